Context: an optimization exercise on an open-source flow, tuned for small area. The choices shown serve that exercise and are no tape-out recipe. RTL that was checked went through simulation tests only; none was proved equivalent to the original. The runs stand in the order in which they began. Some may have run side by side, so a run need not build on the results above it, and the first need not be the original design. Some runs may be left out. An edit can pass the tests and still lose a function that they never use. No functional check of the RTL was part of runs 3 and 11. Power is estimated from default activity; no workload was simulated.

File: constraint.sdc
create_clock -name core_clock -period 5.0 [get_ports {clock}]
set_input_delay 1.0000 -clock core_clock [delete_from_list [all_inputs] [get_ports {clock}]]
set_output_delay 1.0000 -clock core_clock [all_outputs]
set_load 0.01 [all_outputs]
File: run.sh
#!/bin/bash
# synth_recipe.tcl (not shown) runs the flow's synth.tcl, then flattens the netlist and writes it again
# the make line also repeats each setting of config.mk as NAME=value (left out here)
make -C /OpenROAD-flow-scripts/flow DESIGN_CONFIG=/design/flow/config.mk WORK_HOME=/design/flow/orfs CLKGATE_MAP_FILE= SYNTH_SCRIPT=/design/flow/synth_recipe.tcl finish
File: config.mk
export PLATFORM = sky130hd
export DESIGN_NAME = gamepad_edge_repeat_deadzone_unit
export DESIGN_NICKNAME = gamepad_edge_repeat_deadzone_unit
export VERILOG_FILES = /design/flow/design.v
export SDC_FILE = /design/flow/constraint.sdc
export NUM_CORES = 4
export LEC_CHECK = 0
export CAP_MARGIN = 20
export CORE_MARGIN = 2
export CORE_UTILIZATION = 40
export SLEW_MARGIN = 20
File: design.v
`timescale 1ns / 1ps
package gerd_pkg;
   localparam int NUM_BUTTONS = 32;
   localparam int MASK_WIDTH  = 32;
   localparam int CNT_WIDTH   = 9;
   localparam logic [MASK_WIDTH-1:0] BUTTON_MASK =
      (NUM_BUTTONS >= MASK_WIDTH) ? {MASK_WIDTH{1'b1}}
                                  : MASK_WIDTH'((64'd1 << NUM_BUTTONS) - 64'd1);
   typedef enum logic [1:0] {
      REG_HOLD_DELAY    = 2'd0,
      REG_REPEAT_PERIOD = 2'd1,
      REG_DEAD_ZONE     = 2'd2
   } reg_index_type;
   localparam logic [7:0] RESET_HOLD_DELAY    = 8'd30;
   localparam logic [7:0] RESET_REPEAT_PERIOD = 8'd6;
   localparam logic [7:0] RESET_DEAD_ZONE     = 8'd20;
   typedef struct packed {
      logic [7:0] hold_delay;
      logic [7:0] repeat_period;
      logic [7:0] dead_zone;
   } cfg_type;
endpackage
`timescale 1ns / 1ps
module gerd_stick (
   input  logic        [7:0] raw,
   input  logic        [7:0] dead_zone,
   output logic signed [7:0] offset
);
   logic [7:0] centered;
   logic [7:0] magnitude;
   always_comb begin
      centered  = raw ^ 8'h80;
      magnitude = centered[7] ? (~centered + 8'd1) : centered;
      offset    = (magnitude < dead_zone) ? 8'sd0 : $signed(centered);
   end
endmodule
`timescale 1ns / 1ps
module gerd_lane (
   input  logic             clock,
   input  logic             reset,
   input  logic             advance,
   input  logic             held,
   input  gerd_pkg::cfg_type cfg,
   output logic             fire
);
   logic [gerd_pkg::CNT_WIDTH-1:0] cnt_ff;
   logic [gerd_pkg::CNT_WIDTH-1:0] cnt_in;
   logic [gerd_pkg::CNT_WIDTH:0]   count_next;
   logic [gerd_pkg::CNT_WIDTH:0]   delay_ext;
   logic [gerd_pkg::CNT_WIDTH:0]   past_delay;
   logic                           wrap;
   always_comb begin
      count_next = {1'b0, cnt_ff} + (gerd_pkg::CNT_WIDTH+1)'(1);
      delay_ext  = (gerd_pkg::CNT_WIDTH+1)'(cfg.hold_delay);
      past_delay = count_next - delay_ext;
      wrap = (count_next > delay_ext) &&
             (past_delay >= (gerd_pkg::CNT_WIDTH+1)'(cfg.repeat_period));
      fire = 1'b0;
      cnt_in = '0;
      if (held) begin
         fire = wrap || (count_next == (gerd_pkg::CNT_WIDTH+1)'(1));
         cnt_in = wrap ? gerd_pkg::CNT_WIDTH'(cfg.hold_delay)
                       : count_next[gerd_pkg::CNT_WIDTH-1:0];
      end
   end
   always_ff @(posedge clock) begin
      if (reset) begin
         cnt_ff <= '0;
      end else if (advance) begin
         cnt_ff <= cnt_in;
      end
   end
endmodule
`timescale 1ns / 1ps
module gamepad_edge_repeat_deadzone_unit (
   input  logic               clock,
   input  logic               reset,
   input  logic               req_valid,
   output logic               req_stall,
   input  logic        [31:0] req_buttons,
   input  logic        [7:0]  req_stick_x_raw,
   input  logic        [7:0]  req_stick_y_raw,
   output logic               rsp_valid,
   input  logic               rsp_stall,
   output logic        [31:0] rsp_pressed_mask,
   output logic        [31:0] rsp_released_mask,
   output logic        [31:0] rsp_held_mask,
   output logic        [31:0] rsp_repeat_mask,
   output logic signed [7:0]  rsp_stick_x_offset,
   output logic signed [7:0]  rsp_stick_y_offset,
   input  logic               csr_valid,
   output logic               csr_ready,
   input  logic        [1:0]  csr_index,
   input  logic        [7:0]  csr_data
);
   gerd_pkg::cfg_type cfg_ff;
   gerd_pkg::cfg_type cfg_in;
   assign csr_ready = 1'b1;
   always_comb begin
      cfg_in = cfg_ff;
      if (csr_valid) begin
         unique case (csr_index)
            gerd_pkg::REG_HOLD_DELAY:    cfg_in.hold_delay    = csr_data;
            gerd_pkg::REG_REPEAT_PERIOD: cfg_in.repeat_period = csr_data;
            gerd_pkg::REG_DEAD_ZONE:     cfg_in.dead_zone     = csr_data;
            default:                     cfg_in = cfg_ff;  
         endcase
      end
   end
   always_ff @(posedge clock) begin
      if (reset) begin
         cfg_ff.hold_delay    <= gerd_pkg::RESET_HOLD_DELAY;
         cfg_ff.repeat_period <= gerd_pkg::RESET_REPEAT_PERIOD;
         cfg_ff.dead_zone     <= gerd_pkg::RESET_DEAD_ZONE;
      end else begin
         cfg_ff <= cfg_in;
      end
   end
   logic rsp_valid_ff;
   logic accept;
   assign req_stall = rsp_valid_ff && rsp_stall;
   assign accept    = req_valid && !req_stall;
   assign rsp_valid = rsp_valid_ff;
   logic [31:0]                     cur_buttons;
   logic [gerd_pkg::NUM_BUTTONS-1:0] lane_fire;
   logic [31:0]                     repeat_in;
   assign cur_buttons = req_buttons & gerd_pkg::BUTTON_MASK;
   for (genvar lane = 0; lane < gerd_pkg::NUM_BUTTONS; lane++) begin : g_lane
      gerd_lane u_lane (
         .clock   (clock),
         .reset   (reset),
         .advance (accept),
         .held    (cur_buttons[lane]),
         .cfg     (cfg_ff),
         .fire    (lane_fire[lane])
      );
   end
   assign repeat_in = 32'(lane_fire);
   logic signed [7:0] stick_x_in;
   logic signed [7:0] stick_y_in;
   gerd_stick u_stick_x (
      .raw       (req_stick_x_raw),
      .dead_zone (cfg_ff.dead_zone),
      .offset    (stick_x_in)
   );
   gerd_stick u_stick_y (
      .raw       (req_stick_y_raw),
      .dead_zone (cfg_ff.dead_zone),
      .offset    (stick_y_in)
   );
   logic [31:0]       prev_ff;
   logic [31:0]       pressed_ff;
   logic [31:0]       released_ff;
   logic [31:0]       held_ff;
   logic [31:0]       repeat_ff;
   logic signed [7:0] stick_x_ff;
   logic signed [7:0] stick_y_ff;
   always_ff @(posedge clock) begin
      if (reset) begin
         prev_ff      <= '0;
         rsp_valid_ff <= 1'b0;
      end else begin
         if (accept) begin
            prev_ff      <= cur_buttons;
            rsp_valid_ff <= 1'b1;
         end else if (!rsp_stall) begin
            rsp_valid_ff <= 1'b0;
         end
      end
   end
   always_ff @(posedge clock) begin
      if (accept) begin
         pressed_ff  <= cur_buttons & ~prev_ff;
         released_ff <= ~cur_buttons & prev_ff;
         held_ff     <= cur_buttons;
         repeat_ff   <= repeat_in;
         stick_x_ff  <= stick_x_in;
         stick_y_ff  <= stick_y_in;
      end
   end
   assign rsp_pressed_mask   = pressed_ff;
   assign rsp_released_mask  = released_ff;
   assign rsp_held_mask      = held_ff;
   assign rsp_repeat_mask    = repeat_ff;
   assign rsp_stick_x_offset = stick_x_ff;
   assign rsp_stick_y_offset = stick_y_ff;
endmodule
==> results of run 1 <==
## through the flow
stage / hold WS, ns / instances / util (%) / total power [mW]
after global placement: 0.4515 / 7057 / 44.01 / 6.433
final: 0.4650 / 7169 / 45.84 / 10.90
after CTS: 0.4652 / 7169 / 45.81 / 11.02
after global routing: 0.4857 / 7169 / 45.84 / 11.43
after detailed placement: 0.4572 / 7057 / 44.01 / 6.471
after floorplan: 0.4451 / 5443 / - / 5.673
## layout make-up
type	instances	area, um2	area share [%]
Multi-Input combinational cell	4498	31400	62.15
Clock inverter	38	389.1	0.7702
Inverter	277	1056	2.090
Clock buffer	74	1595	3.158
Timing Repair Buffer	305	2974	5.887
Tap cell	1488	1862	3.685
Sequential cell	489	11250	22.26
## placed cells by master (no fill, tap or decap), types with 29 or more instances in the layout
cell type        instances
mux2i_1                123
o21ai_0                406
o22ai_1                 60
fa_1                    32
edfxtp_1               144
o31ai_1                 43
and3_1                  83
buf_4                   84
a211oi_1                32
inv_1                  260
o21a_1                  98
nor2_1                 455
nand4_1                101
o31a_1                  46
o211ai_1                37
nand2b_1                62
nand2_1                452
xnor2_1                245
clkbuf_16               61
nor3b_1                 29
xor2_1                 112
nor4_1                  38
or3_1                   29
a21o_1                  65
ha_1                   592
a21oi_1                407
a31oi_1                 46
nand3_1                204
a21boi_0                34
o2bb2ai_1               31
clkdlybuf4s50_1        207
dfxtp_1                336
nor2b_1                165
nor3_1                 134
## synth_stat cells, drive strengths merged (32+ instances only)
master	number
ha	592
nor2	458
nand2	454
o21ai	410
a21oi	407
dfxtp	345
inv	275
xnor2	245
nand3	204
nor2b	165
edfxtp	144
clkbuf	143
nor3	135
mux2i	123
xor2	112
nand4	101
o21a	98
and3	83
a21o	65
nand2b	62
o22ai	60
a31oi	46
o31a	46
o31ai	44
nor4	41
o211ai	37
buf	36
a21boi	35
a211oi	32
fa	32
## flip-flops by register name, indices dropped and copies added, names as in the netlist, 8 cells and up
register	count
stick_y_ff	8
released_ff	32
repeat_ff	32
pressed_ff	32
stick_x_ff	8
g_lane.u_lane.cnt_ff	288
cfg_ff	24
prev_ff	32
held_ff	32
## report_power, final
part           internal (mW)  switching, mW  total (mW)
combinational          0.848           1.21        2.06
clock                   2.62           1.89        4.51
sequential              4.24         0.0992        4.34
total                   7.71           3.20        10.9
## per-layer routing
metal  vias up  track usage (%)  share of wire (%)
li1      20380                -                  -
met1     19280            30.64                 45
met2       963            39.18                 46
met3       232            2.789                5.2
met4         2            7.922                3.3
met5         -                0             0.0089
## worst paths after layout
| path | slack (ns) | end | cells after the start |
|---|---|---|---|
| setup / recovery | 0.44 | g_lane[5].u_lane.cnt_ff[8]$_SDFFE_PP0P_ | 17 |
| hold / removal | 0.46 | prev_ff[20]$_SDFFE_PP0P_ | 2 |
| setup reg to reg | 0.44 | g_lane[5].u_lane.cnt_ff[8]$_SDFFE_PP0P_ | 17 |
| hold reg to reg | 0.46 | prev_ff[20]$_SDFFE_PP0P_ | 2 |
## worst register-to-register path: cells and delay by family (launching register included)
kind / cells / cell delay [ns]
AND/OR/NAND/NOR: 5 / 1.21
AO/OA/AOI/OAI: 6 / 1.19
flip-flops: 1 / 0.88
adder cells (fa/ha/maj): 3 / 0.82
buffers and inverters: 2 / 0.28
XOR/XNOR: 1 / 0.13
## kinds of logic after synthesis
group	count (synthesis)	share of synthesized area, %
compound gates	1500	21.47
buf+inv	456	3.972
xor+xnor	357	7.056
mux	129	2.931
fa+ha+maj	624	18.16
simple gates	1887	21.06
other cells	1	0.008462
flops	489	25.34
==> notes.md, run 1 <==
* Buffers and inverters on the worst path at 2
* Syn Nets at 6130
* Hold Vio Cnt, Final at 0
* DR vias/cell at 5.699
* Cell area after placement at 48500 um2
* PortBufs at 208
* Netlist Area Pre-Place at 44320 um2
* EDFF count, synth at 144
* Hold Crit Class: reg -> reg
* Clock tree sinks at 489
* DRT antenna net count at 0
* Worst Setup SP: cfg_ff[16]$_SDFFE_PP0P_
* Slew @ Worst Pin at 1.087 ns
* Starting Density at 40.21%
* Post-CTS sizing at 0
* Post-Syn Area per Cell at 8.142 um2
* Nets at 6318
* Share of post-route cells with drive strength above 1 at 4.982%
* Setup crit start kind: flop
* Final setup viols at 0
* CP max stage delay at 0.88 ns
* Die Y-Extent at 336.9 um
* Period utilization at 91.25%
* CTS tree: done
* Main synth FF type: dfxtp_1
* Async SR Flop Fraction at 0%
* Total iterations of the first detailed-routing run at 6
* Fillers at 10890
* Die ar. at 113500 um2
* CP required at 5.60 ns
* First-pass GRT wire length at 212300 um
* Via count at 40850
* Final wirelength at 135000 um
* Max Fanout on Critical Path at 32
* Cell accounting for the most synthesized area: ha_1
* Unique masters post-synth at 94
* Max VDD drop at 0.2707 mV
* Final instance area at 50520 um2
* Antenna violations before repair at 1
* Area of the core at 110200 um2
* Syn. warnings at 3
* Largest net degree at the start of global routing at 103
* Global route overflow at 0
* Area added between synthesis and finish at 14.00%
* Leak at 20.98 nW
* F_max at 219.2 MHz
* Setup CP Type: reg -> reg
* Final Max Tran Viols at 0
* Die W at 336.9 um
* Final TNS setup at 0 ns
* Row cnt at 122
* Arrival @ worst endpoint at 5.16 ns
* Final RePlAce weighted congestion at 0.8499
* GRT Util Overall at 23.24%
* Number of post-CTS setup repair buffers at 0
* Synth Instances at 5443
* DR WL/cell at 18.83 um
* Hpwl dp at 92810 um
* Top cell type's share of synthesized area at 16.71%
* Pwr dens at 215.8 nW/um2
* I/O Pins at 210
* Tmin final at 4.562 ns
* Count of state elements after synthesis at 489
* 1st-iter DRT viols at 2840
* Insertion delay to the later sink of the worst-skew pair at 0.68 ns
* Max_slew headroom at 27.46%
* RR Startpoint: cfg_ff[16]$_SDFFE_PP0P_
* Ant. Diodes at 0
* CTS max path bufs at 3
* Crit-path cells: ha_1, fa_1, inv_1, a21oi_1, nor2b_1, nor2_1, xnor2_1, ha_1, and2_1, o21ai_0, o21ai_0, o41ai_1, and3_1, a221oi_2, buf_4, or4b_2, a21oi_1
* Hold_buf cts at 0
* TritonCTS Buffers at 60
* Final setup margin at 0.4376 ns
* Crit. End Element: flop
* Min-delay src: prev_ff[20]$_SDFFE_PP0P_
* Root Buffer Master: clkbuf_16
* Slowest cell on the critical path: dfxtp_4
* RSZ-0062 raised after global routing: no
* Register area share after synthesis at 25.34%
* # Max-Cap Violations at 0
* Vias in the first global route at 38320
* Place WS at 0.2378 ns
* Skew final at 0.03157 ns
* Status: finished clean
* Clk slew on worst S/H paths at 0.06 ns
* Top cell family by delay on the critical path: simple AND/OR/NAND/NOR gates
* Largest cells by area after synthesis: ha_1 (17%), dfxtp_1 (16%), edfxtp_1 (9.8%)
* H-tree Lvls at 2
* Drc violations at 0
==> run 2: changes to the inputs <==
==> design.v (replaced) <==
`timescale 1ns / 1ps
package gerd_pkg;
   localparam int NUM_BUTTONS = 32;
   localparam int CNT_WIDTH   = 9;
   localparam logic [7:0] RESET_HOLD_DELAY    = 8'd30;
   localparam logic [7:0] RESET_REPEAT_PERIOD = 8'd6;
   localparam logic [7:0] RESET_DEAD_ZONE     = 8'd20;
endpackage
`timescale 1ns / 1ps
module gerd_stick (
   input  logic        [7:0] raw,
   input  logic        [7:0] dead_zone,
   output logic signed [7:0] offset
);
   logic [7:0] centered;
   logic [7:0] magnitude;
   always_comb begin
      centered  = raw ^ 8'h80;
      magnitude = centered[7] ? (~centered + 8'd1) : centered;
      offset    = (magnitude < dead_zone) ? 8'sd0 : $signed(centered);
   end
endmodule
`timescale 1ns / 1ps
module gerd_lane (
   input  logic                           clock,
   input  logic                           reset,
   input  logic                           advance,
   input  logic                           held,
   input  logic [gerd_pkg::CNT_WIDTH-1:0] wrap_at,     
   input  logic                           wrap_at_one,  
   input  logic [gerd_pkg::CNT_WIDTH-1:0] delay_p1,    
   output logic                           fire,
   output logic                           level         
);
   localparam int W = gerd_pkg::CNT_WIDTH;
   logic [W-1:0] s_ff;
   logic [W-1:0] s_in;
   logic [W-1:0] inc;
   logic         zero;
   logic         first;
   logic         wrap;
   always_comb begin
      zero  = (s_ff == '0);
      first = (s_ff[W-1:1] == '0);
      wrap  = (s_ff >= wrap_at) | (zero & wrap_at_one);
      inc   = s_ff + W'(1);
      inc[0] = inc[0] & ~zero;
      inc[1] = inc[1] | zero;
      fire  = held & (first | wrap);
      s_in  = '0;
      if (held) s_in = wrap ? delay_p1 : inc;
   end
   assign level = ~zero;
   always_ff @(posedge clock) begin
      if (reset) begin
         s_ff <= '0;
      end else if (advance) begin
         s_ff <= s_in;
      end
   end
endmodule
`timescale 1ns / 1ps
module gamepad_edge_repeat_deadzone_unit (
   input  logic               clock,
   input  logic               reset,
   input  logic               req_valid,
   output logic               req_stall,
   input  logic        [31:0] req_buttons,
   input  logic        [7:0]  req_stick_x_raw,
   input  logic        [7:0]  req_stick_y_raw,
   output logic               rsp_valid,
   input  logic               rsp_stall,
   output logic        [31:0] rsp_pressed_mask,
   output logic        [31:0] rsp_released_mask,
   output logic        [31:0] rsp_held_mask,
   output logic        [31:0] rsp_repeat_mask,
   output logic signed [7:0]  rsp_stick_x_offset,
   output logic signed [7:0]  rsp_stick_y_offset,
   input  logic               csr_valid,
   output logic               csr_ready,
   input  logic        [1:0]  csr_index,
   input  logic        [7:0]  csr_data
);
   logic [7:0] delay_ff;
   logic [7:0] period_ff;
   logic [7:0] dz_ff;
   assign csr_ready = 1'b1;
   always_ff @(posedge clock) begin
      if (reset) begin
         delay_ff  <= gerd_pkg::RESET_HOLD_DELAY;
         period_ff <= gerd_pkg::RESET_REPEAT_PERIOD;
         dz_ff     <= gerd_pkg::RESET_DEAD_ZONE;
      end else if (csr_valid) begin
         case (csr_index)
            2'd0:    delay_ff  <= csr_data;
            2'd1:    period_ff <= csr_data;
            2'd2:    dz_ff     <= csr_data;
            default: ;
         endcase
      end
   end
   logic [7:0] period_min1;
   logic [8:0] wrap_at;
   logic [8:0] delay_p1;
   logic       wrap_at_one;
   assign period_min1 = {period_ff[7:1], period_ff[0] | (period_ff[7:1] == 7'd0)};
   assign wrap_at     = {1'b0, delay_ff} + {1'b0, period_min1};
   assign delay_p1    = {1'b0, delay_ff} + 9'd1;
   assign wrap_at_one = (wrap_at == 9'd1);
   logic rsp_valid_ff;
   logic accept;
   assign req_stall = rsp_valid_ff & rsp_stall;
   assign accept    = req_valid & ~req_stall;
   assign rsp_valid = rsp_valid_ff;
   always_ff @(posedge clock) begin
      if (reset) begin
         rsp_valid_ff <= 1'b0;
      end else if (accept) begin
         rsp_valid_ff <= 1'b1;
      end else if (!rsp_stall) begin
         rsp_valid_ff <= 1'b0;
      end
   end
   logic [31:0] fire;
   logic [31:0] level;
   logic [31:0] prev_ff;
   logic [31:0] repeat_ff;
   for (genvar lane = 0; lane < gerd_pkg::NUM_BUTTONS; lane++) begin : g_lane
      gerd_lane u_lane (
         .clock       (clock),
         .reset       (reset),
         .advance     (accept),
         .held        (req_buttons[lane]),
         .wrap_at     (wrap_at),
         .wrap_at_one (wrap_at_one),
         .delay_p1    (delay_p1),
         .fire        (fire[lane]),
         .level       (level[lane])
      );
   end
   logic signed [7:0] stick_x_in;
   logic signed [7:0] stick_y_in;
   logic signed [7:0] stick_x_ff;
   logic signed [7:0] stick_y_ff;
   gerd_stick u_stick_x (
      .raw       (req_stick_x_raw),
      .dead_zone (dz_ff),
      .offset    (stick_x_in)
   );
   gerd_stick u_stick_y (
      .raw       (req_stick_y_raw),
      .dead_zone (dz_ff),
      .offset    (stick_y_in)
   );
   always_ff @(posedge clock) begin
      if (accept) begin
         prev_ff    <= level;
         repeat_ff  <= fire;
         stick_x_ff <= stick_x_in;
         stick_y_ff <= stick_y_in;
      end
   end
   assign rsp_held_mask      = level;
   assign rsp_pressed_mask   = level & ~prev_ff;
   assign rsp_released_mask  = ~level & prev_ff;
   assign rsp_repeat_mask    = repeat_ff;
   assign rsp_stick_x_offset = stick_x_ff;
   assign rsp_stick_y_offset = stick_y_ff;
endmodule
==> run 2 against run 1 <==
Compared with the run above:
- still clean
- global-route usage up 0.45 points
- count of clock-buffer cells in the layout down 8
- fmax down 1.5%
- wire length down 30%
- worst hold slack better by 0.033 ns
- clock power down 15%
- core utilization up 0.55 points
- largest power group unchanged
==> notes.md, run 2 <==
* Reg with most FFs: g_lane.u_lane.s_ff
* Leak at 13.73 nW (-35%)
* RR Startpoint: period_ff[3]$_SDFFE_PP0P_
* R2R Setup Slk at 0.37 ns (-0.07 ns)
* Share of post-route cells with drive strength above 1 at 7.716% (+2.7 points)
* Insertion delay to the later sink of the worst-skew pair at 0.61 ns (-0.07 ns)
* Register area share after synthesis at 29.11% (+3.8 points)
* Via count at 27190 (-33%)
* Arrival @ worst endpoint at 5.17 ns (about the same)
* M3 GR Usage at 3.105% (+0.32 points)
* Slew @ Worst Pin at 0.9953 ns (-0.09187 ns)
* Final setup margin at 0.3701 ns (-0.06746 ns)
* Top cell type's share of synthesized area at 21.04% (+4.3 points)
* Max Fanout on Critical Path at 19 (-41%)
* Final wirelength at 94020 um (-30%)
* Setup CP Type: reg -> reg
* RSZ-0062 raised after global routing: no
* TritonCTS Buffers at 51 (-15%)
* DRT antenna net count at 0 (unchanged)
* First-pass GRT wire length at 146200 um (-31%)
* Syn Nets at 3813 (-38%)
* PortBufs at 208 (unchanged)
* Regs by FF count: g_lane.u_lane.s_ff: 288 flops, prev_ff: 32 flops, repeat_ff: 32 flops
* Top-count cell post-synth: dfxtp_1
* CTS max path bufs at 3 (unchanged)
* Hold slack at 0.4975 ns (+0.03256 ns)
* F_max at 216.0 MHz (-1.5%)
* Cell accounting for the most synthesized area: dfxtp_1
* Comb pwr share at 25.8% (+6.9 points)
* Net Sw Frac at 32.34% (+3.0 points)
* Max VDD drop at 0.2513 mV (-7.2%)
* Tmin final at 4.630 ns (+0.06746 ns)
* Period utilization at 92.60% (+1.3 points)
* Hold Vio Cnt, Final at 0 (unchanged)
* Syn. warnings at 3 (unchanged)
* Die ar. at 76650 um2 (-32%)
* Die Y-Extent at 276.9 um (-18%)
* Hold Crit Class: reg -> reg
* Status: finished clean
* Die W at 276.9 um (-18%)
* # Max-Cap Violations at 0 (unchanged)
* Area added between synthesis and finish at 15.38%
* Skew final at 0.01176 ns (-0.01982 ns)
* Post-synth top cells: dfxtp_1 (313), ha_1 (281), nand2_1 (254), nor2_1 (184), inv_1 (165)
* DR WL/cell at 20.62 um (+9.5%)
* Post-Syn Area per Cell at 8.587 um2 (+5.5%)
* GRT Util Overall at 23.70% (+0.45 points)
* Final setup viols at 0 (unchanged)
* Psw at 3.208 mW (+0.29%)
* Netlist Area Pre-Place at 29780 um2 (-33%)
* Root Buffer Master: clkbuf_16
* Unique masters post-synth at 80 (-15%)
* Total iterations of the first detailed-routing run at 6 (unchanged)
* Starting Density at 40.20% (about the same)
* Worst reg2reg endpoint: g_lane[16].u_lane.s_ff[6]$_SDFFE_PP0P_
* Largest cells by area after synthesis: dfxtp_1 (21%), ha_1 (12%), edfxtp_1 (8.1%)
* Hpwl dp at 60200 um (-35%)
* Area of the core at 74070 um2 (-33%)
* 1st-iter DRT viols at 2208 (-22%)
* Crit. End Element: flop
* Main synth FF type: dfxtp_1
* CP Capture Point: g_lane[16].u_lane.s_ff[6]$_SDFFE_PP0P_
* Antenna violations before repair at 1 (unchanged)
* Place WS at 0.4011 ns (+0.1633 ns)
* Reg power frac at 35.6% (-4.2 points)
* Max reg flops at 288 (unchanged)
* Vias in the first global route at 25260 (-34%)
* Synth Instances at 3468 (-36%)
* CP required at 5.54 ns (-0.06 ns)
* Worst R2R Path Depth at 15 (-2)
* GRT met1 Usage at 32.75% (+2.1 points)
* Count of state elements after synthesis at 393 (-20%)
* Int Power at 6.712 mW (-13%)
* Pwr dens at 288.7 nW/um2 (+34%)
* Nets at 3893 (-38%)
* Top Usage Layer GRT: met2
* Largest net degree at the start of global routing at 109 (+5.8%)
* Final Max Tran Viols at 0 (unchanged)
* Final TNS setup at 0 ns (unchanged)
* Setup crit start kind: flop
* Async SR Flop Fraction at 0% (unchanged)
* CTS tree: done
* Worst Setup SP: period_ff[3]$_SDFFE_PP0P_
* EDFF count, synth at 80 (-44%)
* Most common cell after layout, fill and taps aside: dfxtp_1
* Clock tree sinks at 393 (-20%)
* Global route overflow at 0 (unchanged)
* Most frequent cells in the layout: dfxtp_1 (313), ha_1 (279), nand2_1 (254)
* GR Util met2 at 38.16% (-1.0 points)
* H-tree Lvls at 2 (unchanged)
* Final RePlAce weighted congestion at 0.8255 (-2.9%)
* Drc violations at 0 (unchanged)
* DR vias/cell at 5.964 (+4.7%)
* Row cnt at 100 (-18%)
* Ant. Diodes at 0 (unchanged)
* Clock share of power at 38.6% (-2.7 points)
* Number of post-CTS setup repair buffers at 0 (unchanged)
* Hold_buf cts at 0 (unchanged)
* Max_slew headroom at 33.32% (+5.9 points)
* Clk slew on worst S/H paths at 0.07 ns (about the same)
* I/O Pins at 210 (unchanged)
-- run 2: changes by cell type after synthesis, sizes merged, moves of 93 or more --
cell	delta
inv	-110
ha	-311
nand2	-200
a21oi	-316
nor2	-267
o21ai	-290
xnor2	-234
nand4	-93
-- run 2: how the worst min path moves through the flow --
stage / start / to / slack (ns) / depth (start not counted)
3_5_place_dp: dz_ff[5]$_SDFFE_PP0P_ / dz_ff[5]$_SDFFE_PP0P_ / 0.49 / 2
3_3_place_gp: dz_ff[6]$_SDFFE_PP0P_ / dz_ff[6]$_SDFFE_PP0P_ / 0.48 / 2
2_1_floorplan: g_lane[12].u_lane.s_ff[8]$_SDFFE_PP0P_ / g_lane[12].u_lane.s_ff[8]$_SDFFE_PP0P_ / 0.46 / 2
5_1_grt: period_ff[2]$_SDFFE_PP1P_ / period_ff[2]$_SDFFE_PP1P_ / 0.53 / 1
4_1_cts: dz_ff[5]$_SDFFE_PP0P_ / dz_ff[5]$_SDFFE_PP0P_ / 0.51 / 2
6_report: dz_ff[5]$_SDFFE_PP0P_ / dz_ff[5]$_SDFFE_PP0P_ / 0.50 / 2
-- run 2: per-stage QoR --
| step | power [mW] | instance area, um2 | instances | util (%) |
|---|---|---|---|---|
| after floorplan | 5.169 | 29790 | 3468 | - |
| after global placement | 6.119 | 32610 | 4463 | 44.03 |
| after detailed placement | 6.149 | 32640 | 4464 | 44.07 |
| after CTS | 10.01 | 34350 | 4559 | 46.38 |
| after global routing | 10.37 | 34360 | 4559 | 46.39 |
| final | 9.919 | 34360 | 4559 | 46.39 |
-- run 2: power groups by stage --
stage          clock [mW]  sequential (mW)  combinational, mW
6_report             3.83             3.53               2.56
5_1_grt              4.02             3.55               2.80
3_3_place_gp            0             3.60               2.52
3_5_place_dp            0             3.60               2.55
4_1_cts              3.92             3.53               2.56
2_1_floorplan           0             3.58               1.59
-- run 2: critical path: stages (launching register included) --
cell and delay, ns:
dfxtp_1 0.33, nor4_1 0.27, a21o_1 0.16, ha_2 0.18
inv_1 0.06, fa_2 0.38, nand2b_1 0.20, a21oi_4 0.21
a31oi_1 0.22, o21a_2 0.49, nand4_4 0.32, buf_4 0.37
nor2_1 0.06, or3_1 0.65, o41ai_1 0.50, o2bb2ai_1 0.15
-- run 2: kinds of logic (layout without fill, tap and decap cells) --
family                     Yosys count  in the layout  share of synthesized area [%]
and+or+nand+nor                   1389           1389                          25.70
AOI/OAI and AO/OA                  735            735                          18.43
buffers and inverters              422            544                          6.479
DFF                                393            393                          29.11
adders and majority gates          312            312                          12.95
muxes                              174            174                          6.059
xor gates and xnor gates            42             42                          1.260
other                                1              1                        0.01259
-- run 2: final cells by class --
class | count | area [um2]
Fill cell | 7175 | 39710
Multi-Input combinational cell | 2653 | 19400
Sequential cell | 393 | 8668
Timing Repair Buffer | 284 | 2749
Clock buffer | 66 | 1480
Tap cell | 969 | 1212
Inverter | 165 | 621.8
Clock inverter | 29 | 231.5
-- run 2: routing by layer --
layer | routed length, um | vias up
li1 | - | 13260
met1 | 43430 | 13020
met2 | 42300 | 758
met3 | 5481 | 156
met4 | 2802 | 0
met5 | 0 | -
-- run 2: timing repair --
item,4_1_cts,5_1_grt
resized for setup,0,1
hold endpoints to repair,0,0
setup endpoints to repair,0,2
==> run 3: changes to the inputs <==
--- a/design.v
+++ b/design.v
@@ -22,42 +22,34 @@
 endmodule
 `timescale 1ns / 1ps
 module gerd_lane (
-   input  logic                           clock,
-   input  logic                           reset,
-   input  logic                           advance,
-   input  logic                           held,
-   input  logic [gerd_pkg::CNT_WIDTH-1:0] wrap_at,     
+   input  logic [gerd_pkg::CNT_WIDTH-1:0] s,
+   input  logic [gerd_pkg::CNT_WIDTH-1:0] wrap_at,      
    input  logic                           wrap_at_one,  
-   input  logic [gerd_pkg::CNT_WIDTH-1:0] delay_p1,    
-   output logic                           fire,
+   input  logic [gerd_pkg::CNT_WIDTH-1:0] delay_p1,     
+   output logic                           fire_held,    
+   output logic [gerd_pkg::CNT_WIDTH-1:0] s_held,       
    output logic                           level         
 );
    localparam int W = gerd_pkg::CNT_WIDTH;
-   logic [W-1:0] s_ff;
-   logic [W-1:0] s_in;
    logic [W-1:0] inc;
    logic         zero;
    logic         first;
    logic         wrap;
+   function automatic logic less(input logic [W-1:0] a, input logic [W-1:0] b);
+      less = 1'b0;
+      for (int i = 0; i < W; i++) less = (~a[i] & b[i]) | ((~a[i] | b[i]) & less);
+   endfunction
    always_comb begin
-      zero  = (s_ff == '0);
-      first = (s_ff[W-1:1] == '0);
-      wrap  = (s_ff >= wrap_at) | (zero & wrap_at_one);
-      inc   = s_ff + W'(1);
+      zero   = (s == '0);
+      first  = (s[W-1:1] == '0);
+      wrap   = ~less(s, wrap_at) | (zero & wrap_at_one);
+      inc    = s + W'(1);
       inc[0] = inc[0] & ~zero;
       inc[1] = inc[1] | zero;
-      fire  = held & (first | wrap);
-      s_in  = '0;
-      if (held) s_in = wrap ? delay_p1 : inc;
+      fire_held = first | wrap;
+      s_held    = wrap ? delay_p1 : inc;
    end
    assign level = ~zero;
-   always_ff @(posedge clock) begin
-      if (reset) begin
-         s_ff <= '0;
-      end else if (advance) begin
-         s_ff <= s_in;
-      end
-   end
 endmodule
 `timescale 1ns / 1ps
 module gamepad_edge_repeat_deadzone_unit (
@@ -107,41 +99,47 @@
    assign wrap_at     = {1'b0, delay_ff} + {1'b0, period_min1};
    assign delay_p1    = {1'b0, delay_ff} + 9'd1;
    assign wrap_at_one = (wrap_at == 9'd1);
-   logic rsp_valid_ff;
    logic accept;
-   assign req_stall = rsp_valid_ff & rsp_stall;
+   assign req_stall = rsp_valid & rsp_stall;
    assign accept    = req_valid & ~req_stall;
-   assign rsp_valid = rsp_valid_ff;
    always_ff @(posedge clock) begin
       if (reset) begin
-         rsp_valid_ff <= 1'b0;
+         rsp_valid <= 1'b0;
       end else if (accept) begin
-         rsp_valid_ff <= 1'b1;
+         rsp_valid <= 1'b1;
       end else if (!rsp_stall) begin
-         rsp_valid_ff <= 1'b0;
+         rsp_valid <= 1'b0;
       end
    end
+   localparam int W = gerd_pkg::CNT_WIDTH;
    logic [31:0] fire;
-   logic [31:0] level;
-   logic [31:0] prev_ff;
-   logic [31:0] repeat_ff;
+   logic [31:0] level;      
+   logic [31:0] prev_ff;    
    for (genvar lane = 0; lane < gerd_pkg::NUM_BUTTONS; lane++) begin : g_lane
+      logic [W-1:0] s_ff;
+      logic [W-1:0] s_held;
+      logic         fire_held;
       gerd_lane u_lane (
-         .clock       (clock),
-         .reset       (reset),
-         .advance     (accept),
-         .held        (req_buttons[lane]),
+         .s           (s_ff),
          .wrap_at     (wrap_at),
          .wrap_at_one (wrap_at_one),
          .delay_p1    (delay_p1),
-         .fire        (fire[lane]),
-         .level       (level[lane])
+         .fire_held   (fire_held),
+         .s_held      (s_held),
+         .level       ()
       );
+      assign level[lane] = (s_ff != '0);
+      assign fire[lane] = req_buttons[lane] & fire_held;
+      always_ff @(posedge clock) begin
+         if (reset) begin
+            s_ff <= '0;
+         end else if (accept) begin
+            s_ff <= req_buttons[lane] ? s_held : '0;
+         end
+      end
    end
    logic signed [7:0] stick_x_in;
    logic signed [7:0] stick_y_in;
-   logic signed [7:0] stick_x_ff;
-   logic signed [7:0] stick_y_ff;
    gerd_stick u_stick_x (
       .raw       (req_stick_x_raw),
       .dead_zone (dz_ff),
@@ -154,16 +152,13 @@
    );
    always_ff @(posedge clock) begin
       if (accept) begin
-         prev_ff    <= level;
-         repeat_ff  <= fire;
-         stick_x_ff <= stick_x_in;
-         stick_y_ff <= stick_y_in;
+         prev_ff            <= level;
+         rsp_repeat_mask    <= fire;
+         rsp_stick_x_offset <= stick_x_in;
+         rsp_stick_y_offset <= stick_y_in;
       end
    end
-   assign rsp_held_mask      = level;
-   assign rsp_pressed_mask   = level & ~prev_ff;
-   assign rsp_released_mask  = ~level & prev_ff;
-   assign rsp_repeat_mask    = repeat_ff;
-   assign rsp_stick_x_offset = stick_x_ff;
-   assign rsp_stick_y_offset = stick_y_ff;
+   assign rsp_held_mask     = level;
+   assign rsp_pressed_mask  = level & ~prev_ff;
+   assign rsp_released_mask = ~level & prev_ff;
 endmodule
==> flow/run.sh (new file) <==
#!/bin/bash
# Own layout flow: the standard synthesis, then the same synthesis again with an
# area-oriented ABC mapping script (same registers and names, checked below), then the standard flow's
# standard layout steps with the port buffers made of buf_1 cells.
# Each tool's output goes to a log file of its own in the work folder.
set -euo pipefail
W=$(pwd)
R=$W/orfs/results/$FLOW_PLATFORM/gamepad_edge_repeat_deadzone_unit/base

bash standard.sh synth > $W/log_1_standard_synth.txt 2>&1
cp $R/1_2_yosys.v $W/std_1_2_yosys.v

# 2. the same synthesis with the area-oriented ABC script
sed "s|log_cmd abc {\*}\$abc_args|set abc_args [lreplace \$abc_args 1 1 $W/flow/abc_area.script]; log_cmd abc {*}\$abc_args|" \
    $FLOW_HOME/scripts/synth.tcl > $W/own_orfs_synth.tcl
grep -q "abc_area.script" $W/own_orfs_synth.tcl
sed "s|source \$::env(SCRIPTS_DIR)/synth.tcl|source $W/own_orfs_synth.tcl|" $W/synth_recipe.tcl > $W/own_synth.tcl
grep -q "own_orfs_synth.tcl" $W/own_synth.tcl
rm -f $R/1_2_yosys.v $R/1_2_yosys.sdc $R/1_synth.odb $R/1_synth.sdc
bash standard.sh SYNTH_SCRIPT=$W/own_synth.tcl synth > $W/log_2_own_synth.txt 2>&1
cp $R/1_2_yosys.v $W/own_1_2_yosys.v

regs() { grep -oE "sky130_fd_sc_hd__(dfxtp|edfxtp|dfrtp|dfstp|dfbbp|dfrbp|sdfxtp|dlxtp)_[0-9]+ +[^ ]+" "$1" | sed -E 's/_[0-9]+ +/ /' | sort; }
if ! diff <(regs $W/std_1_2_yosys.v) <(regs $W/own_1_2_yosys.v) > $W/log_3_register_diff.txt; then
   echo "registers differ from the standard synthesis; using it" >> $W/log_3_register_diff.txt
   rm -f $R/1_2_yosys.v $R/1_2_yosys.sdc $R/1_synth.odb $R/1_synth.sdc
   bash standard.sh synth > $W/log_2b_standard_synth_again.txt 2>&1
fi

# 3. the standard layout steps
bash standard.sh "BUFFER_PORTS_ARGS=-buffer_cell sky130_fd_sc_hd__buf_1" finish > $W/log_4_layout.txt 2>&1
==> flow/abc_area.script (new file) <==
strash
dc2
&get -n
&st
&dch -f
&nf -R 1000 -p
&put
topo
stime -c
==> standard.sh (new file) <==
#!/bin/bash
# synth_recipe.tcl (not shown) runs the flow's synth.tcl, then flattens the netlist and writes it again
# the make line also repeats each setting of config.mk as NAME=value (left out here)
make -C /OpenROAD-flow-scripts/flow DESIGN_CONFIG=/design/flow/config.mk WORK_HOME=/design/flow/orfs CLKGATE_MAP_FILE= SYNTH_SCRIPT=/design/flow/synth_recipe.tcl "${@:-finish}"
--- a/config.mk
+++ b/config.mk
@@ -7,5 +7,6 @@
 export LEC_CHECK = 0
 export CAP_MARGIN = 20
 export CORE_MARGIN = 2
-export CORE_UTILIZATION = 40
+export CORE_UTILIZATION = 50
+export GPL_TIMING_DRIVEN = 0
 export SLEW_MARGIN = 20
removed: run.sh
==> run 3 against run 2 <==
Compared with the run above:
- still clean
- worst hold slack worse by 0.029 ns
- non-clock buffer count is 25 higher
- clock power is about 10% lower
- die area is 33% lower
- clock skew is 0.0033 ns higher
- via count is 4.4% lower
- sequential share of layout area is 3.7 points higher
- global-route usage is 7.4 points higher
- setup slack worse by 0.16 ns
- synthesized cell count is 11% lower
- cell area is 13% lower
- largest cell class unchanged
==> notes.md, run 3 <==
* Status: finished clean
* Hold Crit Class: reg -> reg
* EDFF count, synth at 80 (unchanged)
* Top cell type's share of synthesized area at 25.37% (+4.3 points)
* # Max-Cap Violations at 0 (unchanged)
* Pwr dens at 311.3 nW/um2 (+7.8%)
* Tmin final at 4.791 ns (+0.1608 ns)
* Crit. End Element: flop
* TritonCTS Buffers at 47 (-7.8%)
* Register area share after synthesis at 35.10% (+6.0 points)
* CTS tree: done
* H-tree Lvls at 2 (unchanged)
* Fillers at 4460 (-38%)
* Vias in the first global route at 23090 (-8.6%)
* Syn. warnings at 3 (unchanged)
* Syn Nets at 3246 (-15%)
* Root Buffer Master: clkbuf_16
* Post-synthesis adder-cell area fraction at 5.888% (-7.1 points)
* Max reg flops at 288 (unchanged)
* R2R Setup Slk at 0.21 ns (-0.16 ns)
* Post-synthesis simple-gate area fraction at 22.51% (-3.2 points)
* Most frequent cells in the layout: nand2_1 (439), nor2_1 (360), dfxtp_1 (312)
* Count of state elements after synthesis at 393 (unchanged)
* Unique masters post-synth at 47 (-41%)
* Crit-path cells: buf_12, ha_4, fa_1, a21o_1, a21oi_2, o21bai_1, a21oi_2, xnor2_4, buf_16, and4_1, and3_4, buf_12, a21oi_2, o21ai_0, and2_0
* Fin util at 61.45% (+15 points)
* Clock tree sinks at 393 (unchanged)
* Hold Vio Cnt, Final at 0 (unchanged)
* Final setup viols at 0 (unchanged)
* Die W at 226.2 um (-18%)
* Max Fanout on Critical Path at 19 (unchanged)
* DRT antenna net count at 0 (unchanged)
* Final setup margin at 0.2093 ns (-0.1608 ns)
* Main synth FF type: dfxtp_1
* F_max at 208.7 MHz (-3.4%)
* Most common cell after layout, fill and taps aside: nand2_1
* Post-Syn Area per Cell at 7.984 um2 (-7.0%)
* Setup CP Type: reg -> reg
* Final RePlAce weighted congestion at 0.8458 (+2.5%)
* Slew @ Worst Pin at 0.9489 ns (-0.04637 ns)
* Final Max Tran Viols at 0 (unchanged)
* Die Y-Extent at 226.2 um (-18%)
* Tot Pwr at 9.346 mW (-5.8%)
* Drc violations at 0 (unchanged)
* Slowest cell on the critical path: a21oi_2
* First-pass GRT wire length at 126800 um (-13%)
* Nets at 3605 (-7.4%)
* Post-synthesis mux area share at 1.069% (-5.0 points)
* Largest cells by area after synthesis: dfxtp_1 (25%), edfxtp_1 (9.7%), nand2_1 (6.7%)
* Max VDD drop at 0.3000 mV (+19%)
* Clk slew on worst S/H paths at 0.06 ns (about the same)
* Top-count cell post-synth: nand2_1
* CP required at 5.34 ns (-0.20 ns)
* Antenna violations before repair at 3 (+2)
* DR vias/cell at 6.258 (+4.9%)
* Die ar. at 51180 um2 (-33%)
* Synth Instances at 3093 (-11%)
* Post-synth top cells: nand2_1 (441), nor2_1 (360), dfxtp_1 (313), o21ai_0 (295), a22oi_1 (195)
* GRT Util Overall at 31.13% (+7.4 points)
* Ant. Diodes at 0 (unchanged)
* Skew final at 0.01509 ns (+0.003336 ns)
* Place WS at -0.6127 ns (-1.014 ns)
* Top cell family by delay on the critical path: compound AO/OA/AOI/OAI gates
* Starting Density at 50.55% (+10 points)
* Setup crit start kind: flop
* Global route overflow at 0 (unchanged)
* CP max stage delay at 0.52 ns (-0.13 ns)
* Final wirelength at 82130 um (-13%)
* Area of the core at 48850 um2 (-34%)
* 1st-iter DRT viols at 2435 (+10%)
* Leak at 10.39 nW (-24%)
* I/O Pins at 210 (unchanged)
* Arrival @ worst endpoint at 5.14 ns (-0.03 ns)
* Hpwl dp at 51890 um (-14%)
* Area added between synthesis and finish at 21.56%
* Largest net degree at the start of global routing at 99 (-9.2%)
* Share of post-route cells with drive strength above 1 at 6.649% (-1.1 points)
* Most frequent CP cell: a21oi_2
* CTS max path bufs at 3 (unchanged)
* Main combinational cell family by area after synthesis: compound AO/OA/AOI/OAI gates
* Max_slew headroom at 36.60% (+3.3 points)
* Regs by FF count: g_lane.s_ff: 288 flops, prev_ff: 32 flops, rsp_repeat_mask: 32 flops
* Post-synthesis compound-gate area fraction at 27.12% (+8.7 points)
* Worst Setup SP: delay_ff[0]$_SDFFE_PP0P_
* Row cnt at 81 (-19%)
* Total iterations of the first detailed-routing run at 6 (unchanged)
* Async SR Flop Fraction at 0% (unchanged)
* DR WL/cell at 19.78 um (-4.1%)
* Insertion delay to the later sink of the worst-skew pair at 0.60 ns (about the same)
* Netlist Area Pre-Place at 24690 um2 (-17%)
* RR Startpoint: delay_ff[0]$_SDFFE_PP0P_
* PortBufs at 208 (unchanged)
* Period utilization at 95.81% (+3.2 points)
* Buffers and inverters on the worst path at 3 (+1)
* Reg with most FFs: g_lane.s_ff
* Via count at 25990 (-4.4%)
* Cell accounting for the most synthesized area: dfxtp_1
* XOR/XNOR Fraction of Synth Area at 6.491% (+5.2 points)
* Min-delay src: period_ff[0]$_SDFFE_PP0P_
## run 3: cell types whose count changed in the layout (fill, tap and decap cells not counted), sizes merged, moves of 94 or more
cell           previous run  this run
a22oi                    61       195
and3                    158        64
buf                      77       309
clkdlybuf4s50           207         0
clkinv                   21       120
ha                      281        89
inv                     167         2
mux2i                   145        23
nand2                   254       441
nand3                   154        19
nor2                    191       360
o21ai                   120       295
xnor2                    11       129
## run 3: layout make-up
| cell class | count | area (um2) | share of cell area, % |
|---|---|---|---|
| multi-input combinational | 2584 | 16110 | 53.66 |
| tap | 664 | 830.8 | 2.768 |
| buffer | 1 | 7.507 | 0.02501 |
| sequential | 393 | 8672 | 28.89 |
| clock buffer | 80 | 1504 | 5.010 |
| timing repair buffer | 308 | 2415 | 8.045 |
| clock inverter | 6 | 33.78 | 0.1125 |
| inverter | 117 | 446.7 | 1.488 |
## run 3: logic make-up (layout without fill, tap and decap cells)
| family | after synthesis | after routing |
|---|---|---|
| AO/OA/AOI/OAI | 1055 | 1056 |
| XOR/XNOR | 183 | 183 |
| adder cells (fa/ha/maj) | 122 | 122 |
| buffers and inverters | 118 | 512 |
| flip-flops | 393 | 393 |
| multiplexers | 26 | 26 |
| other | 1 | 1 |
| AND/OR/NAND/NOR | 1195 | 1196 |
## run 3: layer usage
layer | GRT usage (%) | vias up | wire [um]
met4 | 10.82 | 2 | 2468
met3 | 4.111 | 179 | 6456
met1 | 43.44 | 12340 | 36250
met2 | 49.30 | 1005 | 36940
li1 | - | 12470 | -
met5 | 0 | - | 9
## run 3: stage by stage
stage               area [um2]  hold WS (ns)  TNS (ns)  std cells
floorplan                24800        0.4305         0       3093
global placement         26410        0.4571  -2515.40       3965
detailed placement       27840        0.4588    -66.80       4026
CTS                      29700        0.4665   -0.2742       4126
global route             30020        0.4915  -0.06712       4153
finish                   30020        0.4685         0       4153
## run 3: power breakdown
| group | internal (mW) | switching (mW) | total, mW |
|---|---|---|---|
| registers | 3.41 | 0.150 | 3.56 |
| logic | 0.879 | 1.47 | 2.35 |
| clock network | 2.03 | 1.41 | 3.44 |
| total | 6.32 | 3.03 | 9.35 |
## run 3: timing repair
item	CTS	global route
resized for setup	37	15
setup endpoints to repair	296	266
gates cloned	1	1
pin swaps	3	1
hold buffers	0	0
setup buffers	13	26
## run 3: path summary, 6_finish.rpt
path | endpoint | cells after the start
hold reg to reg | period_ff[0]$_SDFFE_PP0P_ | 2
hold / removal | period_ff[0]$_SDFFE_PP0P_ | 2
setup / recovery | rsp_repeat_mask[30]$_DFFE_PP_ | 15
setup reg to reg | rsp_repeat_mask[30]$_DFFE_PP_ | 15
## run 3: tightest hold or removal path: stages, from the launching register on
cell	delay, ns
dfxtp_1	0.32
nand2_1	0.05
a21oi_1	0.05
==> run 4: changes to the inputs <==
--- a/design.v
+++ b/design.v
@@ -10,14 +10,21 @@
 module gerd_stick (
    input  logic        [7:0] raw,
    input  logic        [7:0] dead_zone,
+   input  logic        [7:0] dead_zone_m1,    
    output logic signed [7:0] offset
 );
-   logic [7:0] centered;
-   logic [7:0] magnitude;
+   logic [7:0] m;
+   logic [7:0] limit;
+   logic       in_zone;
+   function automatic logic less(input logic [7:0] a, input logic [7:0] b);
+      less = 1'b0;
+      for (int i = 0; i < 8; i++) less = (~a[i] & b[i]) | ((~a[i] | b[i]) & less);
+   endfunction
    always_comb begin
-      centered  = raw ^ 8'h80;
-      magnitude = centered[7] ? (~centered + 8'd1) : centered;
-      offset    = (magnitude < dead_zone) ? 8'sd0 : $signed(centered);
+      m      = {1'b0, raw[7] ? raw[6:0] : ~raw[6:0]};
+      limit  = raw[7] ? dead_zone : dead_zone_m1;
+      in_zone = less(m, limit) & (raw[7] | (dead_zone != 8'd0));
+      offset = in_zone ? 8'sd0 : $signed({~raw[7], raw[6:0]});
    end
 endmodule
 `timescale 1ns / 1ps
@@ -73,32 +80,37 @@
    input  logic        [1:0]  csr_index,
    input  logic        [7:0]  csr_data
 );
-   logic [7:0] delay_ff;
-   logic [7:0] period_ff;
+   logic [8:0] delay_p1;       
+   logic [7:0] period_m1;      
+   logic [8:0] wrap_at;        
+   logic       wrap_at_one;    
    logic [7:0] dz_ff;
+   logic [8:0] delay_p1_in;
+   logic [7:0] period_m1_in;
+   logic [8:0] wrap_at_in;
    assign csr_ready = 1'b1;
+   always_comb begin
+      delay_p1_in  = delay_p1;
+      period_m1_in = period_m1;
+      if (csr_valid && csr_index == 2'd0) delay_p1_in = {1'b0, csr_data} + 9'd1;
+      if (csr_valid && csr_index == 2'd1) period_m1_in = csr_data - {7'd0, csr_data != 8'd0};
+      wrap_at_in = delay_p1_in + {1'b0, period_m1_in};
+   end
    always_ff @(posedge clock) begin
       if (reset) begin
-         delay_ff  <= gerd_pkg::RESET_HOLD_DELAY;
-         period_ff <= gerd_pkg::RESET_REPEAT_PERIOD;
-         dz_ff     <= gerd_pkg::RESET_DEAD_ZONE;
-      end else if (csr_valid) begin
-         case (csr_index)
-            2'd0:    delay_ff  <= csr_data;
-            2'd1:    period_ff <= csr_data;
-            2'd2:    dz_ff     <= csr_data;
-            default: ;
-         endcase
+         delay_p1    <= {1'b0, gerd_pkg::RESET_HOLD_DELAY} + 9'd1;
+         period_m1   <= gerd_pkg::RESET_REPEAT_PERIOD - 8'd1;
+         wrap_at     <= {1'b0, gerd_pkg::RESET_HOLD_DELAY} + {1'b0, gerd_pkg::RESET_REPEAT_PERIOD};
+         wrap_at_one <= 1'b0;
+         dz_ff       <= gerd_pkg::RESET_DEAD_ZONE;
+      end else begin
+         delay_p1    <= delay_p1_in;
+         period_m1   <= period_m1_in;
+         wrap_at     <= wrap_at_in;
+         wrap_at_one <= (wrap_at_in == 9'd1);
+         if (csr_valid && csr_index == 2'd2) dz_ff <= csr_data;
       end
    end
-   logic [7:0] period_min1;
-   logic [8:0] wrap_at;
-   logic [8:0] delay_p1;
-   logic       wrap_at_one;
-   assign period_min1 = {period_ff[7:1], period_ff[0] | (period_ff[7:1] == 7'd0)};
-   assign wrap_at     = {1'b0, delay_ff} + {1'b0, period_min1};
-   assign delay_p1    = {1'b0, delay_ff} + 9'd1;
-   assign wrap_at_one = (wrap_at == 9'd1);
    logic accept;
    assign req_stall = rsp_valid & rsp_stall;
    assign accept    = req_valid & ~req_stall;
@@ -140,15 +152,19 @@
    end
    logic signed [7:0] stick_x_in;
    logic signed [7:0] stick_y_in;
+   logic        [7:0] dz_m1;
+   assign dz_m1 = dz_ff - 8'd1;
    gerd_stick u_stick_x (
-      .raw       (req_stick_x_raw),
-      .dead_zone (dz_ff),
-      .offset    (stick_x_in)
+      .raw          (req_stick_x_raw),
+      .dead_zone    (dz_ff),
+      .dead_zone_m1 (dz_m1),
+      .offset       (stick_x_in)
    );
    gerd_stick u_stick_y (
-      .raw       (req_stick_y_raw),
-      .dead_zone (dz_ff),
-      .offset    (stick_y_in)
+      .raw          (req_stick_y_raw),
+      .dead_zone    (dz_ff),
+      .dead_zone_m1 (dz_m1),
+      .offset       (stick_y_in)
    );
    always_ff @(posedge clock) begin
       if (accept) begin
--- a/flow/run.sh
+++ b/flow/run.sh
@@ -1,6 +1,7 @@
 #!/bin/bash
 # Own layout flow: the standard synthesis, then the same synthesis again with an
-# area-oriented ABC mapping script (same registers and names, checked below), then the standard flow's
+# area-oriented ABC mapping script and without the adder cell mapping (same registers and
+# names, checked below), then the standard flow's
 # standard layout steps with the port buffers made of buf_1 cells.
 # Each tool's output goes to a log file of its own in the work folder.
 set -euo pipefail
@@ -17,7 +18,7 @@
 sed "s|source \$::env(SCRIPTS_DIR)/synth.tcl|source $W/own_orfs_synth.tcl|" $W/synth_recipe.tcl > $W/own_synth.tcl
 grep -q "own_orfs_synth.tcl" $W/own_synth.tcl
 rm -f $R/1_2_yosys.v $R/1_2_yosys.sdc $R/1_synth.odb $R/1_synth.sdc
-bash standard.sh SYNTH_SCRIPT=$W/own_synth.tcl synth > $W/log_2_own_synth.txt 2>&1
+bash standard.sh SYNTH_SCRIPT=$W/own_synth.tcl ADDER_MAP_FILE= synth > $W/log_2_own_synth.txt 2>&1
 cp $R/1_2_yosys.v $W/own_1_2_yosys.v
 
 regs() { grep -oE "sky130_fd_sc_hd__(dfxtp|edfxtp|dfrtp|dfstp|dfbbp|dfrbp|sdfxtp|dlxtp)_[0-9]+ +[^ ]+" "$1" | sed -E 's/_[0-9]+ +/ /' | sort; }
--- a/config.mk
+++ b/config.mk
@@ -8,5 +8,7 @@
 export CAP_MARGIN = 20
 export CORE_MARGIN = 2
 export CORE_UTILIZATION = 50
+export CTS_CLUSTER_DIAMETER = 150
+export CTS_CLUSTER_SIZE = 30
 export GPL_TIMING_DRIVEN = 0
 export SLEW_MARGIN = 20
==> run 4 against run 3 <==
Compared with the run above:
- still clean
- global-route usage down 2.4 points
- sequential share of layout area up 4.1 points
- critical path depth up 1
- wire length down 8.3%
- cell area down 9.9%
- worst hold slack better by 0.038 ns
- fmax up 0.70%
- setup slack better by 0.033 ns
- register-to-register slack better by 0.03 ns
- power down 20%
- synthesized cell count down 1.2%
- via count down 7.6%
- critical path type unchanged
- largest cell class unchanged
==> notes.md, run 4 <==
* Max reg flops at 288 (unchanged)
* Final Max Tran Viols at 0 (unchanged)
* Arrival @ worst endpoint at 5.26 ns (+0.12 ns)
* Finished Layout Cells at 3940 (-5.1%)
* GRT Util Overall at 28.74% (-2.4 points)
* Cell accounting for the most synthesized area: dfxtp_1
* Skew final at 0.03920 ns (+0.02410 ns)
* Area of the core at 47750 um2 (-2.3%)
* Via count at 24030 (-7.6%)
* Area of the multi-input gates at 15010 um2 (-6.8%)
* Tmin final at 4.757 ns (-0.03329 ns)
* Syn. warnings at 3 (unchanged)
* Hold Crit Class: reg -> reg
* PortBufs at 208 (unchanged)
* Final setup viols at 0 (unchanged)
* Syn Nets at 3119 (-3.9%)
* Hold Vio Cnt, Final at 0 (unchanged)
* Main combinational cell family by area after synthesis: compound AO/OA/AOI/OAI gates
* Largest net degree at the start of global routing at 114 (+15%)
* DRT antenna net count at 0 (unchanged)
* Clk slew on worst S/H paths at 0.12 ns (+0.06 ns)
* Hpwl dp at 45800 um (-12%)
* Starting Density at 50.63% (+0.078 points)
* Tot Pwr at 7.431 mW (-20%)
* Pwr dens at 274.9 nW/um2 (-12%)
* Post-Syn Area per Cell at 7.910 um2 (-0.92%)
* Row cnt at 80 (-1.2%)
* Count of state elements after synthesis at 404 (+2.8%)
* Die W at 223.9 um (-1.0%)
* Most frequent cells in the layout: nor2_1 (540), a21oi_1 (455), dfxtp_1 (312)
* Share of post-route cells with drive strength above 1 at 2.887% (-3.8 points)
* Top-count cell post-synth: nor2_1
* Antenna violations before repair at 0 (-3)
* Final TNS setup at 0 ns (unchanged)
* Final RePlAce weighted congestion at 0.8125 (-3.9%)
* EDFF count, synth at 80 (unchanged)
* Vias in the first global route at 21840 (-5.4%)
* Post-synthesis compound-gate area fraction at 24.94% (-2.2 points)
* Fin util at 56.62% (-4.8 points)
* Root Buffer Master: clkbuf_16
* Hold_buf cts at 0 (unchanged)
* Global route overflow at 0 (unchanged)
* Status: finished clean
* Max_slew headroom at 23.15% (-13 points)
* Unique masters post-synth at 47 (unchanged)
* Die ar. at 50120 um2 (-2.1%)
* Top cell type's share of synthesized area at 26.83% (+1.5 points)
* Max VDD drop at 0.2734 mV (-8.9%)
* Hold path depth at 2 (unchanged)
* # Max-Cap Violations at 0 (unchanged)
* Post-synthesis adder-cell area fraction at 5.631% (-0.26 points)
* Worst R2R Path Depth at 16 (+1)
* CP required at 5.50 ns (+0.16 ns)
* Leak at 9.153 nW (-12%)
* Post-synthesis simple-gate area fraction at 22.47% (-0.033 points)
* Reg with most FFs: g_lane.s_ff
* Hold worst-path end: dz_ff[7]$_SDFFE_PP0P_
* Worst reg2reg endpoint: g_lane[2].s_ff[8]$_SDFFE_PP0P_
* DR vias/cell at 6.098 (-2.6%)
* Ant. Diodes at 0 (unchanged)
* DR WL/cell at 19.11 um (-3.4%)
* Crit. End Element: flop
* Synth Instances at 3056 (-1.2%)
* Post-synthesis mux area share at 1.982% (+0.91 points)
* Post-synth top cells: nor2_1 (540), a21oi_1 (473), dfxtp_1 (324), nand2_1 (224), o21ai_0 (162)
* Slew @ Worst Pin at 1.146 ns (+0.1967 ns)
* Main synth FF type: dfxtp_1
* F_max at 210.2 MHz (+0.70%)
* Place WS at -0.2610 ns (+0.3517 ns)
* Total iterations of the first detailed-routing run at 5 (-1)
* Clock tree sinks at 404 (+2.8%)
* Netlist Area Pre-Place at 24170 um2 (-2.1%)
* Reg area at 8914 um2 (+2.8%)
* Async SR Flop Fraction at 0% (unchanged)
* First-pass GRT wire length at 116800 um (-7.9%)
* Most common cell after layout, fill and taps aside: nor2_1
* Insertion delay to the later sink of the worst-skew pair at 0.56 ns (-0.04 ns)
* Regs by FF count: g_lane.s_ff: 288 flops, prev_ff: 32 flops, rsp_repeat_mask: 32 flops
* CTS max path bufs at 3 (unchanged)
* H-tree Lvls at 1 (-1)
* Nets at 3379 (-6.3%)
* Largest cells by area after synthesis: dfxtp_1 (27%), edfxtp_1 (9.9%), a21oi_1 (9.8%)
* Fillers at 4575 (+2.6%)
* CTS tree: done
* Setup CP Type: reg -> reg
* DP Cell Count at 3910 (-2.9%)
* Register area share after synthesis at 36.77% (+1.7 points)
* XOR/XNOR Fraction of Synth Area at 6.667% (+0.18 points)
* Setup crit start kind: flop
* Final wirelength at 75290 um (-8.3%)
* RSZ-0062 raised after global routing: no
* RR Startpoint: wrap_at[1]$_SDFF_PP0_
* TritonCTS Buffers at 17 (-64%)
* Min-delay src: dz_ff[7]$_SDFFE_PP0P_
* Area added between synthesis and finish at 11.83%
* 1st-iter DRT viols at 1998 (-18%)
* I/O Pins at 210 (unchanged)
* Final setup margin at 0.2426 ns (+0.03329 ns)
* Die Y-Extent at 223.9 um (-1.0%)
* R2R Setup Slk at 0.24 ns (+0.03 ns)
* Period utilization at 95.15% (-0.67 points)
* Drc violations at 0 (unchanged)
* Max Fanout on Critical Path at 21 (+2)
[run 4: cell count changes after synthesis, moves of 89 or more]
cell     before  now
a21oi_1     158  473
nand2_1     441  224
nor2_1      360  540
o21ai_0     295  162
a22oi_1     195   93
ha_1         89    0
maj3_1       32  136
[run 4: kinds of logic (layout without fill, tap and decap cells)]
logic type | Yosys count | in the layout
compound gates | 1015 | 1015
simple gates | 1175 | 1175
fa+ha+maj | 136 | 136
mux | 44 | 44
xor+xnor | 184 | 184
flops | 404 | 404
other cells | 1 | 1
buf+inv | 97 | 366
[run 4: what timing repair did]
item	CTS	global route
resized for setup	1	2
setup buffers	0	2
pin swaps	0	0
setup endpoints to repair	9	11
[run 4: where the power goes]
group / switching, mW / internal, mW / leakage, nW
Sequential: 0.220 / 3.50 / 3.42
Clock: 1.10 / 0.661 / 0.229
Combinational: 1.24 / 0.702 / 5.51
[run 4: cell type report]
cell class,count,share of cell area [%]
Tap cell,615,2.846
Clock inverter,1,0.06017
Buffer,1,0.02777
Clock buffer,27,1.712
Sequential cell,404,32.97
Inverter,96,1.393
Multi-Input combinational cell,2555,55.53
Timing Repair Buffer,241,5.461
[run 4: worst max-delay path by stage]
| stage | from | endpoint | slack, ns | depth (start not counted) |
|---|---|---|---|---|
| finish | wrap_at[1]$_SDFF_PP0_ | g_lane[2].s_ff[8]$_SDFFE_PP0P_ | 0.24 | 16 |
| global route | csr_data[2] | wrap_at_one$_SDFF_PP0_ | 0.07 | 17 |
| CTS | wrap_at[0]$_SDFF_PP0_ | g_lane[2].s_ff[8]$_SDFFE_PP0P_ | 0.05 | 14 |
| detailed placement | wrap_at[0]$_SDFF_PP0_ | g_lane[2].s_ff[0]$_SDFFE_PP0P_ | -0.26 | 13 |
| global placement | reset | wrap_at[8]$_SDFF_PP0_ | -8.88 | 2 |
| floorplan | wrap_at[1]$_SDFF_PP0_ | g_lane[2].s_ff[0]$_SDFFE_PP0P_ | 0.09 | 13 |
[run 4: through the flow]
step,hold slack (ns),instance area (um2)
final,0.5069,27030
after detailed placement,0.4866,26450
after CTS,0.5063,26930
after global routing,0.5309,27030
after floorplan,0.4465,24190
after global placement,0.4778,25740
[run 4: routing by layer]
metal	part of all wire (%)	up-vias	global-route usage (%)
met4	2.1	0	7.161
met5	0	-	0
met3	5.9	107	3.004
met1	45	11460	38.62
li1	-	11730	-
met2	47	728	49.44
[run 4: critical path, cell delays in order, from the launching register on]
cell	delay [ns]
dfxtp_1	0.35
clkinv_2	0.33
buf_12	0.33
maj3_1	0.36
maj3_1	0.36
maj3_1	0.37
maj3_1	0.36
maj3_1	0.36
maj3_1	0.36
maj3_1	0.36
maj3_1	0.43
a21oi_4	0.16
buf_12	0.15
o21ai_0	0.08
a21oi_1	0.17
a21oi_1	0.06
nor2_1	0.10
==> run 5: changes to the inputs <==
--- a/design.v
+++ b/design.v
@@ -10,21 +10,14 @@
 module gerd_stick (
    input  logic        [7:0] raw,
    input  logic        [7:0] dead_zone,
-   input  logic        [7:0] dead_zone_m1,    
    output logic signed [7:0] offset
 );
-   logic [7:0] m;
-   logic [7:0] limit;
-   logic       in_zone;
-   function automatic logic less(input logic [7:0] a, input logic [7:0] b);
-      less = 1'b0;
-      for (int i = 0; i < 8; i++) less = (~a[i] & b[i]) | ((~a[i] | b[i]) & less);
-   endfunction
+   logic [7:0] centered;
+   logic [7:0] magnitude;
    always_comb begin
-      m      = {1'b0, raw[7] ? raw[6:0] : ~raw[6:0]};
-      limit  = raw[7] ? dead_zone : dead_zone_m1;
-      in_zone = less(m, limit) & (raw[7] | (dead_zone != 8'd0));
-      offset = in_zone ? 8'sd0 : $signed({~raw[7], raw[6:0]});
+      centered  = raw ^ 8'h80;
+      magnitude = centered[7] ? (~centered + 8'd1) : centered;
+      offset    = (magnitude < dead_zone) ? 8'sd0 : $signed(centered);
    end
 endmodule
 `timescale 1ns / 1ps
@@ -152,19 +145,15 @@
    end
    logic signed [7:0] stick_x_in;
    logic signed [7:0] stick_y_in;
-   logic        [7:0] dz_m1;
-   assign dz_m1 = dz_ff - 8'd1;
    gerd_stick u_stick_x (
-      .raw          (req_stick_x_raw),
-      .dead_zone    (dz_ff),
-      .dead_zone_m1 (dz_m1),
-      .offset       (stick_x_in)
+      .raw       (req_stick_x_raw),
+      .dead_zone (dz_ff),
+      .offset    (stick_x_in)
    );
    gerd_stick u_stick_y (
-      .raw          (req_stick_y_raw),
-      .dead_zone    (dz_ff),
-      .dead_zone_m1 (dz_m1),
-      .offset       (stick_y_in)
+      .raw       (req_stick_y_raw),
+      .dead_zone (dz_ff),
+      .offset    (stick_y_in)
    );
    always_ff @(posedge clock) begin
       if (accept) begin
--- a/flow/run.sh
+++ b/flow/run.sh
@@ -1,7 +1,6 @@
 #!/bin/bash
 # Own layout flow: the standard synthesis, then the same synthesis again with an
-# area-oriented ABC mapping script and without the adder cell mapping (same registers and
-# names, checked below), then the standard flow's
+# area-oriented ABC mapping script (same registers and names, checked below), then the standard flow's
 # standard layout steps with the port buffers made of buf_1 cells.
 # Each tool's output goes to a log file of its own in the work folder.
 set -euo pipefail
@@ -18,7 +17,7 @@
 sed "s|source \$::env(SCRIPTS_DIR)/synth.tcl|source $W/own_orfs_synth.tcl|" $W/synth_recipe.tcl > $W/own_synth.tcl
 grep -q "own_orfs_synth.tcl" $W/own_synth.tcl
 rm -f $R/1_2_yosys.v $R/1_2_yosys.sdc $R/1_synth.odb $R/1_synth.sdc
-bash standard.sh SYNTH_SCRIPT=$W/own_synth.tcl ADDER_MAP_FILE= synth > $W/log_2_own_synth.txt 2>&1
+bash standard.sh SYNTH_SCRIPT=$W/own_synth.tcl synth > $W/log_2_own_synth.txt 2>&1
 cp $R/1_2_yosys.v $W/own_1_2_yosys.v
 
 regs() { grep -oE "sky130_fd_sc_hd__(dfxtp|edfxtp|dfrtp|dfstp|dfbbp|dfrbp|sdfxtp|dlxtp)_[0-9]+ +[^ ]+" "$1" | sed -E 's/_[0-9]+ +/ /' | sort; }
--- a/config.mk
+++ b/config.mk
@@ -8,7 +8,5 @@
 export CAP_MARGIN = 20
 export CORE_MARGIN = 2
 export CORE_UTILIZATION = 50
-export CTS_CLUSTER_DIAMETER = 150
-export CTS_CLUSTER_SIZE = 30
 export GPL_TIMING_DRIVEN = 0
 export SLEW_MARGIN = 20
==> run 5 against run 4 <==
Compared with the run above:
- synthesized area is 4.5% higher
- register-to-register slack worse by 0.12 ns
- cell area is 8.2% higher
- non-clock buffer count is 3 lower
- synthesized cell count is 3.5% higher
- fmax is 2.4% lower
- global-route usage is 2.3 points higher
- power is 35% higher
- critical endpoint is now rsp_repeat_mask[4]$_DFFE_PP_
- largest power group unchanged
==> notes.md, run 5 <==
* RR Startpoint: wrap_at[3]$_SDFF_PP0_
* Area of the multi-input gates at 15770 um2 (+5.0%)
* Reg with most FFs: g_lane.s_ff
* First-pass GRT wire length at 131300 um (+12%)
* Clock share of power at 34.3% (+10 points)
* Arrival @ worst endpoint at 5.22 ns (-0.04 ns)
* Final TNS setup at 0 ns (unchanged)
* EDFF count, synth at 80 (unchanged)
* Hold Crit Class: reg -> reg
* PortBufs at 208 (unchanged)
* Status: finished clean
* Final RePlAce weighted congestion at 0.8516 (+4.8%)
* Nets at 3608 (+6.8%)
* Synth Instances at 3164 (+3.5%)
* Clock tree sinks at 404 (unchanged)
* Area added between synthesis and finish at 15.69%
* Psw at 3.501 mW (+36%)
* Final setup margin at 0.1273 ns (-0.1153 ns)
* Top-count cell post-synth: a21oi_1
* Largest cells by area after synthesis: dfxtp_1 (26%), edfxtp_1 (9.5%), a21oi_1 (8.4%)
* Pwr dens at 342.8 nW/um2 (+25%)
* GRT Util Overall at 31.07% (+2.3 points)
* Total iterations of the first detailed-routing run at 5 (unchanged)
* Post-synth top cells: a21oi_1 (426), nor2_1 (331), dfxtp_1 (324), nand2_1 (300), o21ai_0 (231)
* Via count at 25760 (+7.2%)
* Comb pwr share at 26.6% (+0.5 points)
* Area of the core at 50070 um2 (+4.9%)
* Setup CP Type: reg -> reg
* Max_slew headroom at 24.12% (+0.97 points)
* DRT antenna net count at 0 (unchanged)
* Int Power at 6.522 mW (+34%)
* Period utilization at 97.45% (+2.3 points)
* Top cell type's share of synthesized area at 25.66% (-1.2 points)
* Antenna violations before repair at 2 (+2)
* Root Buffer Master: clkbuf_16
* DR WL/cell at 20.24 um (+5.9%)
* DP Cell Count at 4073 (+4.2%)
* H-tree Lvls at 2 (+1)
* Leak at 9.909 nW (+8.3%)
* RSZ-0062 raised after global routing: no
* Netlist Area Pre-Place at 25270 um2 (+4.5%)
* Max Fanout on Critical Path at 19 (-9.5%)
* Unique masters post-synth at 51 (+8.5%)
* Hold_buf cts at 0 (unchanged)
* Drc violations at 0 (unchanged)
* Finished Layout Cells at 4162 (+5.6%)
* Max reg flops at 288 (unchanged)
* Reg area at 8929 um2 (+0.17%)
* Final setup viols at 0 (unchanged)
* CTS tree: done
* 1st-iter DRT viols at 2260 (+13%)
* Async SR Flop Fraction at 0% (unchanged)
* Regs by FF count: g_lane.s_ff: 288 flops, prev_ff: 32 flops, rsp_repeat_mask: 32 flops
* CP required at 5.34 ns (-0.16 ns)
* Net Sw Frac at 34.93% (+0.40 points)
* Skew final at 0.01667 ns (-0.02253 ns)
* Tmin final at 4.873 ns (+0.1153 ns)
* Slew @ Worst Pin at 1.137 ns (-0.008950 ns)
* Die W at 228.8 um (+2.2%)
* Worst Setup SP: wrap_at[3]$_SDFF_PP0_
* Register area share after synthesis at 35.17% (-1.6 points)
* Starting Density at 50.48% (-0.15 points)
* Vias in the first global route at 23560 (+7.9%)
* Row cnt at 82 (+2.5%)
* Number of post-CTS setup repair buffers at 0 (unchanged)
* Final wirelength at 84250 um (+12%)
* I/O Pins at 210 (unchanged)
* Most common cell after layout, fill and taps aside: a21oi_1
* Most frequent cells in the layout: a21oi_1 (403), nor2_1 (331), dfxtp_1 (310)
* Count of state elements after synthesis at 404 (unchanged)
* Syn Nets at 3320 (+6.4%)
* Place WS at -0.2221 ns (+0.03888 ns)
* CTS max path bufs at 3 (unchanged)
* Syn. warnings at 3 (unchanged)
* Cell accounting for the most synthesized area: dfxtp_1
* Clk slew on worst S/H paths at 0.06 ns (-0.06 ns)
* Crit. End Element: flop
* F_max at 205.2 MHz (-2.4%)
* Die Y-Extent at 228.8 um (+2.2%)
* Max VDD drop at 0.2948 mV (+7.8%)
* # Max-Cap Violations at 0 (unchanged)
* Fillers at 4704 (+2.8%)
* Post-Syn Area per Cell at 7.988 um2 (+0.98%)
* Insertion delay to the later sink of the worst-skew pair at 0.59 ns (+0.03 ns)
* Hold Vio Cnt, Final at 0 (unchanged)
* Fin util at 58.40% (+1.8 points)
* Main synth FF type: dfxtp_1
* Reg power frac at 39.1% (-11 points)
* Global route overflow at 0 (unchanged)
* Final Max Tran Viols at 0 (unchanged)
* TritonCTS Buffers at 48 (+31)
* DR vias/cell at 6.189 (+1.5%)
* Setup crit start kind: flop
* Share of post-route cells with drive strength above 1 at 4.556% (+1.7 points)
* Die ar. at 52360 um2 (+4.5%)
* Largest net degree at the start of global routing at 116 (+1.8%)
* Min-delay src: dz_ff[2]$_SDFFE_PP1P_
* Ant. Diodes at 0 (unchanged)
* Hpwl dp at 49330 um (+7.7%)
==> run 5: changes by cell type after synthesis, moves of 55 or more <==
cell	before	now
nand2_1	224	300
ha_1	0	92
maj3_1	136	80
o21ai_0	162	231
a31oi_1	13	68
nor2_1	540	331
clkinv_1	96	202
==> run 5: cells by family (layout without fill, tap and decap cells) <==
family / Yosys count / after routing / synth area share (%)
other cells: 1 / 1 / 0.01484
buf+inv: 203 / 529 / 3.030
mux: 18 / 18 / 0.7971
xor+xnor: 187 / 187 / 6.481
flops: 404 / 404 / 35.17
compound gates: 1132 / 1132 / 27.05
simple gates: 1046 / 1046 / 19.65
fa+ha+maj: 173 / 173 / 7.802
==> run 5: area by class of cell <==
| cell class | count | share of cell area, % |
|---|---|---|
| plain buffers | 1 | 0.02568 |
| clock buffers | 74 | 4.998 |
| clock inverters | 14 | 0.2354 |
| inverters | 202 | 2.726 |
| multi-input cells | 2557 | 53.92 |
| flip-flops and latches | 404 | 30.54 |
| well taps | 672 | 2.876 |
| repair buffers | 238 | 4.681 |
==> run 5: stage by stage <==
step           total power, mW  instance area (um2)  hold WS (ns)
3_3_place_gp             6.465                26920        0.4676
2_1_floorplan            5.555                25300        0.4372
5_1_grt                  10.53                29240        0.5129
3_5_place_dp             6.584                27590        0.4641
4_1_cts                  10.03                29160        0.4789
6_report                 10.02                29240        0.4728
==> run 5: worst paths after layout <==
path	slack, ns	depth (start not counted)	end
worst max register to register	0.13	11	rsp_repeat_mask[4]$_DFFE_PP_
worst max-delay path	0.13	11	rsp_repeat_mask[4]$_DFFE_PP_
worst min register to register	0.47	2	dz_ff[2]$_SDFFE_PP1P_
worst min-delay path	0.47	2	dz_ff[2]$_SDFFE_PP1P_
==> run 5: worst max-delay path, stage by stage (launching register included) <==
cell and delay [ns]:
dfxtp_2 0.88, clkinv_2 0.69, buf_12 0.39, maj3_1 0.34
a21oi_1 0.12, o2bb2ai_1 0.10, maj3_1 0.36, maj3_1 0.36
maj3_1 0.40, a21oi_2 0.56, o21ai_0 0.19, and2_0 0.21
==> run 5: timing repair <==
item                                    4_1_cts  5_1_grt
endpoints found under the setup margin       70       20
gates resized for setup                       9        4
pin swaps                                     0        0
==> run 5: layer usage <==
metal  routed length, um  track usage [%]  up-vias  part of all wire [%]
li1                    -                -    12420                     -
met1               37620            43.17    12260                    45
met2               38010            50.29      936                    45
met3                6566            4.778      137                   7.8
met4                2057            8.279        0                   2.4
met5                   0                0        -                     0
==> run 5: power by group through the flow <==
| stage | registers (mW) | logic, mW | clock network, mW |
|---|---|---|---|
| after floorplan | 3.88 | 1.67 | 0 |
| after global routing | 3.95 | 2.96 | 3.62 |
| after detailed placement | 3.98 | 2.61 | 0 |
| after global placement | 4.01 | 2.45 | 0 |
| after CTS | 3.91 | 2.63 | 3.49 |
| final | 3.92 | 2.67 | 3.44 |
==> run 6: changes to the inputs <==
--- a/design.v
+++ b/design.v
@@ -10,14 +10,21 @@
 module gerd_stick (
    input  logic        [7:0] raw,
    input  logic        [7:0] dead_zone,
+   input  logic        [7:0] dead_zone_m1,    
    output logic signed [7:0] offset
 );
-   logic [7:0] centered;
-   logic [7:0] magnitude;
+   logic [7:0] m;
+   logic [7:0] limit;
+   logic       in_zone;
+   function automatic logic less(input logic [7:0] a, input logic [7:0] b);
+      less = 1'b0;
+      for (int i = 0; i < 8; i++) less = (~a[i] & b[i]) | ((~a[i] | b[i]) & less);
+   endfunction
    always_comb begin
-      centered  = raw ^ 8'h80;
-      magnitude = centered[7] ? (~centered + 8'd1) : centered;
-      offset    = (magnitude < dead_zone) ? 8'sd0 : $signed(centered);
+      m      = {1'b0, raw[7] ? raw[6:0] : ~raw[6:0]};
+      limit  = raw[7] ? dead_zone : dead_zone_m1;
+      in_zone = less(m, limit) & (raw[7] | (dead_zone != 8'd0));
+      offset = in_zone ? 8'sd0 : $signed({~raw[7], raw[6:0]});
    end
 endmodule
 `timescale 1ns / 1ps
@@ -145,15 +152,19 @@
    end
    logic signed [7:0] stick_x_in;
    logic signed [7:0] stick_y_in;
+   logic        [7:0] dz_m1;
+   assign dz_m1 = dz_ff - 8'd1;
    gerd_stick u_stick_x (
-      .raw       (req_stick_x_raw),
-      .dead_zone (dz_ff),
-      .offset    (stick_x_in)
+      .raw          (req_stick_x_raw),
+      .dead_zone    (dz_ff),
+      .dead_zone_m1 (dz_m1),
+      .offset       (stick_x_in)
    );
    gerd_stick u_stick_y (
-      .raw       (req_stick_y_raw),
-      .dead_zone (dz_ff),
-      .offset    (stick_y_in)
+      .raw          (req_stick_y_raw),
+      .dead_zone    (dz_ff),
+      .dead_zone_m1 (dz_m1),
+      .offset       (stick_y_in)
    );
    always_ff @(posedge clock) begin
       if (accept) begin
--- a/flow/run.sh
+++ b/flow/run.sh
@@ -1,6 +1,7 @@
 #!/bin/bash
 # Own layout flow: the standard synthesis, then the same synthesis again with an
-# area-oriented ABC mapping script (same registers and names, checked below), then the standard flow's
+# area-oriented ABC mapping script and without the adder cell mapping (same registers and
+# names, checked below), then the standard flow's
 # standard layout steps with the port buffers made of buf_1 cells.
 # Each tool's output goes to a log file of its own in the work folder.
 set -euo pipefail
@@ -17,7 +18,7 @@
 sed "s|source \$::env(SCRIPTS_DIR)/synth.tcl|source $W/own_orfs_synth.tcl|" $W/synth_recipe.tcl > $W/own_synth.tcl
 grep -q "own_orfs_synth.tcl" $W/own_synth.tcl
 rm -f $R/1_2_yosys.v $R/1_2_yosys.sdc $R/1_synth.odb $R/1_synth.sdc
-bash standard.sh SYNTH_SCRIPT=$W/own_synth.tcl synth > $W/log_2_own_synth.txt 2>&1
+bash standard.sh SYNTH_SCRIPT=$W/own_synth.tcl ADDER_MAP_FILE= synth > $W/log_2_own_synth.txt 2>&1
 cp $R/1_2_yosys.v $W/own_1_2_yosys.v
 
 regs() { grep -oE "sky130_fd_sc_hd__(dfxtp|edfxtp|dfrtp|dfstp|dfbbp|dfrbp|sdfxtp|dlxtp)_[0-9]+ +[^ ]+" "$1" | sed -E 's/_[0-9]+ +/ /' | sort; }
--- a/config.mk
+++ b/config.mk
@@ -5,8 +5,10 @@
 export SDC_FILE = /design/flow/constraint.sdc
 export NUM_CORES = 4
 export LEC_CHECK = 0
-export CAP_MARGIN = 20
+export CAP_MARGIN = 0
 export CORE_MARGIN = 2
 export CORE_UTILIZATION = 50
+export CTS_CLUSTER_DIAMETER = 120
+export CTS_CLUSTER_SIZE = 25
 export GPL_TIMING_DRIVEN = 0
-export SLEW_MARGIN = 20
+export SLEW_MARGIN = 0
==> run 6 against run 5 <==
Compared with the run above:
- setup slack better by 0.11 ns
- wire length down 11%
- first-iteration DRC count down 15%
- largest power group unchanged
- sequential cell count unchanged
- final cell count down 5.2%
- power down 24%
- still clean on timing, DRC and antenna
==> notes.md, run 6 <==
* Count of state elements after synthesis at 404 (unchanged)
* Worst reg2reg endpoint: g_lane[2].s_ff[0]$_SDFFE_PP0P_
* Tmin final at 4.762 ns (-0.1109 ns)
* Pwr dens at 280.7 nW/um2 (-18%)
* Ant. Diodes at 0 (unchanged)
* RSZ-0062 raised after global routing: no
* Max VDD drop at 0.2837 mV (-3.7%)
* Nets at 3379 (-6.3%)
* Int Power at 5.002 mW (-23%)
* Row cnt at 80 (-2.4%)
* Most frequent cells in the layout: nor2_1 (540), a21oi_1 (468), dfxtp_1 (314)
* Share of post-route cells with drive strength above 1 at 2.433% (-2.1 points)
* Max_slew headroom at 8.769% (-15 points)
* Setup crit start kind: flop
* Hold Crit Class: reg -> reg
* DR vias/cell at 6.090 (-1.6%)
* PortBufs at 208 (unchanged)
* Largest net degree at the start of global routing at 145 (+25%)
* Most common cell after layout, fill and taps aside: nor2_1
* Fillers at 4567 (-2.9%)
* Setup CP Type: reg -> reg
* Die Y-Extent at 223.9 um (-2.2%)
* Antenna violations before repair at 0 (-2)
* DRT antenna net count at 0 (unchanged)
* TritonCTS Buffers at 20 (-58%)
* CTS tree: done
* Final wirelength at 75160 um (-11%)
* Fin util at 56.62% (-1.8 points)
* Buffers and inverters on the worst path at 1 (-1)
* I/O Pins at 210 (unchanged)
* Hpwl dp at 45630 um (-7.5%)
* DR WL/cell at 19.06 um (-5.9%)
* Via count at 24020 (-6.7%)
* Regs by FF count: g_lane.s_ff: 288 flops, prev_ff: 32 flops, rsp_repeat_mask: 32 flops
* Vias in the first global route at 21920 (-7.0%)
* Net Sw Frac at 34.10% (-0.83 points)
* Insertion delay to the later sink of the worst-skew pair at 0.57 ns (-0.02 ns)
* Most frequent CP cell: maj3_1
* # Max-Cap Violations at 0 (unchanged)
* CP max stage delay at 0.53 ns (-0.35 ns)
* Number of post-CTS setup repair buffers at 0 (unchanged)
* Total iterations of the first detailed-routing run at 5 (unchanged)
* Max reg flops at 288 (unchanged)
* Final RePlAce weighted congestion at 0.8125 (-4.6%)
* H-tree Lvls at 1 (-1)
* Syn Nets at 3119 (-6.1%)
* EDFF count, synth at 80 (unchanged)
* Reg power frac at 48.8% (+9.7 points)
* Netlist Area Pre-Place at 24170 um2 (-4.4%)
* Leak at 9.161 nW (-7.6%)
* Clock tree sinks at 404 (unchanged)
* Area of the multi-input gates at 14960 um2 (-5.1%)
* Starting Density at 50.63% (+0.15 points)
* CP required at 5.46 ns (+0.12 ns)
* Cell accounting for the most synthesized area: dfxtp_1
* Largest cells by area after synthesis: dfxtp_1 (27%), edfxtp_1 (9.9%), a21oi_1 (9.8%)
* Min-delay src: g_lane[10].s_ff[4]$_SDFFE_PP0P_
* R2R Setup Slk at 0.24 ns (+0.11 ns)
* First-pass GRT wire length at 116900 um (-11%)
* Crit-path cells: buf_12, nand2b_1, maj3_1, maj3_1, maj3_1, maj3_1, maj3_1, maj3_1, maj3_1, maj3_1, a21oi_4, o22ai_1, a22oi_1, nor2_1
* Synth Instances at 3056 (-3.4%)
* Slowest cell on the critical path: dfxtp_4
* Unique masters post-synth at 47 (-7.8%)
* CTS max path bufs at 3 (unchanged)
* Status: finished clean
* Top-count cell post-synth: nor2_1
* Skew final at 0.02804 ns (+0.01138 ns)
* Drc violations at 0 (unchanged)
* Cell area after placement at 26400 um2 (-4.3%)
* Syn. warnings at 3 (unchanged)
* Reg with most FFs: g_lane.s_ff
* Post-Syn Area per Cell at 7.910 um2 (-0.97%)
* Post-synth top cells: nor2_1 (540), a21oi_1 (473), dfxtp_1 (324), nand2_1 (224), o21ai_0 (162)
* F_max at 210.0 MHz (+2.3%)
* Async SR Flop Fraction at 0% (unchanged)
* Area added between synthesis and finish at 11.84%
* RR Startpoint: wrap_at[0]$_SDFF_PP0_
* Clock share of power at 25.6% (-8.7 points)
* Top cell family by delay on the critical path: adder cells
* Hold path depth at 2 (unchanged)
* Period utilization at 95.24% (-2.2 points)
* Reg area at 8904 um2 (-0.28%)
* GRT Util Overall at 28.75% (-2.3 points)
* Clk slew on worst S/H paths at 0.10 ns (+0.04 ns)
* Final Max Tran Viols at 0 (unchanged)
* Hold Vio Cnt, Final at 0 (unchanged)
* 1st-iter DRT viols at 1932 (-15%)
* Final instance area at 27040 um2 (-7.5%)
* Register area share after synthesis at 36.77% (+1.6 points)
* Slew @ Worst Pin at 1.367 ns (+0.2299 ns)
* Comb pwr share at 25.7% (-0.9 points)
* Hold worst-path end: g_lane[10].s_ff[4]$_SDFFE_PP0P_
* Top cell type's share of synthesized area at 26.83% (+1.2 points)
* Main synth FF type: dfxtp_1
* Arrival @ worst endpoint at 5.22 ns (about the same)
* Tot Pwr at 7.590 mW (-24%)
* Final setup viols at 0 (unchanged)
* Global route overflow at 0 (unchanged)
* Die W at 223.9 um (-2.2%)
* Crit. End Element: flop
* Worst R2R Path Depth at 14 (+3)
* Area of the core at 47750 um2 (-4.6%)
* Psw at 2.588 mW (-26%)
* Final TNS setup at 0 ns (unchanged)
* Die ar. at 50120 um2 (-4.3%)
* Root Buffer Master: clkbuf_16
* Max Fanout on Critical Path at 21 (+2)
## run 6: changes by cell type in the layout (fill, tap and decap cells not counted), moves of 65 or more
cell      before  now
nor2_1       331  540
clkinv_1     194   87
ha_1          92    0
nand2_1      298  222
o21ai_0      231  161
a21oi_1      403  468
## run 6: per-layer routing
layer  wire [um]  part of all wire, %  GRT usage [%]
met5           0                    0              0
met4        2054                  2.7          8.366
met3        4691                  6.2          2.387
met2       34560                   46          49.10
met1       33860                   45          38.85
## run 6: through the flow
stage | hold WS [ns] | cells | setup slack, ns
global route | 0.5319 | 3944 | 0.04041
global placement | 0.4778 | 3879 | -8.878
finish | 0.5015 | 3944 | 0.2382
CTS | 0.5018 | 3944 | 0.008828
detailed placement | 0.4867 | 3909 | -0.4583
floorplan | 0.4465 | 3056 | 0.08980
## run 6: worst max path at each step
stage,from,end,slack (ns),cells after the start
2_1_floorplan,wrap_at[1]$_SDFF_PP0_,g_lane[2].s_ff[0]$_SDFFE_PP0P_,0.09,13
6_report,wrap_at[0]$_SDFF_PP0_,g_lane[2].s_ff[0]$_SDFFE_PP0P_,0.24,14
5_1_grt,wrap_at[0]$_SDFF_PP0_,g_lane[6].s_ff[3]$_SDFFE_PP0P_,0.04,15
3_5_place_dp,wrap_at[4]$_SDFF_PP0_,g_lane[2].s_ff[3]$_SDFFE_PP0P_,-0.46,11
3_3_place_gp,reset,wrap_at[8]$_SDFF_PP0_,-8.88,2
4_1_cts,wrap_at[0]$_SDFF_PP0_,g_lane[2].s_ff[8]$_SDFFE_PP0P_,0.009,15
## run 6: worst register-to-register path, stage by stage, from the launching register on
cell	delay, ns
dfxtp_4	0.53
buf_12	0.26
nand2b_1	0.12
maj3_1	0.36
maj3_1	0.36
maj3_1	0.37
maj3_1	0.37
maj3_1	0.36
maj3_1	0.36
maj3_1	0.37
maj3_1	0.44
a21oi_4	0.37
o22ai_1	0.15
a22oi_1	0.19
nor2_1	0.05
## run 6: cells by family (layout without fill, tap and decap cells)
group           Yosys count  after routing  share of synthesized area, %
flops                   404            404                         36.77
buf+inv                  97            370                         1.522
mux                      44             44                         1.982
compound gates         1015           1015                         24.94
fa+ha+maj               136            136                         5.631
other cells               1              1                       0.01551
simple gates           1175           1175                         22.47
xor+xnor                184            184                         6.667
## run 6: final cells by class
| cell class | instances | share of cell area (%) |
|---|---|---|
| Buffer | 1 | 0.02777 |
| Clock buffer | 34 | 2.124 |
| Clock inverter | 1 | 0.1111 |
| Inverter | 96 | 1.388 |
| Multi-Input combinational cell | 2555 | 55.34 |
| Sequential cell | 404 | 32.93 |
| Tap cell | 615 | 2.846 |
| Timing Repair Buffer | 238 | 5.230 |
## run 6: repair_timing
item,in CTS,in global routing
hold buffers,0,0
endpoints found under the setup margin,55,55
gates resized for setup,2,7
## run 6: power groups by stage
stage | combinational, mW | sequential (mW) | clock (mW)
2_1_floorplan | 1.21 | 3.73 | 0
3_3_place_gp | 1.78 | 3.80 | 0
3_5_place_dp | 1.92 | 3.77 | 0
4_1_cts | 1.93 | 3.70 | 2.01
5_1_grt | 2.14 | 3.72 | 2.10
6_report | 1.95 | 3.70 | 1.94
==> run 7: changes to the inputs <==
--- a/config.mk
+++ b/config.mk
@@ -5,10 +5,10 @@
 export SDC_FILE = /design/flow/constraint.sdc
 export NUM_CORES = 4
 export LEC_CHECK = 0
-export CAP_MARGIN = 0
+export CAP_MARGIN = 10
 export CORE_MARGIN = 2
-export CORE_UTILIZATION = 50
+export CORE_UTILIZATION = 55
 export CTS_CLUSTER_DIAMETER = 120
-export CTS_CLUSTER_SIZE = 25
+export CTS_CLUSTER_SIZE = 22
 export GPL_TIMING_DRIVEN = 0
-export SLEW_MARGIN = 0
+export SLEW_MARGIN = 10
==> run 7 against run 6 <==
Compared with the run above:
- core utilization grew 6.1 points
- register-to-register slack lost 0.04 ns
- first-iteration DRC count grew 17%
- synthesized area is the same
- largest power group unchanged
- via count grew 1.0%
- critical path depth grew 1
- sequential cell count is the same
- cell area grew 0.31%
- still clean
- sequential share of layout area shrank 0.11 points
- non-clock buffer count grew 3
- final cell count shrank 0.56%
==> notes.md, run 7 <==
* RSZ-0062 raised after global routing: no
* Metal2 WL at 33350 um (-3.5%)
* Skew final at 0.02442 ns (-0.003627 ns)
* Arrival @ worst endpoint at 5.32 ns (+0.10 ns)
* Top cell family by delay on the critical path: adder cells
* Regs by FF count: g_lane.s_ff: 288 flops, prev_ff: 32 flops, rsp_repeat_mask: 32 flops
* PortBufs at 208 (unchanged)
* Leak at 9.219 nW (+0.64%)
* Post-Syn Area per Cell at 7.910 um2 (unchanged)
* CTS tree: done
* Most frequent cells in the layout: nor2_1 (540), a21oi_1 (466), dfxtp_1 (314)
* Clk slew on worst S/H paths at 0.10 ns (about the same)
* Pwr dens at 282.4 nW/um2 (+0.61%)
* DR WL/cell at 18.71 um (-1.8%)
* Period utilization at 96.09% (+0.85 points)
* Slew @ Worst Pin at 1.250 ns (-0.1168 ns)
* Hold Crit Class: reg -> reg
* Max reg flops at 288 (unchanged)
* RR Startpoint: wrap_at[0]$_SDFF_PP0_
* Starting Density at 55.87% (+5.2 points)
* Share of post-route cells with drive strength above 1 at 2.638% (+0.20 points)
* Post-synthesis compound-gate area fraction at 24.94% (unchanged)
* Root Buffer Master: clkbuf_16
* Most frequent CP cell: maj3_1
* First-pass GRT wire length at 115200 um (-1.5%)
* DR vias/cell at 6.186 (+1.6%)
* F_max at 208.1 MHz (-0.88%)
* Post-synthesis simple-gate area fraction at 22.47% (unchanged)
* Syn. warnings at 3 (unchanged)
* Async SR Flop Fraction at 0% (unchanged)
* Main combinational cell family by area after synthesis: compound AO/OA/AOI/OAI gates
* Hold worst-path end: dz_ff[7]$_SDFFE_PP0P_
* Number of post-CTS setup repair buffers at 0 (unchanged)
* Top cell type's share of synthesized area at 26.83% (unchanged)
* Area added between synthesis and finish at 12.19%
* # Max-Cap Violations at 0 (unchanged)
* M1 WL at 32410 um (-4.3%)
* Die ar. at 45640 um2 (-8.9%)
* Most common cell after layout, fill and taps aside: nor2_1
* Final instance area at 27120 um2 (+0.31%)
* I/O Pins at 210 (unchanged)
* Max Fanout on Critical Path at 23 (+9.5%)
* Final RePlAce weighted congestion at 0.8417 (+3.6%)
* Final TNS setup at 0 ns (unchanged)
* CP required at 5.51 ns (+0.05 ns)
* Via count at 24260 (+1.0%)
* Reg with most FFs: g_lane.s_ff
* Buffers and inverters on the worst path at 1 (unchanged)
* Critical path depth in cells at 15 (+1)
* Insertion delay to the later sink of the worst-skew pair at 0.57 ns (about the same)
* Global route overflow at 0 (unchanged)
* Fin util at 62.68% (+6.1 points)
* Worst R2R Path Depth at 15 (+1)
* Row cnt at 76 (-5.0%)
* Place WS at -0.3144 ns (+0.1439 ns)
* Syn Nets at 3119 (unchanged)
* Netlist Area Pre-Place at 24170 um2 (unchanged)
* Min-delay src: dz_ff[7]$_SDFFE_PP0P_
* Final setup margin at 0.1957 ns (-0.04251 ns)
* Setup CP Type: reg -> reg
* Main synth FF type: dfxtp_1
* Cell area after placement at 26430 um2 (about the same)
* Final setup viols at 0 (unchanged)
* Status: finished clean
* Max VDD drop at 0.2524 mV (-11%)
* Count of state elements after synthesis at 404 (unchanged)
* Nets at 3384 (+0.15%)
* Total iterations of the first detailed-routing run at 6 (+1)
* Max_slew headroom at 16.17% (+7.4 points)
* Die Y-Extent at 213.6 um (-4.6%)
* Final Max Tran Viols at 0 (unchanged)
* CP max stage delay at 0.57 ns (+0.04 ns)
* GRT Util Overall at 31.32% (+2.6 points)
* XOR/XNOR Fraction of Synth Area at 6.667% (unchanged)
* Antenna violations before repair at 1 (+1)
* Final wirelength at 73400 um (-2.3%)
* Cell accounting for the most synthesized area: dfxtp_1
* Unique masters post-synth at 47 (unchanged)
* Drc violations at 0 (unchanged)
* Largest cells by area after synthesis: dfxtp_1 (27%), edfxtp_1 (9.9%), a21oi_1 (9.8%)
* Vias in the first global route at 21990 (+0.34%)
* Hold_buf cts at 0 (unchanged)
* Crit. End Element: flop
* 1st-iter DRT viols at 2251 (+17%)
* Top-count cell post-synth: nor2_1
* Fillers at 3962 (-13%)
* H-tree Lvls at 1 (unchanged)
* CTS max path bufs at 3 (unchanged)
* Clock tree sinks at 404 (unchanged)
* R2R Setup Slk at 0.20 ns (-0.04 ns)
* EDFF count, synth at 80 (unchanged)
* Post-synthesis adder-cell area fraction at 5.631% (unchanged)
* Post-synth top cells: nor2_1 (540), a21oi_1 (473), dfxtp_1 (324), nand2_1 (224), o21ai_0 (162)
* Uppermost routed layer: met4
* Hold Vio Cnt, Final at 0 (unchanged)
* Hold path depth at 2 (unchanged)
* Setup crit start kind: flop
* DRT antenna net count at 0 (unchanged)
* Post-synthesis mux area share at 1.982% (unchanged)
* Worst reg2reg endpoint: g_lane[2].s_ff[8]$_SDFFE_PP0P_
* Slowest cell on the critical path: dfxtp_2
* Hpwl dp at 44840 um (-1.7%)
* Tot Pwr at 7.660 mW (+0.92%)
* Register area share after synthesis at 36.77% (unchanged)
* Routed met3 length at 5299 um (+13%)
* Die W at 213.6 um (-4.6%)
* Area of the core at 43270 um2 (-9.4%)
* TritonCTS Buffers at 22 (+10%)
* Synth Instances at 3056 (unchanged)
* Crit-path cells: buf_12, nand2b_1, maj3_1, maj3_1, maj3_1, maj3_1, maj3_1, maj3_1, maj3_1, maj3_1, a21oi_4, o21ai_0, a21oi_1, a21oi_1, nor2_1
* Tmin final at 4.804 ns (+0.04251 ns)
* Largest net degree at the start of global routing at 108 (-26%)
[run 7: tightest hold or removal path: stages (launching register included)]
cell and delay, ns:
dfxtp_1 0.33, clkinv_1 0.06, a211oi_1 0.06
[run 7: area by class of cell]
cell class	instances	area (um2)	area share, %
inverter	96	375.4	1.384
buffer	1	7.507	0.02768
sequential	404	8901	32.82
timing repair buffer	241	1484	5.472
clock inverter	1	16.27	0.05998
tap	585	732.0	2.699
multi-input combinational	2555	14970	55.20
clock buffer	38	631.9	2.330
antenna	1	2.502	0.009227
[run 7: cells by family (layout without fill, tap and decap cells)]
family | after synthesis | count (layout)
and+or+nand+nor | 1175 | 1175
AOI/OAI and AO/OA | 1015 | 1015
DFF | 404 | 404
xor gates and xnor gates | 184 | 184
adders and majority gates | 136 | 136
buffers and inverters | 97 | 377
muxes | 44 | 44
other | 1 | 2
[run 7: worst max-delay path by stage]
| stage | startpoint | end | slack [ns] |
|---|---|---|---|
| floorplan | wrap_at[1]$_SDFF_PP0_ | g_lane[2].s_ff[0]$_SDFFE_PP0P_ | 0.09 |
| global placement | reset | wrap_at[8]$_SDFF_PP0_ | -8.32 |
| detailed placement | wrap_at[0]$_SDFF_PP0_ | g_lane[2].s_ff[8]$_SDFFE_PP0P_ | -0.31 |
| CTS | wrap_at[0]$_SDFF_PP0_ | g_lane[2].s_ff[8]$_SDFFE_PP0P_ | 0.05 |
| global route | wrap_at[0]$_SDFF_PP0_ | g_lane[2].s_ff[8]$_SDFFE_PP0P_ | 0.003 |
| finish | wrap_at[0]$_SDFF_PP0_ | g_lane[2].s_ff[8]$_SDFFE_PP0P_ | 0.20 |
[run 7: power breakdown]
part | switching [mW] | internal, mW | total [mW] | leakage [nW]
Clock | 1.14 | 0.876 | 2.02 | 0.308
Sequential | 0.196 | 3.50 | 3.70 | 3.42
Combinational | 1.25 | 0.700 | 1.95 | 5.49
[run 7: what timing repair did]
item,in CTS,in global routing
endpoints found under the setup margin,9,37
gates cloned,0,0
resized for setup,1,7
pin swaps,0,0
[run 7: metrics by stage]
stage          hold WS [ns]  instances
2_1_floorplan        0.4465       3056
3_3_place_gp         0.4760       3849
3_5_place_dp         0.4832       3881
4_1_cts              0.4993       3920
5_1_grt              0.5135       3921
6_report             0.4942       3922
[run 7: per-layer routing]
layer	vias to the layer above	GRT usage, %
met5	-	0
met1	11450	43.19
met2	904	51.74
met3	163	2.944
met4	0	10.27
li1	11740	-
==> run 8: changes to the inputs <==
--- a/design.v
+++ b/design.v
@@ -32,16 +32,13 @@
    input  logic [gerd_pkg::CNT_WIDTH-1:0] s,
    input  logic [gerd_pkg::CNT_WIDTH-1:0] wrap_at,      
    input  logic                           wrap_at_one,  
-   input  logic [gerd_pkg::CNT_WIDTH-1:0] delay_p1,     
    output logic                           fire_held,    
-   output logic [gerd_pkg::CNT_WIDTH-1:0] s_held,       
-   output logic                           level         
+   output logic                           wrap,         
+   output logic [gerd_pkg::CNT_WIDTH-1:0] inc           
 );
    localparam int W = gerd_pkg::CNT_WIDTH;
-   logic [W-1:0] inc;
    logic         zero;
    logic         first;
-   logic         wrap;
    function automatic logic less(input logic [W-1:0] a, input logic [W-1:0] b);
       less = 1'b0;
       for (int i = 0; i < W; i++) less = (~a[i] & b[i]) | ((~a[i] | b[i]) & less);
@@ -54,9 +51,7 @@
       inc[0] = inc[0] & ~zero;
       inc[1] = inc[1] | zero;
       fire_held = first | wrap;
-      s_held    = wrap ? delay_p1 : inc;
    end
-   assign level = ~zero;
 endmodule
 `timescale 1ns / 1ps
 module gamepad_edge_repeat_deadzone_unit (
@@ -127,27 +122,27 @@
    logic [31:0] fire;
    logic [31:0] level;      
    logic [31:0] prev_ff;    
+   logic keep;
+   assign keep = ~accept & ~reset;
    for (genvar lane = 0; lane < gerd_pkg::NUM_BUTTONS; lane++) begin : g_lane
       logic [W-1:0] s_ff;
-      logic [W-1:0] s_held;
+      logic [W-1:0] inc;
       logic         fire_held;
+      logic         wrap;
+      logic         step;
       gerd_lane u_lane (
          .s           (s_ff),
          .wrap_at     (wrap_at),
          .wrap_at_one (wrap_at_one),
-         .delay_p1    (delay_p1),
          .fire_held   (fire_held),
-         .s_held      (s_held),
-         .level       ()
+         .wrap        (wrap),
+         .inc         (inc)
       );
       assign level[lane] = (s_ff != '0);
-      assign fire[lane] = req_buttons[lane] & fire_held;
+      assign fire[lane]  = req_buttons[lane] & fire_held;
+      assign step        = accept & ~reset & req_buttons[lane];
       always_ff @(posedge clock) begin
-         if (reset) begin
-            s_ff <= '0;
-         end else if (accept) begin
-            s_ff <= req_buttons[lane] ? s_held : '0;
-         end
+         s_ff <= ({W{step & wrap}} & delay_p1) | ({W{step & ~wrap}} & inc) | ({W{keep}} & s_ff);
       end
    end
    logic signed [7:0] stick_x_in;
--- a/config.mk
+++ b/config.mk
@@ -5,10 +5,10 @@
 export SDC_FILE = /design/flow/constraint.sdc
 export NUM_CORES = 4
 export LEC_CHECK = 0
-export CAP_MARGIN = 10
+export CAP_MARGIN = 0
 export CORE_MARGIN = 2
-export CORE_UTILIZATION = 55
+export CORE_UTILIZATION = 50
 export CTS_CLUSTER_DIAMETER = 120
-export CTS_CLUSTER_SIZE = 22
+export CTS_CLUSTER_SIZE = 25
 export GPL_TIMING_DRIVEN = 0
-export SLEW_MARGIN = 10
+export SLEW_MARGIN = 0
==> run 8 against run 7 <==
Compared with the run above:
- final cell count decreased by 11%
- worst hold slack improved by 0.0095 ns
- setup slack improved by 0.099 ns
- clock power decreased by 3%
- critical path type unchanged
- largest power group unchanged
==> notes.md, run 8 <==
* Status: finished clean
* Crit-path cells: clkinv_4, maj3_1, maj3_1, maj3_1, maj3_1, maj3_1, a21oi_1, a221oi_1, a21oi_1, o21ai_0, nand3b_1, nor3b_1, a221o_1
* Max reg flops at 288 (unchanged)
* Max VDD drop at 0.3583 mV (+42%)
* Row cnt at 77 (+1.3%)
* Final RePlAce weighted congestion at 0.8316 (-1.2%)
* RR Startpoint: wrap_at[2]$_SDFF_PP1_
* Unique masters post-synth at 42 (-11%)
* Top-count cell post-synth: dfxtp_1
* TritonCTS Buffers at 20 (-9.1%)
* Max Fanout on Critical Path at 34 (+48%)
* Slowest cell on the critical path: dfxtp_2
* Area added between synthesis and finish at 12.11% (about the same)
* Vias in the first global route at 20130 (-8.4%)
* H-tree Lvls at 1 (unchanged)
* Reg with most FFs: g_lane.s_ff
* Critical path depth in cells at 13 (-2)
* Max_slew headroom at 35.70% (+20 points)
* Die Y-Extent at 216.1 um (+1.1%)
* Leak at 8.140 nW (-12%)
* Worst Setup SP: wrap_at[2]$_SDFF_PP1_
* Clk slew on worst S/H paths at 0.11 ns (about the same)
* Most common cell after layout, fill and taps aside: dfxtp_1
* Final wirelength at 69860 um (-4.8%)
* Area of the core at 44320 um2 (+2.4%)
* Hold_buf cts at 0 (unchanged)
* Tmin final at 4.705 ns (-0.09896 ns)
* Total iterations of the first detailed-routing run at 6 (unchanged)
* Cell area after placement at 24570 um2 (-7.0%)
* Final instance area at 25210 um2 (-7.0%)
* R2R Setup Slk at 0.29 ns (+0.10 ns)
* Largest net degree at the start of global routing at 83 (-23%)
* CP Capture Point: g_lane[27].s_ff[1]$_DFF_P_
* Share of post-route cells with drive strength above 1 at 2.640% (about the same)
* Syn Nets at 2673 (-14%)
* Final Max Tran Viols at 0 (unchanged)
* Pwr dens at 275.4 nW/um2 (-2.5%)
* CP max stage delay at 0.77 ns (+0.20 ns)
* Number of post-CTS setup repair buffers at 0 (unchanged)
* Final TNS setup at 0 ns (unchanged)
* CP required at 5.53 ns (+0.02 ns)
* Slew @ Worst Pin at 0.9645 ns (-0.2853 ns)
* Hpwl dp at 42450 um (-5.3%)
* I/O Pins at 210 (unchanged)
* Largest cells by area after synthesis: dfxtp_1 (29%), edfxtp_1 (11%), a22oi_1 (7.8%)
* Setup CP Type: reg -> reg
* DRT antenna net count at 0 (unchanged)
* Global route overflow at 0 (unchanged)
* Post-Syn Area per Cell at 8.617 um2 (+8.9%)
* Ant. Diodes at 0 (-1)
* 1st-iter DRT viols at 2021 (-10%)
* Worst reg2reg endpoint: g_lane[27].s_ff[1]$_DFF_P_
* Place WS at -0.6904 ns (-0.3759 ns)
* Final setup viols at 0 (unchanged)
* Die W at 216.1 um (+1.1%)
* Root Buffer Master: clkbuf_16
* Area of the multi-input gates at 13020 um2 (-13%)
* Setup crit start kind: flop
* PortBufs at 208 (unchanged)
* F_max at 212.5 MHz (+2.1%)
* Regs by FF count: g_lane.s_ff: 288 flops, prev_ff: 32 flops, rsp_repeat_mask: 32 flops
* Top cell type's share of synthesized area at 28.84% (+2.0 points)
* Crit. End Element: flop
* Most frequent CP cell: maj3_1
* Via count at 21610 (-11%)
* EDFF count, synth at 80 (unchanged)
* Reg area at 8907 um2 (about the same)
* # Max-Cap Violations at 0 (unchanged)
* Worst R2R Path Depth at 13 (-2)
* Count of state elements after synthesis at 404 (unchanged)
* Starting Density at 50.75% (-5.1 points)
* GRT Util Overall at 28.87% (-2.5 points)
* Nets at 2928 (-13%)
* Period utilization at 94.11% (-2.0 points)
* Tot Pwr at 6.943 mW (-9.4%)
* Antenna violations before repair at 1 (unchanged)
* Syn. warnings at 3 (unchanged)
* Hold Crit Class: reg -> reg
* Most frequent cells in the layout: dfxtp_1 (309), o21ai_0 (296), a22oi_1 (234)
* Post-synth top cells: dfxtp_1 (324), o21ai_0 (296), a22oi_1 (234), nand2_1 (224), clkinv_1 (160)
* Fillers at 4079 (+3.0%)
* Synth Instances at 2610 (-15%)
* Top cell family by delay on the critical path: adder cells
* Arrival @ worst endpoint at 5.23 ns (-0.09 ns)
* Hold Vio Cnt, Final at 0 (unchanged)
* DR WL/cell at 20.13 um (+7.5%)
* RSZ-0062 raised after global routing: no
* Register area share after synthesis at 39.52% (+2.8 points)
* Skew final at 0.04287 ns (+0.01845 ns)
* First-pass GRT wire length at 109300 um (-5.1%)
* Final setup margin at 0.2947 ns (+0.09896 ns)
* Netlist Area Pre-Place at 22490 um2 (-7.0%)
* Clock tree sinks at 404 (unchanged)
* Insertion delay to the later sink of the worst-skew pair at 0.57 ns (about the same)
* Main synth FF type: dfxtp_1
* CTS max path bufs at 3 (unchanged)
* Async SR Flop Fraction at 0% (unchanged)
* Die ar. at 46690 um2 (+2.3%)
* Cell accounting for the most synthesized area: dfxtp_1
* Buffers and inverters on the worst path at 1 (unchanged)
* Drc violations at 0 (unchanged)
* CTS tree: done
* DR vias/cell at 6.225 (+0.62%)
[run 8: changes by cell type in the layout (fill, tap and decap cells not counted), sizes merged, moves of 16 or more]
cell,before,now
a22oi,93,234
clkinv,96,160
o21ai,162,296
nand3b,1,17
nor3b,21,59
nor2,540,139
a21oi,473,137
a221o,0,64
a211oi,22,1
and2,70,48
mux2,31,0
nor3,11,36
a31o,34,1
o22ai,82,58
[run 8: area by class of cell]
class,instances,area share [%]
plain buffers,1,0.02978
clock buffers,35,2.293
clock inverters,1,0.1191
inverters,160,2.456
multi-input cells,2045,51.63
flip-flops and latches,404,35.33
well taps,592,2.938
repair buffers,233,5.206
[run 8: worst min path at each step]
stage / from / to / slack (ns) / cells after the start
3_5_place_dp: dz_ff[7]$_SDFFE_PP0P_ / dz_ff[7]$_SDFFE_PP0P_ / 0.49 / 2
2_1_floorplan: dz_ff[7]$_SDFFE_PP0P_ / dz_ff[7]$_SDFFE_PP0P_ / 0.44 / 2
3_3_place_gp: dz_ff[7]$_SDFFE_PP0P_ / dz_ff[7]$_SDFFE_PP0P_ / 0.49 / 2
4_1_cts: dz_ff[7]$_SDFFE_PP0P_ / dz_ff[7]$_SDFFE_PP0P_ / 0.50 / 2
5_1_grt: dz_ff[7]$_SDFFE_PP0P_ / dz_ff[7]$_SDFFE_PP0P_ / 0.53 / 2
6_report: dz_ff[7]$_SDFFE_PP0P_ / dz_ff[7]$_SDFFE_PP0P_ / 0.50 / 2
[run 8: metrics by stage]
step                utilization, %  std cells  hold slack, ns
global route                 56.89       3471          0.5330
finish                       56.89       3471          0.5037
detailed placement           55.43       3434          0.4893
floorplan                        -       2610          0.4449
global placement             54.22       3410          0.4868
CTS                          56.82       3470          0.5047
[run 8: worst min-delay path, delay by kind of cell, from the launching register on]
family,cells,cell delay (ns)
flip-flops,1,0.35
AO/OA/AOI/OAI,1,0.05
AND/OR/NAND/NOR,1,0.06
[run 8: routing by layer]
layer / vias up / global-route usage [%] / share of wire (%)
met3: 106 / 3.565 / 6.7
met5: - / 0 / 0.017
met1: 10410 / 40.78 / 45
met2: 671 / 46.93 / 46
li1: 10420 / - / -
met4: 2 / 7.215 / 2.2
[run 8: report_power, final]
part / internal (mW) / switching [mW] / total, mW
logic: 0.477 / 0.854 / 1.33
registers: 3.47 / 0.198 / 3.66
clock network: 0.809 / 1.14 / 1.95
[run 8: logic make-up after synthesis]
kind of cell	Yosys count	share of synthesized area (%)
adder cells (fa/ha/maj)	121	5.386
flip-flops	404	39.52
other	1	0.01667
AO/OA/AOI/OAI	925	26.51
buffers and inverters	161	2.704
AND/OR/NAND/NOR	812	18.62
XOR/XNOR	186	7.244
[run 8: timing repair]
action                                  in CTS  in global routing
gates resized for setup                      3                  2
pin swaps                                    0                  0
endpoints found under the setup margin     135                 10
endpoints found under the hold margin        0                  0
gates cloned                                 0                  0
==> run 9: changes to the inputs <==
--- a/config.mk
+++ b/config.mk
@@ -7,7 +7,7 @@
 export LEC_CHECK = 0
 export CAP_MARGIN = 0
 export CORE_MARGIN = 2
-export CORE_UTILIZATION = 50
+export CORE_UTILIZATION = 60
 export CTS_CLUSTER_DIAMETER = 120
 export CTS_CLUSTER_SIZE = 25
 export GPL_TIMING_DRIVEN = 0
==> run 9 against run 8 <==
Compared with the run above:
- still clean on timing, DRC and antenna
- die area is 16% lower
- first-iteration DRC count is 5.2% higher
- count of clock-buffer cells in the layout is 1 lower
- critical path depth stayed put
- cell area is 0.74% lower
- power is 0.90% lower
- worst hold slack better by 0.020 ns
- sequential cell count stayed put
- setup slack worse by 0.052 ns
- highest routed layer unchanged
==> notes.md, run 9 <==
* Syn. warnings at 3 (unchanged)
* Largest net degree at the start of global routing at 83 (unchanged)
* Psw at 2.138 mW (-2.4%)
* Clock share of power at 27.7% (-0.4 points)
* Final setup margin at 0.2423 ns (-0.05241 ns)
* Post-synthesis compound-gate area fraction at 26.51% (unchanged)
* R2R Setup Slk at 0.24 ns (-0.05 ns)
* Skew final at 0.02775 ns (-0.01512 ns)
* Post-synthesis simple-gate area fraction at 18.62% (unchanged)
* DRT antenna net count at 0 (unchanged)
* Area of the core at 36790 um2 (-17%)
* Largest cells by area after synthesis: dfxtp_1 (29%), edfxtp_1 (11%), a22oi_1 (7.8%)
* Place WS at -0.5541 ns (+0.1362 ns)
* Worst R2R Path Depth at 13 (unchanged)
* PortBufs at 208 (unchanged)
* Total iterations of the first detailed-routing run at 6 (unchanged)
* Pwr dens at 275.0 nW/um2 (-0.16%)
* Main synth FF type: dfxtp_1
* Die ar. at 39050 um2 (-16%)
* Max VDD drop at 0.2320 mV (-35%)
* Cell area after placement at 24380 um2 (-0.75%)
* Register area share after synthesis at 39.52% (unchanged)
* F_max at 210.2 MHz (-1.1%)
* Tmin final at 4.758 ns (+0.05241 ns)
* I/O Pins at 210 (unchanged)
* Min-delay src: dz_ff[7]$_SDFFE_PP0P_
* Synth Instances at 2610 (unchanged)
* Max_slew headroom at 35.90% (+0.20 points)
* Reg power frac at 53.2% (+0.4 points)
* Worst Setup SP: wrap_at[2]$_SDFF_PP1_
* Fillers at 3113 (-24%)
* RSZ-0062 raised after global routing: no
* Int Power at 4.743 mW (-0.20%)
* Final instance area at 25030 um2 (-0.74%)
* GRT Util Overall at 33.35% (+4.5 points)
* Worst reg2reg endpoint: g_lane[27].s_ff[3]$_DFF_P_
* Count of state elements after synthesis at 404 (unchanged)
* Antenna violations before repair at 1 (unchanged)
* Via count at 21850 (+1.1%)
* Final TNS setup at 0 ns (unchanged)
* Final RePlAce weighted congestion at 0.8635 (+3.8%)
* Main combinational cell family by area after synthesis: compound AO/OA/AOI/OAI gates
* EDFF count, synth at 80 (unchanged)
* Most common cell after layout, fill and taps aside: dfxtp_1
* Area added between synthesis and finish at 11.28%
* Vias in the first global route at 20250 (+0.57%)
* Reg with most FFs: g_lane.s_ff
* Die W at 197.6 um (-8.6%)
* Final setup viols at 0 (unchanged)
* Hold Vio Cnt, Final at 0 (unchanged)
* Clk slew on worst S/H paths at 0.11 ns (about the same)
* Leak at 8.125 nW (-0.18%)
* Fin util at 68.03% (+11 points)
* Max reg flops at 288 (unchanged)
* First-pass GRT wire length at 105200 um (-3.7%)
* Post-synthesis mux area share at 0% (unchanged)
* DR vias/cell at 6.532 (+4.9%)
* Net Sw Frac at 31.07% (-0.48 points)
* CTS max path bufs at 3 (unchanged)
* Hold slack at 0.5236 ns (+0.01994 ns)
* Unique masters post-synth at 42 (unchanged)
* DR WL/cell at 19.94 um (-0.94%)
* Cell accounting for the most synthesized area: dfxtp_1
* Row cnt at 70 (-9.1%)
* Status: finished clean
* Crit. End Element: flop
* Ant. Diodes at 0 (unchanged)
* CTS tree: done
* Setup crit start kind: flop
* Slew @ Worst Pin at 0.9615 ns (-0.002940 ns)
* H-tree Lvls at 1 (unchanged)
* Final Max Tran Viols at 0 (unchanged)
* GRT met1 Usage at 45.88% (+5.1 points)
* Comb pwr share at 19.1% (about the same)
* Top-count cell post-synth: dfxtp_1
* Share of post-route cells with drive strength above 1 at 2.607% (-0.033 points)
* Post-Syn Area per Cell at 8.617 um2 (unchanged)
* TritonCTS Buffers at 20 (unchanged)
* XOR/XNOR Fraction of Synth Area at 7.244% (unchanged)
* Post-synthesis adder-cell area fraction at 5.386% (unchanged)
* Period utilization at 95.15% (+1.0 points)
* M3 GR Usage at 3.688% (+0.12 points)
* Hpwl dp at 40940 um (-3.6%)
* Hold Crit Class: reg -> reg
* Regs by FF count: g_lane.s_ff: 288 flops, prev_ff: 32 flops, rsp_repeat_mask: 32 flops
* DP Cell Count at 3309 (-3.6%)
* Top Usage Layer GRT: met2
* Netlist Area Pre-Place at 22490 um2 (unchanged)
* Global route overflow at 0 (unchanged)
* Die Y-Extent at 197.6 um (-8.6%)
* Top cell type's share of synthesized area at 28.84% (unchanged)
* 1st-iter DRT viols at 2126 (+5.2%)
* Max Fanout on Critical Path at 34 (unchanged)
* Async SR Flop Fraction at 0% (unchanged)
* Insertion delay to the later sink of the worst-skew pair at 0.55 ns (-0.02 ns)
* Arrival @ worst endpoint at 5.26 ns (+0.03 ns)
* GR Util met2 at 55.13% (+8.2 points)
* Clock tree sinks at 404 (unchanged)
* Finished Layout Cells at 3345 (-3.6%)
* Nets at 2927 (-0.034%)
* Most frequent cells in the layout: dfxtp_1 (309), o21ai_0 (296), a22oi_1 (234)
* Drc violations at 0 (unchanged)
* Root Buffer Master: clkbuf_16
* CP required at 5.51 ns (-0.02 ns)
* CP Capture Point: g_lane[27].s_ff[3]$_DFF_P_
* Tot Pwr at 6.881 mW (-0.90%)
* RR Startpoint: wrap_at[2]$_SDFF_PP1_
* Syn Nets at 2673 (unchanged)
* Post-synth top cells: dfxtp_1 (324), o21ai_0 (296), a22oi_1 (234), nand2_1 (224), clkinv_1 (160)
* Number of post-CTS setup repair buffers at 0 (unchanged)
* # Max-Cap Violations at 0 (unchanged)
* Starting Density at 61.14% (+10 points)
* Setup CP Type: reg -> reg
* Final wirelength at 66700 um (-4.5%)
run 9: kinds of logic after synthesis:
kind of cell,after synthesis
other,1
adders and majority gates,121
and+or+nand+nor,812
AOI/OAI and AO/OA,925
DFF,404
xor gates and xnor gates,186
buffers and inverters,161
run 9: what timing repair did:
item	CTS	global route
hold buffers	0	0
resized for setup	3	2
endpoints found under the setup margin	125	11
run 9: final cells by class:
class / instances / area [um2] / area share [%]
plain buffers: 1 / 7.507 / 0.03000
multi-input cells: 2045 / 13020 / 52.02
repair buffers: 232 / 1285 / 5.135
clock inverters: 1 / 30.03 / 0.1200
clock buffers: 34 / 574.3 / 2.295
inverters: 160 / 618.1 / 2.470
well taps: 468 / 585.6 / 2.340
flip-flops and latches: 404 / 8907 / 35.59
run 9: worst min-delay path by stage:
stage | endpoint | slack (ns) | depth (start not counted)
4_1_cts | period_m1[2]$_SDFF_PP1_ | 0.52 | 2
2_1_floorplan | dz_ff[7]$_SDFFE_PP0P_ | 0.44 | 2
3_5_place_dp | period_m1[2]$_SDFF_PP1_ | 0.49 | 2
6_report | dz_ff[7]$_SDFFE_PP0P_ | 0.52 | 2
3_3_place_gp | dz_ff[7]$_SDFFE_PP0P_ | 0.48 | 2
5_1_grt | period_m1[2]$_SDFF_PP1_ | 0.56 | 2
run 9: routing by layer:
layer	wire length (um)	vias to the layer above
met1	28550	10430
met4	2021	2
met3	5559	166
li1	-	10400
met2	30550	851
met5	13	-
run 9: power by group through the flow:
stage,registers (mW),logic [mW],clock network [mW]
6_report,3.66,1.31,1.91
2_1_floorplan,3.68,0.794,0
3_5_place_dp,3.73,1.29,0
4_1_cts,3.65,1.30,1.93
5_1_grt,3.68,1.44,2.05
3_3_place_gp,3.76,1.18,0
run 9: worst max-delay path, cell delays in order, from the launching register on:
cell	delay, ns
dfxtp_2	0.77
clkinv_4	0.58
maj3_1	0.50
maj3_1	0.36
maj3_1	0.36
maj3_1	0.37
maj3_1	0.37
a21oi_1	0.14
a221oi_1	0.08
a21oi_1	0.16
o21ai_0	0.13
nand3b_1	0.43
nor3b_1	0.29
a221o_1	0.13
==> run 10: changes to the inputs <==
--- a/flow/run.sh
+++ b/flow/run.sh
@@ -2,7 +2,8 @@
 # Own layout flow: the standard synthesis, then the same synthesis again with an
 # area-oriented ABC mapping script and without the adder cell mapping (same registers and
 # names, checked below), then the standard flow's
-# standard layout steps with the port buffers made of buf_1 cells.
+# standard layout steps with the port buffers made of buf_1 cells and a clock tree
+# without dummy loads.
 # Each tool's output goes to a log file of its own in the work folder.
 set -euo pipefail
 W=$(pwd)
@@ -29,4 +30,6 @@
 fi
 
 # 3. the standard layout steps
-bash standard.sh "BUFFER_PORTS_ARGS=-buffer_cell sky130_fd_sc_hd__buf_1" finish > $W/log_4_layout.txt 2>&1
+bash standard.sh "BUFFER_PORTS_ARGS=-buffer_cell sky130_fd_sc_hd__buf_1" \
+   "CTS_ARGS=-sink_clustering_enable -repair_clock_nets -sink_clustering_size 25 -sink_clustering_max_diameter 120 -dont_use_dummy_load" \
+   finish > $W/log_4_layout.txt 2>&1
--- a/config.mk
+++ b/config.mk
@@ -7,7 +7,7 @@
 export LEC_CHECK = 0
 export CAP_MARGIN = 0
 export CORE_MARGIN = 2
-export CORE_UTILIZATION = 60
+export CORE_UTILIZATION = 50
 export CTS_CLUSTER_DIAMETER = 120
 export CTS_CLUSTER_SIZE = 25
 export GPL_TIMING_DRIVEN = 0
==> run 10 against run 9 <==
Compared with the run above:
- worst hold slack lost 0.015 ns
- still clean on timing, DRC and antenna
- critical path depth is the same
- largest cell class unchanged
- sequential share of layout area shrank 0.12 points
- first-iteration DRC count shrank 7.8%
- combinational power is essentially flat
- largest power group unchanged
- wire length grew 4.5%
==> notes.md, run 10 <==
* Antenna violations before repair at 1 (unchanged)
* First-pass GRT wire length at 109200 um (+3.8%)
* Syn. warnings at 3 (unchanged)
* Root Buffer Master: clkbuf_16
* Hold_buf cts at 0 (unchanged)
* Total iterations of the first detailed-routing run at 6 (unchanged)
* Hpwl dp at 42450 um (+3.7%)
* Max Fanout on Critical Path at 34 (unchanged)
* Reg with most FFs: g_lane.s_ff
* Slowest cell on the critical path: dfxtp_2
* CTS tree: done
* DR vias/cell at 6.260 (-4.2%)
* I/O Pins at 210 (unchanged)
* Tmin final at 4.731 ns (-0.02699 ns)
* RR Startpoint: wrap_at[2]$_SDFF_PP1_
* Area added between synthesis and finish at 11.64%
* Crit-path cells: clkinv_4, maj3_1, maj3_1, maj3_1, maj3_1, maj3_1, a21oi_1, a221oi_1, a21oi_1, o21ai_0, nand3b_1, nor3b_1, a221o_1
* Clk slew on worst S/H paths at 0.10 ns (about the same)
* Hold Crit Class: reg -> reg
* Worst Setup SP: wrap_at[2]$_SDFF_PP1_
* DR WL/cell at 20.17 um (+1.2%)
* Final TNS setup at 0 ns (unchanged)
* Final Max Tran Viols at 0 (unchanged)
* Post-synth top cells: dfxtp_1 (324), o21ai_0 (296), a22oi_1 (234), nand2_1 (224), clkinv_1 (160)
* Die W at 216.1 um (+9.4%)
* TritonCTS Buffers at 20 (unchanged)
* Area of the core at 44320 um2 (+20%)
* PortBufs at 208 (unchanged)
* Cell accounting for the most synthesized area: dfxtp_1
* Setup CP Type: reg -> reg
* Vias in the first global route at 20140 (-0.53%)
* Comb pwr share at 19.5% (+0.4 points)
* Main synth FF type: dfxtp_1
* Final setup viols at 0 (unchanged)
* Setup crit start kind: flop
* CP required at 5.53 ns (+0.02 ns)
* Share of post-route cells with drive strength above 1 at 2.585% (-0.022 points)
* Unique masters post-synth at 42 (unchanged)
* Most frequent cells in the layout: dfxtp_1 (309), o21ai_0 (296), a22oi_1 (234)
* Register area share after synthesis at 39.52% (unchanged)
* Most frequent CP cell: maj3_1
* Insertion delay to the later sink of the worst-skew pair at 0.58 ns (+0.03 ns)
* Largest cells by area after synthesis: dfxtp_1 (29%), edfxtp_1 (11%), a22oi_1 (7.8%)
* # Max-Cap Violations at 0 (unchanged)
* Pwr dens at 270.9 nW/um2 (-1.5%)
* Largest net degree at the start of global routing at 83 (unchanged)
* H-tree Lvls at 1 (unchanged)
* Max_slew headroom at 37.21% (+1.3 points)
* Max VDD drop at 0.2899 mV (+25%)
* GRT Util Overall at 28.86% (-4.5 points)
* Final RePlAce weighted congestion at 0.8316 (-3.7%)
* Clock tree sinks at 404 (unchanged)
* Most common cell after layout, fill and taps aside: dfxtp_1
* Reg power frac at 53.9% (+0.7 points)
* Nets at 2928 (+0.034%)
* Crit. End Element: flop
* Die ar. at 46690 um2 (+20%)
* Async SR Flop Fraction at 0% (unchanged)
* EDFF count, synth at 80 (unchanged)
* Buffers and inverters on the worst path at 1 (unchanged)
* Place WS at -0.6904 ns (-0.1362 ns)
* Period utilization at 94.61% (-0.54 points)
* F_max at 211.4 MHz (+0.57%)
* Top-count cell post-synth: dfxtp_1
* Regs by FF count: g_lane.s_ff: 288 flops, prev_ff: 32 flops, rsp_repeat_mask: 32 flops
* Hold Vio Cnt, Final at 0 (unchanged)
* Count of state elements after synthesis at 404 (unchanged)
* CP max stage delay at 0.76 ns (about the same)
* 1st-iter DRT viols at 1960 (-7.8%)
* Max reg flops at 288 (unchanged)
* Final setup margin at 0.2693 ns (+0.02699 ns)
* Starting Density at 50.75% (-10 points)
* Net Sw Frac at 31.45% (+0.38 points)
* Clock share of power at 26.6% (-1.1 points)
* Synth Instances at 2610 (unchanged)
* Number of post-CTS setup repair buffers at 0 (unchanged)
* Slew @ Worst Pin at 0.9419 ns (-0.01966 ns)
* Leak at 8.099 nW (-0.31%)
* Drc violations at 0 (unchanged)
* Top cell family by delay on the critical path: adder cells
* Die Y-Extent at 216.1 um (+9.4%)
* Post-Syn Area per Cell at 8.617 um2 (unchanged)
* Top cell type's share of synthesized area at 28.84% (unchanged)
* Arrival @ worst endpoint at 5.26 ns (about the same)
* CTS max path bufs at 3 (unchanged)
* Via count at 21640 (-0.98%)
* Global route overflow at 0 (unchanged)
* DRT antenna net count at 0 (unchanged)
* Fillers at 4080 (+31%)
* Syn Nets at 2673 (unchanged)
* Min-delay src: dz_ff[7]$_SDFFE_PP0P_
* RSZ-0062 raised after global routing: no
* Skew final at 0.08438 ns (+0.05663 ns)
* Netlist Area Pre-Place at 22490 um2 (unchanged)
* Psw at 2.139 mW (about the same)
* Status: finished clean
* Int Power at 4.663 mW (-1.7%)
* Final wirelength at 69700 um (+4.5%)
* Row cnt at 77 (+10%)
-- run 10: cell counts after synthesis --
No cell type changed its count.
-- run 10: routing by layer --
metal / share of wire [%] / up-vias / global-route usage (%) / wire (um)
li1: - / 10410 / - / -
met1: 45 / 10420 / 40.58 / 31690
met2: 45 / 716 / 47.06 / 31640
met3: 6.9 / 93 / 3.565 / 4823
met4: 2.2 / 2 / 7.397 / 1542
met5: 0.017 / - / 0 / 12
-- run 10: worst paths after layout --
kind	end	cells after the start	slack (ns)
worst min register to register	dz_ff[7]$_SDFFE_PP0P_	2	0.51
worst min-delay path	dz_ff[7]$_SDFFE_PP0P_	2	0.51
worst max register to register	g_lane[27].s_ff[3]$_DFF_P_	13	0.27
worst max-delay path	g_lane[27].s_ff[3]$_DFF_P_	13	0.27
-- run 10: cell families after synthesis --
family	synth area share, %
and+or+nand+nor	18.62
AOI/OAI and AO/OA	26.51
buffers and inverters	2.704
adders and majority gates	5.386
DFF	39.52
other	0.01667
xor gates and xnor gates	7.244
-- run 10: what timing repair did --
action / CTS / global route
setup endpoints to repair: 134 / 11
hold endpoints to repair: 0 / 0
cloned: 0 / 0
resized for setup: 3 / 2
-- run 10: worst min-delay path: cells and delay by family, from the launching register on --
kind            cells  cell delay (ns)
compound gates      1             0.05
simple gates        1             0.06
flops               1             0.35
-- run 10: area by class of cell --
type | count | area (um2) | area share, %
multi-input cells | 2045 | 13020 | 51.85
plain buffers | 1 | 7.507 | 0.02990
inverters | 160 | 619.3 | 2.467
repair buffers | 233 | 1313 | 5.227
diodes | 1 | 2.502 | 0.009967
well taps | 592 | 740.7 | 2.950
flip-flops and latches | 404 | 8907 | 35.48
clock buffers | 20 | 500.5 | 1.993
-- run 10: stage by stage --
| step | total power [mW] | cells | hold WS [ns] | instance area [um2] | util [%] |
|---|---|---|---|---|---|
| floorplan | 4.469 | 2610 | 0.4449 | 22510 | - |
| global route | 7.108 | 3455 | 0.5325 | 25110 | 56.65 |
| global placement | 4.976 | 3410 | 0.4868 | 24030 | 54.22 |
| detailed placement | 5.054 | 3434 | 0.4893 | 24570 | 55.43 |
| finish | 6.802 | 3456 | 0.5090 | 25110 | 56.65 |
| CTS | 6.841 | 3454 | 0.5041 | 25080 | 56.58 |
-- run 10: power by group through the flow --
stage | Combinational, mW | Clock [mW] | Sequential [mW]
floorplan | 0.794 | 0 | 3.68
global placement | 1.21 | 0 | 3.77
detailed placement | 1.32 | 0 | 3.73
CTS | 1.33 | 1.85 | 3.66
global route | 1.46 | 1.96 | 3.68
finish | 1.33 | 1.81 | 3.66
==> run 11: changes to the inputs <==
--- a/design.v
+++ b/design.v
@@ -75,55 +75,63 @@
    input  logic        [1:0]  csr_index,
    input  logic        [7:0]  csr_data
 );
-   logic [8:0] delay_p1;       
-   logic [7:0] period_m1;      
-   logic [8:0] wrap_at;        
-   logic       wrap_at_one;    
+   logic [7:0] delay_ff;
+   logic [7:0] period_ff;
    logic [7:0] dz_ff;
-   logic [8:0] delay_p1_in;
-   logic [7:0] period_m1_in;
-   logic [8:0] wrap_at_in;
    assign csr_ready = 1'b1;
-   always_comb begin
-      delay_p1_in  = delay_p1;
-      period_m1_in = period_m1;
-      if (csr_valid && csr_index == 2'd0) delay_p1_in = {1'b0, csr_data} + 9'd1;
-      if (csr_valid && csr_index == 2'd1) period_m1_in = csr_data - {7'd0, csr_data != 8'd0};
-      wrap_at_in = delay_p1_in + {1'b0, period_m1_in};
-   end
    always_ff @(posedge clock) begin
       if (reset) begin
-         delay_p1    <= {1'b0, gerd_pkg::RESET_HOLD_DELAY} + 9'd1;
-         period_m1   <= gerd_pkg::RESET_REPEAT_PERIOD - 8'd1;
-         wrap_at     <= {1'b0, gerd_pkg::RESET_HOLD_DELAY} + {1'b0, gerd_pkg::RESET_REPEAT_PERIOD};
-         wrap_at_one <= 1'b0;
-         dz_ff       <= gerd_pkg::RESET_DEAD_ZONE;
-      end else begin
-         delay_p1    <= delay_p1_in;
-         period_m1   <= period_m1_in;
-         wrap_at     <= wrap_at_in;
-         wrap_at_one <= (wrap_at_in == 9'd1);
-         if (csr_valid && csr_index == 2'd2) dz_ff <= csr_data;
+         delay_ff  <= gerd_pkg::RESET_HOLD_DELAY;
+         period_ff <= gerd_pkg::RESET_REPEAT_PERIOD;
+         dz_ff     <= gerd_pkg::RESET_DEAD_ZONE;
+      end else if (csr_valid) begin
+         case (csr_index)
+            2'd0:    delay_ff  <= csr_data;
+            2'd1:    period_ff <= csr_data;
+            2'd2:    dz_ff     <= csr_data;
+            default: ;
+         endcase
       end
    end
+      logic pending_ff;    
    logic accept;
    assign req_stall = rsp_valid & rsp_stall;
    assign accept    = req_valid & ~req_stall;
    always_ff @(posedge clock) begin
       if (reset) begin
          rsp_valid <= 1'b0;
+         pending_ff   <= 1'b0;
       end else if (accept) begin
          rsp_valid <= 1'b1;
+         pending_ff   <= 1'b1;
       end else if (!rsp_stall) begin
          rsp_valid <= 1'b0;
       end
    end
+   logic [7:0] period_min1;
+   logic [8:0] wrap_at_in;
+   logic [8:0] delay_p1_in;
+   assign period_min1 = {period_ff[7:1], period_ff[0] | (period_ff[7:1] == 7'd0)};
+   assign wrap_at_in  = {1'b0, delay_ff} + {1'b0, period_min1};
+   assign delay_p1_in = {1'b0, delay_ff} + 9'd1;
+   logic [8:0] wrap_at;
+   logic [8:0] delay_p1;
+   logic       wrap_at_one;
+   always_ff @(posedge clock) begin
+      if (accept) begin
+         rsp_held_mask <= req_buttons;
+         wrap_at       <= wrap_at_in;
+         delay_p1      <= delay_p1_in;
+         wrap_at_one   <= (delay_ff == 8'd0) & (period_ff[7:1] == 7'd0);
+      end
+   end
    localparam int W = gerd_pkg::CNT_WIDTH;
    logic [31:0] fire;
-   logic [31:0] level;      
-   logic [31:0] prev_ff;    
+   logic [31:0] level;
+   logic        advance;
+   assign advance = accept & pending_ff;
    logic keep;
-   assign keep = ~accept & ~reset;
+   assign keep = ~advance & ~reset;
    for (genvar lane = 0; lane < gerd_pkg::NUM_BUTTONS; lane++) begin : g_lane
       logic [W-1:0] s_ff;
       logic [W-1:0] inc;
@@ -139,8 +147,8 @@
          .inc         (inc)
       );
       assign level[lane] = (s_ff != '0);
-      assign fire[lane]  = req_buttons[lane] & fire_held;
-      assign step        = accept & ~reset & req_buttons[lane];
+      assign fire[lane]  = rsp_held_mask[lane] & fire_held;
+      assign step        = advance & ~reset & rsp_held_mask[lane];
       always_ff @(posedge clock) begin
          s_ff <= ({W{step & wrap}} & delay_p1) | ({W{step & ~wrap}} & inc) | ({W{keep}} & s_ff);
       end
@@ -163,13 +171,11 @@
    );
    always_ff @(posedge clock) begin
       if (accept) begin
-         prev_ff            <= level;
-         rsp_repeat_mask    <= fire;
          rsp_stick_x_offset <= stick_x_in;
          rsp_stick_y_offset <= stick_y_in;
       end
    end
-   assign rsp_held_mask     = level;
-   assign rsp_pressed_mask  = level & ~prev_ff;
-   assign rsp_released_mask = ~level & prev_ff;
+   assign rsp_pressed_mask   = rsp_held_mask & ~level;
+   assign rsp_released_mask  = ~rsp_held_mask & level;
+   assign rsp_repeat_mask    = fire;
 endmodule
==> run 11 against run 10 <==
Compared with the run above:
- die area down 3.3%
- first-iteration DRC count up 5.1%
- fmax down 2.9%
- sequential power down 7.7%
- still clean
- final cell count down 2.5%
- critical endpoint is now rsp_repeat_mask[17]
==> notes.md, run 11 <==
* Status: finished clean
* Crit-path cells: clkbuf_16, clkbuf_16, nand2b_1, maj3_1, maj3_1, maj3_2, maj3_1, maj3_2, maj3_1, a21oi_1, o221a_1, a21boi_0, buf_2
* Final setup margin at 0.1292 ns (-0.1400 ns)
* Post-synthesis compound-gate area fraction at 25.69% (-0.82 points)
* Crit. End Element: primary output
* CP required at 4.00 ns (-1.53 ns)
* Hold Crit Class: reg -> reg
* Pwr dens at 250.6 nW/um2 (-7.5%)
* Main combinational cell family by area after synthesis: compound AO/OA/AOI/OAI gates
* Largest net degree at the start of global routing at 71 (-14%)
* Final Max Tran Viols at 0 (unchanged)
* TritonCTS Buffers at 19 (-5.0%)
* Final wirelength at 69710 um (about the same)
* Root Buffer Master: clkbuf_16
* Cell area after placement at 24270 um2 (-1.2%)
* Most frequent CP cell: maj3_1
* Skew final at 0.07297 ns (-0.01141 ns)
* First-pass GRT wire length at 106800 um (-2.3%)
* Main synth FF type: dfxtp_1
* Max Fanout on Critical Path at 5 (-85%)
* Vias in the first global route at 19360 (-3.9%)
* CTS max path bufs at 3 (unchanged)
* Top cell type's share of synthesized area at 28.92% (+0.078 points)
* Setup crit start kind: flop
* Most frequent cells in the layout: dfxtp_1 (312), clkinv_1 (213), nand2_1 (211)
* Ant. Diodes at 0 (-1)
* Top-count cell post-synth: dfxtp_1
* Max_slew headroom at 7.673% (-30 points)
* Area added between synthesis and finish at 15.50%
* Period utilization at 97.42% (+2.8 points)
* PortBufs at 208 (unchanged)
* Insertion delay to the later sink of the worst-skew pair at 0.57 ns (about the same)
* Clk slew on worst S/H paths at 0.10 ns (about the same)
* F_max at 205.3 MHz (-2.9%)
* Share of post-route cells with drive strength above 1 at 5.029% (+2.4 points)
* Max reg flops at 288 (unchanged)
* Reg area at 8300 um2 (-6.8%)
* 1st-iter DRT viols at 2059 (+5.1%)
* Unique masters post-synth at 47 (+12%)
* Total iterations of the first detailed-routing run at 14 (+8)
* Global route overflow at 0 (unchanged)
* Top cell family by delay on the critical path: adder cells
* Slowest cell on the critical path: edfxtp_1
* Buffers and inverters on the worst path at 3 (+2)
* Netlist Area Pre-Place at 21740 um2 (-3.3%)
* DR vias/cell at 6.320 (+0.96%)
* Tmin final at 4.871 ns (+0.1401 ns)
* Antenna violations before repair at 0 (-1)
* DRT antenna net count at 0 (unchanged)
* Syn. warnings at 3 (unchanged)
* Largest cells by area after synthesis: dfxtp_1 (29%), edfxtp_1 (9.3%), a222oi_1 (6.3%)
* Max VDD drop at 0.2306 mV (-20%)
* Post-synthesis mux area share at 0.04605% (+0.046 points)
* Die W at 212.5 um (-1.7%)
* Leak at 8.103 nW (about the same)
* Most common cell after layout, fill and taps aside: dfxtp_1
* Die Y-Extent at 212.5 um (-1.7%)
* Setup CP Type: reg -> out
* Post-synthesis simple-gate area fraction at 18.74% (+0.12 points)
* Die ar. at 45160 um2 (-3.3%)
* Via count at 21290 (-1.6%)
* Cell accounting for the most synthesized area: dfxtp_1
* Reg with most FFs: g_lane.s_ff
* Row cnt at 76 (-1.3%)
* Arrival @ worst endpoint at 3.87 ns (-1.39 ns)
* Hold slack at 0.4900 ns (-0.01901 ns)
* Hpwl dp at 43960 um (+3.6%)
* Drc violations at 0 (unchanged)
* XOR/XNOR Fraction of Synth Area at 7.495% (+0.25 points)
* Starting Density at 50.57% (-0.17 points)
* Place WS at -0.9240 ns (-0.2337 ns)
* Slew @ Worst Pin at 1.385 ns (+0.4430 ns)
* CTS tree: done
* Async SR Flop Fraction at 0% (unchanged)
* Final RePlAce weighted congestion at 0.8238 (-0.94%)
* Hold Vio Cnt, Final at 0 (unchanged)
* I/O Pins at 210 (unchanged)
* Nets at 2849 (-2.7%)
* CP max stage delay at 0.40 ns (-0.36 ns)
* H-tree Lvls at 1 (unchanged)
* EDFF count, synth at 67 (-16%)
* Count of state elements after synthesis at 381 (-5.7%)
* Final setup viols at 0 (unchanged)
* # Max-Cap Violations at 0 (unchanged)
* Synth Instances at 2493 (-4.5%)
* Regs by FF count: g_lane.s_ff: 288 flops, rsp_held_mask: 32 flops
* Register area share after synthesis at 38.18% (-1.3 points)
* Fillers at 3969 (-2.7%)
* Final instance area at 25110 um2 (about the same)
* Post-synthesis adder-cell area fraction at 5.987% (+0.60 points)
* Area of the multi-input gates at 12710 um2 (-2.3%)
* Area of the core at 42980 um2 (-3.0%)
* Post-Syn Area per Cell at 8.719 um2 (+1.2%)
* Post-synth top cells: dfxtp_1 (314), clkinv_1 (221), nand2_1 (212), xnor2_1 (152), nor2_1 (141)
* Hold_buf cts at 0 (unchanged)
* GRT Util Overall at 29.72% (+0.86 points)
* Clock tree sinks at 381 (-5.7%)
* Syn Nets at 2556 (-4.4%)
* DR WL/cell at 20.69 um (+2.6%)
[run 11: changes by cell type in the layout (fill, tap and decap cells not counted), moves of 21 or more]
cell      before  now
a21o_1        31    9
a222oi_1       0  136
a22oi_1      234  117
and3_1        23    2
buf_16         4   26
clkinv_1     152  213
maj3_2         0   21
nand2b_1      59   34
nor2b_1       24   82
nor3_1        36   57
nor3b_1       59   26
o21ai_0      296  134
xnor2_1      118  152
xor2_1        68   34
[run 11: worst min-delay path, stage by stage, from the launching register on]
cell and delay (ns):
dfxtp_1 0.34, nand2_1 0.06, a21oi_1 0.05
[run 11: logic make-up after synthesis]
logic type / count (synthesis)
AO/OA/AOI/OAI: 774
XOR/XNOR: 186
adder cells (fa/ha/maj): 130
buffers and inverters: 222
flip-flops: 381
multiplexers: 1
other: 1
AND/OR/NAND/NOR: 798
[run 11: final cells by class]
type,count,share of cell area [%]
buffer,1,0.02990
clock buffer,19,1.894
inverter,221,3.464
multi-input combinational,1890,50.64
sequential,381,33.06
tap,585,2.916
timing repair buffer,271,7.959
timing repair inverter,1,0.03489
[run 11: stage by stage]
| stage | instances | setup TNS (ns) | power [mW] | utilization [%] |
|---|---|---|---|---|
| CTS | 3359 | -0.03616 | 6.286 | 57.98 |
| detailed placement | 3325 | -12.26 | 4.563 | 56.46 |
| global placement | 3286 | -979.22 | 4.438 | 54.14 |
| floorplan | 2493 | -115.69 | 4.033 | - |
| finish | 3369 | 0 | 6.291 | 58.41 |
| global route | 3369 | -0.02603 | 6.534 | 58.41 |
[run 11: final timing paths]
path | slack (ns) | endpoint | from | cells after the start
worst min-delay path | 0.49 | period_ff[0]$_SDFFE_PP0P_ | period_ff[0]$_SDFFE_PP0P_ | 2
worst min register to register | 0.49 | period_ff[0]$_SDFFE_PP0P_ | period_ff[0]$_SDFFE_PP0P_ | 2
worst max register to register | 0.90 | g_lane[25].s_ff[5]$_DFF_P_ | wrap_at[0]$_DFFE_PP_ | 17
worst max-delay path | 0.13 | rsp_repeat_mask[17] | wrap_at[0]$_DFFE_PP_ | 13
[run 11: what timing repair did]
action,CTS,global route
setup endpoints to repair,62,13
gates resized for setup,11,57
gates cloned,1,1
setup buffers,14,9
pin swaps,1,7
endpoints found under the hold margin,0,0
[run 11: power breakdown]
group	switching (mW)	total, mW	leakage (nW)	internal (mW)
sequential	0.160	3.38	3.19	3.22
clock	1.05	1.73	0.234	0.686
combinational	0.719	1.18	4.68	0.456
[run 11: per-layer routing]
metal	global-route usage, %	share of wire, %	vias to the layer above
met5	0	0	-
met4	7.837	2.4	0
met3	3.752	7.7	114
met2	49.82	47	809
met1	40.38	43	10190
li1	-	-	10180
==> run 12: changes to the inputs <==
==> design.v: back to that of run 8 <==
==> flow/abc_area.script (replaced) <==
strash
dc2
dc2
dc2
dc2
dc2
&get -n
&st
&dch -f
&nf -R 1000 -p -F 8 -A 4
&put
topo
stime -c
--- a/config.mk
+++ b/config.mk
@@ -7,7 +7,7 @@
 export LEC_CHECK = 0
 export CAP_MARGIN = 0
 export CORE_MARGIN = 2
-export CORE_UTILIZATION = 50
+export CORE_UTILIZATION = 55
 export CTS_CLUSTER_DIAMETER = 120
 export CTS_CLUSTER_SIZE = 25
 export GPL_TIMING_DRIVEN = 0
==> run 12 against run 11 <==
Compared with the run above:
- synthesized cell count grew 4.3%
- final cell count grew 0.39%
- largest power group unchanged
- highest routed layer unchanged
- combinational power grew 13%
- setup slack gained 0.087 ns
- non-clock buffer count shrank 37
- clock skew shrank 0.0060 ns
==> notes.md, run 12 <==
* CTS tree: done
* Root Buffer Master: clkbuf_16
* Largest net degree at the start of global routing at 83 (+17%)
* Leak at 8.130 nW (+0.32%)
* Arrival @ worst endpoint at 5.30 ns (+1.43 ns)
* Area of the core at 39640 um2 (-7.8%)
* Register area share after synthesis at 40.41% (+2.2 points)
* Syn. warnings at 3 (unchanged)
* Final wirelength at 68180 um (-2.2%)
* Final setup viols at 0 (unchanged)
* First-pass GRT wire length at 105500 um (-1.2%)
* Syn Nets at 2663 (+4.2%)
* Finished Layout Cells at 3382 (+0.39%)
* Fillers at 3571 (-10%)
* Crit. End Element: flop
* CP required at 5.51 ns (+1.51 ns)
* Unique masters post-synth at 51 (+8.5%)
* Hpwl dp at 42410 um (-3.5%)
* Cell accounting for the most synthesized area: dfxtp_1
* DP Cell Count at 3358 (+0.99%)
* 1st-iter DRT viols at 1911 (-7.2%)
* F_max at 209.0 MHz (+1.8%)
* Fin util at 61.97% (+3.6 points)
* Post-Syn Area per Cell at 8.461 um2 (-3.0%)
* Reg power frac at 53.9% (about the same)
* Slew @ Worst Pin at 1.258 ns (-0.1273 ns)
* Die Y-Extent at 204.0 um (-4.0%)
* Max VDD drop at 0.2730 mV (+18%)
* Max reg flops at 288 (unchanged)
* Worst R2R Path Depth at 11 (-6)
* Final TNS setup at 0 ns (unchanged)
* Regs by FF count: g_lane.s_ff: 288 flops, prev_ff: 32 flops, rsp_repeat_mask: 32 flops
* H-tree Lvls at 1 (unchanged)
* Nets at 2920 (+2.5%)
* I/O Pins at 210 (unchanged)
* Share of post-route cells with drive strength above 1 at 2.662% (-2.4 points)
* Largest cells by area after synthesis: dfxtp_1 (29%), edfxtp_1 (11%), o21ai_0 (7.3%)
* Global route overflow at 0 (unchanged)
* DR vias/cell at 6.432 (+1.8%)
* Final instance area at 24560 um2 (-2.2%)
* Period utilization at 95.68% (-1.7 points)
* Most common cell after layout, fill and taps aside: o21ai_0
* Drc violations at 0 (unchanged)
* Insertion delay to the later sink of the worst-skew pair at 0.57 ns (about the same)
* Status: finished clean
* Post-synth top cells: dfxtp_1 (324), o21ai_0 (320), nand2_1 (246), a22oi_1 (205), clkinv_1 (180)
* Hold worst-path end: g_lane[8].s_ff[8]$_DFF_P_
* Clock tree sinks at 404 (+6.0%)
* Worst reg2reg endpoint: g_lane[18].s_ff[3]$_DFF_P_
* PortBufs at 208 (unchanged)
* Vias in the first global route at 19760 (+2.1%)
* Net Sw Frac at 31.59% (+0.97 points)
* Die W at 204.0 um (-4.0%)
* DR WL/cell at 20.16 um (-2.6%)
* DRT antenna net count at 0 (unchanged)
* GRT Util Overall at 31.51% (+1.8 points)
* Most frequent cells in the layout: o21ai_0 (320), dfxtp_1 (311), nand2_1 (245)
* Min-delay src: g_lane[8].s_ff[8]$_DFF_P_
* EDFF count, synth at 80 (+19%)
* Antenna violations before repair at 2 (+2)
* Top cell type's share of synthesized area at 29.49% (+0.57 points)
* RSZ-0062 raised after global routing: no
* TritonCTS Buffers at 20 (+1)
* Psw at 2.143 mW (+11%)
* Clock share of power at 26.5% (-1.0 points)
* Total iterations of the first detailed-routing run at 6 (-8)
* Int Power at 4.639 mW (+6.3%)
* R2R Setup Slk at 0.22 ns (-0.68 ns)
* Hold Vio Cnt, Final at 0 (unchanged)
* Synth Instances at 2600 (+4.3%)
* Hold_buf cts at 0 (unchanged)
* CTS max path bufs at 3 (unchanged)
* Netlist Area Pre-Place at 22000 um2 (+1.2%)
* Setup crit start kind: flop
* Die ar. at 41610 um2 (-7.9%)
* Cell area after placement at 24010 um2 (-1.1%)
* RR Startpoint: wrap_at[3]$_SDFF_PP0_
* Max_slew headroom at 16.16% (+8.5 points)
* Reg with most FFs: g_lane.s_ff
* Via count at 21750 (+2.2%)
* Top-count cell post-synth: dfxtp_1
* Main synth FF type: dfxtp_1
* Area added between synthesis and finish at 11.67%
* Tot Pwr at 6.782 mW (+7.8%)
* Hold Crit Class: reg -> reg
* Pwr dens at 276.1 nW/um2 (+10%)
* Final Max Tran Viols at 0 (unchanged)
* # Max-Cap Violations at 0 (unchanged)
* Comb pwr share at 19.6% (+0.9 points)
* Row cnt at 73 (-3.9%)
* Max Fanout on Critical Path at 42 (+37)
* Hold path depth at 2 (unchanged)
* Skew final at 0.06701 ns (-0.005967 ns)
* Clk slew on worst S/H paths at 0.10 ns (about the same)
* Tmin final at 4.784 ns (-0.08673 ns)
* Async SR Flop Fraction at 0% (unchanged)
* Setup CP Type: reg -> reg
* Final RePlAce weighted congestion at 0.8297 (+0.72%)
* Count of state elements after synthesis at 404 (+6.0%)
* Starting Density at 55.49% (+4.9 points)
## run 12: layout make-up
class / instances / area (um2) / area share, %
multi-input combinational: 2015 / 12460 / 50.71
clock buffer: 20 / 500.5 / 2.037
inverter: 180 / 710.7 / 2.893
buffer: 1 / 7.507 / 0.03056
antenna: 2 / 5.005 / 0.02037
timing repair inverter: 1 / 3.754 / 0.01528
timing repair buffer: 234 / 1316 / 5.359
tap: 525 / 656.9 / 2.674
sequential: 404 / 8907 / 36.26
## run 12: stage by stage
stage / hold slack, ns / setup slack [ns]
2_1_floorplan: 0.4693 / -0.06585
3_3_place_gp: 0.4881 / -3.954
3_5_place_dp: 0.5076 / -1.616
4_1_cts: 0.5252 / 0.05974
5_1_grt: 0.5459 / 0.01223
6_report: 0.5239 / 0.2159
## run 12: routing by layer
| layer | vias up | track usage [%] | wire (um) |
|---|---|---|---|
| li1 | 10440 | - | - |
| met1 | 10310 | 42.37 | 29000 |
| met4 | 0 | 10.71 | 2105 |
| met2 | 853 | 52.55 | 31470 |
| met5 | - | 0 | 0 |
| met3 | 144 | 3.827 | 5605 |
## run 12: critical path, cell delays in order, from the launching register on
cell	delay, ns
dfxtp_1	0.54
clkinv_2	0.79
maj3_1	0.66
maj3_1	0.36
maj3_1	0.36
maj3_1	0.37
maj3_1	0.36
maj3_1	0.39
a21oi_1	0.18
nand3_1	0.29
nor3b_1	0.29
a221o_1	0.13
## run 12: cells by family (layout without fill, tap and decap cells)
family                   after synthesis  after routing  synth area share, %
AO/OA/AOI/OAI                       1016           1016                30.00
XOR/XNOR                             132            132                5.256
adder cells (fa/ha/maj)               85             85                3.868
buffers and inverters                181            436                3.106
flip-flops                           404            404                40.41
multiplexers                           2              2              0.09669
other                                  1              3              0.01705
AND/OR/NAND/NOR                      779            779                17.25
## run 12: repair_timing
item / 4_1_cts / 5_1_grt
endpoints found under the setup margin: 246 / 9
cloned: 1 / 0
gates resized for setup: 7 / 5
setup buffers: 0 / 1
## run 12: power groups by stage
stage,logic (mW),registers [mW],clock network (mW)
floorplan,0.779,3.67,0
global placement,1.19,3.75,0
detailed placement,1.30,3.72,0
CTS,1.31,3.65,1.83
global route,1.45,3.67,1.93
finish,1.33,3.66,1.79
## run 12: how the worst max path moves through the flow
stage / start / end / slack [ns] / cells past startpoint
floorplan: rsp_stall / g_lane[14].s_ff[2]$_DFF_P_ / -0.07 / 5
global placement: rsp_stall / g_lane[4].s_ff[8]$_DFF_P_ / -3.95 / 8
detailed placement: wrap_at[1]$_SDFF_PP0_ / g_lane[18].s_ff[3]$_DFF_P_ / -1.62 / 13
CTS: wrap_at[1]$_SDFF_PP0_ / g_lane[18].s_ff[3]$_DFF_P_ / 0.06 / 13
global route: wrap_at[3]$_SDFF_PP0_ / g_lane[18].s_ff[3]$_DFF_P_ / 0.01 / 11
finish: wrap_at[3]$_SDFF_PP0_ / g_lane[18].s_ff[3]$_DFF_P_ / 0.22 / 11
==> run 13: changes to the inputs <==
--- a/design.v
+++ b/design.v
@@ -80,6 +80,7 @@
    logic [8:0] wrap_at;        
    logic       wrap_at_one;    
    logic [7:0] dz_ff;
+   assign wrap_at_one = (wrap_at == 9'd1);
    logic [8:0] delay_p1_in;
    logic [7:0] period_m1_in;
    logic [8:0] wrap_at_in;
@@ -96,13 +97,11 @@
          delay_p1    <= {1'b0, gerd_pkg::RESET_HOLD_DELAY} + 9'd1;
          period_m1   <= gerd_pkg::RESET_REPEAT_PERIOD - 8'd1;
          wrap_at     <= {1'b0, gerd_pkg::RESET_HOLD_DELAY} + {1'b0, gerd_pkg::RESET_REPEAT_PERIOD};
-         wrap_at_one <= 1'b0;
          dz_ff       <= gerd_pkg::RESET_DEAD_ZONE;
       end else begin
          delay_p1    <= delay_p1_in;
          period_m1   <= period_m1_in;
          wrap_at     <= wrap_at_in;
-         wrap_at_one <= (wrap_at_in == 9'd1);
          if (csr_valid && csr_index == 2'd2) dz_ff <= csr_data;
       end
    end
--- a/config.mk
+++ b/config.mk
@@ -11,4 +11,5 @@
 export CTS_CLUSTER_DIAMETER = 120
 export CTS_CLUSTER_SIZE = 25
 export GPL_TIMING_DRIVEN = 0
+export PLACE_DENSITY = 0.72
 export SLEW_MARGIN = 0
==> run 13 against run 12 <==
Compared with the run above:
- synthesized cell count fell by 2.9%
- final cell count is 2.4% lower
- combinational power about the same
- count of clock-buffer cells in the layout unchanged
- register-to-register slack gained 0.16 ns
- clock power about the same
- first-iteration DRC count fell by 4.9%
- wire length shrank 1.1%
- setup slack improved by 0.14 ns
- non-clock buffer count is 3 lower
- clock skew up 0.0024 ns
- core utilization fell by 0.16 points
==> notes.md, run 13 <==
* Hold slack at 0.5290 ns (+0.005116 ns)
* Slew @ Worst Pin at 1.283 ns (+0.02494 ns)
* Most frequent CP cell: nand2_1
* H-tree Lvls at 1 (unchanged)
* Status: finished clean
* TritonCTS Buffers at 20 (unchanged)
* Cell accounting for the most synthesized area: dfxtp_1
* Die ar. at 41370 um2 (-0.58%)
* Final setup margin at 0.3594 ns (+0.1435 ns)
* Row cnt at 73 (unchanged)
* CTS max path bufs at 3 (unchanged)
* Pwr dens at 274.8 nW/um2 (-0.46%)
* Max VDD drop at 0.2504 mV (-8.3%)
* Number of post-CTS setup repair buffers at 0 (unchanged)
* Skew final at 0.06936 ns (+0.002353 ns)
* GRT Util Overall at 31.46% (-0.049 points)
* Fin util at 61.81% (-0.16 points)
* DR vias/cell at 6.613 (+2.8%)
* F_max at 215.5 MHz (+3.1%)
* Clk slew on worst S/H paths at 0.11 ns (about the same)
* Most frequent cells in the layout: dfxtp_1 (311), o21ai_0 (292), nand2_1 (224)
* CP max stage delay at 0.55 ns (-0.24 ns)
* Final RePlAce weighted congestion at 0.8254 (-0.52%)
* Post-Syn Area per Cell at 8.663 um2 (+2.4%)
* Tmin final at 4.641 ns (-0.1435 ns)
* CTS tree: done
* 1st-iter DRT viols at 1817 (-4.9%)
* Area of the core at 39460 um2 (-0.46%)
* EDFF count, synth at 80 (unchanged)
* Final instance area at 24390 um2 (-0.72%)
* Root Buffer Master: clkbuf_16
* Insertion delay to the later sink of the worst-skew pair at 0.55 ns (-0.02 ns)
* R2R Setup Slk at 0.38 ns (+0.16 ns)
* Period utilization at 92.81% (-2.9 points)
* Hold Crit Class: reg -> reg
* Crit. End Element: flop
* Final setup viols at 0 (unchanged)
* Largest cells by area after synthesis: dfxtp_1 (30%), edfxtp_1 (11%), o21ai_0 (6.7%)
* Ant. Diodes at 0 (-2)
* Synth Instances at 2524 (-2.9%)
* Vias in the first global route at 20120 (+1.8%)
* I/O Pins at 210 (unchanged)
* Syn Nets at 2587 (-2.9%)
* Cell area after placement at 23850 um2 (-0.66%)
* Slowest cell on the critical path: or4_1
* Starting Density at 55.42% (-0.076 points)
* Count of state elements after synthesis at 403 (-0.25%)
* Share of post-route cells with drive strength above 1 at 2.559% (-0.10 points)
* DRT antenna net count at 0 (unchanged)
* Final wirelength at 67410 um (-1.1%)
* Hold_buf cts at 0 (unchanged)
* Reg area at 8884 um2 (-0.27%)
* Syn. warnings at 3 (unchanged)
* Area added between synthesis and finish at 11.53%
* Via count at 21820 (+0.33%)
* Async SR Flop Fraction at 0% (unchanged)
* CP required at 5.41 ns (-0.10 ns)
* Arrival @ worst endpoint at 5.05 ns (-0.25 ns)
* Setup CP Type: in -> reg
* RSZ-0062 raised after global routing: no
* Drc violations at 0 (unchanged)
* First-pass GRT wire length at 105900 um (+0.44%)
* Max Fanout on Critical Path at 9 (-79%)
* Nets at 2840 (-2.7%)
* Buffers and inverters on the worst path at 1 (unchanged)
* Regs by FF count: g_lane.s_ff: 288 flops, prev_ff: 32 flops, rsp_repeat_mask: 32 flops
* Hpwl dp at 41560 um (-2.0%)
* Place WS at -0.6691 ns (+0.9470 ns)
* Global route overflow at 0 (unchanged)
* Area of the multi-input gates at 12570 um2 (+0.94%)
* Most common cell after layout, fill and taps aside: dfxtp_1
* Setup crit start kind: input port
* Max reg flops at 288 (unchanged)
* Top-count cell post-synth: dfxtp_1
* Clock tree sinks at 403 (-0.25%)
* Top cell family by delay on the critical path: simple AND/OR/NAND/NOR gates
* Max_slew headroom at 14.50% (-1.7 points)
* PortBufs at 208 (unchanged)
* Register area share after synthesis at 40.56% (+0.15 points)
* Fillers at 3492 (-2.2%)
* Die W at 203.4 um (-0.29%)
* Die Y-Extent at 203.4 um (-0.29%)
* Main synth FF type: dfxtp_1
* Final Max Tran Viols at 0 (unchanged)
* Leak at 8.047 nW (-1.0%)
* Total iterations of the first detailed-routing run at 7 (+1)
* Unique masters post-synth at 48 (-5.9%)
* Netlist Area Pre-Place at 21870 um2 (-0.60%)
* Post-synth top cells: dfxtp_1 (323), o21ai_0 (292), nand2_1 (225), a22oi_1 (187), a21oi_1 (179)
* Hold Vio Cnt, Final at 0 (unchanged)
* Reg with most FFs: g_lane.s_ff
* Crit-path cells: buf_1, or4_1, nor4_1, o31ai_1, o21ai_0, xor2_1, and2_0, o21ai_0, nand2_1, and2_0, o21bai_1, nand2_1, o21ai_0, maj3_1, maj3_1, nand2_1, nand2_1, xnor2_1, nor2_1
* # Max-Cap Violations at 0 (unchanged)
* Largest net degree at the start of global routing at 83 (unchanged)
* Antenna violations before repair at 0 (-2)
* Top cell type's share of synthesized area at 29.57% (+0.086 points)
* DR WL/cell at 20.43 um (+1.3%)
## run 13: cell count changes in the layout (fill, tap and decap cells not counted), moves of 18 or more
cell | previous run | this run
clkinv_1 | 172 | 110
a221o_1 | 55 | 92
o21ai_0 | 320 | 292
a21oi_1 | 155 | 179
nand2_1 | 245 | 224
and3_1 | 40 | 59
a22oi_1 | 205 | 187
nand3_1 | 47 | 29
nor2b_1 | 17 | 35
## run 13: what timing repair did
item / 4_1_cts / 5_1_grt
resized for setup: 6 / 5
cloned: 0 / 0
setup endpoints to repair: 122 / 14
pin swaps: 0 / 0
## run 13: kinds of logic after synthesis
logic type,count (synthesis),share of synthesized area (%)
compound gates,998,29.82
xor+xnor,135,5.407
fa+ha+maj,93,4.257
buf+inv,120,2.077
flops,403,40.56
mux,1,0.04578
other cells,1,0.01715
simple gates,773,17.82
## run 13: layout make-up
cell class | count | share of cell area [%]
timing repair buffer | 231 | 5.218
buffer | 1 | 0.03078
multi-input combinational | 2001 | 51.56
sequential | 403 | 36.43
clock buffer | 20 | 2.052
inverter | 119 | 2.021
tap | 525 | 2.694
## run 13: worst min-delay path, delay by kind of cell (launching register included)
family | cells | cell delay, ns
AO/OA/AOI/OAI | 1 | 0.08
AND/OR/NAND/NOR | 1 | 0.06
flip-flops | 1 | 0.35
## run 13: stage by stage
| stage | setup TNS (ns) | power (mW) | instances |
|---|---|---|---|
| CTS | 0 | 6.711 | 3300 |
| finish | 0 | 6.703 | 3300 |
| floorplan | -1.543 | 4.417 | 2524 |
| global placement | -691.48 | 4.871 | 3257 |
| detailed placement | -31.35 | 4.968 | 3280 |
| global route | 0 | 6.961 | 3300 |
## run 13: worst paths after layout
check                               endpoint  cells past startpoint                  startpoint
setup reg to reg  g_lane[21].s_ff[8]$_DFF_P_                     14       wrap_at[1]$_SDFF_PP0_
hold / removal    g_lane[23].s_ff[8]$_DFF_P_                      2  g_lane[23].s_ff[8]$_DFF_P_
setup / recovery       wrap_at[8]$_SDFF_PP0_                     19                 csr_data[1]
hold reg to reg   g_lane[23].s_ff[8]$_DFF_P_                      2  g_lane[23].s_ff[8]$_DFF_P_
## run 13: where the power goes
part           switching, mW  internal [mW]
clock network           1.06          0.720
registers              0.175           3.46
logic                  0.844          0.451
## run 13: routing by layer
metal	part of all wire (%)	wire (um)	up-vias	global-route usage (%)
met1	42	28480	10480	43.37
li1	-	-	10240	-
met4	3.4	2294	0	11.29
met2	46	30770	948	51.06
met5	0	0	-	0
met3	8.7	5876	152	3.675
==> run 14: changes to the inputs <==
--- a/config.mk
+++ b/config.mk
@@ -11,5 +11,4 @@
 export CTS_CLUSTER_DIAMETER = 120
 export CTS_CLUSTER_SIZE = 25
 export GPL_TIMING_DRIVEN = 0
-export PLACE_DENSITY = 0.72
 export SLEW_MARGIN = 0
==> run 14 against run 13 <==
Compared with the run above:
- still clean on timing, DRC and antenna
- worst hold slack worse by 0.0045 ns
- via count is 1.1% lower
- first-iteration DRC count is 6.7% higher
- synthesized area stayed put
- synthesized cell count stayed put
- critical path type is now reg -> reg
==> notes.md, run 14 <==
* Period utilization at 93.83% (+1.0 points)
* Reg with most FFs: g_lane.s_ff
* Slowest cell on the critical path: dfxtp_4
* Setup crit start kind: flop
* Final wirelength at 67740 um (+0.48%)
* Die ar. at 41370 um2 (unchanged)
* Final TNS setup at 0 ns (unchanged)
* Count of state elements after synthesis at 403 (unchanged)
* Most frequent cells in the layout: dfxtp_1 (311), o21ai_0 (292), nand2_1 (224)
* Hold Vio Cnt, Final at 0 (unchanged)
* Die W at 203.4 um (unchanged)
* Slew @ Worst Pin at 1.366 ns (+0.08312 ns)
* Clk slew on worst S/H paths at 0.10 ns (about the same)
* Worst reg2reg endpoint: g_lane[21].s_ff[8]$_DFF_P_
* Post-Syn Area per Cell at 8.663 um2 (unchanged)
* Hold Crit Class: reg -> reg
* Async SR Flop Fraction at 0% (unchanged)
* DR WL/cell at 20.53 um (+0.51%)
* Hpwl dp at 41360 um (-0.48%)
* Regs by FF count: g_lane.s_ff: 288 flops, prev_ff: 32 flops, rsp_repeat_mask: 32 flops
* Hold slack at 0.5245 ns (-0.004487 ns)
* Syn. warnings at 3 (unchanged)
* Final Max Tran Viols at 0 (unchanged)
* Nets at 2839 (-0.035%)
* 1st-iter DRT viols at 1939 (+6.7%)
* Fin util at 61.70% (-0.10 points)
* Main combinational cell family by area after synthesis: compound AO/OA/AOI/OAI gates
* R2R Setup Slk at 0.31 ns (-0.07 ns)
* Register area share after synthesis at 40.56% (unchanged)
* Drc violations at 0 (unchanged)
* CP required at 5.46 ns (+0.05 ns)
* Main synth FF type: dfxtp_1
* CTS max path bufs at 3 (unchanged)
* Largest cells by area after synthesis: dfxtp_1 (30%), edfxtp_1 (11%), o21ai_0 (6.7%)
* Total iterations of the first detailed-routing run at 5 (-2)
* Pwr dens at 275.1 nW/um2 (about the same)
* Final setup margin at 0.3087 ns (-0.05073 ns)
* Die Y-Extent at 203.4 um (unchanged)
* Tmin final at 4.691 ns (+0.05073 ns)
* Global route overflow at 0 (unchanged)
* DR vias/cell at 6.544 (-1.0%)
* I/O Pins at 210 (unchanged)
* Area of the core at 39460 um2 (unchanged)
* # Max-Cap Violations at 0 (unchanged)
* Worst R2R Path Depth at 14 (unchanged)
* Crit-path cells: inv_8, a211oi_1, o22ai_1, maj3_1, maj3_1, maj3_1, maj3_1, maj3_1, maj3_1, a21oi_1, nand3_1, a21oi_1, o21ai_0, o211ai_1
* Setup CP Type: reg -> reg
* Synth Instances at 2524 (unchanged)
* Root Buffer Master: clkbuf_16
* Unique masters post-synth at 48 (unchanged)
* Place WS at -0.8605 ns (-0.1913 ns)
* Share of post-route cells with drive strength above 1 at 2.523% (-0.035 points)
* Arrival @ worst endpoint at 5.16 ns (+0.11 ns)
* Row cnt at 73 (unchanged)
* TritonCTS Buffers at 20 (unchanged)
* Buffers and inverters on the worst path at 1 (unchanged)
* Hold path depth at 2 (unchanged)
* Syn Nets at 2587 (unchanged)
* Top-count cell post-synth: dfxtp_1
* First-pass GRT wire length at 104300 um (-1.5%)
* F_max at 213.2 MHz (-1.1%)
* Min-delay src: period_m1[4]$_SDFF_PP0_
* Max VDD drop at 0.1988 mV (-21%)
* Max reg flops at 288 (unchanged)
* Post-synthesis simple-gate area fraction at 17.82% (unchanged)
* Ant. Diodes at 0 (unchanged)
* Via count at 21590 (-1.1%)
* Final instance area at 24350 um2 (-0.16%)
* CTS tree: done
* Leak at 8.029 nW (-0.23%)
* Post-synth top cells: dfxtp_1 (323), o21ai_0 (292), nand2_1 (225), a22oi_1 (187), a21oi_1 (179)
* Most frequent CP cell: maj3_1
* Netlist Area Pre-Place at 21870 um2 (unchanged)
* XOR/XNOR Fraction of Synth Area at 5.407% (unchanged)
* Antenna violations before repair at 2 (+2)
* Hold worst-path end: period_m1[4]$_SDFF_PP0_
* Starting Density at 55.42% (unchanged)
* EDFF count, synth at 80 (unchanged)
* Area added between synthesis and finish at 11.35%
* Final RePlAce weighted congestion at 0.8162 (-1.1%)
* RR Startpoint: wrap_at[1]$_SDFF_PP0_
* Clock tree sinks at 403 (unchanged)
* Max Fanout on Critical Path at 37 (+28)
* Final setup viols at 0 (unchanged)
* CP max stage delay at 0.71 ns (+0.16 ns)
* DRT antenna net count at 0 (unchanged)
* H-tree Lvls at 1 (unchanged)
* Max_slew headroom at 8.954% (-5.5 points)
* RSZ-0062 raised after global routing: no
* PortBufs at 208 (unchanged)
* Status: finished clean
* Insertion delay to the later sink of the worst-skew pair at 0.56 ns (about the same)
* Top cell type's share of synthesized area at 29.57% (unchanged)
* Crit. End Element: flop
* Skew final at 0.08756 ns (+0.01820 ns)
* Cell area after placement at 23800 um2 (-0.20%)
* Largest net degree at the start of global routing at 83 (unchanged)
* Cell accounting for the most synthesized area: dfxtp_1
* GRT Util Overall at 31.33% (-0.14 points)
* Most common cell after layout, fill and taps aside: dfxtp_1
* Post-synthesis mux area share at 0.04578% (unchanged)
* Top cell family by delay on the critical path: adder cells
* Vias in the first global route at 19220 (-4.5%)
* Post-synthesis compound-gate area fraction at 29.82% (unchanged)
* Post-synthesis adder-cell area fraction at 4.257% (unchanged)
[run 14: logic make-up after synthesis]
| kind of cell | count (synthesis) |
|---|---|
| buffers and inverters | 120 |
| AOI/OAI and AO/OA | 998 |
| and+or+nand+nor | 773 |
| adders and majority gates | 93 |
| other | 1 |
| DFF | 403 |
| muxes | 1 |
| xor gates and xnor gates | 135 |
[run 14: how the worst max path moves through the flow]
stage / startpoint / end / cells past startpoint
after floorplan: rsp_stall / g_lane[13].s_ff[2]$_DFF_P_ / 5
after global placement: wrap_at[1]$_SDFF_PP0_ / g_lane[30].s_ff[8]$_DFF_P_ / 15
after detailed placement: wrap_at[0]$_SDFF_PP0_ / g_lane[21].s_ff[8]$_DFF_P_ / 14
after CTS: wrap_at[1]$_SDFF_PP0_ / g_lane[21].s_ff[8]$_DFF_P_ / 14
after global routing: wrap_at[1]$_SDFF_PP0_ / g_lane[21].s_ff[8]$_DFF_P_ / 14
final: wrap_at[1]$_SDFF_PP0_ / g_lane[21].s_ff[8]$_DFF_P_ / 14
[run 14: metrics by stage]
step / power, mW / std cells
floorplan: 4.417 / 2524
finish: 6.697 / 3299
CTS: 6.706 / 3299
global route: 6.966 / 3299
detailed placement: 4.965 / 3279
global placement: 4.888 / 3257
[run 14: worst min-delay path, stage by stage (launching register included)]
cell and delay, ns:
dfxtp_1 0.32, a21oi_1 0.09, nor2_1 0.08
[run 14: timing repair]
action                                  4_1_cts  5_1_grt
endpoints found under the setup margin       99       10
setup buffers                                 0        0
cloned                                        0        0
gates resized for setup                       8        4
hold buffers                                  0        0
endpoints found under the hold margin         0        0
[run 14: layout make-up]
| class | instances | area, um2 |
|---|---|---|
| plain buffers | 1 | 7.507 |
| well taps | 525 | 656.9 |
| repair buffers | 230 | 1230 |
| inverters | 119 | 493.0 |
| clock buffers | 20 | 500.5 |
| flip-flops and latches | 403 | 8886 |
| fillers | 3620 | 15110 |
| multi-input cells | 2001 | 12570 |
[run 14: where the power goes]
group	internal, mW	switching (mW)
combinational	0.442	0.839
sequential	3.46	0.182
clock	0.720	1.06
[run 14: metal layers]
| metal | global-route usage [%] | vias to the layer above | share of wire (%) | wire length (um) |
|---|---|---|---|---|
| met1 | 44.65 | 10400 | 44 | 29770 |
| met3 | 3.947 | 131 | 8.7 | 5908 |
| met4 | 9.150 | 2 | 2.6 | 1775 |
| li1 | - | 10230 | - | - |
| met5 | 0 | - | 0.019 | 13 |
| met2 | 49.79 | 822 | 45 | 30280 |
==> run 15: changes to the inputs <==
==> flow/abc_area.script (replaced) <==
strash
dc2
dc2
dc2
dc2
dc2
dc2
dc2
dc2
&get -n
&st
&dch -f
&nf -R 1000 -p -F 8 -A 4
&put
topo
stime -c
==> run 15 against run 14 <==
Compared with the run above:
- still clean on timing, DRC and antenna
- core utilization grew 0.81 points
- critical path depth unchanged
- cell area about the same
- register-to-register slack better by 0.04 ns
- via count grew 0.73%
- global-route usage increased by 0.19 points
- fmax is 0.86% higher
- critical path type unchanged
- largest power group unchanged
==> notes.md, run 15 <==
* Drc violations at 0 (unchanged)
* Period utilization at 93.02% (-0.80 points)
* Reg with most FFs: g_lane.s_ff
* Crit. End Element: flop
* Insertion delay to the later sink of the worst-skew pair at 0.57 ns (about the same)
* GRT Util Overall at 31.51% (+0.19 points)
* Place WS at -0.8360 ns (+0.02450 ns)
* Hpwl dp at 40460 um (-2.2%)
* Die ar. at 41270 um2 (-0.24%)
* DR vias/cell at 6.538 (about the same)
* Total iterations of the first detailed-routing run at 5 (unchanged)
* Hold slack at 0.5157 ns (-0.008845 ns)
* Starting Density at 56.05% (+0.63 points)
* Final Max Tran Viols at 0 (unchanged)
* Global route overflow at 0 (unchanged)
* Register area share after synthesis at 40.66% (+0.10 points)
* Async SR Flop Fraction at 0% (unchanged)
* Die W at 203.1 um (-0.12%)
* Leak at 7.937 nW (-1.1%)
* Pwr dens at 279.5 nW/um2 (+1.6%)
* TritonCTS Buffers at 20 (unchanged)
* # Max-Cap Violations at 0 (unchanged)
* Nets at 2873 (+1.2%)
* Worst R2R Path Depth at 14 (unchanged)
* PortBufs at 208 (unchanged)
* RSZ-0062 raised after global routing: no
* Hold Crit Class: reg -> reg
* Clk slew on worst S/H paths at 0.10 ns (about the same)
* CP required at 5.51 ns (+0.05 ns)
* Max_slew headroom at 13.30% (+4.3 points)
* DR WL/cell at 20.29 um (-1.2%)
* Max VDD drop at 0.1958 mV (-1.5%)
* Post-synth top cells: dfxtp_1 (323), o21ai_0 (316), nand2_1 (232), a21oi_1 (206), a22oi_1 (193)
* Via count at 21750 (+0.73%)
* Setup CP Type: reg -> reg
* Synth Instances at 2556 (+1.3%)
* Clock tree sinks at 403 (unchanged)
* Netlist Area Pre-Place at 21810 um2 (-0.25%)
* Top-count cell post-synth: dfxtp_1
* Syn Nets at 2619 (+1.2%)
* Most common cell after layout, fill and taps aside: o21ai_0
* Count of state elements after synthesis at 403 (unchanged)
* First-pass GRT wire length at 105600 um (+1.2%)
* Regs by FF count: g_lane.s_ff: 288 flops, prev_ff: 32 flops, rsp_repeat_mask: 32 flops
* CTS tree: done
* Largest net degree at the start of global routing at 83 (unchanged)
* Reg area at 8886 um2 (unchanged)
* H-tree Lvls at 1 (unchanged)
* Unique masters post-synth at 45 (-6.3%)
* Area added between synthesis and finish at 11.54%
* Final wirelength at 67470 um (-0.39%)
* Main synth FF type: dfxtp_1
* Final TNS setup at 0 ns (unchanged)
* Hold Vio Cnt, Final at 0 (unchanged)
* Area of the multi-input gates at 12470 um2 (-0.82%)
* Tot Pwr at 6.799 mW (+1.5%)
* 1st-iter DRT viols at 1838 (-5.2%)
* Final RePlAce weighted congestion at 0.8229 (+0.82%)
* Largest cells by area after synthesis: dfxtp_1 (30%), edfxtp_1 (11%), o21ai_0 (7.3%)
* Syn. warnings at 3 (unchanged)
* DRT antenna net count at 0 (unchanged)
* Post-Syn Area per Cell at 8.534 um2 (-1.5%)
* Vias in the first global route at 19920 (+3.7%)
* EDFF count, synth at 80 (unchanged)
* Most frequent cells in the layout: o21ai_0 (316), dfxtp_1 (311), nand2_1 (231)
* Finished Layout Cells at 3326 (+0.82%)
* CTS max path bufs at 3 (unchanged)
* Ant. Diodes at 0 (unchanged)
* F_max at 215.0 MHz (+0.86%)
* Final setup viols at 0 (unchanged)
* Final setup margin at 0.3488 ns (+0.04010 ns)
* Fillers at 3448 (-4.8%)
* DP Cell Count at 3305 (+0.79%)
* Root Buffer Master: clkbuf_16
* Area of the core at 38920 um2 (-1.4%)
* Row cnt at 72 (-1.4%)
* Antenna violations before repair at 1 (-1)
* Skew final at 0.06572 ns (-0.02183 ns)
* Hold path depth at 2 (unchanged)
* Max reg flops at 288 (unchanged)
* Top cell type's share of synthesized area at 29.64% (+0.073 points)
* Setup crit start kind: flop
* I/O Pins at 210 (unchanged)
* Tmin final at 4.651 ns (-0.04010 ns)
* Max Fanout on Critical Path at 37 (unchanged)
* Slew @ Worst Pin at 1.301 ns (-0.06516 ns)
* Die Y-Extent at 203.1 um (-0.12%)
* Cell accounting for the most synthesized area: dfxtp_1
* Share of post-route cells with drive strength above 1 at 2.528% (+0.0051 points)
* Status: finished clean
* Arrival @ worst endpoint at 5.16 ns (about the same)
run 15: path summary, 6_finish.rpt:
kind	startpoint	endpoint	slack, ns
setup / recovery	wrap_at[1]$_SDFF_PP0_	g_lane[27].s_ff[0]$_DFF_P_	0.35
hold / removal	period_m1[7]$_SDFF_PP0_	period_m1[7]$_SDFF_PP0_	0.52
setup reg to reg	wrap_at[1]$_SDFF_PP0_	g_lane[27].s_ff[0]$_DFF_P_	0.35
hold reg to reg	period_m1[7]$_SDFF_PP0_	period_m1[7]$_SDFF_PP0_	0.52
run 15: layout make-up:
class,count,area share (%)
multi-input combinational,2021,51.26
sequential,403,36.53
timing repair buffer,231,5.323
tap,518,2.664
inverter,131,2.124
clock buffer,20,2.057
buffer,1,0.03086
timing repair inverter,1,0.01543
run 15: through the flow:
stage	cell area [um2]	util (%)
floorplan	21830	-
global placement	23260	59.77
detailed placement	23810	61.17
CTS	24320	62.50
global route	24330	62.51
finish	24330	62.51
run 15: timing repair:
item                       4_1_cts  5_1_grt
gates cloned                     1        0
hold buffers                     0        0
gates resized for setup          5        3
setup endpoints to repair      138       10
setup buffers                    0        0
run 15: critical path: stages, from the launching register on:
cell and delay, ns:
dfxtp_4 0.76, inv_8 0.28, o22ai_1 0.23, o21ai_0 0.11, maj3_1 0.38, maj3_1 0.36, maj3_1 0.37, maj3_1 0.37
maj3_1 0.35, a21oi_1 0.13, a2bb2oi_1 0.22, a21boi_0 0.25, nand3_1 0.31, nor3b_1 0.32, a221o_1 0.15
run 15: where the power goes:
part / switching (mW) / leakage, nW / internal [mW] / total [mW]
combinational: 0.871 / 4.28 / 0.471 / 1.34
sequential: 0.208 / 3.41 / 3.46 / 3.67
clock: 1.06 / 0.246 / 0.720 / 1.78
total: 2.14 / 7.94 / 4.66 / 6.80
run 15: cells by family after synthesis:
kind of cell,synth area share (%)
simple gates,17.43
flops,40.66
compound gates,31.22
mux,0.04589
other cells,0.01719
xor+xnor,5.260
fa+ha+maj,3.075
buf+inv,2.289
run 15: metal layers:
metal	global-route usage (%)	routed length, um
met1	42.67	28390
met2	52.87	31480
met3	3.468	5564
met4	10.01	2027
met5	0	11
==> run 16: changes to the inputs <==
==> flow/abc_area.script (replaced) <==
strash
dc2
dc2
dc2
dc2
dc2
&get -n
&st
&dch -f
&nf -R 1000 -p -F 8 -A 4
&put
topo
stime -c
--- a/config.mk
+++ b/config.mk
@@ -7,7 +7,7 @@
 export LEC_CHECK = 0
 export CAP_MARGIN = 0
 export CORE_MARGIN = 2
-export CORE_UTILIZATION = 55
+export CORE_UTILIZATION = 60
 export CTS_CLUSTER_DIAMETER = 120
 export CTS_CLUSTER_SIZE = 25
 export GPL_TIMING_DRIVEN = 0
==> run 16 against run 15 <==
Compared with the run above:
- still clean
- sequential share of layout area about the same
- global-route usage increased by 2.1 points
- die area decreased by 8.0%
- critical endpoint is now g_lane[21].s_ff[8]$_DFF_P_
- largest cell class unchanged
==> notes.md, run 16 <==
* Status: finished clean
* CTS max path bufs at 3 (unchanged)
* Final RePlAce weighted congestion at 0.8513 (+3.5%)
* Crit-path cells: inv_8, a211oi_1, o22ai_1, maj3_1, maj3_1, maj3_1, maj3_1, maj3_1, maj3_1, a21oi_1, nand3_1, a21oi_1, o21ai_0, o211ai_1
* Final setup margin at 0.3876 ns (+0.03884 ns)
* Place WS at -1.196 ns (-0.3603 ns)
* Skew final at 0.06720 ns (+0.001478 ns)
* Drc violations at 0 (unchanged)
* Post-synth top cells: dfxtp_1 (323), o21ai_0 (292), nand2_1 (225), a22oi_1 (187), a21oi_1 (179)
* Max reg flops at 288 (unchanged)
* TritonCTS Buffers at 20 (unchanged)
* Fillers at 3013 (-13%)
* Clock share of power at 26.4% (about the same)
* Final setup viols at 0 (unchanged)
* Max Fanout on Critical Path at 37 (unchanged)
* # Max-Cap Violations at 0 (unchanged)
* Hold Crit Class: reg -> reg
* Net Sw Frac at 30.82% (-0.71 points)
* Global route overflow at 0 (unchanged)
* Crit. End Element: flop
* Vias in the first global route at 19890 (-0.16%)
* Cell accounting for the most synthesized area: dfxtp_1
* Row cnt at 69 (-4.2%)
* Clock tree sinks at 403 (unchanged)
* Area of the core at 35740 um2 (-8.2%)
* Reg power frac at 54.4% (+0.4 points)
* Starting Density at 61.18% (+5.1 points)
* Syn Nets at 2587 (-1.2%)
* DRT antenna net count at 0 (unchanged)
* PortBufs at 208 (unchanged)
* Hpwl dp at 40960 um (+1.2%)
* Root Buffer Master: clkbuf_16
* Nets at 2840 (-1.1%)
* Register area share after synthesis at 40.56% (-0.10 points)
* GRT Util Overall at 33.58% (+2.1 points)
* Syn. warnings at 3 (unchanged)
* Slowest cell on the critical path: dfxtp_4
* Largest net degree at the start of global routing at 83 (unchanged)
* Hold Vio Cnt, Final at 0 (unchanged)
* Share of post-route cells with drive strength above 1 at 2.523% (-0.0060 points)
* Die ar. at 37990 um2 (-8.0%)
* Top-count cell post-synth: dfxtp_1
* Most frequent CP cell: maj3_1
* Int Power at 4.625 mW (-0.65%)
* Count of state elements after synthesis at 403 (unchanged)
* Tot Pwr at 6.686 mW (-1.7%)
* Top cell type's share of synthesized area at 29.57% (-0.073 points)
* Die W at 194.9 um (-4.1%)
* I/O Pins at 210 (unchanged)
* DR WL/cell at 20.49 um (+1.0%)
* Main synth FF type: dfxtp_1
* Psw at 2.061 mW (-3.9%)
* Netlist Area Pre-Place at 21870 um2 (+0.25%)
* Final wirelength at 66340 um (-1.7%)
* Insertion delay to the later sink of the worst-skew pair at 0.56 ns (about the same)
* Regs by FF count: g_lane.s_ff: 288 flops, prev_ff: 32 flops, rsp_repeat_mask: 32 flops
* Final Max Tran Viols at 0 (unchanged)
* Max VDD drop at 0.2362 mV (+21%)
* Most frequent cells in the layout: dfxtp_1 (311), o21ai_0 (292), nand2_1 (224)
* Via count at 21810 (+0.28%)
* DR vias/cell at 6.737 (+3.0%)
* CP required at 5.45 ns (-0.06 ns)
* 1st-iter DRT viols at 1997 (+8.7%)
* Final TNS setup at 0 ns (unchanged)
* Period utilization at 92.25% (-0.78 points)
* Most common cell after layout, fill and taps aside: dfxtp_1
* Leak at 8.054 nW (+1.5%)
* Buffers and inverters on the worst path at 1 (unchanged)
* RSZ-0062 raised after global routing: no
* Largest cells by area after synthesis: dfxtp_1 (30%), edfxtp_1 (11%), o21ai_0 (6.7%)
* Tmin final at 4.612 ns (-0.03884 ns)
* H-tree Lvls at 1 (unchanged)
* Synth Instances at 2524 (-1.3%)
* Post-Syn Area per Cell at 8.663 um2 (+1.5%)
* F_max at 216.8 MHz (+0.84%)
* Clk slew on worst S/H paths at 0.11 ns (about the same)
* EDFF count, synth at 80 (unchanged)
* Reg with most FFs: g_lane.s_ff
* R2R Setup Slk at 0.39 ns (+0.04 ns)
* Pwr dens at 274.9 nW/um2 (-1.6%)
* Antenna violations before repair at 1 (unchanged)
* Total iterations of the first detailed-routing run at 9 (+4)
* Die Y-Extent at 194.9 um (-4.1%)
* Number of post-CTS setup repair buffers at 0 (unchanged)
* Unique masters post-synth at 48 (+6.7%)
* Setup crit start kind: flop
* Comb pwr share at 19.2% (-0.5 points)
* Setup CP Type: reg -> reg
* Max_slew headroom at 4.739% (-8.6 points)
* Area added between synthesis and finish at 11.23%
* Top cell family by delay on the critical path: adder cells
* Slew @ Worst Pin at 1.425 ns (+0.1244 ns)
* First-pass GRT wire length at 104700 um (-0.80%)
* Arrival @ worst endpoint at 5.07 ns (-0.09 ns)
* CP max stage delay at 0.67 ns (-0.09 ns)
* Async SR Flop Fraction at 0% (unchanged)
* Hold slack at 0.5323 ns (+0.01665 ns)
* CTS tree: done
==> run 16: cell types whose count changed after synthesis, moves of 7 or more <==
cell and change:
nand2_1 -7, xnor2_1 -8, a222oi_1 +10, a221o_1 -8, nor2b_1 +12, clkinv_1 -12, nor2_1 -11, maj3_1 +26
o21ai_0 -24, xor2_1 +12, a21oi_1 -27
==> run 16: power by group through the flow <==
stage | Sequential, mW | Combinational [mW] | Clock (mW)
after global placement | 3.73 | 1.14 | 0
after detailed placement | 3.70 | 1.26 | 0
after floorplan | 3.66 | 0.756 | 0
final | 3.64 | 1.29 | 1.76
after CTS | 3.63 | 1.27 | 1.78
after global routing | 3.65 | 1.39 | 1.88
==> run 16: logic make-up (layout without fill, tap and decap cells) <==
logic type	count (synthesis)	count (layout)	synth area share [%]
buffers and inverters	120	371	2.077
multiplexers	1	1	0.04578
XOR/XNOR	135	135	5.407
AO/OA/AOI/OAI	998	998	29.82
flip-flops	403	403	40.56
adder cells (fa/ha/maj)	93	93	4.257
other	1	2	0.01715
AND/OR/NAND/NOR	773	773	17.82
==> run 16: repair_timing <==
item	CTS	global route
hold buffers	0	0
cloned	0	0
resized for setup	8	5
setup endpoints to repair	265	12
==> run 16: path summary, 6_finish.rpt <==
check	startpoint	end	cells after the start
min	g_lane[13].s_ff[8]$_DFF_P_	g_lane[13].s_ff[8]$_DFF_P_	2
max	wrap_at[1]$_SDFF_PP0_	g_lane[21].s_ff[8]$_DFF_P_	14
max reg2reg	wrap_at[1]$_SDFF_PP0_	g_lane[21].s_ff[8]$_DFF_P_	14
min reg2reg	g_lane[13].s_ff[8]$_DFF_P_	g_lane[13].s_ff[8]$_DFF_P_	2
==> run 16: cell type report <==
class / count / area [um2] / share of cell area [%]
buffer: 1 / 7.507 / 0.03087
multi-input combinational: 2001 / 12570 / 51.67
timing repair buffer: 231 / 1287 / 5.293
sequential: 403 / 8886 / 36.53
inverter: 119 / 493.0 / 2.027
clock buffer: 20 / 500.5 / 2.058
antenna: 1 / 2.502 / 0.01029
tap: 461 / 576.8 / 2.372
==> run 16: layer usage <==
| layer | wire length [um] | GRT usage (%) | vias to the layer above |
|---|---|---|---|
| met4 | 2184 | 11.20 | 0 |
| met1 | 27860 | 45.14 | 10400 |
| met3 | 5739 | 4.546 | 169 |
| li1 | - | - | 10260 |
| met2 | 30550 | 55.83 | 978 |
| met5 | 0 | 0 | - |
==> run 16: worst min-delay path, stage by stage (launching register included) <==
cell and delay, ns:
dfxtp_1 0.35, o21ai_0 0.08, nand3_1 0.06
==> run 16: metrics by stage <==
stage          util (%)  area, um2  cells
6_report          68.05      24320   3237
5_1_grt           68.05      24320   3237
4_1_cts           68.00      24300   3236
3_5_place_dp      66.52      23780   3216
3_3_place_gp      65.03      23240   3193
2_1_floorplan         -      21890   2524

[static timing again, ports no longer ideal]
The results above use ideal ports. As a check the final layouts listed here were re-extracted and re-timed, cells and wires unchanged.
Step 1 sets driving cells, clkbuf_16 on the clock port and buf_2 on the other inputs (assumed; they add their load-dependent delay and slew).
Step 2 moves the port delays by t, midway between the first and last clock arrival at a register: inputs arrive t later, outputs are due t later. That takes back most of the time a late clock gives input paths.
Three values: ideal, step 1, step 2; two values: the first two.
| run | shift t [ns] | slack for setup (ns) | hold WS [ns] | worst setup path after step 2 | cell pins on the clock port's net |
|---|---|---|---|---|---|
| run 1 | 0.732 | 0.438 / 0.438 / 0.438 | 0.465 / 0.465 / 0.465 | register to register | 1 |
| run 2 | 0.665 | 0.370 / 0.370 / 0.370 | 0.498 / 0.498 / 0.498 | register to register | 1 |
| run 3 | 0.651 | 0.209 / 0.209 / 0.209 | 0.468 / 0.468 / 0.468 | register to register | 1 |
| run 4 | 0.603 | 0.243 / 0.243 / -0.159 | 0.507 / 0.507 / 0.507 | input to register | 1 |
| run 5 | 0.648 | 0.127 / 0.127 / 0.127 | 0.473 / 0.473 / 0.473 | register to register | 1 |
| run 6 | 0.618 | 0.238 / 0.238 / -0.161 | 0.501 / 0.501 / 0.501 | input to register | 1 |
| run 7 | 0.618 | 0.196 / 0.196 / -0.139 | 0.494 / 0.494 / 0.494 | input to register | 1 |
| run 8 | 0.609 | 0.295 / 0.295 / -0.106 | 0.504 / 0.504 / 0.504 | input to register | 1 |
| run 9 | 0.595 | 0.242 / 0.242 / -0.125 | 0.524 / 0.524 / 0.524 | input to register | 1 |
| run 10 | 0.590 | 0.269 / 0.269 / -0.054 | 0.509 / 0.509 / 0.509 | input to register | 1 |
| run 11 | 0.599 | 0.129 / 0.066 / 0.266 | 0.490 / 0.490 / 0.490 | input to register | 1 |
| run 12 | 0.592 | 0.216 / 0.216 / -0.103 | 0.524 / 0.524 / 0.524 | input to register | 1 |
| run 13 | 0.575 | 0.359 / 0.378 / -0.178 | 0.529 / 0.529 / 0.529 | input to register | 1 |
| run 14 | 0.577 | 0.309 / 0.309 / 0.031 | 0.525 / 0.525 / 0.525 | input to register | 1 |
| run 15 | 0.593 | 0.349 / 0.349 / 0.210 | 0.516 / 0.516 / 0.516 | input to register | 1 |
| run 16 | 0.578 | 0.388 / 0.388 / -0.046 | 0.532 / 0.532 / 0.532 | input to register | 1 |
Met with ideal ports but missed after step 2: setup timing in 9 of these runs. The setup slack of run 13, which loses most, moves by +0.019 ns with the drivers and by -0.537 ns with both steps.
